This design comes from an exercise in tuning for small area, a short achievable clock period and few clock cycles on the open sky130 flow, not from production work.
In this exercise RTL edits were held to simulation tests only and were not proved equivalent to the original.
Order is by start time. A run may have started before the one above it ended, and the first run may already hold edits.
The series may have gaps, and a smaller design here may also do less where the tests do not look.
Power figures rest on the tool's default switching activity, not on a simulated workload.

[flow/run.sh]
#!/bin/bash
# synth_recipe.tcl (not shown) runs the flow's synth.tcl, then flattens the netlist and writes it again
# the make line also repeats each setting of config.mk as NAME=value (left out here)
make -C /OpenROAD-flow-scripts/flow DESIGN_CONFIG=/design/flow/config.mk WORK_HOME=/design/flow/orfs CLKGATE_MAP_FILE= SYNTH_SCRIPT=/design/flow/synth_recipe.tcl finish
[flow/config.mk]
export PLATFORM = sky130hd
export DESIGN_NAME = l3_cache_top
export DESIGN_NICKNAME = l3_cache_top
export VERILOG_FILES = /design/flow/design.v
export SDC_FILE = /design/flow/constraint.sdc
export NUM_CORES = 4
export LEC_CHECK = 0
export CAP_MARGIN = 20
export CORE_MARGIN = 2
export CORE_UTILIZATION = 40
export SLEW_MARGIN = 20
[flow/constraint.sdc]
create_clock -name core_clock -period 6.0 [get_ports {clk}]
set_input_delay 1.2000 -clock core_clock [delete_from_list [all_inputs] [get_ports {clk}]]
set_output_delay 1.2000 -clock core_clock [all_outputs]
set_load 0.01 [all_outputs]
[flow/design.v]
`default_nettype none
package l3_cache_pkg;
  localparam int NUM_PORTS = 4;
  localparam int PORT_W    = 2;
  localparam int ADDR_W   = 16;
  localparam int DATA_W   = 32;
  localparam int INDEX_W  = 4;
  localparam int NUM_SETS = 16;
  localparam int TAG_W    = ADDR_W - INDEX_W;
  localparam int REQ_W    = 1 + ADDR_W + DATA_W + PORT_W;  
  typedef struct packed {
    logic              write;
    logic [ADDR_W-1:0] addr;
    logic [DATA_W-1:0] wdata;
    logic [PORT_W-1:0] port;
  } l3_req_t;
  typedef struct packed {
    logic [PORT_W-1:0] port;
    logic              write;
    logic [DATA_W-1:0] data;  
  } l3_rsp_t;
  typedef struct packed {
    logic              write;
    logic [ADDR_W-1:0] addr;
    logic [DATA_W-1:0] data;
  } mem_req_t;
endpackage
`default_nettype wire
`default_nettype none
module l3_req_arbiter (
  input  logic                                 clk,
  input  logic                                 reset,
  input  logic [l3_cache_pkg::NUM_PORTS-1:0]   port_valid,
  input  logic [l3_cache_pkg::NUM_PORTS*l3_cache_pkg::REQ_W-1:0] port_req,  
  output logic [l3_cache_pkg::NUM_PORTS-1:0]   port_ready,
  output logic                                 arb_valid,
  output l3_cache_pkg::l3_req_t                arb_req,
  input  logic                                 arb_ready
);
  localparam int NUM_PORTS = l3_cache_pkg::NUM_PORTS;
  localparam int PORT_W    = l3_cache_pkg::PORT_W;
  localparam int ADDR_W    = l3_cache_pkg::ADDR_W;
  localparam int DATA_W    = l3_cache_pkg::DATA_W;
  localparam int INDEX_W   = l3_cache_pkg::INDEX_W;
  localparam int NUM_SETS  = l3_cache_pkg::NUM_SETS;
  localparam int TAG_W     = l3_cache_pkg::TAG_W;
  localparam int REQ_W     = l3_cache_pkg::REQ_W;
  typedef l3_cache_pkg::l3_req_t  l3_req_t;
  typedef l3_cache_pkg::l3_rsp_t  l3_rsp_t;
  typedef l3_cache_pkg::mem_req_t mem_req_t;
  logic [PORT_W-1:0] last_port;    
  logic [PORT_W-1:0] grant_port;
  logic              grant_found;
  logic              can_accept;
  l3_req_t           grant_req;
  assign can_accept = !arb_valid || arb_ready;
  always_comb begin
    logic [PORT_W-1:0] cand;
    grant_found = 1'b0;
    grant_port  = last_port;
    for (int i = 1; i <= NUM_PORTS; i++) begin
      cand = last_port + PORT_W'(i);
      if (!grant_found && port_valid[cand]) begin
        grant_found = 1'b1;
        grant_port  = cand;
      end
    end
  end
  always_comb begin
    port_ready = '0;
    if (grant_found && can_accept) begin
      port_ready[grant_port] = 1'b1;
    end
  end
  always_comb begin
    grant_req      = port_req[grant_port*REQ_W +: REQ_W];
    grant_req.port = grant_port;
  end
  always_ff @(posedge clk or posedge reset) begin
    if (reset) begin
      arb_valid <= 1'b0;
      last_port <= PORT_W'(NUM_PORTS - 1);  
    end else if (can_accept) begin
      arb_valid <= grant_found;
      if (grant_found) begin
        last_port <= grant_port;
      end
    end
  end
  always_ff @(posedge clk) begin
    if (can_accept && grant_found) begin
      arb_req <= grant_req;
    end
  end
endmodule
`default_nettype wire
`default_nettype none
module l3_lookup (
  input  logic                               clk,
  input  logic                               reset,
  input  logic                               arb_valid,
  input  l3_cache_pkg::l3_req_t              arb_req,
  output logic                               arb_ready,
  output logic                               fill_valid,
  input  logic                               fill_ready,
  output logic                               fill_victim_dirty,
  output logic [l3_cache_pkg::ADDR_W-1:0]    fill_victim_addr,
  output logic [l3_cache_pkg::DATA_W-1:0]    fill_victim_data,
  output logic [l3_cache_pkg::ADDR_W-1:0]    fill_addr,
  input  logic                               fill_done,
  input  logic [l3_cache_pkg::DATA_W-1:0]    fill_data,
  output logic                               rsp_valid,
  output l3_cache_pkg::l3_rsp_t              rsp,
  input  logic                               rsp_ready
);
  localparam int NUM_PORTS = l3_cache_pkg::NUM_PORTS;
  localparam int PORT_W    = l3_cache_pkg::PORT_W;
  localparam int ADDR_W    = l3_cache_pkg::ADDR_W;
  localparam int DATA_W    = l3_cache_pkg::DATA_W;
  localparam int INDEX_W   = l3_cache_pkg::INDEX_W;
  localparam int NUM_SETS  = l3_cache_pkg::NUM_SETS;
  localparam int TAG_W     = l3_cache_pkg::TAG_W;
  localparam int REQ_W     = l3_cache_pkg::REQ_W;
  typedef l3_cache_pkg::l3_req_t  l3_req_t;
  typedef l3_cache_pkg::l3_rsp_t  l3_rsp_t;
  typedef l3_cache_pkg::mem_req_t mem_req_t;
  typedef enum logic [1:0] {
    IDLE,
    COMPARE,    
    WAIT_FILL,
    RESPOND
  } state_t;
  state_t state, next_state;
  logic [NUM_SETS-1:0][TAG_W-1:0]  tag_q;   
  logic [NUM_SETS-1:0][DATA_W-1:0] data_q;
  logic [NUM_SETS-1:0] valid_q;
  logic [NUM_SETS-1:0] dirty_q;
  l3_req_t          req_q;    
  l3_req_t          cur_req;
  logic [ADDR_W-1:0]  cur_addr;
  logic [INDEX_W-1:0] cur_index;
  logic [TAG_W-1:0]   cur_tag;
  logic             accept;
  logic             lookup_en;
  logic             hit;
  logic             fill_load;
  assign arb_ready = (state == IDLE);
  assign accept    = arb_valid && arb_ready;
  assign cur_req   = (state == IDLE) ? arb_req : req_q;
  assign cur_addr  = cur_req.addr;   
  assign cur_index = cur_addr[INDEX_W-1:0];
  assign cur_tag   = cur_addr[ADDR_W-1:INDEX_W];
  assign lookup_en = accept || (state == COMPARE);
  assign hit       = lookup_en && valid_q[cur_index] && (tag_q[cur_index] == cur_tag);
  assign fill_load = (state == WAIT_FILL) && fill_done;
  assign fill_valid        = (state == COMPARE) && !hit;
  assign fill_victim_dirty = valid_q[cur_index] && dirty_q[cur_index];
  assign fill_victim_addr  = {tag_q[cur_index], cur_index};
  assign fill_victim_data  = data_q[cur_index];
  assign fill_addr         = req_q.addr;
  assign rsp_valid = (state == RESPOND);
  always_comb begin
    next_state = state;
    case (state)
      IDLE: begin
        if (accept) begin
          next_state = hit ? RESPOND : COMPARE;
        end
      end
      COMPARE: begin
        if (hit) begin
          next_state = RESPOND;
        end else if (fill_ready) begin
          next_state = WAIT_FILL;
        end
      end
      WAIT_FILL: begin
        if (fill_done) begin
          next_state = COMPARE;  
        end
      end
      RESPOND: begin
        if (rsp_ready) begin
          next_state = IDLE;
        end
      end
      default: next_state = IDLE;
    endcase
  end
  always_ff @(posedge clk or posedge reset) begin
    if (reset) begin
      state   <= IDLE;
      valid_q <= '0;
      dirty_q <= '0;
    end else begin
      state <= next_state;
      if (hit && cur_req.write) begin
        dirty_q[cur_index] <= 1'b1;
      end
      if (fill_load) begin
        valid_q[cur_index] <= 1'b1;
        dirty_q[cur_index] <= 1'b0;  
      end
    end
  end
  always_ff @(posedge clk) begin
    if (accept) begin
      req_q <= arb_req;
    end
    if (hit) begin
      rsp.port  <= cur_req.port;
      rsp.write <= cur_req.write;
      rsp.data  <= cur_req.write ? cur_req.wdata : data_q[cur_index];
      if (cur_req.write) begin
        data_q[cur_index] <= cur_req.wdata;
      end
    end
    if (fill_load) begin
      tag_q[cur_index]  <= cur_tag;
      data_q[cur_index] <= fill_data;
    end
  end
endmodule
`default_nettype wire
`default_nettype none
module l3_line_fill (
  input  logic                               clk,
  input  logic                               reset,
  input  logic                               fill_valid,
  input  logic                               fill_victim_dirty,
  input  logic [l3_cache_pkg::ADDR_W-1:0]    fill_victim_addr,
  input  logic [l3_cache_pkg::DATA_W-1:0]    fill_victim_data,
  input  logic [l3_cache_pkg::ADDR_W-1:0]    fill_addr,
  output logic                               fill_ready,
  output logic                               fill_done,
  output logic [l3_cache_pkg::DATA_W-1:0]    fill_data,
  output logic                               mem_req_valid,
  output l3_cache_pkg::mem_req_t             mem_req,
  input  logic                               mem_req_ready,
  input  logic                               mem_rsp_valid,
  input  logic [l3_cache_pkg::DATA_W-1:0]    mem_rsp_data
);
  localparam int NUM_PORTS = l3_cache_pkg::NUM_PORTS;
  localparam int PORT_W    = l3_cache_pkg::PORT_W;
  localparam int ADDR_W    = l3_cache_pkg::ADDR_W;
  localparam int DATA_W    = l3_cache_pkg::DATA_W;
  localparam int INDEX_W   = l3_cache_pkg::INDEX_W;
  localparam int NUM_SETS  = l3_cache_pkg::NUM_SETS;
  localparam int TAG_W     = l3_cache_pkg::TAG_W;
  localparam int REQ_W     = l3_cache_pkg::REQ_W;
  typedef l3_cache_pkg::l3_req_t  l3_req_t;
  typedef l3_cache_pkg::l3_rsp_t  l3_rsp_t;
  typedef l3_cache_pkg::mem_req_t mem_req_t;
  typedef enum logic [1:0] {
    IDLE,
    WRITE_BACK,
    READ_REQ,
    READ_WAIT
  } state_t;
  state_t state, next_state;
  logic [ADDR_W-1:0] victim_addr_q;
  logic [DATA_W-1:0] victim_data_q;
  logic [ADDR_W-1:0] line_addr_q;    
  logic              start;
  logic              write_back;
  assign fill_ready = (state == IDLE);
  assign start      = fill_valid && fill_ready;
  assign write_back = (state == WRITE_BACK);
  always_comb begin
    mem_req_valid = write_back || (state == READ_REQ);
    mem_req.write = write_back;
    mem_req.addr  = write_back ? victim_addr_q : line_addr_q;
    mem_req.data  = write_back ? victim_data_q : '0;
  end
  always_comb begin
    next_state = state;
    case (state)
      IDLE: begin
        if (start) begin
          next_state = fill_victim_dirty ? WRITE_BACK : READ_REQ;  
        end
      end
      WRITE_BACK: begin
        if (mem_req_ready) begin
          next_state = READ_REQ;
        end
      end
      READ_REQ: begin
        if (mem_req_ready) begin
          next_state = READ_WAIT;
        end
      end
      READ_WAIT: begin
        if (mem_rsp_valid) begin
          next_state = IDLE;
        end
      end
      default: next_state = IDLE;
    endcase
  end
  always_ff @(posedge clk or posedge reset) begin
    if (reset) begin
      state     <= IDLE;
      fill_done <= 1'b0;
    end else begin
      state     <= next_state;
      fill_done <= (state == READ_WAIT) && mem_rsp_valid;  
    end
  end
  always_ff @(posedge clk) begin
    if (start) begin
      victim_addr_q <= fill_victim_addr;
      victim_data_q <= fill_victim_data;
      line_addr_q   <= fill_addr;
    end
    if ((state == READ_WAIT) && mem_rsp_valid) begin
      fill_data <= mem_rsp_data;
    end
  end
endmodule
`default_nettype wire
`default_nettype none
module l3_top (
  input  logic                                 clk,
  input  logic                                 reset,
  input  logic [l3_cache_pkg::NUM_PORTS-1:0]   port_valid,
  input  logic [l3_cache_pkg::NUM_PORTS*l3_cache_pkg::REQ_W-1:0] port_req,  
  output logic [l3_cache_pkg::NUM_PORTS-1:0]   port_ready,
  output logic                                 rsp_valid,
  output l3_cache_pkg::l3_rsp_t                rsp,
  input  logic                                 rsp_ready,
  output logic                                 mem_req_valid,
  output l3_cache_pkg::mem_req_t               mem_req,
  input  logic                                 mem_req_ready,
  input  logic                                 mem_rsp_valid,
  input  logic [l3_cache_pkg::DATA_W-1:0]      mem_rsp_data
);
  localparam int NUM_PORTS = l3_cache_pkg::NUM_PORTS;
  localparam int PORT_W    = l3_cache_pkg::PORT_W;
  localparam int ADDR_W    = l3_cache_pkg::ADDR_W;
  localparam int DATA_W    = l3_cache_pkg::DATA_W;
  localparam int INDEX_W   = l3_cache_pkg::INDEX_W;
  localparam int NUM_SETS  = l3_cache_pkg::NUM_SETS;
  localparam int TAG_W     = l3_cache_pkg::TAG_W;
  localparam int REQ_W     = l3_cache_pkg::REQ_W;
  typedef l3_cache_pkg::l3_req_t  l3_req_t;
  typedef l3_cache_pkg::l3_rsp_t  l3_rsp_t;
  typedef l3_cache_pkg::mem_req_t mem_req_t;
  logic    arb_valid;
  logic    arb_ready;
  l3_req_t arb_req;
  logic              fill_valid;
  logic              fill_ready;
  logic              fill_victim_dirty;
  logic [ADDR_W-1:0] fill_victim_addr;
  logic [DATA_W-1:0] fill_victim_data;
  logic [ADDR_W-1:0] fill_addr;
  logic              fill_done;
  logic [DATA_W-1:0] fill_data;
  l3_req_arbiter arbiter_i (
    .clk        (clk),
    .reset      (reset),
    .port_valid (port_valid),
    .port_req   (port_req),
    .port_ready (port_ready),
    .arb_valid  (arb_valid),
    .arb_req    (arb_req),
    .arb_ready  (arb_ready)
  );
  l3_lookup lookup_i (
    .clk               (clk),
    .reset             (reset),
    .arb_valid         (arb_valid),
    .arb_req           (arb_req),
    .arb_ready         (arb_ready),
    .fill_valid        (fill_valid),
    .fill_ready        (fill_ready),
    .fill_victim_dirty (fill_victim_dirty),
    .fill_victim_addr  (fill_victim_addr),
    .fill_victim_data  (fill_victim_data),
    .fill_addr         (fill_addr),
    .fill_done         (fill_done),
    .fill_data         (fill_data),
    .rsp_valid         (rsp_valid),
    .rsp               (rsp),
    .rsp_ready         (rsp_ready)
  );
  l3_line_fill line_fill_i (
    .clk               (clk),
    .reset             (reset),
    .fill_valid        (fill_valid),
    .fill_victim_dirty (fill_victim_dirty),
    .fill_victim_addr  (fill_victim_addr),
    .fill_victim_data  (fill_victim_data),
    .fill_addr         (fill_addr),
    .fill_ready        (fill_ready),
    .fill_done         (fill_done),
    .fill_data         (fill_data),
    .mem_req_valid     (mem_req_valid),
    .mem_req           (mem_req),
    .mem_req_ready     (mem_req_ready),
    .mem_rsp_valid     (mem_rsp_valid),
    .mem_rsp_data      (mem_rsp_data)
  );
endmodule
`default_nettype wire
`default_nettype none
module l3_cache_top (
  input  logic         clk,
  input  logic         reset,
  input  logic [3:0]   port_valid,
  input  logic [3:0]   port_write,
  input  logic [63:0]  port_addr,
  input  logic [127:0] port_wdata,
  output logic [3:0]   port_ready,
  output logic         rsp_valid,
  output logic [1:0]   rsp_port,
  output logic         rsp_write,
  output logic [31:0]  rsp_data,
  input  logic         rsp_ready,
  output logic         mem_req_valid,
  output logic         mem_req_write,
  output logic [15:0]  mem_req_addr,
  output logic [31:0]  mem_req_data,
  input  logic         mem_req_ready,
  input  logic         mem_rsp_valid,
  input  logic [31:0]  mem_rsp_data
);
  localparam int NUM_PORTS = l3_cache_pkg::NUM_PORTS;
  localparam int PORT_W    = l3_cache_pkg::PORT_W;
  localparam int ADDR_W    = l3_cache_pkg::ADDR_W;
  localparam int DATA_W    = l3_cache_pkg::DATA_W;
  localparam int INDEX_W   = l3_cache_pkg::INDEX_W;
  localparam int NUM_SETS  = l3_cache_pkg::NUM_SETS;
  localparam int TAG_W     = l3_cache_pkg::TAG_W;
  localparam int REQ_W     = l3_cache_pkg::REQ_W;
  typedef l3_cache_pkg::l3_req_t  l3_req_t;
  typedef l3_cache_pkg::l3_rsp_t  l3_rsp_t;
  typedef l3_cache_pkg::mem_req_t mem_req_t;
  logic [NUM_PORTS*REQ_W-1:0] port_req;
  l3_rsp_t  rsp;
  mem_req_t mem_req;
  always_comb begin
    for (int p = 0; p < NUM_PORTS; p++) begin
      port_req[p*REQ_W +: REQ_W] = {port_write[p], port_addr[p*ADDR_W +: ADDR_W],
                                    port_wdata[p*DATA_W +: DATA_W], PORT_W'(p)};
    end
  end
  l3_top l3_top_i (
    .clk           (clk),
    .reset         (reset),
    .port_valid    (port_valid),
    .port_req      (port_req),
    .port_ready    (port_ready),
    .rsp_valid     (rsp_valid),
    .rsp           (rsp),
    .rsp_ready     (rsp_ready),
    .mem_req_valid (mem_req_valid),
    .mem_req       (mem_req),
    .mem_req_ready (mem_req_ready),
    .mem_rsp_valid (mem_rsp_valid),
    .mem_rsp_data  (mem_rsp_data)
  );
  assign rsp_port      = rsp.port;
  assign rsp_write     = rsp.write;
  assign rsp_data      = rsp.data;
  assign mem_req_write = mem_req.write;
  assign mem_req_addr  = mem_req.addr;
  assign mem_req_data  = mem_req.data;
endmodule
`default_nettype wire
==> flow_metrics.py, run 1 <==
metrics = {
    "sta": {
        "fin_crit_ns": 5.34,
        "rsz0062_at_grt": "no",
        "setup_viol": 0,
        "tightest_slew_ns": 1.15,
        "drv_slew": 0,
        "finalHoldViolCount": 0,
        "fin_setup_tns_ns": 0,
        "slew-limit-headroom": 0.229,
        "fmax_mhz": 187,
        "post-route-period-util": 0.890,
        "finClkSkew_ns": 0.0690,
    },
    "power": {
        "power.share.clock": 0.202,
        "p_comb_frac": 0.521,
        "ir_drop_uv": 548,
        "p_seq_frac": 0.277,
        "leakage_nw": 20.7,
        "intPower_w": 0.0180,
        "switching_power_w": 0.0174,
        "power.density_nw_per_um2": 601,
        "switching_share": 0.493,
    },
    "logic_synthesis": {
        "yosys.cell_types.count": 95,
        "ys_top_cells_by_area": "edfxtp_1 (26%), dfxtp_1 (21%), nand2_1 (9.5%)",
        "ys_seq_elements": 977,
        "synth_top_area_frac": 0.256,
        "ys_seq_area_frac": 0.481,
        "syn_area_sq_um": 49900,
        "yosys_warnings": 4,
        "ys.flop_type": "dfxtp_1",
        "syn_avg_cell_area_sq_um": 8.69,
        "synth_edf_count": 425,
        "netlist_instances": 5744,
        "synth_area_leader_cell": "edfxtp_1",
        "syn_nets": 5991,
        "async_flop_share": 0.0409,
    },
    "die": {
        "die_h_um": 357,
        "start_util": 0.403,
        "rows": 129,
        "ios": 327,
        "coreArea_sq_um": 124000,
        "die_width_um": 357,
        "fp.dieArea_sq_um": 128000,
    },
    "setup_path": {
        "start_kind": "flip-flop",
        "crit_arrival_ns": 6.00,
        "max_stage_delay_ns": 0.65,
        "worst-r2r-cell-count": 14,
        "crit_chain": "buf_4 -> or2_2 -> buf_4 -> a21o_1 -> a32oi_1 -> a31oi_1 -> nor3_1 -> or2_2 -> or4_4 -> nor4_4 -> buf_4 -> buf_12 -> a21oi_1 -> o31ai_1",
        "crit_cells": 14,
        "critPathKind": "reg2reg",
        "slowest_stage": "a31oi_1",
        "required_ns": 6.66,
        "critPathCaptureType": "flip-flop",
        "critPathMostFrequentCell": "buf_4",
        "crit_buf_inv": 4,
        "cp_top_family": "compound AO/OA/AOI/OAI gates",
        "path_max_fanout": 79,
    },
    "routing": {
        "drtPass1Iterations": 9,
        "routed_wirelength_um": 220000,
        "route.detailed.drc": 0,
        "wire_per_inst_um": 28.9,
        "antenna_left": 0,
        "dr_total_vias": 48200,
        "via_per_inst": 6.36,
        "drt_iter0_markers": 6691,
    },
    "placement": {
        "detailed_place_hpwl_um": 139000,
        "io_buffers": 326,
        "place_congestion": 1.03,
    },
    "clock_network": {
        "cts_setup_buffers": 0,
        "cts_tree": "built",
        "ctsHoldBuffers": 0,
        "cts_resized": 0,
        "cts_buffers": 107,
        "clock-sinks": 977,
        "htreeDepth": 3,
        "clock_latency_ns": 0.78,
        "clock-root-buffer": "clkbuf_16",
        "cts.clk_slew.worst_paths_ns": 0.07,
        "clk_path_buf_depth": 3,
    },
    "global_route": {
        "grt_pass1_vias": 45100,
        "grt_max_degree": 192,
        "antenna_found_initial": 2,
        "grt_pass1_wl_um": 318000,
        "gr-total-overflow": 0,
        "grtUsageTotal": 0.335,
    },
    "finish": {
        "drive_gt1_frac": 0.0929,
        "syn_to_final_growth_pct": 17.9,
        "utilization": 0.475,
        "final_cell_mix": "nand2_1 (1257), o21ai_0 (603), dfxtp_1 (512)",
        "multiInputGateArea_sq_um": 23800,
        "final_common_cell": "nand2_1",
        "fin_nets": 6098,
        "seq_area_sq_um": 24000,
        "nFillCells": 11700,
    },
    "outcome": {
        "status": "no timing/DRC/antenna violations",
    },
    "min_path": {
        "hold_path_class": "reg2reg",
        "hold-path-cell-count": 0,
    },
    "flow_run": {
        "drv_cap": 0,
    },
}
-- metal layers --
layer | vias to the layer above | wire, um | part of all wire | track usage
li1 | 21100 | - | - | -
met1 | 23200 | 86600 | 0.39 | 0.448
met2 | 3246 | 94200 | 0.43 | 0.499
met3 | 708 | 24900 | 0.11 | 0.0822
met4 | 2 | 13800 | 0.063 | 0.179
met5 | - | 11 | 0.000050 | 0
-- sequential cells by signal, summed over array words and instances (netlist names), 16 cells and up --
register,count
l3_top_i.line_fill_i.fill_data,32
l3_top_i.lookup_i.req_q,51
l3_top_i.line_fill_i.victim_data_q,32
l3_top_i.arbiter_i.arb_req,51
l3_top_i.lookup_i.dirty_q,16
l3_top_i.line_fill_i.line_addr_q,16
l3_top_i.lookup_i.rsp,35
l3_top_i.line_fill_i.victim_addr_q,16
l3_top_i.lookup_i.data_q,512
l3_top_i.lookup_i.valid_q,16
l3_top_i.lookup_i.tag_q,192
-- layout make-up --
| class | count | share of cell area |
|---|---|---|
| timing repair buffer | 507 | 0.0838 |
| clock buffer | 120 | 0.0474 |
| antenna | 2 | 0.0000850 |
| inverter | 61 | 0.00427 |
| sequential | 977 | 0.408 |
| clock inverter | 83 | 0.0165 |
| tap | 1637 | 0.0348 |
| multi-input combinational | 4197 | 0.405 |
-- per-stage QoR --
stage / total power, W / setup slack [ns] / instances / hold slack (ns) / cell area (sq um)
floorplan: 0.0197 / 0.121 / 5744 / 0.423 / 49900
global placement: 0.0275 / 0.972 / 7378 / 0.428 / 55100
detailed placement: 0.0276 / 0.894 / 7379 / 0.434 / 55100
CTS: 0.0347 / 0.861 / 7582 / 0.435 / 58800
global route: 0.0364 / 0.461 / 7582 / 0.449 / 58800
finish: 0.0354 / 0.657 / 7584 / 0.432 / 58900
-- power by group through the flow --
stage / logic (W) / clock network [W] / registers (W)
3_3_place_gp: 0.0176 / 0 / 0.00988
5_1_grt: 0.0191 / 0.00744 / 0.00990
6_report: 0.0185 / 0.00714 / 0.00980
2_1_floorplan: 0.0103 / 0 / 0.00937
4_1_cts: 0.0178 / 0.00719 / 0.00977
3_5_place_dp: 0.0177 / 0 / 0.00989
-- cells by family after synthesis --
kind of cell,count (synthesis),share of synthesized area
flops,977,0.481
xor+xnor,18,0.00343
simple gates,2031,0.176
compound gates,1884,0.225
buf+inv,570,0.0470
fa+ha+maj,10,0.00251
mux,254,0.0645
-- final timing paths --
kind / startpoint / end / slack [ns]
max in group asynchronous: reset / l3_top_i.arbiter_i.arb_valid / 4.45
max reg2reg: l3_top_i.lookup_i.state[0] / l3_top_i.lookup_i.data_q[500] / 0.66
min in group asynchronous: reset / l3_top_i.lookup_i.state[0] / 0.97
max: l3_top_i.lookup_i.state[0] / l3_top_i.lookup_i.data_q[500] / 0.66
min reg2reg: l3_top_i.arbiter_i.arb_req[46] / l3_top_i.lookup_i.req_q[46] / 0.43
min: l3_top_i.arbiter_i.arb_req[46] / l3_top_i.lookup_i.req_q[46] / 0.43
-- synthesized netlist by cell type, types with 36 or more instances --
library cell,count
a31oi_1,52
mux2i_1,182
edfxtp_1,425
dfrtp_1,38
o31ai_1,68
dfxtp_1,512
a22o_1,52
nor3_1,97
inv_1,58
mux4_2,52
buf_2,57
o21ai_0,603
o21ai_1,287
nand3_1,315
or2_2,39
a221oi_1,112
clkbuf_1,402
nand2_1,1257
or3_1,36
o21a_1,44
and2_1,41
nor2_1,150
a21oi_1,453
Testbench counts, summed over its fixed seeds: cycles 21,558.
==> run 2: changes to the inputs <==
==> flow/design.v (replaced) <==
`default_nettype none
package l3_cache_pkg;
  localparam int NUM_PORTS = 4;
  localparam int PORT_W    = 2;
  localparam int ADDR_W   = 16;
  localparam int DATA_W   = 32;
  localparam int INDEX_W  = 4;
  localparam int NUM_SETS = 16;
  localparam int TAG_W    = ADDR_W - INDEX_W;
  localparam int REQ_W    = 1 + ADDR_W + DATA_W + PORT_W;  
  localparam int RSP_DEPTH = 12;  
  localparam int MEM_DEPTH = 4;   
  localparam int RSP_CNT_W = 4;   
  localparam int MEM_CNT_W = 3;   
  localparam int RID_W     = 4;   
  localparam int RD_LIMIT  = 15;  
  typedef struct packed {
    logic              write;
    logic [ADDR_W-1:0] addr;
    logic [DATA_W-1:0] wdata;
    logic [PORT_W-1:0] port;
  } l3_req_t;
  typedef struct packed {
    logic [PORT_W-1:0] port;
    logic              write;
    logic [DATA_W-1:0] data;  
  } l3_rsp_t;
  typedef struct packed {
    logic              write;
    logic [ADDR_W-1:0] addr;
    logic [DATA_W-1:0] data;
  } mem_req_t;
endpackage
`default_nettype wire
`default_nettype none
module l3_req_arbiter (
  input  logic                                 clk,
  input  logic                                 reset,
  input  logic [l3_cache_pkg::NUM_PORTS-1:0]   port_valid,
  input  logic [l3_cache_pkg::NUM_PORTS*l3_cache_pkg::REQ_W-1:0] port_req,  
  output logic [l3_cache_pkg::NUM_PORTS-1:0]   port_ready,
  input  logic                                 room,       
  output logic                                 accept,     
  output logic                                 arb_valid,
  output l3_cache_pkg::l3_req_t                arb_req
);
  localparam int NUM_PORTS = l3_cache_pkg::NUM_PORTS;
  localparam int PORT_W    = l3_cache_pkg::PORT_W;
  localparam int REQ_W     = l3_cache_pkg::REQ_W;
  typedef l3_cache_pkg::l3_req_t l3_req_t;
  logic [PORT_W-1:0]    last_port;    
  logic [PORT_W-1:0]    base;
  logic [NUM_PORTS-1:0] acc;
  logic [NUM_PORTS-1:0] cand;
  logic [NUM_PORTS-1:0] next_ready;
  logic [PORT_W-1:0]    acc_port;
  l3_req_t              acc_req;
  assign acc    = port_valid & port_ready;
  assign accept = |acc;
  always_comb begin
    acc_port = '0;
    acc_req  = '0;
    for (int p = 0; p < NUM_PORTS; p++) begin
      if (port_ready[p]) begin
        acc_port = PORT_W'(p);
        acc_req  = port_req[p*REQ_W +: REQ_W];
      end
    end
    acc_req.port = acc_port;
  end
  assign cand = port_valid & ~acc;
  assign base = accept ? acc_port : last_port;
  always_comb begin
    logic [PORT_W-1:0] c;
    logic              found;
    next_ready = '0;
    found      = 1'b0;
    for (int i = 1; i <= NUM_PORTS; i++) begin
      c = base + PORT_W'(i);
      if (!found && cand[c]) begin
        found         = 1'b1;
        next_ready[c] = room;
      end
    end
  end
  always_ff @(posedge clk or posedge reset) begin
    if (reset) begin
      port_ready <= '0;
      arb_valid  <= 1'b0;
      last_port  <= PORT_W'(NUM_PORTS - 1);  
    end else begin
      port_ready <= next_ready;
      arb_valid  <= accept;
      last_port  <= base;
    end
  end
  always_ff @(posedge clk) begin
    if (accept) begin
      arb_req <= acc_req;
    end
  end
endmodule
`default_nettype wire
`default_nettype none
module l3_lookup (
  input  logic                               clk,
  input  logic                               reset,
  input  logic                               arb_valid,
  input  l3_cache_pkg::l3_req_t              arb_req,
  output logic                               miss_push,
  output logic                               miss_wb,
  output logic [l3_cache_pkg::TAG_W-1:0]     miss_wb_tag,
  output logic [l3_cache_pkg::DATA_W-1:0]    miss_wb_data,
  output logic [l3_cache_pkg::ADDR_W-1:0]    miss_addr,
  output logic                               rq_push,
  output logic [l3_cache_pkg::PORT_W-1:0]    rq_port,
  output logic                               rq_write,
  output logic [l3_cache_pkg::DATA_W-1:0]    rq_data,
  output logic                               rq_wait,
  output logic [l3_cache_pkg::RID_W-1:0]     rq_rid,
  input  logic                               mem_rsp_valid,
  input  logic [l3_cache_pkg::DATA_W-1:0]    mem_rsp_data,
  output logic [l3_cache_pkg::RID_W-1:0]     ret_rid,
  output logic [l3_cache_pkg::RID_W-1:0]     rd_inflight
);
  localparam int ADDR_W   = l3_cache_pkg::ADDR_W;
  localparam int DATA_W   = l3_cache_pkg::DATA_W;
  localparam int INDEX_W  = l3_cache_pkg::INDEX_W;
  localparam int NUM_SETS = l3_cache_pkg::NUM_SETS;
  localparam int TAG_W    = l3_cache_pkg::TAG_W;
  localparam int RID_W    = l3_cache_pkg::RID_W;
  logic [NUM_SETS-1:0][TAG_W-1:0]  tag_q;   
  logic [NUM_SETS-1:0][DATA_W-1:0] data_q;
  logic [NUM_SETS-1:0][RID_W-1:0]  prid_q;  
  logic [NUM_SETS-1:0] valid_q;
  logic [NUM_SETS-1:0] dirty_q;
  logic [NUM_SETS-1:0] pend_q;
  logic [RID_W-1:0] alloc_q;   
  logic [RID_W-1:0] ret_q;     
  logic [ADDR_W-1:0]  cur_addr;
  logic [INDEX_W-1:0] cur_index;
  logic [TAG_W-1:0]   cur_tag;
  logic               hit;
  logic               miss;
  logic               line_pend;
  logic [RID_W-1:0]   line_prid;
  logic [DATA_W-1:0]  line_data;
  logic               line_ret;    
  logic [NUM_SETS-1:0] fill_hit;   
  assign cur_addr  = arb_req.addr;
  assign cur_index = cur_addr[INDEX_W-1:0];
  assign cur_tag   = cur_addr[ADDR_W-1:INDEX_W];
  assign hit       = valid_q[cur_index] && (tag_q[cur_index] == cur_tag);
  assign miss      = !hit;
  assign line_pend = pend_q[cur_index];
  assign line_prid = prid_q[cur_index];
  assign line_data = data_q[cur_index];
  assign line_ret  = mem_rsp_valid && line_pend && (line_prid == ret_q);
  assign ret_rid     = ret_q;
  assign rd_inflight = alloc_q - ret_q;
  assign miss_push    = arb_valid && miss;
  assign miss_wb      = valid_q[cur_index] && dirty_q[cur_index];
  assign miss_wb_tag  = tag_q[cur_index];
  assign miss_wb_data = line_data;
  assign miss_addr    = cur_addr;
  assign rq_push  = arb_valid;
  assign rq_port  = arb_req.port;
  assign rq_write = arb_req.write;
  always_comb begin
    rq_data = line_data;
    rq_wait = 1'b0;
    rq_rid  = line_prid;
    if (arb_req.write) begin
      rq_data = arb_req.wdata;
    end else if (miss) begin
      rq_wait = 1'b1;
      rq_rid  = alloc_q;
    end else if (line_ret) begin
      rq_data = mem_rsp_data;
    end else if (line_pend) begin
      rq_wait = 1'b1;
    end
  end
  always_comb begin
    for (int i = 0; i < NUM_SETS; i++) begin
      fill_hit[i] = mem_rsp_valid && pend_q[i] && (prid_q[i] == ret_q);
    end
  end
  always_ff @(posedge clk or posedge reset) begin
    if (reset) begin
      valid_q <= '0;
      pend_q  <= '0;
      alloc_q <= '0;
      ret_q   <= '0;
    end else begin
      if (mem_rsp_valid) begin
        ret_q <= ret_q + 1'b1;
      end
      pend_q <= pend_q & ~fill_hit;
      if (arb_valid) begin
        if (miss) begin
          alloc_q            <= alloc_q + 1'b1;
          valid_q[cur_index] <= 1'b1;
        end
        if (arb_req.write) begin
          pend_q[cur_index] <= 1'b0;
        end else if (miss) begin
          pend_q[cur_index] <= 1'b1;
        end
      end
    end
  end
  always_ff @(posedge clk) begin
    for (int i = 0; i < NUM_SETS; i++) begin
      if (fill_hit[i]) begin
        data_q[i] <= mem_rsp_data;
      end
    end
    if (arb_valid) begin
      if (miss) begin
        tag_q[cur_index]   <= cur_tag;
        dirty_q[cur_index] <= arb_req.write;
      end else if (arb_req.write) begin
        dirty_q[cur_index] <= 1'b1;
      end
      if (miss && !arb_req.write) begin
        prid_q[cur_index] <= alloc_q;
      end
      if (arb_req.write) begin
        data_q[cur_index] <= arb_req.wdata;
      end
    end
  end
endmodule
`default_nettype wire
`default_nettype none
module l3_line_fill (
  input  logic                               clk,
  input  logic                               reset,
  input  logic                               miss_push,
  input  logic                               miss_wb,
  input  logic [l3_cache_pkg::TAG_W-1:0]     miss_wb_tag,
  input  logic [l3_cache_pkg::DATA_W-1:0]    miss_wb_data,
  input  logic [l3_cache_pkg::ADDR_W-1:0]    miss_addr,
  output logic [l3_cache_pkg::MEM_CNT_W-1:0] mq_count,
  output logic                               mq_pop,
  output logic                               mem_req_valid,
  output l3_cache_pkg::mem_req_t             mem_req,
  input  logic                               mem_req_ready
);
  localparam int ADDR_W  = l3_cache_pkg::ADDR_W;
  localparam int DATA_W  = l3_cache_pkg::DATA_W;
  localparam int INDEX_W = l3_cache_pkg::INDEX_W;
  localparam int TAG_W   = l3_cache_pkg::TAG_W;
  localparam int DEPTH   = l3_cache_pkg::MEM_DEPTH;
  localparam int CNT_W   = l3_cache_pkg::MEM_CNT_W;
  logic [DEPTH-1:0][ADDR_W-1:0] addr_q;    
  logic [DEPTH-1:0][TAG_W-1:0]  wtag_q;    
  logic [DEPTH-1:0][DATA_W-1:0] wdata_q;   
  logic [DEPTH-1:0]             wb_q;      
  logic                         rd_done_q;  
  logic [CNT_W-1:0]             count_q;
  logic              take;
  logic [CNT_W-1:0]  wr_pos;
  assign mq_count = count_q;
  always_comb begin
    mem_req_valid = (count_q != '0);
    mem_req.write = rd_done_q;
    mem_req.addr  = rd_done_q ? {wtag_q[0], addr_q[0][INDEX_W-1:0]} : addr_q[0];
    mem_req.data  = wdata_q[0];
  end
  assign take   = mem_req_valid && mem_req_ready;
  assign mq_pop = take && (rd_done_q || !wb_q[0]);
  assign wr_pos = count_q - CNT_W'(mq_pop);
  always_ff @(posedge clk or posedge reset) begin
    if (reset) begin
      count_q   <= '0;
      rd_done_q <= 1'b0;
    end else begin
      count_q <= count_q + CNT_W'(miss_push) - CNT_W'(mq_pop);
      if (mq_pop) begin
        rd_done_q <= 1'b0;
      end else if (take) begin
        rd_done_q <= 1'b1;
      end
    end
  end
  always_ff @(posedge clk) begin
    for (int i = 0; i < DEPTH; i++) begin
      if (miss_push && (wr_pos == CNT_W'(i))) begin
        addr_q[i]  <= miss_addr;
        wtag_q[i]  <= miss_wb_tag;
        wdata_q[i] <= miss_wb_data;
        wb_q[i]    <= miss_wb;
      end else if (mq_pop) begin
        if (i < DEPTH - 1) begin
          addr_q[i]  <= addr_q[i+1];
          wtag_q[i]  <= wtag_q[i+1];
          wdata_q[i] <= wdata_q[i+1];
          wb_q[i]    <= wb_q[i+1];
        end
      end
    end
  end
endmodule
`default_nettype wire
`default_nettype none
module l3_rsp_queue (
  input  logic                               clk,
  input  logic                               reset,
  input  logic                               push,
  input  logic [l3_cache_pkg::PORT_W-1:0]    push_port,
  input  logic                               push_write,
  input  logic [l3_cache_pkg::DATA_W-1:0]    push_data,
  input  logic                               push_wait,
  input  logic [l3_cache_pkg::RID_W-1:0]     push_rid,
  input  logic                               mem_rsp_valid,
  input  logic [l3_cache_pkg::DATA_W-1:0]    mem_rsp_data,
  input  logic [l3_cache_pkg::RID_W-1:0]     ret_rid,
  output logic [l3_cache_pkg::RSP_CNT_W-1:0] count,
  output logic                               pop,
  output logic                               rsp_valid,
  output l3_cache_pkg::l3_rsp_t              rsp,
  input  logic                               rsp_ready
);
  localparam int PORT_W = l3_cache_pkg::PORT_W;
  localparam int DATA_W = l3_cache_pkg::DATA_W;
  localparam int RID_W  = l3_cache_pkg::RID_W;
  localparam int DEPTH  = l3_cache_pkg::RSP_DEPTH;
  localparam int CNT_W  = l3_cache_pkg::RSP_CNT_W;
  logic [DEPTH-1:0][PORT_W-1:0] port_q;
  logic [DEPTH-1:0]             write_q;
  logic [DEPTH-1:0][DATA_W-1:0] data_q;
  logic [DEPTH-1:0]             wait_q;
  logic [DEPTH-1:0][RID_W-1:0]  rid_q;
  logic [CNT_W-1:0]             count_q;
  logic [DEPTH-1:0] cap;    
  logic [CNT_W-1:0] wr_pos;
  assign count     = count_q;
  assign rsp_valid = (count_q != '0) && !wait_q[0];
  assign rsp.port  = port_q[0];
  assign rsp.write = write_q[0];
  assign rsp.data  = data_q[0];
  assign pop       = rsp_valid && rsp_ready;
  assign wr_pos    = count_q - CNT_W'(pop);
  always_comb begin
    for (int i = 0; i < DEPTH; i++) begin
      cap[i] = mem_rsp_valid && wait_q[i] && (rid_q[i] == ret_rid);
    end
  end
  always_ff @(posedge clk or posedge reset) begin
    if (reset) begin
      count_q <= '0;
    end else begin
      count_q <= count_q + CNT_W'(push) - CNT_W'(pop);
    end
  end
  always_ff @(posedge clk) begin
    for (int i = 0; i < DEPTH; i++) begin
      if (push && (wr_pos == CNT_W'(i))) begin
        port_q[i]  <= push_port;
        write_q[i] <= push_write;
        data_q[i]  <= push_data;
        wait_q[i]  <= push_wait;
        rid_q[i]   <= push_rid;
      end else if (pop) begin
        if (i < DEPTH - 1) begin
          port_q[i]  <= port_q[i+1];
          write_q[i] <= write_q[i+1];
          data_q[i]  <= cap[i+1] ? mem_rsp_data : data_q[i+1];
          wait_q[i]  <= wait_q[i+1] && !cap[i+1];
          rid_q[i]   <= rid_q[i+1];
        end
      end else if (cap[i]) begin
        data_q[i] <= mem_rsp_data;
        wait_q[i] <= 1'b0;
      end
    end
  end
endmodule
module l3_top (
  input  logic                                 clk,
  input  logic                                 reset,
  input  logic [l3_cache_pkg::NUM_PORTS-1:0]   port_valid,
  input  logic [l3_cache_pkg::NUM_PORTS*l3_cache_pkg::REQ_W-1:0] port_req,  
  output logic [l3_cache_pkg::NUM_PORTS-1:0]   port_ready,
  output logic                                 rsp_valid,
  output l3_cache_pkg::l3_rsp_t                rsp,
  input  logic                                 rsp_ready,
  output logic                                 mem_req_valid,
  output l3_cache_pkg::mem_req_t               mem_req,
  input  logic                                 mem_req_ready,
  input  logic                                 mem_rsp_valid,
  input  logic [l3_cache_pkg::DATA_W-1:0]      mem_rsp_data
);
  localparam int ADDR_W    = l3_cache_pkg::ADDR_W;
  localparam int DATA_W    = l3_cache_pkg::DATA_W;
  localparam int TAG_W     = l3_cache_pkg::TAG_W;
  localparam int PORT_W    = l3_cache_pkg::PORT_W;
  localparam int RID_W     = l3_cache_pkg::RID_W;
  localparam int RSP_DEPTH = l3_cache_pkg::RSP_DEPTH;
  localparam int MEM_DEPTH = l3_cache_pkg::MEM_DEPTH;
  localparam int RD_LIMIT  = l3_cache_pkg::RD_LIMIT;
  typedef l3_cache_pkg::l3_req_t l3_req_t;
  logic    room;
  logic    accept;
  logic    arb_valid;
  l3_req_t arb_req;
  logic              miss_push;
  logic              miss_wb;
  logic [TAG_W-1:0]  miss_wb_tag;
  logic [DATA_W-1:0] miss_wb_data;
  logic [ADDR_W-1:0] miss_addr;
  logic              rq_push;
  logic [PORT_W-1:0] rq_port;
  logic              rq_write;
  logic [DATA_W-1:0] rq_data;
  logic              rq_wait;
  logic [RID_W-1:0]  rq_rid;
  logic [RID_W-1:0]  ret_rid;
  logic [RID_W-1:0]  rd_inflight;
  logic [l3_cache_pkg::MEM_CNT_W-1:0] mq_count;
  logic              mq_pop;
  logic [l3_cache_pkg::RSP_CNT_W-1:0] rq_count;
  logic              rq_pop;
  always_comb begin
    int pending;
    pending = int'(arb_valid) + int'(accept);
    room = (int'(rq_count) + pending - int'(rq_pop) <= RSP_DEPTH - 1) &&
           (int'(mq_count) + pending - int'(mq_pop) <= MEM_DEPTH - 1) &&
           (int'(rd_inflight) + pending - int'(mem_rsp_valid) <= RD_LIMIT - 1);
  end
  l3_req_arbiter arbiter_i (
    .clk        (clk),
    .reset      (reset),
    .port_valid (port_valid),
    .port_req   (port_req),
    .port_ready (port_ready),
    .room       (room),
    .accept     (accept),
    .arb_valid  (arb_valid),
    .arb_req    (arb_req)
  );
  l3_lookup lookup_i (
    .clk           (clk),
    .reset         (reset),
    .arb_valid     (arb_valid),
    .arb_req       (arb_req),
    .miss_push     (miss_push),
    .miss_wb       (miss_wb),
    .miss_wb_tag   (miss_wb_tag),
    .miss_wb_data  (miss_wb_data),
    .miss_addr     (miss_addr),
    .rq_push       (rq_push),
    .rq_port       (rq_port),
    .rq_write      (rq_write),
    .rq_data       (rq_data),
    .rq_wait       (rq_wait),
    .rq_rid        (rq_rid),
    .mem_rsp_valid (mem_rsp_valid),
    .mem_rsp_data  (mem_rsp_data),
    .ret_rid       (ret_rid),
    .rd_inflight   (rd_inflight)
  );
  l3_line_fill line_fill_i (
    .clk           (clk),
    .reset         (reset),
    .miss_push     (miss_push),
    .miss_wb       (miss_wb),
    .miss_wb_tag   (miss_wb_tag),
    .miss_wb_data  (miss_wb_data),
    .miss_addr     (miss_addr),
    .mq_count      (mq_count),
    .mq_pop        (mq_pop),
    .mem_req_valid (mem_req_valid),
    .mem_req       (mem_req),
    .mem_req_ready (mem_req_ready)
  );
  l3_rsp_queue rsp_queue_i (
    .clk           (clk),
    .reset         (reset),
    .push          (rq_push),
    .push_port     (rq_port),
    .push_write    (rq_write),
    .push_data     (rq_data),
    .push_wait     (rq_wait),
    .push_rid      (rq_rid),
    .mem_rsp_valid (mem_rsp_valid),
    .mem_rsp_data  (mem_rsp_data),
    .ret_rid       (ret_rid),
    .count         (rq_count),
    .pop           (rq_pop),
    .rsp_valid     (rsp_valid),
    .rsp           (rsp),
    .rsp_ready     (rsp_ready)
  );
endmodule
`default_nettype wire
`default_nettype none
module l3_cache_top (
  input  logic         clk,
  input  logic         reset,
  input  logic [3:0]   port_valid,
  input  logic [3:0]   port_write,
  input  logic [63:0]  port_addr,
  input  logic [127:0] port_wdata,
  output logic [3:0]   port_ready,
  output logic         rsp_valid,
  output logic [1:0]   rsp_port,
  output logic         rsp_write,
  output logic [31:0]  rsp_data,
  input  logic         rsp_ready,
  output logic         mem_req_valid,
  output logic         mem_req_write,
  output logic [15:0]  mem_req_addr,
  output logic [31:0]  mem_req_data,
  input  logic         mem_req_ready,
  input  logic         mem_rsp_valid,
  input  logic [31:0]  mem_rsp_data
);
  localparam int NUM_PORTS = l3_cache_pkg::NUM_PORTS;
  localparam int PORT_W    = l3_cache_pkg::PORT_W;
  localparam int ADDR_W    = l3_cache_pkg::ADDR_W;
  localparam int DATA_W    = l3_cache_pkg::DATA_W;
  localparam int INDEX_W   = l3_cache_pkg::INDEX_W;
  localparam int NUM_SETS  = l3_cache_pkg::NUM_SETS;
  localparam int TAG_W     = l3_cache_pkg::TAG_W;
  localparam int REQ_W     = l3_cache_pkg::REQ_W;
  typedef l3_cache_pkg::l3_req_t  l3_req_t;
  typedef l3_cache_pkg::l3_rsp_t  l3_rsp_t;
  typedef l3_cache_pkg::mem_req_t mem_req_t;
  logic [NUM_PORTS*REQ_W-1:0] port_req;
  l3_rsp_t  rsp;
  mem_req_t mem_req;
  always_comb begin
    for (int p = 0; p < NUM_PORTS; p++) begin
      port_req[p*REQ_W +: REQ_W] = {port_write[p], port_addr[p*ADDR_W +: ADDR_W],
                                    port_wdata[p*DATA_W +: DATA_W], PORT_W'(p)};
    end
  end
  l3_top l3_top_i (
    .clk           (clk),
    .reset         (reset),
    .port_valid    (port_valid),
    .port_req      (port_req),
    .port_ready    (port_ready),
    .rsp_valid     (rsp_valid),
    .rsp           (rsp),
    .rsp_ready     (rsp_ready),
    .mem_req_valid (mem_req_valid),
    .mem_req       (mem_req),
    .mem_req_ready (mem_req_ready),
    .mem_rsp_valid (mem_rsp_valid),
    .mem_rsp_data  (mem_rsp_data)
  );
  assign rsp_port      = rsp.port;
  assign rsp_write     = rsp.write;
  assign rsp_data      = rsp.data;
  assign mem_req_write = mem_req.write;
  assign mem_req_addr  = mem_req.addr;
  assign mem_req_data  = mem_req.data;
endmodule
`default_nettype wire
==> run 2 against run 1 <==
Net effect:
- still clean
- core utilization shrank 1.4 points
- final area is 59% higher
- sequential power rose by 73%
- critical path depth is 5 lower
- maximum frequency grew 0.79%
- via count up 33%
- synthesized cell count up 33%
- worst setup slack gained 0.042 ns
- combinational power is 41% lower
- clock skew is 0.0035 ns higher
==> flow_metrics.py, run 2 <==
metrics = {
    "logic_synthesis": {
        "synth_top_area_frac": 0.268,
        "ys_top_cells_by_area": "edfxtp_1 (27%), dfxtp_1 (20%), mux2i_1 (7.3%)",
        "syn_avg_cell_area_sq_um": 10.7,
        "synthTopCellsByCount": "nand2_1 (833), dfxtp_1 (832), edfxtp_1 (727), o21ai_0 (664), clkbuf_1 (613)",
        "yosys.cell_types.count": 81,
        "ys_seq_area_frac": 0.489,
        "synth_area_leader_cell": "edfxtp_1",
        "yosysMostFrequentCell": "nand2_1",
        "syn_area_sq_um": 81600,
        "yosys_warnings": 6,
        "netlist_instances": 7637,
        "synth_edf_count": 727,
        "async_flop_share": 0.0341,
        "ys_seq_elements": 1614,
        "ys.flop_type": "dfxtp_1",
        "syn_nets": 7938,
    },
    "setup_path": {
        "critPathKind": "reg2reg",
        "worstSetupStartpoint": "l3_top_i.arbiter_i.arb_req[34]",
        "path_max_fanout": 192,
        "required_ns": 6.33,
        "cp_top_family": "simple AND/OR/NAND/NOR gates",
        "crit_buf_inv": 3,
        "crit_chain": "buf_4 -> mux4_2 -> nand2_1 -> and3_1 -> xnor2_1 -> or3_2 -> o21ai_4 -> clkinvlp_4 -> buf_12",
        "r2r_start": "l3_top_i.arbiter_i.arb_req[34]",
        "crit_arrival_ns": 5.63,
        "critPathCaptureType": "flip-flop",
        "max_stage_delay_ns": 0.86,
        "slowest_stage": "edfxtp_1",
        "start_kind": "flip-flop",
    },
    "clock_network": {
        "htreeDepth": 4,
        "cts_tree": "built",
        "cts.clk_slew.worst_paths_ns": 0.06,
        "clock-sinks": 1614,
        "clock-root-buffer": "clkbuf_16",
        "cts_resized": 0,
        "cts_buffers": 178,
        "cts_setup_buffers": 0,
        "clk_path_buf_depth": 3,
        "clock_latency_ns": 0.86,
        "ctsHoldBuffers": 0,
    },
    "finish": {
        "design_area_sq_um": 93300,
        "drive_gt1_frac": 0.151,
        "utilization": 0.461,
        "reg_top3": "l3_top_i.lookup_i.data_q x512, l3_top_i.rsp_queue_i.data_q x384, l3_top_i.lookup_i.tag_q x192",
        "largest_reg_flops": 512,
        "final_common_cell": "dfxtp_1",
        "final_cell_mix": "dfxtp_1 (832), nand2_1 (806), edfxtp_1 (727)",
        "syn_to_final_growth_pct": 14.4,
        "fin_nets": 7884,
        "top_register": "l3_top_i.lookup_i.data_q",
    },
    "global_route": {
        "antenna_found_initial": 5,
        "grt_pass1_wl_um": 417000,
        "grt_pass1_vias": 62000,
        "gr-total-overflow": 0,
        "grt_max_degree": 193,
        "grtUsageTotal": 0.263,
    },
    "power": {
        "switching_power_w": 0.0122,
        "switching_share": 0.311,
        "p_seq_frac": 0.434,
        "power.share.clock": 0.287,
        "ir_drop_uv": 345,
        "intPower_w": 0.0269,
        "p_comb_frac": 0.279,
        "power.density_nw_per_um2": 419,
        "leakage_nw": 36.1,
    },
    "sta": {
        "post-route-period-util": 0.883,
        "rsz0062_at_grt": "no",
        "setup_viol": 0,
        "slew-limit-headroom": 0.155,
        "drv_slew": 0,
        "tightest_slew_ns": 1.27,
        "finalHoldWorstSlack_ns": 0.470,
        "finalHoldViolCount": 0,
        "fmax_mhz": 189,
        "finClkSkew_ns": 0.0726,
        "fin_crit_ns": 5.30,
    },
    "placement": {
        "io_buffers": 326,
        "detailed_place_hpwl_um": 185000,
        "place_congestion": 0.976,
        "post_dp_cell_area_sq_um": 87300,
    },
    "routing": {
        "dr_total_vias": 64000,
        "drtPass1Iterations": 8,
        "routed_wirelength_um": 283000,
        "antenna_left": 0,
        "wire_per_inst_um": 27.2,
        "route.detailed.drc": 0,
        "via_per_inst": 6.14,
        "drt_iter0_markers": 6760,
    },
    "die": {
        "start_util": 0.403,
        "fp.dieArea_sq_um": 208000,
        "ios": 327,
        "coreArea_sq_um": 202000,
        "die_h_um": 456,
        "rows": 165,
        "die_width_um": 456,
    },
    "min_path": {
        "worstHoldStart": "l3_top_i.lookup_i.valid_q[14]",
        "hold_path_class": "reg2reg",
    },
    "flow_run": {
        "drv_cap": 0,
    },
    "outcome": {
        "status": "no timing/DRC/antenna violations",
    },
}
## run 2: changes by cell type after synthesis, sizes merged, moves of 151 or more
| cell | delta |
|---|---|
| dfxtp | +320 |
| mux2 | +226 |
| nand3 | -232 |
| o22ai | +151 |
| edfxtp | +302 |
| clkbuf | +213 |
| nand2 | -424 |
| mux4 | +157 |
| o22a | +314 |
| mux2i | +411 |
| a21oi | -288 |
| o211ai | +331 |
## run 2: path summary, 6_finish.rpt
path                                             endpoint  slack [ns]  cells past startpoint
max                            l3_top_i.lookup_i.tag_q[1]        0.70                      9
min                         l3_top_i.lookup_i.valid_q[14]        0.47                      1
max reg2reg                    l3_top_i.lookup_i.tag_q[1]        0.70                      9
min reg2reg                 l3_top_i.lookup_i.valid_q[14]        0.47                      1
max in group asynchronous      l3_top_i.lookup_i.ret_q[3]        4.35                      3
min in group asynchronous  l3_top_i.line_fill_i.rd_done_q        0.58                      2
## run 2: power groups by stage
stage	Clock (W)	Sequential, W	Combinational (W)
floorplan	0	0.0165	0.00808
global placement	0	0.0171	0.0105
detailed placement	0	0.0172	0.0108
CTS	0.0114	0.0170	0.0109
global route	0.0118	0.0174	0.0119
finish	0.0112	0.0170	0.0109
## run 2: metal layers
| layer | vias up | global-route usage | wire, um |
|---|---|---|---|
| met5 | - | 0 | 11 |
| met4 | 2 | 0.122 | 14100 |
| met3 | 627 | 0.0405 | 21200 |
| met2 | 2822 | 0.420 | 130000 |
| met1 | 31900 | 0.351 | 117000 |
| li1 | 28600 | - | - |
## run 2: cell families (layout without fill, tap and decap cells)
kind of cell / Yosys count / after routing / share of synthesized area
xor+xnor: 136 / 136 / 0.0146
flops: 1614 / 1614 / 0.489
other cells: 0 / 5 / 0
buf+inv: 938 / 1037 / 0.0502
compound gates: 2435 / 2435 / 0.199
mux: 1048 / 1048 / 0.165
simple gates: 1402 / 1402 / 0.0723
fa+ha+maj: 64 / 64 / 0.0105
## run 2: layout make-up
type / instances / area (sq um)
inverter: 90 / 348
fill: 18500 / 109000
timing repair buffer: 614 / 5710
antenna: 5 / 12.5
clock buffer: 269 / 5210
sequential: 1614 / 39900
tap: 2672 / 3340
multi-input combinational: 5085 / 38000
clock inverter: 64 / 776
## run 2: stage by stage
| step | total power, W | setup TNS [ns] | instances | setup WS, ns |
|---|---|---|---|---|
| detailed placement | 0.0280 | 0 | 10100 | 0.475 |
| finish | 0.0391 | 0 | 10400 | 0.699 |
| global placement | 0.0276 | 0 | 10100 | 0.474 |
| floorplan | 0.0246 | -114.92 | 7637 | -1.10 |
| global route | 0.0411 | 0 | 10400 | 0.597 |
| CTS | 0.0392 | 0 | 10400 | 0.872 |
Testbench counts for the RTL of run 2, summed over its fixed seeds: cycles 2,359.
==> run 3: changes to the inputs <==
--- a/flow/design.v
+++ b/flow/design.v
@@ -109,2 +109,3 @@
   input  l3_cache_pkg::l3_req_t              arb_req,
+  output logic                               miss_load,
   output logic                               miss_push,
@@ -144,2 +145,9 @@
   logic               miss;
+  logic [NUM_SETS-1:0] sel;       
+  logic [NUM_SETS-1:0] line_hit;
+  logic [NUM_SETS-1:0][2:0] flags;
+  logic [2:0]         line_flags;
+  logic               line_valid;
+  logic               line_dirty;
+  logic [TAG_W-1:0]   line_tag;
   logic               line_pend;
@@ -152,13 +160,33 @@
   assign cur_tag   = cur_addr[ADDR_W-1:INDEX_W];
-  assign hit       = valid_q[cur_index] && (tag_q[cur_index] == cur_tag);
-  assign miss      = !hit;
-  assign line_pend = pend_q[cur_index];
-  assign line_prid = prid_q[cur_index];
-  assign line_data = data_q[cur_index];
-  assign line_ret  = mem_rsp_valid && line_pend && (line_prid == ret_q);
+  always_comb begin
+    for (int i = 0; i < NUM_SETS; i++) begin
+      sel[i] = (cur_index == INDEX_W'(i));
+    end
+  end
+  l3_sel16 #(.W(TAG_W))  tag_sel_i  (.in(tag_q),   .sel(cur_index), .out(line_tag));
+  l3_sel16 #(.W(DATA_W)) data_sel_i (.in(data_q),  .sel(cur_index), .out(line_data));
+  l3_sel16 #(.W(RID_W))  prid_sel_i (.in(prid_q),  .sel(cur_index), .out(line_prid));
+  l3_sel16 #(.W(3))      flag_sel_i (.in(flags),   .sel(cur_index), .out(line_flags));
+  always_comb begin
+    for (int i = 0; i < NUM_SETS; i++) begin
+      flags[i] = {valid_q[i], dirty_q[i], pend_q[i]};
+    end
+  end
+  assign line_valid = line_flags[2];
+  assign line_dirty = line_flags[1];
+  assign line_pend  = line_flags[0];
+  always_comb begin
+    for (int i = 0; i < NUM_SETS; i++) begin
+      line_hit[i] = valid_q[i] && (tag_q[i] == cur_tag);
+    end
+  end
+  assign hit      = |(sel & line_hit);
+  assign miss     = !hit;
+  assign line_ret = |(sel & fill_hit);
   assign ret_rid     = ret_q;
   assign rd_inflight = alloc_q - ret_q;
+  assign miss_load    = arb_valid;
   assign miss_push    = arb_valid && miss;
-  assign miss_wb      = valid_q[cur_index] && dirty_q[cur_index];
-  assign miss_wb_tag  = tag_q[cur_index];
+  assign miss_wb      = line_valid && line_dirty;
+  assign miss_wb_tag  = line_tag;
   assign miss_wb_data = line_data;
@@ -198,12 +226,17 @@
       end
-      pend_q <= pend_q & ~fill_hit;
-      if (arb_valid) begin
-        if (miss) begin
-          alloc_q            <= alloc_q + 1'b1;
-          valid_q[cur_index] <= 1'b1;
-        end
-        if (arb_req.write) begin
-          pend_q[cur_index] <= 1'b0;
-        end else if (miss) begin
-          pend_q[cur_index] <= 1'b1;
+      if (arb_valid && miss) begin
+        alloc_q <= alloc_q + 1'b1;
+      end
+      for (int i = 0; i < NUM_SETS; i++) begin
+        if (arb_valid && sel[i]) begin
+          valid_q[i] <= 1'b1;
+          if (arb_req.write) begin
+            pend_q[i] <= 1'b0;
+          end else if (miss) begin
+            pend_q[i] <= 1'b1;
+          end else if (fill_hit[i]) begin
+            pend_q[i] <= 1'b0;
+          end
+        end else if (fill_hit[i]) begin
+          pend_q[i] <= 1'b0;
         end
@@ -214,18 +247,13 @@
     for (int i = 0; i < NUM_SETS; i++) begin
-      if (fill_hit[i]) begin
+      if (arb_valid && sel[i] && arb_req.write) begin
+        data_q[i] <= arb_req.wdata;
+      end else if (fill_hit[i]) begin
         data_q[i] <= mem_rsp_data;
       end
-    end
-    if (arb_valid) begin
-      if (miss) begin
-        tag_q[cur_index]   <= cur_tag;
-        dirty_q[cur_index] <= arb_req.write;
-      end else if (arb_req.write) begin
-        dirty_q[cur_index] <= 1'b1;
-      end
-      if (miss && !arb_req.write) begin
-        prid_q[cur_index] <= alloc_q;
-      end
-      if (arb_req.write) begin
-        data_q[cur_index] <= arb_req.wdata;
+      if (arb_valid && sel[i]) begin
+        tag_q[i]   <= cur_tag;
+        dirty_q[i] <= arb_req.write || (hit && dirty_q[i]);
+        if (miss && !arb_req.write) begin
+          prid_q[i] <= alloc_q;
+        end
       end
@@ -234,2 +262,27 @@
 endmodule
+module l3_sel16 #(
+  parameter int W = 1
+) (
+  input  logic [15:0][W-1:0] in,
+  input  logic [3:0]         sel,
+  output logic [W-1:0]       out
+);
+  logic [3:0][W-1:0] mid;
+  always_comb begin
+    for (int g = 0; g < 4; g++) begin
+      case (sel[1:0])
+        2'd0:    mid[g] = in[4*g];
+        2'd1:    mid[g] = in[4*g+1];
+        2'd2:    mid[g] = in[4*g+2];
+        default: mid[g] = in[4*g+3];
+      endcase
+    end
+    case (sel[3:2])
+      2'd0:    out = mid[0];
+      2'd1:    out = mid[1];
+      2'd2:    out = mid[2];
+      default: out = mid[3];
+    endcase
+  end
+endmodule
 `default_nettype wire
@@ -239,3 +292,4 @@
   input  logic                               reset,
-  input  logic                               miss_push,
+  input  logic                               miss_load,   
+  input  logic                               miss_push,   
   input  logic                               miss_wb,
@@ -289,3 +343,3 @@
     for (int i = 0; i < DEPTH; i++) begin
-      if (miss_push && (wr_pos == CNT_W'(i))) begin
+      if (miss_load && (wr_pos == CNT_W'(i))) begin
         addr_q[i]  <= miss_addr;
@@ -408,2 +462,3 @@
   l3_req_t arb_req;
+  logic              miss_load;
   logic              miss_push;
@@ -448,2 +503,3 @@
     .arb_req       (arb_req),
+    .miss_load     (miss_load),
     .miss_push     (miss_push),
@@ -467,2 +523,3 @@
     .reset         (reset),
+    .miss_load     (miss_load),
     .miss_push     (miss_push),
--- a/flow/config.mk
+++ b/flow/config.mk
@@ -10,2 +10,3 @@
 export CORE_UTILIZATION = 40
+export SETUP_SLACK_MARGIN = 2.5
 export SLEW_MARGIN = 20
==> run 3 against run 2 <==
Net effect:
- largest power group unchanged
- global-route usage is 1.3 points lower
- synthesized cell count down 15%
- hold slack improved by 0.0015 ns
- sequential power decreased by 12%
- die area rose by 0.27%
- maximum frequency grew 42%
- combinational power fell by 32%
- final area grew 3.0%
- critical path depth grew 10
- critical path type is now in2reg
- highest routed layer unchanged
- synthesized area increased by 0.27%
- via count decreased by 8.3%
- register-to-register slack improved by 1.6 ns
==> flow_metrics.py, run 3 <==
metrics = {
    "outcome": {
        "status": "no timing/DRC/antenna violations",
    },
    "setup_path": {
        "r2r_setup_slack_ns": 2.26,
        "start_kind": "primary input",
        "crit_arrival_ns": 4.47,
        "slowest_stage": "fa_2",
        "crit_chain": "clkdlybuf4s15_1 -> a22oi_2 -> nand2_4 -> ha_4 -> inv_6 -> ha_4 -> fa_2 -> inv_2 -> a21oi_2 -> nor2_1 -> nor2_2 -> ha_2 -> nor4b_2 -> nand3_1 -> a2111o_1 -> a221oi_2 -> nand4_1 -> buf_6 -> a221oi_4",
        "path_max_fanout": 4,
        "max_stage_delay_ns": 0.41,
        "critPathKind": "in2reg",
        "critPathCaptureType": "flip-flop",
        "critPathMostFrequentCell": "ha_4",
        "required_ns": 6.72,
    },
    "routing": {
        "wire_per_inst_um": 28.7,
        "antenna_left": 0,
        "route.detailed.drc": 0,
        "dr_total_vias": 58600,
        "drtPass1Iterations": 7,
        "via_per_inst": 6.19,
        "routed_wirelength_um": 272000,
        "drt_iter0_markers": 5999,
    },
    "logic_synthesis": {
        "syn_avg_cell_area_sq_um": 12.6,
        "yosysMostFrequentCell": "edfxtp_1",
        "synth_top_area_frac": 0.455,
        "synth_edf_count": 1239,
        "yosys_warnings": 10,
        "ys.flop_type": "edfxtp_1",
        "ys_seq_elements": 1614,
        "yosys.cell_types.count": 82,
        "synthTopCellsByCount": "edfxtp_1 (1239), mux2_2 (680), nand2_1 (545), clkbuf_1 (516), nor2_1 (414)",
        "ys_seq_area_frac": 0.550,
        "synth_area_leader_cell": "edfxtp_1",
        "netlist_instances": 6477,
        "syn_nets": 6763,
        "syn_area_sq_um": 81800,
        "async_flop_share": 0.0341,
        "ys_top_cells_by_area": "edfxtp_1 (45%), mux2_2 (9.4%), dfxtp_1 (7.8%)",
    },
    "global_route": {
        "grt_pass1_wl_um": 394000,
        "top_usage_layer": "met2",
        "grtUsageTotal": 0.251,
        "antenna_found_initial": 3,
        "grt_max_degree": 81,
        "met2_usage": 0.423,
        "gr-usage-met1": 0.324,
        "grt_use_met3": 0.0361,
        "grt_pass1_vias": 58300,
        "gr-total-overflow": 0,
    },
    "clock_network": {
        "clock-root-buffer": "clkbuf_16",
        "clock-sinks": 1614,
        "cts_buffers": 178,
        "htreeDepth": 4,
        "clk_path_buf_depth": 3,
        "clock_latency_ns": 0.86,
        "cts_tree": "built",
        "cts.clk_slew.worst_paths_ns": 0.06,
    },
    "sta": {
        "fin_ws_ns": 2.25,
        "setup_viol": 0,
        "fin_crit_ns": 3.75,
        "post-route-period-util": 0.624,
        "fin_setup_tns_ns": 0,
        "finClkSkew_ns": 0.0804,
        "finalHoldViolCount": 0,
        "tightest_slew_ns": 1.30,
        "slew-limit-headroom": 0.131,
        "fmax_mhz": 267,
        "rsz0062_at_grt": "yes",
        "drv_slew": 0,
    },
    "power": {
        "ir_drop_uv": 297,
        "leakage_nw": 33.4,
        "power.density_nw_per_um2": 343,
    },
    "placement": {
        "place_congestion": 0.906,
        "io_buffers": 326,
        "preCtsSetupSlack_ns": 0.387,
        "detailed_place_hpwl_um": 173000,
    },
    "finish": {
        "largest_reg_flops": 512,
        "drive_gt1_frac": 0.293,
        "final_cell_mix": "edfxtp_1 (1239), mux2_2 (679), nand2_1 (483)",
        "fin_nets": 6938,
        "final_common_cell": "edfxtp_1",
        "syn_to_final_growth_pct": 17.6,
        "reg_top3": "l3_top_i.lookup_i.data_q x512, l3_top_i.rsp_queue_i.data_q x384, l3_top_i.lookup_i.tag_q x192",
        "nFillCells": 17900,
        "top_register": "l3_top_i.lookup_i.data_q",
    },
    "flow_run": {
        "drv_cap": 0,
    },
    "die": {
        "die_width_um": 456,
        "fp.dieArea_sq_um": 208000,
        "ios": 327,
        "die_h_um": 456,
        "start_util": 0.403,
        "rows": 165,
        "coreArea_sq_um": 203000,
    },
    "min_path": {
        "hold_path_class": "reg2reg",
    },
}
[run 3: routing by layer]
layer	vias to the layer above	part of all wire
li1	25400	-
met1	30000	0.40
met2	2689	0.49
met3	575	0.070
met4	2	0.044
met5	-	0.000037
[run 3: area by class of cell]
| cell class | instances | area, sq um | area share |
|---|---|---|---|
| Antenna cell | 2 | 5.00 | 0.0000521 |
| Clock buffer | 258 | 4900 | 0.0510 |
| Clock inverter | 75 | 703 | 0.00731 |
| Inverter | 83 | 350 | 0.00364 |
| Multi-Input combinational cell | 4035 | 34600 | 0.360 |
| Sequential cell | 1614 | 45000 | 0.468 |
| Tap cell | 2672 | 3340 | 0.0348 |
| Timing Repair Buffer | 740 | 7160 | 0.0745 |
[run 3: worst paths after layout]
path | startpoint | endpoint | cells after the start
max in group asynchronous | reset | l3_top_i.lookup_i.ret_q[0] | 3
min reg2reg | l3_top_i.lookup_i.valid_q[2] | l3_top_i.lookup_i.valid_q[2] | 1
min in group asynchronous | reset | l3_top_i.arbiter_i.arb_valid | 2
min | l3_top_i.lookup_i.valid_q[2] | l3_top_i.lookup_i.valid_q[2] | 1
max | port_valid[1] | l3_top_i.arbiter_i.port_ready[1] | 19
max reg2reg | l3_top_i.arbiter_i.port_ready[2] | l3_top_i.arbiter_i.port_ready[1] | 18
[run 3: report_power, final]
part / internal, W / switching, W
logic: 0.00357 / 0.00388
clock network: 0.00590 / 0.00474
registers: 0.0139 / 0.000992
total: 0.0234 / 0.00961
[run 3: logic make-up (layout without fill, tap and decap cells)]
group                      after synthesis  in the layout  share of synthesized area
and+or+nand+nor                       1304           1307                     0.0698
adders and majority gates               49             49                    0.00805
AOI/OAI and AO/OA                     1420           1420                      0.135
xor gates and xnor gates               309            309                     0.0331
DFF                                   1614           1614                      0.550
other                                    0              2                          0
muxes                                  950            950                      0.158
buffers and inverters                  831           1156                     0.0453
[run 3: critical path: cells and delay by family]
family | cells | cell delay [ns]
AO/OA/AOI/OAI | 5 | 0.90
buffers and inverters | 4 | 0.51
adder cells (fa/ha/maj) | 4 | 1.01
AND/OR/NAND/NOR | 6 | 0.81
[run 3: per-stage QoR]
step	total power [W]	instances	hold WS [ns]	util	instance area (sq um)
2_1_floorplan	0.0201	6477	0.421	-	82200
5_1_grt	0.0344	9477	0.502	0.474	96100
4_1_cts	0.0330	9431	0.472	0.469	95100
6_report	0.0330	9479	0.471	0.474	96100
3_5_place_dp	0.0221	9012	0.458	0.434	87900
3_3_place_gp	0.0219	9012	0.448	0.433	87900
[run 3: timing repair]
action,4_1_cts,5_1_grt
hold endpoints to repair,0,0
setup endpoints to repair,1546,671
cloned,6,7
hold buffers,0,0
setup buffers,80,36
gates resized for setup,178,123
pin swaps,25,40
Testbench counts for the RTL of run 3, summed over its fixed seeds: cycles 2,359.
==> run 4: changes to the inputs <==
--- a/flow/design.v
+++ b/flow/design.v
@@ -43,4 +43,6 @@
   output logic                                 accept,     
+  output logic                                 granted,    
   output logic                                 arb_valid,
-  output l3_cache_pkg::l3_req_t                arb_req
+  output l3_cache_pkg::l3_req_t                arb_req,
+  output logic [l3_cache_pkg::ADDR_W-1:0]      nxt_addr    
 );
@@ -51,23 +53,24 @@
   logic [PORT_W-1:0]    last_port;    
+  logic [PORT_W-1:0]    rdy_port;     
   logic [PORT_W-1:0]    base;
-  logic [NUM_PORTS-1:0] acc;
   logic [NUM_PORTS-1:0] cand;
-  logic [NUM_PORTS-1:0] next_ready;
-  logic [PORT_W-1:0]    acc_port;
+  logic [NUM_PORTS-1:0] pick;
   l3_req_t              acc_req;
-  assign acc    = port_valid & port_ready;
-  assign accept = |acc;
   always_comb begin
-    acc_port = '0;
-    acc_req  = '0;
+    rdy_port = '0;
     for (int p = 0; p < NUM_PORTS; p++) begin
       if (port_ready[p]) begin
-        acc_port = PORT_W'(p);
-        acc_req  = port_req[p*REQ_W +: REQ_W];
+        rdy_port = PORT_W'(p);
       end
     end
-    acc_req.port = acc_port;
   end
-  assign cand = port_valid & ~acc;
-  assign base = accept ? acc_port : last_port;
+  assign granted  = |port_ready;
+  assign nxt_addr = acc_req.addr;
+  assign accept  = |(port_valid & port_ready);
+  always_comb begin
+    acc_req      = port_req[rdy_port*REQ_W +: REQ_W];
+    acc_req.port = rdy_port;
+  end
+  assign cand = port_valid & ~port_ready;
+  assign base = granted ? rdy_port : last_port;
   always_comb begin
@@ -75,4 +78,4 @@
     logic              found;
-    next_ready = '0;
-    found      = 1'b0;
+    pick  = '0;
+    found = 1'b0;
     for (int i = 1; i <= NUM_PORTS; i++) begin
@@ -80,4 +83,4 @@
       if (!found && cand[c]) begin
-        found         = 1'b1;
-        next_ready[c] = room;
+        found   = 1'b1;
+        pick[c] = 1'b1;
       end
@@ -91,3 +94,3 @@
     end else begin
-      port_ready <= next_ready;
+      port_ready <= room ? pick : '0;
       arb_valid  <= accept;
@@ -97,3 +100,3 @@
   always_ff @(posedge clk) begin
-    if (accept) begin
+    if (granted) begin
       arb_req <= acc_req;
@@ -109,2 +112,4 @@
   input  l3_cache_pkg::l3_req_t              arb_req,
+  input  logic                               nxt_load,   
+  input  logic [l3_cache_pkg::ADDR_W-1:0]    nxt_addr,   
   output logic                               miss_load,
@@ -140,2 +145,3 @@
   logic [RID_W-1:0] ret_q;     
+  logic [RID_W-1:0] infl_q;    
   logic [ADDR_W-1:0]  cur_addr;
@@ -146,3 +152,7 @@
   logic [NUM_SETS-1:0] sel;       
-  logic [NUM_SETS-1:0] line_hit;
+  logic [INDEX_W-1:0] nxt_index;
+  logic [TAG_W-1:0]   nxt_tag;
+  logic [NUM_SETS-1:0][TAG_W:0] tag_valid;
+  logic [TAG_W:0]     nxt_line;
+  logic               hit_q;       
   logic [NUM_SETS-1:0][2:0] flags;
@@ -177,8 +187,20 @@
   assign line_pend  = line_flags[0];
+  assign nxt_index = nxt_addr[INDEX_W-1:0];
+  assign nxt_tag   = nxt_addr[ADDR_W-1:INDEX_W];
+  l3_sel16 #(.W(TAG_W + 1)) nxt_sel_i (.in(tag_valid), .sel(nxt_index), .out(nxt_line));
   always_comb begin
     for (int i = 0; i < NUM_SETS; i++) begin
-      line_hit[i] = valid_q[i] && (tag_q[i] == cur_tag);
+      tag_valid[i] = {valid_q[i], tag_q[i]};
     end
   end
-  assign hit      = |(sel & line_hit);
+  always_ff @(posedge clk) begin
+    if (nxt_load) begin
+      if (arb_valid && (nxt_index == cur_index)) begin
+        hit_q <= (nxt_tag == cur_tag);
+      end else begin
+        hit_q <= nxt_line[TAG_W] && (nxt_line[TAG_W-1:0] == nxt_tag);
+      end
+    end
+  end
+  assign hit      = hit_q;
   assign miss     = !hit;
@@ -186,3 +208,3 @@
   assign ret_rid     = ret_q;
-  assign rd_inflight = alloc_q - ret_q;
+  assign rd_inflight = infl_q;
   assign miss_load    = arb_valid;
@@ -222,2 +244,3 @@
       ret_q   <= '0;
+      infl_q  <= '0;
     end else begin
@@ -229,2 +252,7 @@
       end
+      if (arb_valid && miss && !mem_rsp_valid) begin
+        infl_q <= infl_q + 1'b1;
+      end else if (mem_rsp_valid && !(arb_valid && miss)) begin
+        infl_q <= infl_q - 1'b1;
+      end
       for (int i = 0; i < NUM_SETS; i++) begin
@@ -315,15 +343,27 @@
   logic                         rd_done_q;  
+  logic                         valid_q;   
   logic [CNT_W-1:0]             count_q;
   logic              take;
+  logic              swap;      
   logic [CNT_W-1:0]  wr_pos;
+  logic [CNT_W-1:0]  count_d;
   assign mq_count = count_q;
   always_comb begin
-    mem_req_valid = (count_q != '0);
+    mem_req_valid = valid_q;
     mem_req.write = rd_done_q;
-    mem_req.addr  = rd_done_q ? {wtag_q[0], addr_q[0][INDEX_W-1:0]} : addr_q[0];
+    mem_req.addr  = addr_q[0];
     mem_req.data  = wdata_q[0];
   end
-  assign take   = mem_req_valid && mem_req_ready;
+  assign take   = valid_q && mem_req_ready;
   assign mq_pop = take && (rd_done_q || !wb_q[0]);
-  assign wr_pos = count_q - CNT_W'(mq_pop);
+  assign swap   = take && !rd_done_q && wb_q[0];
+  assign wr_pos = mq_pop ? count_q - 1'b1 : count_q;
+  always_comb begin
+    count_d = count_q;
+    if (miss_push && !mq_pop) begin
+      count_d = count_q + 1'b1;
+    end else if (mq_pop && !miss_push) begin
+      count_d = count_q - 1'b1;
+    end
+  end
   always_ff @(posedge clk or posedge reset) begin
@@ -331,8 +371,10 @@
       count_q   <= '0;
+      valid_q   <= 1'b0;
       rd_done_q <= 1'b0;
     end else begin
-      count_q <= count_q + CNT_W'(miss_push) - CNT_W'(mq_pop);
+      count_q <= count_d;
+      valid_q <= (count_d != '0);
       if (mq_pop) begin
         rd_done_q <= 1'b0;
-      end else if (take) begin
+      end else if (swap) begin
         rd_done_q <= 1'b1;
@@ -355,2 +397,4 @@
         end
+      end else if (swap && i == 0) begin
+        addr_q[0][ADDR_W-1:INDEX_W] <= wtag_q[0];
       end
@@ -390,6 +434,10 @@
   logic [CNT_W-1:0]             count_q;
-  logic [DEPTH-1:0] cap;    
+  logic                         valid_q;   
+  logic [DEPTH-1:0] cap;      
+  logic [DEPTH-1:0] load;     
+  logic [DEPTH-1:0] wait_d;
   logic [CNT_W-1:0] wr_pos;
+  logic [CNT_W-1:0] count_d;
   assign count     = count_q;
-  assign rsp_valid = (count_q != '0) && !wait_q[0];
+  assign rsp_valid = valid_q;
   assign rsp.port  = port_q[0];
@@ -397,7 +445,25 @@
   assign rsp.data  = data_q[0];
-  assign pop       = rsp_valid && rsp_ready;
-  assign wr_pos    = count_q - CNT_W'(pop);
+  assign pop       = valid_q && rsp_ready;
+  assign wr_pos    = pop ? count_q - 1'b1 : count_q;
   always_comb begin
     for (int i = 0; i < DEPTH; i++) begin
-      cap[i] = mem_rsp_valid && wait_q[i] && (rid_q[i] == ret_rid);
+      cap[i]  = mem_rsp_valid && wait_q[i] && (rid_q[i] == ret_rid);
+      load[i] = push && (wr_pos == CNT_W'(i));
+    end
+  end
+  always_comb begin
+    count_d = count_q;
+    if (push && !pop) begin
+      count_d = count_q + 1'b1;
+    end else if (pop && !push) begin
+      count_d = count_q - 1'b1;
+    end
+    for (int i = 0; i < DEPTH; i++) begin
+      if (load[i]) begin
+        wait_d[i] = push_wait;
+      end else if (pop) begin
+        wait_d[i] = (i < DEPTH - 1) ? (wait_q[i+1] && !cap[i+1]) : wait_q[i];
+      end else begin
+        wait_d[i] = wait_q[i] && !cap[i];
+      end
     end
@@ -407,4 +473,6 @@
       count_q <= '0;
+      valid_q <= 1'b0;
     end else begin
-      count_q <= count_q + CNT_W'(push) - CNT_W'(pop);
+      count_q <= count_d;
+      valid_q <= (count_d != '0) && !wait_d[0];
     end
@@ -412,4 +480,5 @@
   always_ff @(posedge clk) begin
+    wait_q <= wait_d;
     for (int i = 0; i < DEPTH; i++) begin
-      if (push && (wr_pos == CNT_W'(i))) begin
+      if (load[i]) begin
         port_q[i]  <= push_port;
@@ -417,3 +486,2 @@
         data_q[i]  <= push_data;
-        wait_q[i]  <= push_wait;
         rid_q[i]   <= push_rid;
@@ -424,3 +492,2 @@
           data_q[i]  <= cap[i+1] ? mem_rsp_data : data_q[i+1];
-          wait_q[i]  <= wait_q[i+1] && !cap[i+1];
           rid_q[i]   <= rid_q[i+1];
@@ -429,3 +496,2 @@
         data_q[i] <= mem_rsp_data;
-        wait_q[i] <= 1'b0;
       end
@@ -434,2 +500,21 @@
 endmodule
+module l3_fits #(
+  parameter int W     = 4,
+  parameter int LIMIT = 1
+) (
+  input  logic [W-1:0] count,
+  input  logic         a,
+  input  logic         g,
+  input  logic         freed,
+  output logic         ok
+);
+  logic le1, le2, le3;
+  logic ok0, ok1;
+  assign le1 = (count <= W'(LIMIT - 1));
+  assign le2 = (count <= W'(LIMIT - 2));
+  assign le3 = (count <= W'(LIMIT - 3));
+  assign ok0 = (a && g) ? le3 : (a || g) ? le2 : le1;    
+  assign ok1 = (a && g) ? le2 : (a || g) ? le1 : 1'b1;   
+  assign ok  = freed ? ok1 : ok0;
+endmodule
 module l3_top (
@@ -460,4 +545,6 @@
   logic    accept;
+  logic    granted;
   logic    arb_valid;
   l3_req_t arb_req;
+  logic [ADDR_W-1:0] nxt_addr;
   logic              miss_load;
@@ -480,9 +567,13 @@
   logic              rq_pop;
-  always_comb begin
-    int pending;
-    pending = int'(arb_valid) + int'(accept);
-    room = (int'(rq_count) + pending - int'(rq_pop) <= RSP_DEPTH - 1) &&
-           (int'(mq_count) + pending - int'(mq_pop) <= MEM_DEPTH - 1) &&
-           (int'(rd_inflight) + pending - int'(mem_rsp_valid) <= RD_LIMIT - 1);
-  end
+  logic rq_fits, mq_fits, rd_fits;
+  l3_fits #(.W(l3_cache_pkg::RSP_CNT_W), .LIMIT(RSP_DEPTH)) rq_fits_i (
+    .count (rq_count), .a (arb_valid), .g (granted), .freed (rq_pop), .ok (rq_fits)
+  );
+  l3_fits #(.W(l3_cache_pkg::MEM_CNT_W), .LIMIT(MEM_DEPTH)) mq_fits_i (
+    .count (mq_count), .a (arb_valid), .g (granted), .freed (mq_pop), .ok (mq_fits)
+  );
+  l3_fits #(.W(RID_W), .LIMIT(RD_LIMIT)) rd_fits_i (
+    .count (rd_inflight), .a (arb_valid), .g (granted), .freed (mem_rsp_valid), .ok (rd_fits)
+  );
+  assign room = rq_fits && mq_fits && rd_fits;
   l3_req_arbiter arbiter_i (
@@ -495,4 +586,6 @@
     .accept     (accept),
+    .granted    (granted),
     .arb_valid  (arb_valid),
-    .arb_req    (arb_req)
+    .arb_req    (arb_req),
+    .nxt_addr   (nxt_addr)
   );
@@ -503,2 +596,4 @@
     .arb_req       (arb_req),
+    .nxt_load      (granted),
+    .nxt_addr      (nxt_addr),
     .miss_load     (miss_load),
--- a/flow/config.mk
+++ b/flow/config.mk
@@ -9,4 +9,4 @@
 export CORE_MARGIN = 2
-export CORE_UTILIZATION = 40
-export SETUP_SLACK_MARGIN = 2.5
+export CORE_UTILIZATION = 50
+export SETUP_SLACK_MARGIN = 3.3
 export SLEW_MARGIN = 20
==> run 4 against run 3 <==
Net effect:
- highest routed layer unchanged
- clock-buffer cell count fell by 2
- critical path depth fell by 5
- largest power group is now combinational logic
- via count rose by 0.83%
- clock skew fell by 0.052 ns
==> flow_metrics.py, run 4 <==
metrics = {
    "sta": {
        "slew-limit-headroom": 0.239,
        "fin_setup_tns_ns": 0,
        "fmax_mhz": 278,
        "setup_viol": 0,
        "fin_crit_ns": 3.60,
        "drv_slew": 0,
        "tightest_slew_ns": 1.14,
        "rsz0062_at_grt": "yes",
        "finClkSkew_ns": 0.0284,
        "finalHoldViolCount": 0,
        "post-route-period-util": 0.599,
    },
    "routing": {
        "drt_iter0_markers": 7638,
        "antenna_left": 0,
        "wire_per_inst_um": 31.6,
        "routed_wirelength_um": 286000,
        "dr_total_vias": 59100,
        "via_per_inst": 6.55,
        "route.detailed.drc": 0,
        "drtPass1Iterations": 8,
    },
    "clock_network": {
        "cts_buffers": 177,
        "clock-sinks": 1621,
        "clock-root-buffer": "clkbuf_16",
        "clock_latency_ns": 0.83,
        "clk_path_buf_depth": 3,
        "cts.clk_slew.worst_paths_ns": 0.06,
        "htreeDepth": 4,
        "cts_tree": "built",
    },
    "logic_synthesis": {
        "ys_seq_area_frac": 0.566,
        "synthTopCellsByCount": "edfxtp_1 (1229), mux2_2 (659), nand2_1 (624), o21ai_0 (497), clkbuf_1 (451)",
        "synth_edf_count": 1229,
        "yosys_warnings": 10,
        "syn_nets": 6540,
        "ys.flop_type": "edfxtp_1",
        "yosys.cell_types.count": 75,
        "syn_avg_cell_area_sq_um": 12.7,
        "netlist_instances": 6281,
        "async_flop_share": 0.0376,
        "ys_seq_elements": 1621,
        "ys_top_cells_by_area": "edfxtp_1 (46%), mux2_2 (9.3%), dfxtp_1 (8.3%)",
        "synth_top_area_frac": 0.463,
        "synth_area_leader_cell": "edfxtp_1",
        "syn_area_sq_um": 79700,
        "yosysMostFrequentCell": "edfxtp_1",
    },
    "setup_path": {
        "crit_arrival_ns": 4.15,
        "start_kind": "flip-flop",
        "required_ns": 6.55,
        "critPathKind": "reg2reg",
        "path_max_fanout": 7,
        "critPathCaptureType": "flip-flop",
    },
    "finish": {
        "top_register": "l3_top_i.lookup_i.data_q",
        "drive_gt1_frac": 0.349,
        "syn_to_final_growth_pct": 24.9,
        "final_cell_mix": "edfxtp_1 (1229), mux2_2 (623), nand2_1 (546)",
        "largest_reg_flops": 512,
        "fin_nets": 7048,
        "fin_cells": 9028,
        "final_common_cell": "edfxtp_1",
        "reg_top3": "l3_top_i.lookup_i.data_q x512, l3_top_i.rsp_queue_i.data_q x384, l3_top_i.lookup_i.tag_q x192",
    },
    "placement": {
        "place_inst": 8180,
        "place_congestion": 0.900,
        "detailed_place_hpwl_um": 154000,
        "io_buffers": 326,
    },
    "power": {
        "ir_drop_uv": 353,
        "switching_share": 0.363,
        "leakage_nw": 35.2,
        "p_seq_frac": 0.356,
        "p_comb_frac": 0.413,
        "power.share.clock": 0.232,
        "intPower_w": 0.0298,
        "switching_power_w": 0.0170,
        "power.density_nw_per_um2": 470,
        "p_total_w": 0.0468,
    },
    "global_route": {
        "gr-total-overflow": 0,
        "grt_max_degree": 67,
        "grtUsageTotal": 0.337,
        "antenna_found_initial": 14,
        "grt_pass1_wl_um": 399000,
        "grt_pass1_vias": 56200,
    },
    "die": {
        "start_util": 0.503,
        "fp.dieArea_sq_um": 163000,
        "rows": 146,
        "coreArea_sq_um": 158000,
        "die_h_um": 403,
        "die_width_um": 403,
        "ios": 327,
    },
    "outcome": {
        "status": "no timing/DRC/antenna violations",
    },
    "min_path": {
        "hold_path_class": "reg2reg",
    },
    "flow_run": {
        "drv_cap": 0,
    },
}
-- run 4: layer usage --
layer	vias up	track usage	share of wire
li1	25200	-	-
met1	30000	0.468	0.40
met2	3274	0.517	0.45
met3	632	0.0863	0.11
met4	6	0.109	0.036
met5	-	0	0.00010
-- run 4: logic make-up (layout without fill, tap and decap cells) --
group | after synthesis | in the layout | synth area share
other | 0 | 13 | 0
AO/OA/AOI/OAI | 1503 | 1505 | 0.127
buffers and inverters | 785 | 1412 | 0.0434
XOR/XNOR | 130 | 130 | 0.0143
multiplexers | 1148 | 1148 | 0.188
flip-flops | 1621 | 1621 | 0.566
adder cells (fa/ha/maj) | 23 | 23 | 0.00368
AND/OR/NAND/NOR | 1071 | 1104 | 0.0579
-- run 4: path summary, 6_finish.rpt --
check | startpoint | end | slack (ns) | depth (start not counted)
min in group asynchronous | reset | l3_top_i.rsp_queue_i.count_q[2] | 0.64 | 2
setup reg to reg | l3_top_i.lookup_i.ret_q[0] | l3_top_i.rsp_queue_i.data_q[379] | 2.40 | 14
hold reg to reg | l3_top_i.lookup_i.infl_q[3] | l3_top_i.lookup_i.infl_q[3] | 0.47 | 1
hold / removal | l3_top_i.lookup_i.infl_q[3] | l3_top_i.lookup_i.infl_q[3] | 0.47 | 1
max in group asynchronous | reset | l3_top_i.arbiter_i.port_ready[1] | 4.02 | 4
setup / recovery | l3_top_i.lookup_i.ret_q[0] | l3_top_i.rsp_queue_i.data_q[379] | 2.40 | 14
-- run 4: cell type report --
| cell class | count | area, sq um |
|---|---|---|
| Sequential cell | 1621 | 45100 |
| Timing Repair inverter | 2 | 16.3 |
| Fill cell | 12100 | 58900 |
| Timing Repair Buffer | 1004 | 11100 |
| Antenna cell | 13 | 32.5 |
| Multi-Input combinational cell | 3910 | 34700 |
| Inverter | 73 | 335 |
| Clock buffer | 256 | 4960 |
| Clock inverter | 77 | 697 |
| Tap cell | 2072 | 2590 |
-- run 4: metrics by stage --
| step | setup slack [ns] | util | area [sq um] | hold WS, ns |
|---|---|---|---|---|
| global placement | 0.866 | 0.539 | 85300 | 0.469 |
| finish | 2.40 | 0.628 | 99500 | 0.474 |
| floorplan | 2.32 | - | 81600 | 0.424 |
| global route | 2.29 | 0.628 | 99500 | 0.486 |
| detailed placement | 0.852 | 0.539 | 85300 | 0.466 |
| CTS | 2.50 | 0.610 | 96600 | 0.480 |
-- run 4: repair_timing --
item	CTS	global route
pin swaps	91	68
setup buffers	268	130
gates cloned	78	26
gates resized for setup	754	414
hold buffers	0	0
endpoints found under the setup margin	2426	1440
-- run 4: power by group through the flow --
stage	clock, W	sequential [W]	combinational [W]
6_report	0.0108	0.0166	0.0193
5_1_grt	0.0113	0.0169	0.0202
4_1_cts	0.0109	0.0166	0.0171
3_5_place_dp	0	0.0169	0.0137
3_3_place_gp	0	0.0169	0.0134
2_1_floorplan	0	0.0160	0.00989
-- run 4: critical path: stages (launching register included) --
cell and delay, ns:
dfrtp_4 0.54, buf_4 0.20, nor2b_1 0.14, a2111oi_1 0.47, nand4_1 0.15, a21oi_1 0.27
nor4_4 0.10, a31oi_4 0.21, buf_12 0.18, buf_12 0.12, buf_16 0.14, mux2_4 0.32
mux2i_4 0.20, buf_6 0.17, mux2i_1 0.08
Testbench counts for the RTL of run 4, summed over its fixed seeds: cycles 2,359.
==> run 5: changes to the inputs <==
--- a/flow/design.v
+++ b/flow/design.v
@@ -143,2 +143,3 @@
   logic [NUM_SETS-1:0] pend_q;
+  logic [NUM_SETS-1:0] fnow_q;   
   logic [RID_W-1:0] alloc_q;   
@@ -146,63 +147,56 @@
   logic [RID_W-1:0] infl_q;    
-  logic [ADDR_W-1:0]  cur_addr;
-  logic [INDEX_W-1:0] cur_index;
-  logic [TAG_W-1:0]   cur_tag;
-  logic               hit;
-  logic               miss;
-  logic [NUM_SETS-1:0] sel;       
-  logic [INDEX_W-1:0] nxt_index;
-  logic [TAG_W-1:0]   nxt_tag;
-  logic [NUM_SETS-1:0][TAG_W:0] tag_valid;
-  logic [TAG_W:0]     nxt_line;
-  logic               hit_q;       
-  logic [NUM_SETS-1:0][2:0] flags;
-  logic [2:0]         line_flags;
-  logic               line_valid;
-  logic               line_dirty;
-  logic [TAG_W-1:0]   line_tag;
-  logic               line_pend;
-  logic [RID_W-1:0]   line_prid;
-  logic [DATA_W-1:0]  line_data;
-  logic               line_ret;    
-  logic [NUM_SETS-1:0] fill_hit;   
-  assign cur_addr  = arb_req.addr;
-  assign cur_index = cur_addr[INDEX_W-1:0];
-  assign cur_tag   = cur_addr[ADDR_W-1:INDEX_W];
-  always_comb begin
-    for (int i = 0; i < NUM_SETS; i++) begin
-      sel[i] = (cur_index == INDEX_W'(i));
-    end
-  end
-  l3_sel16 #(.W(TAG_W))  tag_sel_i  (.in(tag_q),   .sel(cur_index), .out(line_tag));
-  l3_sel16 #(.W(DATA_W)) data_sel_i (.in(data_q),  .sel(cur_index), .out(line_data));
-  l3_sel16 #(.W(RID_W))  prid_sel_i (.in(prid_q),  .sel(cur_index), .out(line_prid));
-  l3_sel16 #(.W(3))      flag_sel_i (.in(flags),   .sel(cur_index), .out(line_flags));
-  always_comb begin
-    for (int i = 0; i < NUM_SETS; i++) begin
-      flags[i] = {valid_q[i], dirty_q[i], pend_q[i]};
-    end
-  end
-  assign line_valid = line_flags[2];
-  assign line_dirty = line_flags[1];
-  assign line_pend  = line_flags[0];
+  logic [NUM_SETS-1:0] sel_q;    
+  logic                hit_q;    
+  logic [INDEX_W-1:0]  nxt_index;
+  logic [TAG_W-1:0]    nxt_tag;
+  logic [NUM_SETS-1:0] nxt_sel;
+  logic [NUM_SETS-1:0] nxt_hit;
+  logic [TAG_W-1:0]    cur_tag;
+  logic                hit;
+  logic                miss;
+  logic                rd_miss;
+  logic                same_line;
+  logic [NUM_SETS-1:0][DATA_W+TAG_W+RID_W+2:0] line_all;
+  logic [DATA_W+TAG_W+RID_W+2:0] line_sel;
+  logic                line_valid;
+  logic                line_dirty;
+  logic                line_pend;
+  logic [TAG_W-1:0]    line_tag;
+  logic [RID_W-1:0]    line_prid;
+  logic [DATA_W-1:0]   line_data;
+  logic                line_ret;    
+  logic [NUM_SETS-1:0] fill_hit;    
+  logic [NUM_SETS-1:0]            pend_d;
+  logic [NUM_SETS-1:0][RID_W-1:0] prid_d;
+  logic [RID_W-1:0]               ret_d;
   assign nxt_index = nxt_addr[INDEX_W-1:0];
   assign nxt_tag   = nxt_addr[ADDR_W-1:INDEX_W];
-  l3_sel16 #(.W(TAG_W + 1)) nxt_sel_i (.in(tag_valid), .sel(nxt_index), .out(nxt_line));
+  assign cur_tag   = arb_req.addr[ADDR_W-1:INDEX_W];
   always_comb begin
     for (int i = 0; i < NUM_SETS; i++) begin
-      tag_valid[i] = {valid_q[i], tag_q[i]};
+      nxt_sel[i] = (nxt_index == INDEX_W'(i));
+      nxt_hit[i] = valid_q[i] && (tag_q[i] == nxt_tag);
     end
   end
+  assign same_line = arb_valid && |(nxt_sel & sel_q);
   always_ff @(posedge clk) begin
     if (nxt_load) begin
-      if (arb_valid && (nxt_index == cur_index)) begin
-        hit_q <= (nxt_tag == cur_tag);
-      end else begin
-        hit_q <= nxt_line[TAG_W] && (nxt_line[TAG_W-1:0] == nxt_tag);
-      end
+      sel_q <= nxt_sel;
+      hit_q <= same_line ? (nxt_tag == cur_tag) : |(nxt_sel & nxt_hit);
+    end
+  end
+  always_comb begin
+    for (int i = 0; i < NUM_SETS; i++) begin
+      line_all[i] = {valid_q[i], dirty_q[i], pend_q[i], prid_q[i], tag_q[i], data_q[i]};
     end
   end
+  l3_pick16 #(.W(DATA_W + TAG_W + RID_W + 3)) line_pick_i (
+    .in (line_all), .sel (sel_q), .out (line_sel)
+  );
+  assign {line_valid, line_dirty, line_pend, line_prid, line_tag, line_data} = line_sel;
   assign hit      = hit_q;
-  assign miss     = !hit;
-  assign line_ret = |(sel & fill_hit);
+  assign miss     = !hit_q;
+  assign rd_miss  = arb_valid && miss && !arb_req.write;
+  assign fill_hit = mem_rsp_valid ? fnow_q : '0;
+  assign line_ret = mem_rsp_valid && |(sel_q & fnow_q);
   assign ret_rid     = ret_q;
@@ -214,3 +208,3 @@
   assign miss_wb_data = line_data;
-  assign miss_addr    = cur_addr;
+  assign miss_addr    = arb_req.addr;
   assign rq_push  = arb_valid;
@@ -234,4 +228,14 @@
   always_comb begin
+    ret_d = mem_rsp_valid ? ret_q + 1'b1 : ret_q;
     for (int i = 0; i < NUM_SETS; i++) begin
-      fill_hit[i] = mem_rsp_valid && pend_q[i] && (prid_q[i] == ret_q);
+      pend_d[i] = pend_q[i] && !fill_hit[i];
+      prid_d[i] = prid_q[i];
+      if (arb_valid && sel_q[i]) begin
+        if (arb_req.write) begin
+          pend_d[i] = 1'b0;
+        end else if (miss) begin
+          pend_d[i] = 1'b1;
+          prid_d[i] = alloc_q;
+        end
+      end
     end
@@ -242,2 +246,3 @@
       pend_q  <= '0;
+      fnow_q  <= '0;
       alloc_q <= '0;
@@ -246,4 +251,6 @@
     end else begin
-      if (mem_rsp_valid) begin
-        ret_q <= ret_q + 1'b1;
+      ret_q  <= ret_d;
+      pend_q <= pend_d;
+      for (int i = 0; i < NUM_SETS; i++) begin
+        fnow_q[i] <= pend_d[i] && (prid_d[i] == ret_d);
       end
@@ -257,15 +264,4 @@
       end
-      for (int i = 0; i < NUM_SETS; i++) begin
-        if (arb_valid && sel[i]) begin
-          valid_q[i] <= 1'b1;
-          if (arb_req.write) begin
-            pend_q[i] <= 1'b0;
-          end else if (miss) begin
-            pend_q[i] <= 1'b1;
-          end else if (fill_hit[i]) begin
-            pend_q[i] <= 1'b0;
-          end
-        end else if (fill_hit[i]) begin
-          pend_q[i] <= 1'b0;
-        end
+      if (arb_valid) begin
+        valid_q <= valid_q | sel_q;
       end
@@ -274,4 +270,5 @@
   always_ff @(posedge clk) begin
+    prid_q <= prid_d;
     for (int i = 0; i < NUM_SETS; i++) begin
-      if (arb_valid && sel[i] && arb_req.write) begin
+      if (arb_valid && sel_q[i] && arb_req.write) begin
         data_q[i] <= arb_req.wdata;
@@ -280,8 +277,5 @@
       end
-      if (arb_valid && sel[i]) begin
+      if (arb_valid && sel_q[i]) begin
         tag_q[i]   <= cur_tag;
         dirty_q[i] <= arb_req.write || (hit && dirty_q[i]);
-        if (miss && !arb_req.write) begin
-          prid_q[i] <= alloc_q;
-        end
       end
@@ -290,3 +284,3 @@
 endmodule
-module l3_sel16 #(
+module l3_pick16 #(
   parameter int W = 1
@@ -294,21 +288,10 @@
   input  logic [15:0][W-1:0] in,
-  input  logic [3:0]         sel,
+  input  logic [15:0]        sel,
   output logic [W-1:0]       out
 );
-  logic [3:0][W-1:0] mid;
   always_comb begin
-    for (int g = 0; g < 4; g++) begin
-      case (sel[1:0])
-        2'd0:    mid[g] = in[4*g];
-        2'd1:    mid[g] = in[4*g+1];
-        2'd2:    mid[g] = in[4*g+2];
-        default: mid[g] = in[4*g+3];
-      endcase
-    end
-    case (sel[3:2])
-      2'd0:    out = mid[0];
-      2'd1:    out = mid[1];
-      2'd2:    out = mid[2];
-      default: out = mid[3];
-    endcase
+    out = '0;
+    for (int i = 0; i < 16; i++) begin
+      out = out | (in[i] & {W{sel[i]}});
+    end
   end
--- a/flow/config.mk
+++ b/flow/config.mk
@@ -10,3 +10,3 @@
 export CORE_UTILIZATION = 50
-export SETUP_SLACK_MARGIN = 3.3
+export SETUP_SLACK_MARGIN = 3.2
 export SLEW_MARGIN = 20
==> run 5 against run 4 <==
Net effect:
- still clean on timing, DRC and antenna
- die area rose by 2.6%
- sequential power rose by 13%
- global-route usage rose by 9.2 points
- register-to-register slack improved by 0.21 ns
- combinational power rose by 9%
- hold slack got worse by 0.0098 ns
- clock-buffer cell count rose by 4
- maximum frequency rose by 6.2%
- total power rose by 8.5%
- clock skew rose by 0.024 ns
- core utilization fell by 0.88 points
==> flow_metrics.py, run 5 <==
metrics = {
    "finish": {
        "final_common_cell": "edfxtp_1",
        "reg_top3": "l3_top_i.lookup_i.data_q x512, l3_top_i.rsp_queue_i.data_q x384, l3_top_i.lookup_i.tag_q x192",
        "fin_nets": 8083,
        "largest_reg_flops": 512,
        "top_register": "l3_top_i.lookup_i.data_q",
        "nFillCells": 13200,
        "drive_gt1_frac": 0.286,
        "design_area_sq_um": 101000,
        "final_cell_mix": "edfxtp_1 (1181), mux2_2 (636), nand2_1 (586)",
        "syn_to_final_growth_pct": 23.3,
        "multiInputGateArea_sq_um": 36400,
        "seq_area_sq_um": 45300,
    },
    "die": {
        "die_h_um": 408,
        "start_util": 0.503,
        "rows": 148,
        "ios": 327,
        "coreArea_sq_um": 163000,
        "die_width_um": 408,
        "fp.dieArea_sq_um": 167000,
    },
    "clock_network": {
        "cts.clk_slew.worst_paths_ns": 0.06,
        "clock-sinks": 1653,
        "htreeDepth": 4,
        "cts_tree": "built",
        "cts_buffers": 176,
        "clk_path_buf_depth": 3,
        "clock_latency_ns": 0.84,
        "clock-root-buffer": "clkbuf_16",
    },
    "sta": {
        "fin_setup_tns_ns": 0,
        "drv_slew": 0,
        "finClkSkew_ns": 0.0521,
        "fmax_mhz": 295,
        "finalHoldViolCount": 0,
        "fin_crit_ns": 3.39,
        "tightest_slew_ns": 1.24,
        "setup_viol": 0,
        "post-route-period-util": 0.564,
        "rsz0062_at_grt": "yes",
        "slew-limit-headroom": 0.175,
    },
    "routing": {
        "dr_total_vias": 69600,
        "routed_wirelength_um": 375000,
        "drtPass1Iterations": 6,
        "antenna_left": 0,
        "via_per_inst": 6.86,
        "wire_per_inst_um": 37.0,
        "drt_iter0_markers": 10600,
        "route.detailed.drc": 0,
    },
    "global_route": {
        "top_usage_layer": "met2",
        "grt_pass1_vias": 64300,
        "met2_usage": 0.640,
        "grt_use_met3": 0.126,
        "grt_max_degree": 75,
        "grtUsageTotal": 0.429,
        "gr-total-overflow": 0,
        "gr-usage-met1": 0.562,
        "antenna_found_initial": 27,
        "grt_pass1_wl_um": 507000,
    },
    "power": {
        "ir_drop_uv": 378,
        "leakage_nw": 36.1,
        "power.density_nw_per_um2": 504,
    },
    "logic_synthesis": {
        "syn_area_sq_um": 81700,
        "ys_top_cells_by_area": "edfxtp_1 (43%), dfxtp_1 (9.7%), mux2_2 (8.8%)",
        "synth_top_area_frac": 0.434,
        "yosys_warnings": 6,
        "async_flop_share": 0.0466,
        "ys_seq_area_frac": 0.554,
        "syn_avg_cell_area_sq_um": 11.0,
        "ys_seq_elements": 1653,
        "syn_nets": 7676,
        "synth_edf_count": 1181,
        "synthTopCellsByCount": "edfxtp_1 (1181), nand2_1 (809), mux2_2 (639), nor2_1 (612), clkbuf_1 (581)",
        "yosysMostFrequentCell": "edfxtp_1",
        "ys.flop_type": "edfxtp_1",
        "synth_area_leader_cell": "edfxtp_1",
        "netlist_instances": 7417,
        "yosys.cell_types.count": 101,
    },
    "outcome": {
        "status": "no timing/DRC/antenna violations",
    },
    "placement": {
        "place_congestion": 1.07,
        "detailed_place_hpwl_um": 227000,
        "post_dp_cell_area_sq_um": 87600,
        "io_buffers": 326,
    },
    "setup_path": {
        "path_max_fanout": 8,
        "r2r_start": "l3_top_i.arbiter_i.port_ready[1]",
        "r2r_setup_slack_ns": 2.61,
        "critPathCaptureType": "flip-flop",
        "worst-r2r-cell-count": 11,
        "worstSetupStartpoint": "l3_top_i.arbiter_i.port_ready[1]",
        "critPathKind": "reg2reg",
        "start_kind": "flip-flop",
        "endpoint": "l3_top_i.lookup_i.hit_q",
        "crit_arrival_ns": 4.06,
        "reg2reg_to": "l3_top_i.lookup_i.hit_q",
        "required_ns": 6.67,
    },
    "min_path": {
        "hold_path_class": "reg2reg",
    },
    "flow_run": {
        "drv_cap": 0,
    },
}
-- run 5: cell type report --
cell class,instances,area share
inverter,130,0.00574
timing repair buffer,978,0.101
antenna,10,0.000248
multi-input combinational,4885,0.361
sequential,1653,0.450
clock inverter,55,0.00486
tap,2175,0.0270
clock buffer,260,0.0502
-- run 5: how the worst min path moves through the flow --
stage | from | endpoint | slack (ns) | depth (start not counted)
after floorplan | l3_top_i.lookup_i.infl_q[3] | l3_top_i.lookup_i.infl_q[3] | 0.44 | 1
after global placement | l3_top_i.lookup_i.infl_q[3] | l3_top_i.lookup_i.infl_q[3] | 0.46 | 1
after detailed placement | l3_top_i.lookup_i.infl_q[3] | l3_top_i.lookup_i.infl_q[3] | 0.46 | 1
after CTS | l3_top_i.lookup_i.infl_q[3] | l3_top_i.lookup_i.infl_q[3] | 0.47 | 1
after global routing | l3_top_i.lookup_i.infl_q[3] | l3_top_i.lookup_i.infl_q[3] | 0.49 | 1
final | l3_top_i.lookup_i.infl_q[3] | l3_top_i.lookup_i.infl_q[3] | 0.46 | 1
-- run 5: kinds of logic (layout without fill, tap and decap cells) --
kind of cell,Yosys count,count (layout),synth area share
xor+xnor,317,317,0.0340
compound gates,1864,1870,0.157
fa+ha+maj,25,25,0.00383
flops,1653,1653,0.554
mux,773,773,0.105
buf+inv,901,1423,0.0463
other cells,0,10,0
simple gates,1884,1900,0.100
-- run 5: metrics by stage --
stage	power [W]	utilization	instances	hold slack [ns]	setup slack (ns)
after global routing	0.0519	0.619	10100	0.490	2.60
after detailed placement	0.0354	0.539	9459	0.459	0.949
after floorplan	0.0278	-	7417	0.442	2.64
after CTS	0.0481	0.598	10000	0.470	2.65
final	0.0507	0.620	10100	0.464	2.61
after global placement	0.0351	0.538	9455	0.458	0.782
-- run 5: timing repair --
action / 4_1_cts / 5_1_grt
endpoints found under the setup margin: 2019 / 838
hold buffers: 0 / 0
setup buffers: 200 / 110
resized for setup: 564 / 650
pin swaps: 63 / 72
gates cloned: 38 / 14
-- run 5: power by group --
part | total (W) | internal (W) | switching, W
logic | 0.0211 | 0.00784 | 0.0133
registers | 0.0188 | 0.0162 | 0.00260
clock network | 0.0108 | 0.00605 | 0.00474
-- run 5: per-layer routing --
layer	up-vias	share of wire
li1	28600	-
met1	34500	0.37
met2	5194	0.43
met3	1320	0.13
met4	30	0.072
met5	-	0.00047
-- run 5: critical path: stages (launching register included) --
cell	delay [ns]
dfrtp_4	0.53
buf_8	0.15
buf_12	0.13
mux2_2	0.39
mux2i_4	0.17
buf_4	0.24
nand2b_2	0.32
o221ai_1	0.16
or4_1	0.53
nor4_1	0.30
a311oi_2	0.11
a32oi_1	0.20
Testbench counts for the RTL of run 5, summed over its fixed seeds: cycles 2,359.
==> run 6: changes to the inputs <==
--- a/flow/design.v
+++ b/flow/design.v
@@ -51,2 +51,4 @@
   localparam int REQ_W     = l3_cache_pkg::REQ_W;
+  localparam int ADDR_W    = l3_cache_pkg::ADDR_W;
+  localparam int DATA_W    = l3_cache_pkg::DATA_W;
   typedef l3_cache_pkg::l3_req_t l3_req_t;
@@ -58,2 +60,5 @@
   l3_req_t              acc_req;
+  logic [ADDR_W-1:0]    pick_addr;
+  logic [ADDR_W-1:0]    pick_addr_q;  
+  logic                 armed_q;      
   always_comb begin
@@ -67,3 +72,3 @@
   assign granted  = |port_ready;
-  assign nxt_addr = acc_req.addr;
+  assign nxt_addr = pick_addr_q;
   assign accept  = |(port_valid & port_ready);
@@ -73,3 +78,3 @@
   end
-  assign cand = port_valid & ~port_ready;
+  assign cand = armed_q ? (port_valid & ~port_ready) : '0;
   assign base = granted ? rdy_port : last_port;
@@ -91,2 +96,3 @@
       port_ready <= '0;
+      armed_q    <= 1'b0;
       arb_valid  <= 1'b0;
@@ -95,2 +101,3 @@
       port_ready <= room ? pick : '0;
+      armed_q    <= 1'b1;
       arb_valid  <= accept;
@@ -99,3 +106,10 @@
   end
+  always_comb begin
+    pick_addr = '0;
+    for (int p = 0; p < NUM_PORTS; p++) begin
+      pick_addr = pick_addr | (port_req[p*REQ_W + DATA_W + PORT_W +: ADDR_W] & {ADDR_W{pick[p]}});
+    end
+  end
   always_ff @(posedge clk) begin
+    pick_addr_q <= pick_addr;
     if (granted) begin
--- a/flow/config.mk
+++ b/flow/config.mk
@@ -10,3 +10,3 @@
 export CORE_UTILIZATION = 50
-export SETUP_SLACK_MARGIN = 3.2
+export SETUP_SLACK_MARGIN = 3.1
 export SLEW_MARGIN = 20
==> run 6 against run 5 <==
Net effect:
- still clean on timing, DRC and antenna
- register-to-register slack improved by 0.44 ns
- total power fell by 14%
- global-route usage is 7.9 points lower
- clock-buffer cell count fell by 11
- sequential cell count grew 17
- wire length shrank 21%
- synthesized cell count shrank 6.0%
- critical path depth fell by 4
- clock power is essentially flat
- cell count shrank 7.3%
- worst setup slack better by 0.44 ns
==> flow_metrics.py, run 6 <==
metrics = {
    "die": {
        "die_h_um": 403,
        "start_util": 0.503,
        "fp.dieArea_sq_um": 163000,
        "coreArea_sq_um": 158000,
        "ios": 327,
        "die_width_um": 403,
        "rows": 146,
    },
    "clock_network": {
        "htreeDepth": 4,
        "cts_buffers": 175,
        "clock-root-buffer": "clkbuf_16",
        "cts.clk_slew.worst_paths_ns": 0.06,
        "cts_tree": "built",
        "clk_path_buf_depth": 3,
        "ctsHoldBuffers": 0,
        "clock-sinks": 1670,
        "clock_latency_ns": 0.84,
    },
    "sta": {
        "finClkSkew_ns": 0.0410,
        "tightest_slew_ns": 1.29,
        "slew-limit-headroom": 0.131,
        "finalHoldViolCount": 0,
        "fin_crit_ns": 2.94,
        "fin_setup_tns_ns": 0,
        "drv_slew": 0,
        "fmax_mhz": 340,
        "post-route-period-util": 0.490,
        "rsz0062_at_grt": "yes",
        "setup_viol": 0,
    },
    "finish": {
        "syn_to_final_growth_pct": 18.1,
        "final_cell_mix": "edfxtp_1 (1181), mux2_2 (685), nand2_1 (604)",
        "fin_nets": 7439,
        "top_register": "l3_top_i.lookup_i.data_q",
        "largest_reg_flops": 512,
        "fin_cells": 9410,
        "drive_gt1_frac": 0.228,
        "reg_top3": "l3_top_i.lookup_i.data_q x512, l3_top_i.rsp_queue_i.data_q x384, l3_top_i.lookup_i.tag_q x192",
        "final_common_cell": "edfxtp_1",
    },
    "logic_synthesis": {
        "synthTopCellsByCount": "edfxtp_1 (1181), mux2_2 (689), nand2_1 (647), nor2_1 (577), clkbuf_1 (535)",
        "synth_area_leader_cell": "edfxtp_1",
        "ys_seq_area_frac": 0.573,
        "syn_area_sq_um": 79700,
        "syn_avg_cell_area_sq_um": 11.4,
        "synth_top_area_frac": 0.445,
        "synth_edf_count": 1181,
        "syn_nets": 7233,
        "netlist_instances": 6974,
        "ys_seq_elements": 1670,
        "ys.flop_type": "edfxtp_1",
        "yosys_warnings": 6,
        "yosys.cell_types.count": 72,
        "ys_top_cells_by_area": "edfxtp_1 (45%), dfxtp_1 (10%), mux2_2 (9.7%)",
        "async_flop_share": 0.0467,
        "yosysMostFrequentCell": "edfxtp_1",
    },
    "setup_path": {
        "critPathKind": "reg2reg",
        "crit_buf_inv": 4,
        "path_max_fanout": 27,
        "r2r_setup_slack_ns": 3.06,
        "required_ns": 6.56,
        "slowest_stage": "edfxtp_1",
        "crit_chain": "buf_6 -> nand2_1 -> inv_1 -> buf_4 -> nand2_4 -> buf_6 -> mux2_2",
        "max_stage_delay_ns": 0.50,
        "cp_top_family": "buffers and inverters",
        "crit_arrival_ns": 3.50,
        "critPathMostFrequentCell": "buf_6",
        "critPathCaptureType": "flip-flop",
        "start_kind": "flip-flop",
    },
    "power": {
        "power.density_nw_per_um2": 464,
        "leakage_nw": 32.9,
        "ir_drop_uv": 314,
    },
    "placement": {
        "detailed_place_hpwl_um": 176000,
        "place_congestion": 0.939,
        "io_buffers": 326,
        "place_inst": 8852,
    },
    "routing": {
        "route.detailed.drc": 0,
        "routed_wirelength_um": 295000,
        "wire_per_inst_um": 31.3,
        "drtPass1Iterations": 7,
        "antenna_left": 0,
        "via_per_inst": 6.51,
        "drt_iter0_markers": 7744,
        "dr_total_vias": 61300,
    },
    "global_route": {
        "grtUsageTotal": 0.350,
        "gr-total-overflow": 0,
        "grt_max_degree": 89,
        "antenna_found_initial": 13,
        "grt_pass1_vias": 57800,
        "grt_pass1_wl_um": 416000,
    },
    "flow_run": {
        "drv_cap": 0,
    },
    "outcome": {
        "status": "no timing/DRC/antenna violations",
    },
    "min_path": {
        "hold_path_class": "reg2reg",
    },
}
## run 6: changes by cell type in the layout (fill, tap and decap cells not counted), sizes merged, moves of 39 or more
cell   delta
o22ai    -94
inv      -44
a21oi    +66
a22oi    -70
mux2     +46
nand2   -161
o31ai    -39
buf     -233
## run 6: worst paths after layout
path	start	end	cells after the start
worst max-delay path	l3_top_i.lookup_i.sel_q[14]	l3_top_i.lookup_i.data_q[455]	7
worst min-delay path	l3_top_i.lookup_i.infl_q[3]	l3_top_i.lookup_i.infl_q[3]	1
worst max register to register	l3_top_i.lookup_i.sel_q[14]	l3_top_i.lookup_i.data_q[455]	7
worst min register to register	l3_top_i.lookup_i.infl_q[3]	l3_top_i.lookup_i.infl_q[3]	1
max in group asynchronous	reset	l3_top_i.line_fill_i.valid_q	3
min in group asynchronous	reset	l3_top_i.arbiter_i.arb_valid	2
## run 6: timing repair
| item | 4_1_cts | 5_1_grt |
|---|---|---|
| resized for setup | 329 | 169 |
| pin swaps | 23 | 32 |
| setup buffers | 93 | 85 |
| endpoints found under the setup margin | 1978 | 1276 |
| gates cloned | 30 | 13 |
## run 6: final cells by class
type / instances / area, sq um
fillers: 12800 / 64300
flip-flops and latches: 1670 / 45700
multi-input cells: 4493 / 32400
repair buffers: 751 / 7530
clock buffers: 249 / 4840
well taps: 2072 / 2590
clock inverters: 80 / 604
inverters: 89 / 429
diodes: 6 / 15.0
## run 6: where the power goes
part	total, W	internal [W]	switching, W
Sequential	0.0179	0.0157	0.00218
Clock	0.0105	0.00574	0.00479
Combinational	0.0152	0.00568	0.00948
Total	0.0436	0.0272	0.0165
## run 6: through the flow
| step | total power, W | instance area [sq um] | setup WS, ns | hold slack [ns] | util |
|---|---|---|---|---|---|
| floorplan | 0.0260 | 80200 | 2.82 | 0.424 | - |
| global placement | 0.0312 | 84900 | 1.41 | 0.466 | 0.536 |
| detailed placement | 0.0314 | 84900 | 1.37 | 0.469 | 0.536 |
| CTS | 0.0426 | 92500 | 2.75 | 0.476 | 0.584 |
| global route | 0.0452 | 94100 | 3.05 | 0.508 | 0.594 |
| finish | 0.0436 | 94100 | 3.06 | 0.473 | 0.594 |
## run 6: logic make-up (layout without fill, tap and decap cells)
logic type,after synthesis,in the layout,synth area share
simple gates,1600,1622,0.0857
buf+inv,840,1169,0.0445
xor+xnor,305,305,0.0335
compound gates,1681,1688,0.142
flops,1670,1670,0.573
other cells,1,7,0.0000471
fa+ha+maj,25,25,0.00393
mux,852,852,0.118
## run 6: per-layer routing
metal | vias to the layer above | global-route usage | part of all wire
li1 | 26400 | - | -
met1 | 30500 | 0.488 | 0.40
met2 | 3737 | 0.530 | 0.44
met3 | 665 | 0.0798 | 0.11
met4 | 10 | 0.136 | 0.044
met5 | - | 0 | 0.00027
## run 6: worst register-to-register path: cells and delay by family, from the launching register on
kind / cells / cell delay (ns)
buf+inv: 4 / 1.25
simple gates: 2 / 0.59
flops: 1 / 0.50
mux: 1 / 0.34
Testbench counts for the RTL of run 6, summed over its fixed seeds: cycles 2,359.
==> run 7: changes to the inputs <==
--- a/flow/design.v
+++ b/flow/design.v
@@ -11,5 +11,5 @@
   localparam int RSP_DEPTH = 12;  
-  localparam int MEM_DEPTH = 4;   
+  localparam int MEM_DEPTH = 3;   
   localparam int RSP_CNT_W = 4;   
-  localparam int MEM_CNT_W = 3;   
+  localparam int MEM_CNT_W = 2;   
   localparam int RID_W     = 4;   
@@ -44,4 +44,4 @@
   output logic                                 granted,    
-  output logic                                 arb_valid,
-  output l3_cache_pkg::l3_req_t                arb_req,
+  output logic                                 arb_valid,  
+  output l3_cache_pkg::l3_req_t                arb_req,    
   output logic [l3_cache_pkg::ADDR_W-1:0]      nxt_addr    
@@ -59,5 +59,4 @@
   logic [NUM_PORTS-1:0] pick;
-  l3_req_t              acc_req;
-  logic [ADDR_W-1:0]    pick_addr;
-  logic [ADDR_W-1:0]    pick_addr_q;  
+  logic [PORT_W-1:0]    pick_port;
+  l3_req_t              pick_req;
   logic                 armed_q;      
@@ -71,9 +70,6 @@
   end
-  assign granted  = |port_ready;
-  assign nxt_addr = pick_addr_q;
-  assign accept  = |(port_valid & port_ready);
-  always_comb begin
-    acc_req      = port_req[rdy_port*REQ_W +: REQ_W];
-    acc_req.port = rdy_port;
-  end
+  assign granted   = |port_ready;
+  assign accept    = |(port_valid & port_ready);
+  assign arb_valid = accept;
+  assign nxt_addr  = pick_req.addr;
   assign cand = armed_q ? (port_valid & ~port_ready) : '0;
@@ -97,3 +93,2 @@
       armed_q    <= 1'b0;
-      arb_valid  <= 1'b0;
       last_port  <= PORT_W'(NUM_PORTS - 1);  
@@ -102,3 +97,2 @@
       armed_q    <= 1'b1;
-      arb_valid  <= accept;
       last_port  <= base;
@@ -107,12 +101,14 @@
   always_comb begin
-    pick_addr = '0;
+    pick_port = '0;
+    pick_req  = '0;
     for (int p = 0; p < NUM_PORTS; p++) begin
-      pick_addr = pick_addr | (port_req[p*REQ_W + DATA_W + PORT_W +: ADDR_W] & {ADDR_W{pick[p]}});
+      if (pick[p]) begin
+        pick_port = PORT_W'(p);
+      end
+      pick_req = pick_req | (port_req[p*REQ_W +: REQ_W] & {REQ_W{pick[p]}});
     end
+    pick_req.port = pick_port;
   end
   always_ff @(posedge clk) begin
-    pick_addr_q <= pick_addr;
-    if (granted) begin
-      arb_req <= acc_req;
-    end
+    arb_req <= pick_req;
   end
@@ -126,3 +122,2 @@
   input  l3_cache_pkg::l3_req_t              arb_req,
-  input  logic                               nxt_load,   
   input  logic [l3_cache_pkg::ADDR_W-1:0]    nxt_addr,   
@@ -162,7 +157,5 @@
   logic [NUM_SETS-1:0] sel_q;    
-  logic                hit_q;    
   logic [INDEX_W-1:0]  nxt_index;
-  logic [TAG_W-1:0]    nxt_tag;
   logic [NUM_SETS-1:0] nxt_sel;
-  logic [NUM_SETS-1:0] nxt_hit;
+  logic [NUM_SETS-1:0] line_hit;
   logic [TAG_W-1:0]    cur_tag;
@@ -171,3 +164,2 @@
   logic                rd_miss;
-  logic                same_line;
   logic [NUM_SETS-1:0][DATA_W+TAG_W+RID_W+2:0] line_all;
@@ -186,3 +178,2 @@
   assign nxt_index = nxt_addr[INDEX_W-1:0];
-  assign nxt_tag   = nxt_addr[ADDR_W-1:INDEX_W];
   assign cur_tag   = arb_req.addr[ADDR_W-1:INDEX_W];
@@ -191,11 +182,6 @@
       nxt_sel[i] = (nxt_index == INDEX_W'(i));
-      nxt_hit[i] = valid_q[i] && (tag_q[i] == nxt_tag);
     end
   end
-  assign same_line = arb_valid && |(nxt_sel & sel_q);
   always_ff @(posedge clk) begin
-    if (nxt_load) begin
-      sel_q <= nxt_sel;
-      hit_q <= same_line ? (nxt_tag == cur_tag) : |(nxt_sel & nxt_hit);
-    end
+    sel_q <= nxt_sel;
   end
@@ -210,4 +196,9 @@
   assign {line_valid, line_dirty, line_pend, line_prid, line_tag, line_data} = line_sel;
-  assign hit      = hit_q;
-  assign miss     = !hit_q;
+  always_comb begin
+    for (int i = 0; i < NUM_SETS; i++) begin
+      line_hit[i] = valid_q[i] && (tag_q[i] == cur_tag);
+    end
+  end
+  assign hit      = |(sel_q & line_hit);
+  assign miss     = !hit;
   assign rd_miss  = arb_valid && miss && !arb_req.write;
@@ -566,9 +557,9 @@
   l3_fits #(.W(l3_cache_pkg::RSP_CNT_W), .LIMIT(RSP_DEPTH)) rq_fits_i (
-    .count (rq_count), .a (arb_valid), .g (granted), .freed (rq_pop), .ok (rq_fits)
+    .count (rq_count), .a (granted), .g (1'b0), .freed (rq_pop), .ok (rq_fits)
   );
   l3_fits #(.W(l3_cache_pkg::MEM_CNT_W), .LIMIT(MEM_DEPTH)) mq_fits_i (
-    .count (mq_count), .a (arb_valid), .g (granted), .freed (mq_pop), .ok (mq_fits)
+    .count (mq_count), .a (granted), .g (1'b0), .freed (mq_pop), .ok (mq_fits)
   );
   l3_fits #(.W(RID_W), .LIMIT(RD_LIMIT)) rd_fits_i (
-    .count (rd_inflight), .a (arb_valid), .g (granted), .freed (mem_rsp_valid), .ok (rd_fits)
+    .count (rd_inflight), .a (granted), .g (1'b0), .freed (mem_rsp_valid), .ok (rd_fits)
   );
@@ -593,3 +584,2 @@
     .arb_req       (arb_req),
-    .nxt_load      (granted),
     .nxt_addr      (nxt_addr),
==> run 7 against run 6 <==
Net effect:
- via count is 3.2% lower
- hold slack better by 0.013 ns
- highest routed layer unchanged
- critical path type unchanged
- sequential cell count is 80 lower
- sequential share of layout area is 3.7 points lower
- total power is 27% higher
- still clean on timing, DRC and antenna
- sequential power hardly changed
- core utilization is 4.4 points higher
- critical path depth is 11 higher
==> flow_metrics.py, run 7 <==
metrics = {
    "outcome": {
        "status": "no timing/DRC/antenna violations",
    },
    "power": {
        "power.density_nw_per_um2": 580,
        "p_comb_frac": 0.488,
        "p_total_w": 0.0554,
        "power.share.clock": 0.194,
        "ir_drop_uv": 446,
        "intPower_w": 0.0331,
        "leakage_nw": 36.0,
        "switching_share": 0.403,
        "p_seq_frac": 0.318,
        "switching_power_w": 0.0223,
    },
    "global_route": {
        "gr-total-overflow": 0,
        "grtUsageTotal": 0.356,
        "grt_pass1_wl_um": 399000,
        "grt_max_degree": 79,
        "grt_pass1_vias": 56000,
        "antenna_found_initial": 14,
    },
    "clock_network": {
        "cts.clk_slew.worst_paths_ns": 0.06,
        "cts_buffers": 172,
        "clock_latency_ns": 0.82,
        "clk_path_buf_depth": 3,
        "cts_tree": "built",
        "htreeDepth": 4,
        "clock-sinks": 1590,
        "ctsHoldBuffers": 0,
        "clock-root-buffer": "clkbuf_16",
    },
    "routing": {
        "wire_per_inst_um": 31.6,
        "route.detailed.drc": 0,
        "drtPass1Iterations": 10,
        "dr_total_vias": 59300,
        "via_per_inst": 6.59,
        "antenna_left": 0,
        "drt_iter0_markers": 7281,
        "routed_wirelength_um": 284000,
    },
    "logic_synthesis": {
        "ys.flop_type": "edfxtp_1",
        "ys_seq_elements": 1590,
        "synth_edf_count": 1052,
        "syn_area_sq_um": 75400,
        "yosys_warnings": 6,
        "yosys.cell_types.count": 72,
        "async_flop_share": 0.0478,
        "netlist_instances": 6471,
        "synth_top_area_frac": 0.419,
        "ys_seq_area_frac": 0.567,
        "ys_top_cells_by_area": "edfxtp_1 (42%), dfxtp_1 (12%), mux2_2 (8.5%)",
        "synth_area_leader_cell": "edfxtp_1",
        "syn_avg_cell_area_sq_um": 11.6,
        "syn_nets": 6727,
        "synthTopCellsByCount": "edfxtp_1 (1052), mux2_2 (569), clkbuf_1 (491), dfxtp_1 (462), nand2_1 (410)",
        "yosysMostFrequentCell": "edfxtp_1",
    },
    "placement": {
        "io_buffers": 326,
        "place_congestion": 0.895,
        "detailed_place_hpwl_um": 163000,
        "post_dp_cell_area_sq_um": 82300,
        "preCtsSetupSlack_ns": 1.24,
    },
    "sta": {
        "slew-limit-headroom": 0.262,
        "fin_setup_tns_ns": 0,
        "fin_crit_ns": 3.57,
        "setup_viol": 0,
        "drv_slew": 0,
        "post-route-period-util": 0.594,
        "finalHoldWorstSlack_ns": 0.487,
        "fin_ws_ns": 2.43,
        "fmax_mhz": 280,
        "rsz0062_at_grt": "yes",
        "finalHoldViolCount": 0,
        "finClkSkew_ns": 0.0284,
        "tightest_slew_ns": 1.11,
    },
    "setup_path": {
        "required_ns": 6.56,
        "critPathKind": "reg2reg",
        "path_max_fanout": 8,
        "max_stage_delay_ns": 0.60,
        "crit_arrival_ns": 4.13,
        "cp_top_family": "buffers and inverters",
        "critPathCaptureType": "flip-flop",
        "slowest_stage": "or4_4",
        "start_kind": "flip-flop",
        "crit_chain": "buf_6 -> buf_4 -> xnor2_1 -> nand4_1 -> nor4_1 -> or4_4 -> nor4_4 -> buf_6 -> buf_12 -> buf_12 -> buf_12 -> buf_6 -> buf_6 -> o21ai_4 -> a22oi_2 -> buf_4 -> buf_12 -> a21oi_2",
        "crit_buf_inv": 10,
    },
    "die": {
        "start_util": 0.503,
        "ios": 327,
        "coreArea_sq_um": 150000,
        "fp.dieArea_sq_um": 154000,
        "die_width_um": 392,
        "die_h_um": 392,
        "rows": 142,
    },
    "finish": {
        "final_cell_mix": "edfxtp_1 (1052), dfxtp_1 (433), mux2_4 (373)",
        "fin_nets": 7096,
        "syn_to_final_growth_pct": 26.8,
        "largest_reg_flops": 512,
        "reg_top3": "l3_top_i.lookup_i.data_q x512, l3_top_i.rsp_queue_i.data_q x384, l3_top_i.lookup_i.tag_q x192",
        "final_common_cell": "edfxtp_1",
        "drive_gt1_frac": 0.312,
        "top_register": "l3_top_i.lookup_i.data_q",
        "design_area_sq_um": 95500,
    },
    "min_path": {
        "hold_path_class": "reg2reg",
    },
    "flow_run": {
        "drv_cap": 0,
    },
}
run 7: changes by cell type in the layout (fill, tap and decap cells not counted), moves of 111 or more:
cell | before | now
mux2_4 | 4 | 373
o21ai_2 | 9 | 214
a21oi_1 | 229 | 10
nand2_1 | 604 | 346
mux2i_1 | 157 | 37
mux2_2 | 685 | 267
o22ai_1 | 294 | 103
o21ai_1 | 27 | 138
o31ai_1 | 288 | 2
edfxtp_1 | 1181 | 1052
o211ai_1 | 8 | 198
nor2_1 | 546 | 232
o22a_1 | 33 | 224
run 7: metrics by stage:
step	instances	util
global placement	8238	0.550
finish	9009	0.638
CTS	8893	0.623
detailed placement	8239	0.550
global route	9001	0.638
floorplan	6471	-
run 7: cell type report:
class                      instances  area (sq um)
timing repair inverter             3          22.5
tap                             2016          2520
multi-input combinational       4021         33900
sequential                      1590         42800
inverter                         119           484
clock buffer                     254          5120
timing repair buffer             933         10100
clock inverter                    65           520
antenna                            8          20.0
fill                           11500         54300
run 7: repair_timing:
action,4_1_cts,5_1_grt
gates resized for setup,438,336
endpoints found under the setup margin,1942,1298
cloned,43,10
setup buffers,292,98
pin swaps,296,144
run 7: logic make-up (layout without fill, tap and decap cells):
group | after synthesis | in the layout | synth area share
buffers and inverters | 877 | 1374 | 0.0499
AOI/OAI and AO/OA | 1809 | 1810 | 0.169
muxes | 680 | 680 | 0.101
adders and majority gates | 20 | 20 | 0.00339
DFF | 1590 | 1590 | 0.567
xor gates and xnor gates | 306 | 306 | 0.0356
other | 1 | 9 | 0.0000498
and+or+nand+nor | 1188 | 1204 | 0.0742
run 7: per-layer routing:
metal	wire (um)	vias to the layer above	global-route usage
met5	112	-	0
met4	14700	16	0.165
met3	25700	690	0.0684
met2	133000	3172	0.571
met1	111000	30100	0.467
li1	-	25400	-
run 7: power groups by stage:
stage | sequential [W] | combinational (W) | clock (W)
after floorplan | 0.0165 | 0.0134 | 0
after global placement | 0.0182 | 0.0177 | 0
after detailed placement | 0.0182 | 0.0180 | 0
after CTS | 0.0176 | 0.0240 | 0.0108
after global routing | 0.0179 | 0.0282 | 0.0112
final | 0.0176 | 0.0270 | 0.0107
run 7: worst paths after layout:
kind,start,to,slack [ns],depth (start not counted)
min reg2reg,l3_top_i.lookup_i.infl_q[3],l3_top_i.lookup_i.infl_q[3],0.49,1
min,l3_top_i.lookup_i.infl_q[3],l3_top_i.lookup_i.infl_q[3],0.49,1
min in group asynchronous,reset,l3_top_i.rsp_queue_i.valid_q,0.80,2
max in group asynchronous,reset,l3_top_i.lookup_i.pend_q[10],4.30,3
max,l3_top_i.arbiter_i.arb_req[45],l3_top_i.rsp_queue_i.data_q[10],2.43,18
max reg2reg,l3_top_i.arbiter_i.arb_req[45],l3_top_i.rsp_queue_i.data_q[10],2.43,18
run 7: worst register-to-register path, stage by stage (launching register included):
cell	delay, ns
dfxtp_4	0.41
buf_6	0.15
buf_4	0.13
xnor2_1	0.12
nand4_1	0.17
nor4_1	0.09
or4_4	0.60
nor4_4	0.30
buf_6	0.17
buf_12	0.13
buf_12	0.11
buf_12	0.13
buf_6	0.12
buf_6	0.10
o21ai_4	0.06
a22oi_2	0.20
buf_4	0.16
buf_12	0.13
a21oi_2	0.06
Testbench counts for the RTL of run 7, summed over its fixed seeds: cycles 2,293.
==> run 8: changes to the inputs <==
--- a/flow/design.v
+++ b/flow/design.v
@@ -11,5 +11,6 @@
   localparam int RSP_DEPTH = 12;  
-  localparam int MEM_DEPTH = 3;   
+  localparam int MEM_DEPTH = 4;   
   localparam int RSP_CNT_W = 4;   
-  localparam int MEM_CNT_W = 2;   
+  localparam int RSP_PTR_W = 4;   
+  localparam int MEM_CNT_W = 3;   
   localparam int RID_W     = 4;   
@@ -44,4 +45,4 @@
   output logic                                 granted,    
-  output logic                                 arb_valid,  
-  output l3_cache_pkg::l3_req_t                arb_req,    
+  output logic                                 arb_valid,
+  output l3_cache_pkg::l3_req_t                arb_req,
   output logic [l3_cache_pkg::ADDR_W-1:0]      nxt_addr    
@@ -59,4 +60,5 @@
   logic [NUM_PORTS-1:0] pick;
-  logic [PORT_W-1:0]    pick_port;
-  l3_req_t              pick_req;
+  l3_req_t              acc_req;
+  logic [ADDR_W-1:0]    pick_addr;
+  logic [ADDR_W-1:0]    pick_addr_q;  
   logic                 armed_q;      
@@ -70,6 +72,9 @@
   end
-  assign granted   = |port_ready;
-  assign accept    = |(port_valid & port_ready);
-  assign arb_valid = accept;
-  assign nxt_addr  = pick_req.addr;
+  assign granted  = |port_ready;
+  assign nxt_addr = pick_addr_q;
+  assign accept  = |(port_valid & port_ready);
+  always_comb begin
+    acc_req      = port_req[rdy_port*REQ_W +: REQ_W];
+    acc_req.port = rdy_port;
+  end
   assign cand = armed_q ? (port_valid & ~port_ready) : '0;
@@ -93,2 +98,3 @@
       armed_q    <= 1'b0;
+      arb_valid  <= 1'b0;
       last_port  <= PORT_W'(NUM_PORTS - 1);  
@@ -97,2 +103,3 @@
       armed_q    <= 1'b1;
+      arb_valid  <= accept;
       last_port  <= base;
@@ -101,14 +108,12 @@
   always_comb begin
-    pick_port = '0;
-    pick_req  = '0;
+    pick_addr = '0;
     for (int p = 0; p < NUM_PORTS; p++) begin
-      if (pick[p]) begin
-        pick_port = PORT_W'(p);
-      end
-      pick_req = pick_req | (port_req[p*REQ_W +: REQ_W] & {REQ_W{pick[p]}});
+      pick_addr = pick_addr | (port_req[p*REQ_W + DATA_W + PORT_W +: ADDR_W] & {ADDR_W{pick[p]}});
     end
-    pick_req.port = pick_port;
   end
   always_ff @(posedge clk) begin
-    arb_req <= pick_req;
+    pick_addr_q <= pick_addr;
+    if (granted) begin
+      arb_req <= acc_req;
+    end
   end
@@ -122,2 +127,3 @@
   input  l3_cache_pkg::l3_req_t              arb_req,
+  input  logic                               nxt_load,   
   input  logic [l3_cache_pkg::ADDR_W-1:0]    nxt_addr,   
@@ -157,5 +163,7 @@
   logic [NUM_SETS-1:0] sel_q;    
+  logic                hit_q;    
   logic [INDEX_W-1:0]  nxt_index;
+  logic [TAG_W-1:0]    nxt_tag;
   logic [NUM_SETS-1:0] nxt_sel;
-  logic [NUM_SETS-1:0] line_hit;
+  logic [NUM_SETS-1:0] nxt_hit;
   logic [TAG_W-1:0]    cur_tag;
@@ -164,2 +172,3 @@
   logic                rd_miss;
+  logic                same_line;
   logic [NUM_SETS-1:0][DATA_W+TAG_W+RID_W+2:0] line_all;
@@ -178,2 +187,3 @@
   assign nxt_index = nxt_addr[INDEX_W-1:0];
+  assign nxt_tag   = nxt_addr[ADDR_W-1:INDEX_W];
   assign cur_tag   = arb_req.addr[ADDR_W-1:INDEX_W];
@@ -182,6 +192,11 @@
       nxt_sel[i] = (nxt_index == INDEX_W'(i));
+      nxt_hit[i] = valid_q[i] && (tag_q[i] == nxt_tag);
     end
   end
+  assign same_line = arb_valid && |(nxt_sel & sel_q);
   always_ff @(posedge clk) begin
-    sel_q <= nxt_sel;
+    if (nxt_load) begin
+      sel_q <= nxt_sel;
+      hit_q <= same_line ? (nxt_tag == cur_tag) : |(nxt_sel & nxt_hit);
+    end
   end
@@ -196,9 +211,4 @@
   assign {line_valid, line_dirty, line_pend, line_prid, line_tag, line_data} = line_sel;
-  always_comb begin
-    for (int i = 0; i < NUM_SETS; i++) begin
-      line_hit[i] = valid_q[i] && (tag_q[i] == cur_tag);
-    end
-  end
-  assign hit      = |(sel_q & line_hit);
-  assign miss     = !hit;
+  assign hit      = hit_q;
+  assign miss     = !hit_q;
   assign rd_miss  = arb_valid && miss && !arb_req.write;
@@ -416,25 +426,47 @@
   localparam int CNT_W  = l3_cache_pkg::RSP_CNT_W;
-  logic [DEPTH-1:0][PORT_W-1:0] port_q;
-  logic [DEPTH-1:0]             write_q;
-  logic [DEPTH-1:0][DATA_W-1:0] data_q;
-  logic [DEPTH-1:0]             wait_q;
-  logic [DEPTH-1:0][RID_W-1:0]  rid_q;
-  logic [CNT_W-1:0]             count_q;
-  logic                         valid_q;   
-  logic [DEPTH-1:0] cap;      
-  logic [DEPTH-1:0] load;     
-  logic [DEPTH-1:0] wait_d;
-  logic [CNT_W-1:0] wr_pos;
-  logic [CNT_W-1:0] count_d;
+  localparam int RING   = DEPTH - 1;   
+  localparam int PTR_W  = l3_cache_pkg::RSP_PTR_W;
+  logic              h_v_q;
+  logic [PORT_W-1:0] h_port_q;
+  logic              h_write_q;
+  logic [DATA_W-1:0] h_data_q;
+  logic              h_wait_q;
+  logic [RID_W-1:0]  h_rid_q;
+  logic              valid_q;    
+  logic [RING-1:0][PORT_W-1:0] port_q;
+  logic [RING-1:0]             write_q;
+  logic [RING-1:0][DATA_W-1:0] data_q;
+  logic [RING-1:0]             wait_q;
+  logic [RING-1:0][RID_W-1:0]  rid_q;
+  logic [PTR_W-1:0]            rd_q;
+  logic [PTR_W-1:0]            wr_q;
+  logic [CNT_W-1:0]            n_q;       
+  logic [CNT_W-1:0]            count_q;   
+  logic              h_cap;
+  logic [RING-1:0]   cap;
+  logic [RING-1:0]   load;
+  logic              h_take;    
+  logic              from_ring;
+  logic              to_ring;
+  logic [PORT_W-1:0] r_port;
+  logic              r_write;
+  logic [DATA_W-1:0] r_data;
+  logic              r_wait;
+  logic [RID_W-1:0]  r_rid;
+  logic              h_v_d;
+  logic              h_wait_d;
   assign count     = count_q;
   assign rsp_valid = valid_q;
-  assign rsp.port  = port_q[0];
-  assign rsp.write = write_q[0];
-  assign rsp.data  = data_q[0];
+  assign rsp.port  = h_port_q;
+  assign rsp.write = h_write_q;
+  assign rsp.data  = h_data_q;
   assign pop       = valid_q && rsp_ready;
-  assign wr_pos    = pop ? count_q - 1'b1 : count_q;
+  assign h_take    = !h_v_q || pop;
+  assign from_ring = h_take && (n_q != '0);
+  assign to_ring   = push && !(h_take && (n_q == '0));
+  assign h_cap = mem_rsp_valid && h_wait_q && (h_rid_q == ret_rid);
   always_comb begin
-    for (int i = 0; i < DEPTH; i++) begin
+    for (int i = 0; i < RING; i++) begin
       cap[i]  = mem_rsp_valid && wait_q[i] && (rid_q[i] == ret_rid);
-      load[i] = push && (wr_pos == CNT_W'(i));
+      load[i] = to_ring && (wr_q == PTR_W'(i));
     end
@@ -442,15 +474,14 @@
   always_comb begin
-    count_d = count_q;
-    if (push && !pop) begin
-      count_d = count_q + 1'b1;
-    end else if (pop && !push) begin
-      count_d = count_q - 1'b1;
-    end
-    for (int i = 0; i < DEPTH; i++) begin
-      if (load[i]) begin
-        wait_d[i] = push_wait;
-      end else if (pop) begin
-        wait_d[i] = (i < DEPTH - 1) ? (wait_q[i+1] && !cap[i+1]) : wait_q[i];
-      end else begin
-        wait_d[i] = wait_q[i] && !cap[i];
+    r_port  = '0;
+    r_write = 1'b0;
+    r_data  = '0;
+    r_wait  = 1'b0;
+    r_rid   = '0;
+    for (int i = 0; i < RING; i++) begin
+      if (rd_q == PTR_W'(i)) begin
+        r_port  = port_q[i];
+        r_write = write_q[i];
+        r_data  = cap[i] ? mem_rsp_data : data_q[i];
+        r_wait  = wait_q[i] && !cap[i];
+        r_rid   = rid_q[i];
       end
@@ -458,9 +489,38 @@
   end
+  always_comb begin
+    if (h_take) begin
+      h_v_d    = (n_q != '0) || push;
+      h_wait_d = (n_q != '0) ? r_wait : push_wait;
+    end else begin
+      h_v_d    = 1'b1;
+      h_wait_d = h_wait_q && !h_cap;
+    end
+  end
   always_ff @(posedge clk or posedge reset) begin
     if (reset) begin
-      count_q <= '0;
+      h_v_q   <= 1'b0;
       valid_q <= 1'b0;
+      rd_q    <= '0;
+      wr_q    <= '0;
+      n_q     <= '0;
+      count_q <= '0;
     end else begin
-      count_q <= count_d;
-      valid_q <= (count_d != '0) && !wait_d[0];
+      h_v_q   <= h_v_d;
+      valid_q <= h_v_d && !h_wait_d;
+      if (from_ring) begin
+        rd_q <= (rd_q == PTR_W'(RING - 1)) ? '0 : rd_q + 1'b1;
+      end
+      if (to_ring) begin
+        wr_q <= (wr_q == PTR_W'(RING - 1)) ? '0 : wr_q + 1'b1;
+      end
+      if (to_ring && !from_ring) begin
+        n_q <= n_q + 1'b1;
+      end else if (from_ring && !to_ring) begin
+        n_q <= n_q - 1'b1;
+      end
+      if (push && !pop) begin
+        count_q <= count_q + 1'b1;
+      end else if (pop && !push) begin
+        count_q <= count_q - 1'b1;
+      end
     end
@@ -468,4 +528,19 @@
   always_ff @(posedge clk) begin
-    wait_q <= wait_d;
-    for (int i = 0; i < DEPTH; i++) begin
+    h_wait_q <= h_wait_d;
+    if (h_take) begin
+      if (n_q != '0) begin
+        h_port_q  <= r_port;
+        h_write_q <= r_write;
+        h_data_q  <= r_data;
+        h_rid_q   <= r_rid;
+      end else begin
+        h_port_q  <= push_port;
+        h_write_q <= push_write;
+        h_data_q  <= push_data;
+        h_rid_q   <= push_rid;
+      end
+    end else if (h_cap) begin
+      h_data_q <= mem_rsp_data;
+    end
+    for (int i = 0; i < RING; i++) begin
       if (load[i]) begin
@@ -474,12 +549,7 @@
         data_q[i]  <= push_data;
+        wait_q[i]  <= push_wait;
         rid_q[i]   <= push_rid;
-      end else if (pop) begin
-        if (i < DEPTH - 1) begin
-          port_q[i]  <= port_q[i+1];
-          write_q[i] <= write_q[i+1];
-          data_q[i]  <= cap[i+1] ? mem_rsp_data : data_q[i+1];
-          rid_q[i]   <= rid_q[i+1];
-        end
       end else if (cap[i]) begin
         data_q[i] <= mem_rsp_data;
+        wait_q[i] <= 1'b0;
       end
@@ -557,9 +627,9 @@
   l3_fits #(.W(l3_cache_pkg::RSP_CNT_W), .LIMIT(RSP_DEPTH)) rq_fits_i (
-    .count (rq_count), .a (granted), .g (1'b0), .freed (rq_pop), .ok (rq_fits)
+    .count (rq_count), .a (arb_valid), .g (granted), .freed (rq_pop), .ok (rq_fits)
   );
   l3_fits #(.W(l3_cache_pkg::MEM_CNT_W), .LIMIT(MEM_DEPTH)) mq_fits_i (
-    .count (mq_count), .a (granted), .g (1'b0), .freed (mq_pop), .ok (mq_fits)
+    .count (mq_count), .a (arb_valid), .g (granted), .freed (mq_pop), .ok (mq_fits)
   );
   l3_fits #(.W(RID_W), .LIMIT(RD_LIMIT)) rd_fits_i (
-    .count (rd_inflight), .a (granted), .g (1'b0), .freed (mem_rsp_valid), .ok (rd_fits)
+    .count (rd_inflight), .a (arb_valid), .g (granted), .freed (mem_rsp_valid), .ok (rd_fits)
   );
@@ -584,2 +654,3 @@
     .arb_req       (arb_req),
+    .nxt_load      (granted),
     .nxt_addr      (nxt_addr),
--- a/flow/config.mk
+++ b/flow/config.mk
@@ -9,4 +9,6 @@
 export CORE_MARGIN = 2
-export CORE_UTILIZATION = 50
-export SETUP_SLACK_MARGIN = 3.1
+export CORE_UTILIZATION = 60
+export CTS_CLUSTER_DIAMETER = 60
+export CTS_CLUSTER_SIZE = 20
+export SETUP_SLACK_MARGIN = 3.4
 export SLEW_MARGIN = 20
==> run 8 against run 7 <==
Net effect:
- still clean
- cell count increased by 1.3%
- worst setup slack better by 0.23 ns
- clock skew is 0.0086 ns higher
- sequential power grew 5%
- largest cell class unchanged
- largest power group unchanged
==> flow_metrics.py, run 8 <==
metrics = {
    "outcome": {
        "status": "no timing/DRC/antenna violations",
    },
    "placement": {
        "preCtsSetupSlack_ns": 1.19,
        "place_inst": 8431,
        "detailed_place_hpwl_um": 181000,
        "place_congestion": 1.00,
        "io_buffers": 326,
        "post_dp_cell_area_sq_um": 85700,
    },
    "routing": {
        "wl_met2_um": 136000,
        "drtPass1Iterations": 8,
        "m1WireLength_um": 111000,
        "top_layer_used": "met5",
        "drt_iter0_markers": 9895,
        "antenna_left": 0,
        "dr_total_vias": 63800,
        "via_per_inst": 6.99,
        "wire_per_inst_um": 34.1,
        "route.detailed.drc": 0,
        "wl_met3_um": 41400,
        "routed_wirelength_um": 311000,
    },
    "finish": {
        "drive_gt1_frac": 0.332,
        "design_area_sq_um": 100000,
        "largest_reg_flops": 512,
        "reg_top3": "l3_top_i.lookup_i.data_q x512, l3_top_i.rsp_queue_i.data_q x352, l3_top_i.lookup_i.tag_q x192",
        "top_register": "l3_top_i.lookup_i.data_q",
        "final_cell_mix": "edfxtp_1 (1159), mux2_2 (671), mux2i_1 (511)",
        "syn_to_final_growth_pct": 23.6,
        "nFillCells": 8660,
        "fin_nets": 7499,
        "fin_cells": 9124,
        "final_common_cell": "edfxtp_1",
    },
    "clock_network": {
        "htreeDepth": 4,
        "ctsHoldBuffers": 0,
        "clock-root-buffer": "clkbuf_16",
        "cts_buffers": 136,
        "clock-sinks": 1683,
        "cts_tree": "built",
        "clock_latency_ns": 0.80,
        "cts.clk_slew.worst_paths_ns": 0.08,
        "clk_path_buf_depth": 3,
    },
    "logic_synthesis": {
        "netlist_instances": 6792,
        "ys_seq_area_frac": 0.565,
        "synth_edf_count": 1159,
        "async_flop_share": 0.0541,
        "ys.flop_type": "edfxtp_1",
        "ys_seq_elements": 1683,
        "synth_top_area_frac": 0.430,
        "ys_top_cells_by_area": "edfxtp_1 (43%), dfxtp_1 (11%), mux2_2 (9.3%)",
        "yosysMostFrequentCell": "edfxtp_1",
        "yosys.cell_types.count": 78,
        "synthTopCellsByCount": "edfxtp_1 (1159), mux2_2 (672), mux2i_1 (551), clkbuf_1 (524), nor2_1 (460)",
        "syn_avg_cell_area_sq_um": 11.9,
        "synth_area_leader_cell": "edfxtp_1",
        "yosys_warnings": 6,
        "syn_nets": 7056,
        "syn_area_sq_um": 80900,
    },
    "setup_path": {
        "required_ns": 6.52,
        "critPathCaptureType": "flip-flop",
        "start_kind": "flip-flop",
        "crit_arrival_ns": 3.86,
        "critPathKind": "reg2reg",
        "path_max_fanout": 8,
    },
    "die": {
        "die_width_um": 371,
        "fp.dieArea_sq_um": 138000,
        "coreArea_sq_um": 134000,
        "rows": 134,
        "die_h_um": 371,
        "start_util": 0.606,
        "ios": 327,
    },
    "power": {
        "ir_drop_uv": 356,
        "power.density_nw_per_um2": 498,
        "leakage_nw": 37.1,
    },
    "sta": {
        "post-route-period-util": 0.557,
        "fmax_mhz": 299,
        "fin_ws_ns": 2.66,
        "rsz0062_at_grt": "yes",
        "fin_setup_tns_ns": 0,
        "fin_crit_ns": 3.34,
        "finalHoldViolCount": 0,
        "finClkSkew_ns": 0.0370,
        "finalHoldWorstSlack_ns": 0.473,
        "setup_viol": 0,
        "tightest_slew_ns": 1.16,
        "drv_slew": 0,
        "slew-limit-headroom": 0.229,
    },
    "min_path": {
        "hold_path_class": "reg2reg",
    },
    "global_route": {
        "gr-total-overflow": 0,
        "grt_max_degree": 70,
        "antenna_found_initial": 20,
        "grt_pass1_vias": 60200,
        "grt_pass1_wl_um": 428000,
        "grtUsageTotal": 0.433,
    },
    "flow_run": {
        "drv_cap": 0,
    },
}
-- run 8: cell types whose count changed after synthesis, moves of 68 or more --
cell,change
mux2_2,+103
mux2i_1,+511
or3_1,-90
mux2_1,-71
a21oi_1,+307
o21ai_1,-322
o22a_1,-221
edfxtp_1,+107
o211ai_1,-192
o22ai_1,-82
nor2_1,+206
a22oi_1,+76
nand3_1,-68
-- run 8: critical path, cell delays in order (launching register included) --
cell and delay [ns]:
dfrtp_4 0.52, buf_4 0.15, xor2_1 0.16, or4b_4 0.59, buf_12 0.18, buf_16 0.16, mux2_4 0.31, a22o_1 0.24
or4_4 0.50, a21oi_2 0.17, o21ai_1 0.08
-- run 8: stage by stage --
| stage | total power, W | utilization |
|---|---|---|
| floorplan | 0.0278 | - |
| global route | 0.0512 | 0.749 |
| global placement | 0.0338 | 0.641 |
| detailed placement | 0.0342 | 0.642 |
| CTS | 0.0471 | 0.724 |
| finish | 0.0498 | 0.749 |
-- run 8: path summary, 6_finish.rpt --
kind / from / to / slack, ns / depth (start not counted)
min in group asynchronous: reset / l3_top_i.rsp_queue_i.rd_q[2] / 0.88 / 2
min reg2reg: l3_top_i.rsp_queue_i.count_q[3] / l3_top_i.rsp_queue_i.count_q[3] / 0.47 / 1
max reg2reg: l3_top_i.lookup_i.ret_q[3] / l3_top_i.rsp_queue_i.h_data_q[8] / 2.66 / 10
max in group asynchronous: reset / l3_top_i.lookup_i.ret_q[0] / 4.05 / 3
max: l3_top_i.lookup_i.ret_q[3] / l3_top_i.rsp_queue_i.h_data_q[8] / 2.66 / 10
min: l3_top_i.rsp_queue_i.count_q[3] / l3_top_i.rsp_queue_i.count_q[3] / 0.47 / 1
-- run 8: per-layer routing --
| layer | global-route usage | vias to the layer above |
|---|---|---|
| li1 | - | 26200 |
| met1 | 0.569 | 31700 |
| met5 | 0 | - |
| met2 | 0.646 | 4746 |
| met3 | 0.122 | 1116 |
| met4 | 0.248 | 10 |
-- run 8: cells by family (layout without fill, tap and decap cells) --
logic type      after synthesis  after routing  share of synthesized area
mux                        1250           1250                      0.167
flops                      1683           1683                      0.565
xor+xnor                    308            308                     0.0333
fa+ha+maj                    30             30                    0.00482
simple gates               1363           1375                     0.0757
buf+inv                     809           1343                     0.0410
compound gates             1348           1354                      0.112
other cells                   1             13                  0.0000463
-- run 8: report_power, final --
part	total, W	switching, W	internal (W)
logic	0.0219	0.0130	0.00897
clock network	0.00946	0.00461	0.00485
registers	0.0184	0.00220	0.0162
-- run 8: repair_timing --
item / CTS / global route
pin swaps: 172 / 114
endpoints found under the hold margin: 0 / 0
setup endpoints to repair: 2302 / 1034
resized for setup: 1164 / 516
gates cloned: 57 / 19
setup buffers: 257 / 99
-- run 8: layout make-up --
type,instances,area (sq um),share of cell area
timing repair buffer,981,10600,0.105
clock inverter,76,757,0.00757
inverter,113,641,0.00640
timing repair inverter,2,17.5,0.000175
multi-input combinational,4318,36200,0.362
tap,1768,2210,0.0221
clock buffer,171,3800,0.0379
antenna,12,30.0,0.000300
sequential,1683,45800,0.458
Testbench counts for the RTL of run 8, summed over its fixed seeds: cycles 2,359.
==> run 9: changes to the inputs <==
--- a/flow/design.v
+++ b/flow/design.v
@@ -11,6 +11,6 @@
   localparam int RSP_DEPTH = 12;  
-  localparam int MEM_DEPTH = 4;   
+  localparam int MEM_DEPTH = 3;   
   localparam int RSP_CNT_W = 4;   
   localparam int RSP_PTR_W = 4;   
-  localparam int MEM_CNT_W = 3;   
+  localparam int MEM_CNT_W = 2;   
   localparam int RID_W     = 4;   
@@ -45,4 +45,4 @@
   output logic                                 granted,    
-  output logic                                 arb_valid,
-  output l3_cache_pkg::l3_req_t                arb_req,
+  output logic                                 arb_valid,  
+  output l3_cache_pkg::l3_req_t                arb_req,    
   output logic [l3_cache_pkg::ADDR_W-1:0]      nxt_addr    
@@ -55,38 +55,32 @@
   typedef l3_cache_pkg::l3_req_t l3_req_t;
-  logic [PORT_W-1:0]    last_port;    
-  logic [PORT_W-1:0]    rdy_port;     
-  logic [PORT_W-1:0]    base;
+  logic [PORT_W-1:0]    spec_q;       
+  logic [NUM_PORTS-1:0] spec_oh_q;    
   logic [NUM_PORTS-1:0] cand;
-  logic [NUM_PORTS-1:0] pick;
-  l3_req_t              acc_req;
-  logic [ADDR_W-1:0]    pick_addr;
-  logic [ADDR_W-1:0]    pick_addr_q;  
+  logic [PORT_W-1:0]    pick_port;
+  logic                 found;
+  logic                 grant;
+  logic [PORT_W-1:0]    spec_d;
+  l3_req_t              spec_req;
   logic                 armed_q;      
+  assign granted   = |port_ready;
+  assign accept    = |(port_valid & port_ready);
+  assign arb_valid = accept;
   always_comb begin
-    rdy_port = '0;
+    spec_req = '0;
     for (int p = 0; p < NUM_PORTS; p++) begin
-      if (port_ready[p]) begin
-        rdy_port = PORT_W'(p);
-      end
+      spec_req = spec_req | (port_req[p*REQ_W +: REQ_W] & {REQ_W{spec_oh_q[p]}});
     end
+    spec_req.port = spec_q;
   end
-  assign granted  = |port_ready;
-  assign nxt_addr = pick_addr_q;
-  assign accept  = |(port_valid & port_ready);
-  always_comb begin
-    acc_req      = port_req[rdy_port*REQ_W +: REQ_W];
-    acc_req.port = rdy_port;
-  end
+  assign nxt_addr = spec_req.addr;
   assign cand = armed_q ? (port_valid & ~port_ready) : '0;
-  assign base = granted ? rdy_port : last_port;
   always_comb begin
     logic [PORT_W-1:0] c;
-    logic              found;
-    pick  = '0;
-    found = 1'b0;
-    for (int i = 1; i <= NUM_PORTS; i++) begin
-      c = base + PORT_W'(i);
+    pick_port = spec_q;
+    found     = 1'b0;
+    for (int i = 0; i < NUM_PORTS; i++) begin
+      c = spec_q + PORT_W'(i);
       if (!found && cand[c]) begin
-        found   = 1'b1;
-        pick[c] = 1'b1;
+        found     = 1'b1;
+        pick_port = c;
       end
@@ -94,2 +88,4 @@
   end
+  assign grant  = room && (|(cand & spec_oh_q));
+  assign spec_d = grant ? spec_q + 1'b1 : pick_port;
   always_ff @(posedge clk or posedge reset) begin
@@ -98,15 +94,9 @@
       armed_q    <= 1'b0;
-      arb_valid  <= 1'b0;
-      last_port  <= PORT_W'(NUM_PORTS - 1);  
+      spec_q     <= '0;                  
+      spec_oh_q  <= NUM_PORTS'(1);
     end else begin
-      port_ready <= room ? pick : '0;
       armed_q    <= 1'b1;
-      arb_valid  <= accept;
-      last_port  <= base;
-    end
-  end
-  always_comb begin
-    pick_addr = '0;
-    for (int p = 0; p < NUM_PORTS; p++) begin
-      pick_addr = pick_addr | (port_req[p*REQ_W + DATA_W + PORT_W +: ADDR_W] & {ADDR_W{pick[p]}});
+      port_ready <= grant ? spec_oh_q : '0;
+      spec_q     <= spec_d;
+      spec_oh_q  <= NUM_PORTS'(1) << spec_d;
     end
@@ -114,6 +104,3 @@
   always_ff @(posedge clk) begin
-    pick_addr_q <= pick_addr;
-    if (granted) begin
-      arb_req <= acc_req;
-    end
+    arb_req <= spec_req;
   end
@@ -127,3 +114,2 @@
   input  l3_cache_pkg::l3_req_t              arb_req,
-  input  logic                               nxt_load,   
   input  logic [l3_cache_pkg::ADDR_W-1:0]    nxt_addr,   
@@ -161,5 +147,3 @@
   logic [RID_W-1:0] ret_q;     
-  logic [RID_W-1:0] infl_q;    
   logic [NUM_SETS-1:0] sel_q;    
-  logic                hit_q;    
   logic [INDEX_W-1:0]  nxt_index;
@@ -168,2 +152,4 @@
   logic [NUM_SETS-1:0] nxt_hit;
+  logic                same_line;
+  logic                hit_q;    
   logic [TAG_W-1:0]    cur_tag;
@@ -172,3 +158,2 @@
   logic                rd_miss;
-  logic                same_line;
   logic [NUM_SETS-1:0][DATA_W+TAG_W+RID_W+2:0] line_all;
@@ -197,6 +182,4 @@
   always_ff @(posedge clk) begin
-    if (nxt_load) begin
-      sel_q <= nxt_sel;
-      hit_q <= same_line ? (nxt_tag == cur_tag) : |(nxt_sel & nxt_hit);
-    end
+    sel_q <= nxt_sel;
+    hit_q <= same_line ? (nxt_tag == cur_tag) : |(nxt_sel & nxt_hit);
   end
@@ -217,3 +200,3 @@
   assign ret_rid     = ret_q;
-  assign rd_inflight = infl_q;
+  assign rd_inflight = alloc_q - ret_q;
   assign miss_load    = arb_valid;
@@ -264,3 +247,2 @@
       ret_q   <= '0;
-      infl_q  <= '0;
     end else begin
@@ -274,7 +256,2 @@
       end
-      if (arb_valid && miss && !mem_rsp_valid) begin
-        infl_q <= infl_q + 1'b1;
-      end else if (mem_rsp_valid && !(arb_valid && miss)) begin
-        infl_q <= infl_q - 1'b1;
-      end
       if (arb_valid) begin
@@ -457,2 +434,6 @@
   logic              h_wait_d;
+  logic [RID_W-1:0]  h_rid_d;
+  logic              h_cnow_q;    
+  logic [RING-1:0]   cnow_q;      
+  logic [RID_W-1:0]  ret_d;
   assign count     = count_q;
@@ -466,6 +447,7 @@
   assign to_ring   = push && !(h_take && (n_q == '0));
-  assign h_cap = mem_rsp_valid && h_wait_q && (h_rid_q == ret_rid);
+  assign h_cap = mem_rsp_valid && h_cnow_q;
+  assign ret_d = mem_rsp_valid ? ret_rid + 1'b1 : ret_rid;
   always_comb begin
     for (int i = 0; i < RING; i++) begin
-      cap[i]  = mem_rsp_valid && wait_q[i] && (rid_q[i] == ret_rid);
+      cap[i]  = mem_rsp_valid && cnow_q[i];
       load[i] = to_ring && (wr_q == PTR_W'(i));
@@ -493,2 +475,3 @@
       h_wait_d = (n_q != '0) ? r_wait : push_wait;
+      h_rid_d  = (n_q != '0) ? r_rid : push_rid;
     end else begin
@@ -496,2 +479,3 @@
       h_wait_d = h_wait_q && !h_cap;
+      h_rid_d  = h_rid_q;
     end
@@ -529,2 +513,10 @@
     h_wait_q <= h_wait_d;
+    h_cnow_q <= h_wait_d && (h_rid_d == ret_d);
+    for (int i = 0; i < RING; i++) begin
+      if (load[i]) begin
+        cnow_q[i] <= push_wait && (push_rid == ret_d);
+      end else begin
+        cnow_q[i] <= wait_q[i] && !cap[i] && (rid_q[i] == ret_d);
+      end
+    end
     if (h_take) begin
@@ -627,9 +619,9 @@
   l3_fits #(.W(l3_cache_pkg::RSP_CNT_W), .LIMIT(RSP_DEPTH)) rq_fits_i (
-    .count (rq_count), .a (arb_valid), .g (granted), .freed (rq_pop), .ok (rq_fits)
+    .count (rq_count), .a (granted), .g (1'b0), .freed (rq_pop), .ok (rq_fits)
   );
   l3_fits #(.W(l3_cache_pkg::MEM_CNT_W), .LIMIT(MEM_DEPTH)) mq_fits_i (
-    .count (mq_count), .a (arb_valid), .g (granted), .freed (mq_pop), .ok (mq_fits)
+    .count (mq_count), .a (granted), .g (1'b0), .freed (mq_pop), .ok (mq_fits)
   );
   l3_fits #(.W(RID_W), .LIMIT(RD_LIMIT)) rd_fits_i (
-    .count (rd_inflight), .a (arb_valid), .g (granted), .freed (mem_rsp_valid), .ok (rd_fits)
+    .count (rd_inflight), .a (granted), .g (1'b0), .freed (mem_rsp_valid), .ok (rd_fits)
   );
@@ -654,3 +646,2 @@
     .arb_req       (arb_req),
-    .nxt_load      (granted),
     .nxt_addr      (nxt_addr),
==> run 9 against run 8 <==
Net effect:
- clock-buffer cell count decreased by 13
- sequential cell count decreased by 67
- die area decreased by 3.6%
- synthesized area decreased by 3.6%
- global-route usage increased by 4.6 points
- combinational power increased by 33%
- maximum frequency increased by 14%
- wire length increased by 12%
- sequential power decreased by 3%
- still clean
- core utilization increased by 4.2 points
- clock power increased by 5.2%
- critical path type unchanged
==> flow_metrics.py, run 9 <==
metrics = {
    "outcome": {
        "status": "no timing/DRC/antenna violations",
    },
    "setup_path": {
        "required_ns": 6.66,
        "slowest_stage": "dfxtp_2",
        "max_stage_delay_ns": 0.70,
        "critPathKind": "reg2reg",
        "worstSetupStartpoint": "l3_top_i.lookup_i.hit_q",
        "path_max_fanout": 19,
        "start_kind": "flip-flop",
        "crit_chain": "buf_4 -> nor2_2 -> buf_6 -> o41ai_1 -> xnor2_1 -> nand4_1 -> buf_4 -> o21ai_0",
        "crit_arrival_ns": 3.59,
        "critPathMostFrequentCell": "buf_4",
        "r2r_start": "l3_top_i.lookup_i.hit_q",
        "critPathCaptureType": "flip-flop",
    },
    "clock_network": {
        "cts_tree": "built",
        "htreeDepth": 4,
        "clock-sinks": 1616,
        "clock_latency_ns": 0.82,
        "cts_buffers": 137,
        "cts.clk_slew.worst_paths_ns": 0.08,
        "clock-root-buffer": "clkbuf_16",
        "ctsHoldBuffers": 0,
        "clk_path_buf_depth": 3,
    },
    "power": {
        "leakage_nw": 40.0,
        "ir_drop_uv": 383,
        "power.density_nw_per_um2": 557,
        "p_total_w": 0.0570,
    },
    "routing": {
        "dr_total_vias": 67800,
        "drtPass1Iterations": 9,
        "antenna_left": 0,
        "wire_per_inst_um": 37.9,
        "routed_wirelength_um": 348000,
        "route.detailed.drc": 0,
        "via_per_inst": 7.39,
        "drt_iter0_markers": 12000,
    },
    "logic_synthesis": {
        "syn_area_sq_um": 78000,
        "netlist_instances": 6677,
        "yosysMostFrequentCell": "edfxtp_1",
        "syn_avg_cell_area_sq_um": 11.7,
        "synth_top_area_frac": 0.395,
        "async_flop_share": 0.0551,
        "yosys.cell_types.count": 93,
        "ys_seq_area_frac": 0.552,
        "synth_edf_count": 1026,
        "ys.flop_type": "edfxtp_1",
        "yosys_warnings": 6,
        "ys_seq_elements": 1616,
        "ys_top_cells_by_area": "edfxtp_1 (39%), dfxtp_1 (13%), mux2_2 (10%)",
        "synth_area_leader_cell": "edfxtp_1",
        "syn_nets": 6929,
        "synthTopCellsByCount": "edfxtp_1 (1026), mux2_2 (717), dfxtp_1 (501), nand2_1 (469), clkbuf_1 (398)",
    },
    "die": {
        "start_util": 0.603,
        "die_width_um": 365,
        "coreArea_sq_um": 129000,
        "rows": 132,
        "ios": 327,
        "fp.dieArea_sq_um": 133000,
        "die_h_um": 365,
    },
    "sta": {
        "rsz0062_at_grt": "yes",
        "finalHoldViolCount": 0,
        "slew-limit-headroom": 0.243,
        "tightest_slew_ns": 1.13,
        "fin_crit_ns": 2.93,
        "fin_setup_tns_ns": 0,
        "setup_viol": 0,
        "drv_slew": 0,
        "post-route-period-util": 0.489,
        "fmax_mhz": 341,
        "finClkSkew_ns": 0.0497,
    },
    "global_route": {
        "grt_max_degree": 90,
        "grt_pass1_wl_um": 453000,
        "grt_pass1_vias": 61900,
        "antenna_found_initial": 13,
        "gr-total-overflow": 0,
        "grtUsageTotal": 0.480,
    },
    "finish": {
        "drive_gt1_frac": 0.370,
        "largest_reg_flops": 512,
        "utilization": 0.791,
        "syn_to_final_growth_pct": 31.1,
        "fin_nets": 7568,
        "top_register": "l3_top_i.lookup_i.data_q",
        "reg_top3": "l3_top_i.lookup_i.data_q x512, l3_top_i.rsp_queue_i.data_q x352, l3_top_i.lookup_i.tag_q x192",
        "final_cell_mix": "edfxtp_1 (1026), dfxtp_1 (481), mux2_2 (468)",
        "final_common_cell": "edfxtp_1",
    },
    "placement": {
        "detailed_place_hpwl_um": 167000,
        "io_buffers": 326,
        "place_congestion": 0.993,
    },
    "min_path": {
        "hold_path_class": "reg2reg",
        "worstHoldStart": "l3_top_i.rsp_queue_i.h_rid_q[2]",
    },
    "flow_run": {
        "drv_cap": 0,
    },
}
==> run 9: cell count changes in the layout (fill, tap and decap cells not counted), sizes merged, moves of 92 or more <==
cell    before   now
mux2i      551   324
a22oi      371   255
nor2       465   303
buf        722   855
a22o        76   168
o21ai      194   287
edfxtp    1159  1026
==> run 9: worst max-delay path, delay by kind of cell (launching register included) <==
family          cells  cell delay, ns
compound gates      2            1.00
flops               1            0.70
xor+xnor            1            0.18
buf+inv             3            0.73
simple gates        2            0.18
==> run 9: cell families (layout without fill, tap and decap cells) <==
group	count (synthesis)	count (layout)	share of synthesized area
other	1	5	0.0000481
DFF	1616	1616	0.552
buffers and inverters	777	1449	0.0438
adders and majority gates	16	16	0.00282
xor gates and xnor gates	277	277	0.0311
AOI/OAI and AO/OA	1626	1631	0.143
and+or+nand+nor	1320	1387	0.0811
muxes	1044	1044	0.146
==> run 9: worst paths after layout <==
check	end	slack, ns	depth (start not counted)
setup reg to reg	l3_top_i.rsp_queue_i.cnow_q[2]	3.07	8
hold / removal	l3_top_i.rsp_queue_i.h_rid_q[2]	0.48	2
setup / recovery	l3_top_i.rsp_queue_i.cnow_q[2]	3.07	8
min in group asynchronous	l3_top_i.rsp_queue_i.rd_q[1]	0.85	3
max in group asynchronous	l3_top_i.line_fill_i.count_q[0]	4.54	3
hold reg to reg	l3_top_i.rsp_queue_i.h_rid_q[2]	0.48	2
==> run 9: final cells by class <==
class                   count  area [sq um]
multi-input cells        4356         39000
clock inverters            86          1130
well taps                1742          2180
flip-flops and latches   1616         43200
clock buffers             158          3680
inverters                  69           387
repair buffers           1129         12600
diodes                      4          10.0
fillers                  7680         27000
repair inverters            7          92.6
==> run 9: timing repair <==
action	in CTS	in global routing
cloned	80	48
setup buffers	394	195
gates resized for setup	822	667
setup endpoints to repair	2016	712
pin swaps	165	234
==> run 9: where the power goes <==
part / switching [W] / internal [W] / leakage, nW / total (W)
logic: 0.0174 / 0.0118 / 23.0 / 0.0292
clock network: 0.00454 / 0.00541 / 2.35 / 0.00995
registers: 0.00257 / 0.0153 / 14.6 / 0.0178
==> run 9: through the flow <==
stage | worst slack [ns] | instance area, sq um | hold WS, ns | std cells
5_1_grt | 3.06 | 102000 | 0.525 | 9163
2_1_floorplan | 2.79 | 82500 | 0.345 | 6677
3_3_place_gp | 1.40 | 84700 | 0.455 | 8202
3_5_place_dp | 1.36 | 84700 | 0.464 | 8202
4_1_cts | 3.19 | 96700 | 0.479 | 8920
6_report | 3.07 | 102000 | 0.479 | 9167
==> run 9: routing by layer <==
| metal | track usage | vias to the layer above | share of wire |
|---|---|---|---|
| met1 | 0.592 | 32500 | 0.32 |
| li1 | - | 26700 | - |
| met5 | 0 | - | 0.00045 |
| met4 | 0.341 | 10 | 0.10 |
| met3 | 0.159 | 2154 | 0.16 |
| met2 | 0.709 | 6470 | 0.41 |
Testbench counts for the RTL of run 9, summed over its fixed seeds: cycles 2,293.
==> run 10: changes to the inputs <==
--- a/flow/config.mk
+++ b/flow/config.mk
@@ -14 +14,2 @@
 export SLEW_MARGIN = 20
+export TNS_END_PERCENT = 5
==> run 10 against run 9 <==
Net effect:
- register-to-register slack worse by 0.05 ns
- total power fell by 8.8%
- still clean
- worst setup slack worse by 0.055 ns
- via count decreased by 3.9%
- final area decreased by 6.7%
- maximum frequency decreased by 1.8%
- die area stayed put
- synthesized area did not move
- global-route usage is 0.76 points lower
- first-iteration DRC count down 17%
- clock skew fell by 0.022 ns
- clock power shrank 4.2%
==> flow_metrics.py, run 10 <==
metrics = {
    "outcome": {
        "status": "no timing/DRC/antenna violations",
    },
    "logic_synthesis": {
        "yosysMostFrequentCell": "edfxtp_1",
        "syn_avg_cell_area_sq_um": 11.7,
        "ys.flop_type": "edfxtp_1",
        "synth_area_leader_cell": "edfxtp_1",
        "syn_area_sq_um": 78000,
        "netlist_instances": 6677,
        "ys_seq_elements": 1616,
        "ys_top_cells_by_area": "edfxtp_1 (39%), dfxtp_1 (13%), mux2_2 (10%)",
        "yosys.cell_types.count": 93,
        "ys_seq_area_frac": 0.552,
        "synthTopCellsByCount": "edfxtp_1 (1026), mux2_2 (717), dfxtp_1 (501), nand2_1 (469), clkbuf_1 (398)",
        "syn_nets": 6929,
        "async_flop_share": 0.0551,
        "synth_top_area_frac": 0.395,
        "yosys_warnings": 6,
        "synth_edf_count": 1026,
    },
    "die": {
        "coreArea_sq_um": 129000,
        "start_util": 0.603,
        "ios": 327,
        "die_h_um": 365,
        "rows": 132,
        "fp.dieArea_sq_um": 133000,
        "die_width_um": 365,
    },
    "finish": {
        "drive_gt1_frac": 0.282,
        "final_common_cell": "edfxtp_1",
        "fin_nets": 7365,
        "top_register": "l3_top_i.lookup_i.data_q",
        "largest_reg_flops": 512,
        "fin_cells": 8980,
        "syn_to_final_growth_pct": 22.3,
        "final_cell_mix": "edfxtp_1 (1026), mux2_2 (715), dfxtp_1 (484)",
        "reg_top3": "l3_top_i.lookup_i.data_q x512, l3_top_i.rsp_queue_i.data_q x352, l3_top_i.lookup_i.tag_q x192",
    },
    "global_route": {
        "grt_use_met3": 0.169,
        "grt_pass1_vias": 61900,
        "gr-total-overflow": 0,
        "antenna_found_initial": 31,
        "met2_usage": 0.699,
        "grt_pass1_wl_um": 446000,
        "grtUsageTotal": 0.472,
        "grt_max_degree": 74,
        "gr-usage-met1": 0.564,
        "top_usage_layer": "met2",
    },
    "placement": {
        "io_buffers": 326,
        "place_congestion": 0.965,
        "place_inst": 8287,
        "detailed_place_hpwl_um": 177000,
        "preCtsSetupSlack_ns": 1.26,
    },
    "sta": {
        "fin_setup_tns_ns": 0,
        "finalHoldViolCount": 0,
        "post-route-period-util": 0.498,
        "fin_crit_ns": 2.99,
        "rsz0062_at_grt": "yes",
        "fin_ws_ns": 3.01,
        "slew-limit-headroom": 0.202,
        "fmax_mhz": 335,
        "drv_slew": 0,
        "tightest_slew_ns": 1.19,
        "setup_viol": 0,
        "finClkSkew_ns": 0.0282,
        "finalHoldWorstSlack_ns": 0.479,
    },
    "power": {
        "switching_share": 0.427,
        "leakage_nw": 36.9,
        "ir_drop_uv": 374,
        "p_seq_frac": 0.335,
        "power.share.clock": 0.183,
        "power.density_nw_per_um2": 544,
        "switching_power_w": 0.0222,
        "p_comb_frac": 0.481,
        "intPower_w": 0.0297,
    },
    "routing": {
        "drt_iter0_markers": 9976,
        "dr_total_vias": 65200,
        "via_per_inst": 7.26,
        "wire_per_inst_um": 36.2,
        "route.detailed.drc": 0,
        "antenna_left": 0,
        "routed_wirelength_um": 325000,
        "drtPass1Iterations": 7,
    },
    "min_path": {
        "hold_path_class": "reg2reg",
    },
    "setup_path": {
        "start_kind": "flip-flop",
        "crit_arrival_ns": 3.52,
        "critPathKind": "reg2reg",
        "critPathCaptureType": "flip-flop",
        "path_max_fanout": 16,
        "required_ns": 6.54,
    },
    "clock_network": {
        "clock_latency_ns": 0.80,
        "cts_tree": "built",
        "clk_path_buf_depth": 3,
        "htreeDepth": 4,
        "clock-root-buffer": "clkbuf_16",
        "clock-sinks": 1616,
        "cts_buffers": 138,
        "cts.clk_slew.worst_paths_ns": 0.08,
    },
    "flow_run": {
        "drv_cap": 0,
    },
}
## run 10: path summary, 6_finish.rpt
check                                                start                              end  slack, ns  cells past startpoint
setup / recovery                l3_top_i.lookup_i.sel_q[4]     l3_top_i.line_fill_i.wb_q[1]       3.01                      7
hold / removal             l3_top_i.rsp_queue_i.h_rid_q[2]  l3_top_i.rsp_queue_i.h_rid_q[2]       0.48                      2
setup reg to reg                l3_top_i.lookup_i.sel_q[4]     l3_top_i.line_fill_i.wb_q[1]       3.01                      7
hold reg to reg            l3_top_i.rsp_queue_i.h_rid_q[2]  l3_top_i.rsp_queue_i.h_rid_q[2]       0.48                      2
max in group asynchronous                            reset      l3_top_i.lookup_i.pend_q[7]       3.82                      3
min in group asynchronous                            reset     l3_top_i.lookup_i.valid_q[7]       0.89                      2
## run 10: layout make-up
| class | instances | area, sq um |
|---|---|---|
| Timing Repair inverter | 10 | 111 |
| Inverter | 69 | 368 |
| Clock inverter | 83 | 853 |
| Sequential cell | 1616 | 43200 |
| Antenna cell | 20 | 50.0 |
| Multi-Input combinational cell | 4297 | 34100 |
| Timing Repair Buffer | 981 | 10800 |
| Clock buffer | 162 | 3750 |
| Tap cell | 1742 | 2180 |
| Fill cell | 8755 | 33900 |
## run 10: layer usage
layer | up-vias | share of wire
li1 | 26200 | -
met1 | 31800 | 0.34
met2 | 5484 | 0.43
met3 | 1691 | 0.14
met4 | 34 | 0.094
met5 | - | 0.00074
## run 10: repair_timing
action / CTS / global route
setup buffers: 291 / 67
pin swaps: 151 / 62
cloned: 56 / 14
hold buffers: 0 / 0
hold endpoints to repair: 0 / 0
endpoints found under the setup margin: 2081 / 1433
resized for setup: 601 / 155
## run 10: cell families after synthesis
| logic type | synth area share |
|---|---|
| mux | 0.146 |
| buf+inv | 0.0438 |
| fa+ha+maj | 0.00282 |
| simple gates | 0.0811 |
| other cells | 0.0000481 |
| flops | 0.552 |
| xor+xnor | 0.0311 |
| compound gates | 0.143 |
## run 10: per-stage QoR
stage / power [W] / instance area (sq um) / util
after floorplan: 0.0280 / 78200 / -
after global placement: 0.0358 / 82900 / 0.641
after detailed placement: 0.0361 / 83000 / 0.641
after CTS: 0.0494 / 93800 / 0.725
after global routing: 0.0531 / 95300 / 0.737
final: 0.0519 / 95400 / 0.738
## run 10: power by group through the flow
stage	combinational (W)	clock (W)	sequential, W
floorplan	0.0115	0	0.0165
global placement	0.0180	0	0.0178
detailed placement	0.0182	0	0.0179
CTS	0.0226	0.00947	0.0173
global route	0.0256	0.00989	0.0176
finish	0.0250	0.00953	0.0174
## run 10: worst max-delay path, stage by stage (launching register included)
cell and delay (ns):
dfxtp_4 0.40, buf_4 0.18, buf_4 0.25, a22o_1 0.25, a221oi_1 0.77, nand3_1 0.26, o22a_1 0.32, mux2_2 0.28
==> run 11: changes to the inputs <==
--- a/flow/config.mk
+++ b/flow/config.mk
@@ -12,3 +12,3 @@
 export CTS_CLUSTER_SIZE = 20
-export SETUP_SLACK_MARGIN = 3.4
+export SETUP_SLACK_MARGIN = 3.2
 export SLEW_MARGIN = 20
==> run 11 against run 10 <==
Net effect:
- still clean
- core utilization shrank 2.3 points
- via count is 3.2% lower
- synthesized cell count is the same
- sequential cell count unchanged
- cell count down 1.8%
- clock-buffer cell count unchanged
- final area fell by 3.2%
- wire length down 5.5%
==> flow_metrics.py, run 11 <==
metrics = {
    "outcome": {
        "status": "no timing/DRC/antenna violations",
    },
    "routing": {
        "routed_wirelength_um": 307000,
        "via_per_inst": 7.15,
        "antenna_left": 0,
        "dr_total_vias": 63100,
        "wire_per_inst_um": 34.8,
        "drt_iter0_markers": 9664,
        "drtPass1Iterations": 7,
        "route.detailed.drc": 0,
    },
    "logic_synthesis": {
        "async_flop_share": 0.0551,
        "ys_top_cells_by_area": "edfxtp_1 (39%), dfxtp_1 (13%), mux2_2 (10%)",
        "yosys_warnings": 6,
        "syn_avg_cell_area_sq_um": 11.7,
        "synthTopCellsByCount": "edfxtp_1 (1026), mux2_2 (717), dfxtp_1 (501), nand2_1 (469), clkbuf_1 (398)",
        "ys_seq_area_frac": 0.552,
        "synth_area_leader_cell": "edfxtp_1",
        "ys_seq_elements": 1616,
        "yosys.cell_types.count": 93,
        "netlist_instances": 6677,
        "syn_area_sq_um": 78000,
        "ys.flop_type": "edfxtp_1",
        "synth_top_area_frac": 0.395,
        "yosysMostFrequentCell": "edfxtp_1",
        "synth_edf_count": 1026,
        "syn_nets": 6929,
    },
    "finish": {
        "drive_gt1_frac": 0.252,
        "fin_nets": 7204,
        "final_cell_mix": "edfxtp_1 (1026), mux2_2 (717), dfxtp_1 (484)",
        "nFillCells": 9197,
        "fin_cells": 8818,
        "syn_to_final_growth_pct": 18.4,
        "utilization": 0.714,
        "final_common_cell": "edfxtp_1",
        "reg_top3": "l3_top_i.lookup_i.data_q x512, l3_top_i.rsp_queue_i.data_q x352, l3_top_i.lookup_i.tag_q x192",
        "largest_reg_flops": 512,
        "top_register": "l3_top_i.lookup_i.data_q",
        "multiInputGateArea_sq_um": 33300,
        "seq_area_sq_um": 43100,
    },
    "global_route": {
        "top_usage_layer": "met2",
        "gr-total-overflow": 0,
        "grtUsageTotal": 0.442,
        "gr-usage-met1": 0.546,
        "grt_pass1_wl_um": 422000,
        "grt_pass1_vias": 59700,
        "grt_use_met3": 0.128,
        "grt_max_degree": 74,
        "met2_usage": 0.677,
        "antenna_found_initial": 24,
    },
    "die": {
        "coreArea_sq_um": 129000,
        "start_util": 0.603,
        "ios": 327,
        "fp.dieArea_sq_um": 133000,
        "rows": 132,
        "die_h_um": 365,
        "die_width_um": 365,
    },
    "clock_network": {
        "cts_buffers": 138,
        "cts_tree": "built",
        "clock-root-buffer": "clkbuf_16",
        "ctsHoldBuffers": 0,
        "htreeDepth": 4,
        "clock-sinks": 1616,
        "clk_path_buf_depth": 3,
        "cts.clk_slew.worst_paths_ns": 0.08,
        "clock_latency_ns": 0.80,
    },
    "setup_path": {
        "cp_top_family": "buffers and inverters",
        "crit_buf_inv": 1,
        "critPathKind": "reg2out",
        "crit_arrival_ns": 1.92,
        "path_max_fanout": 1,
        "start_kind": "flip-flop",
        "max_stage_delay_ns": 0.61,
        "slowest_stage": "clkdlybuf4s50_1",
        "critPathCaptureType": "output pin",
        "worst-r2r-cell-count": 9,
        "required_ns": 4.80,
        "crit_cells": 1,
        "crit_chain": "clkdlybuf4s50_1",
        "r2r_setup_slack_ns": 2.90,
    },
    "power": {
        "power.density_nw_per_um2": 535,
        "leakage_nw": 35.3,
        "ir_drop_uv": 379,
    },
    "sta": {
        "finalHoldViolCount": 0,
        "rsz0062_at_grt": "yes",
        "finClkSkew_ns": 0.0243,
        "fin_crit_ns": 3.12,
        "setup_viol": 0,
        "post-route-period-util": 0.520,
        "drv_slew": 0,
        "tightest_slew_ns": 0.980,
        "fmax_mhz": 321,
        "fin_setup_tns_ns": 0,
        "slew-limit-headroom": 0.347,
    },
    "flow_run": {
        "drv_cap": 0,
    },
    "placement": {
        "place_inst": 8287,
        "io_buffers": 326,
        "place_congestion": 0.965,
        "detailed_place_hpwl_um": 177000,
    },
    "min_path": {
        "hold_path_class": "reg2reg",
        "hold-path-cell-count": 0,
    },
}
run 11: cell count changes in the layout (fill, tap and decap cells not counted), sizes merged, moves of 4 or more:
cell,change
bufbuf,-10
clkdlybuf4s50,+76
dlymetal6s2s,-6
dlygate4sd2,-66
clkbuf,+5
inv,-4
buf,-154
run 11: cell type report:
class / instances / share of cell area
antenna: 19 / 0.000515
clock buffer: 162 / 0.0406
clock inverter: 83 / 0.00924
inverter: 69 / 0.00383
multi-input combinational: 4295 / 0.360
sequential: 1616 / 0.467
tap: 1742 / 0.0236
timing repair buffer: 825 / 0.0937
timing repair inverter: 7 / 0.000975
run 11: power breakdown:
part	internal (W)	total [W]	switching, W
Combinational	0.00814	0.0225	0.0143
Sequential	0.0153	0.0174	0.00219
Clock	0.00502	0.00950	0.00448
run 11: logic make-up (layout without fill, tap and decap cells):
kind of cell | Yosys count | in the layout | share of synthesized area
compound gates | 1626 | 1626 | 0.143
xor+xnor | 277 | 277 | 0.0311
fa+ha+maj | 16 | 16 | 0.00282
buf+inv | 777 | 1146 | 0.0438
flops | 1616 | 1616 | 0.552
mux | 1044 | 1044 | 0.146
other cells | 1 | 20 | 0.0000481
simple gates | 1320 | 1331 | 0.0811
run 11: metrics by stage:
stage / total power, W / hold WS, ns / instance area, sq um / setup WS, ns
after floorplan: 0.0280 / 0.345 / 78200 / 2.62
after global placement: 0.0358 / 0.456 / 82900 / 1.35
after detailed placement: 0.0361 / 0.469 / 83000 / 1.26
after CTS: 0.0480 / 0.491 / 91200 / 2.85
after global routing: 0.0507 / 0.520 / 92300 / 2.85
final: 0.0494 / 0.486 / 92400 / 2.88
run 11: worst paths after layout:
kind,from,endpoint
setup / recovery,l3_top_i.rsp_queue_i.h_data_q[26],rsp_data[26]
hold / removal,l3_top_i.arbiter_i.arb_req[37],l3_top_i.line_fill_i.addr_q[35]
setup reg to reg,l3_top_i.lookup_i.sel_q[12],l3_top_i.rsp_queue_i.h_data_q[22]
hold reg to reg,l3_top_i.arbiter_i.arb_req[37],l3_top_i.line_fill_i.addr_q[35]
max in group asynchronous,reset,l3_top_i.lookup_i.pend_q[12]
min in group asynchronous,reset,l3_top_i.arbiter_i.spec_oh_q[1]
run 11: worst register-to-register path: stages, from the launching register on:
cell and delay, ns:
dfxtp_4 0.68, buf_4 0.44, buf_4 0.29, a22o_1 0.17
a221oi_1 0.06, nand4_1 0.19, a21oi_1 0.10, o31ai_4 0.72
a22oi_1 0.16, o21ai_0 0.13
run 11: what timing repair did:
item	CTS	global route
setup buffers	196	28
cloned	18	25
pin swaps	96	17
endpoints found under the hold margin	0	0
resized for setup	312	112
setup endpoints to repair	1940	1905
run 11: layer usage:
layer  wire [um]  up-vias
met4       25600       22
li1            -    25900
met5         224        -
met3       42100     1431
met1      105000    30700
met2      134000     5043
==> run 12: changes to the inputs <==
--- a/flow/config.mk
+++ b/flow/config.mk
@@ -12,4 +12,4 @@
 export CTS_CLUSTER_SIZE = 20
-export SETUP_SLACK_MARGIN = 3.2
+export SETUP_SLACK_MARGIN = 3.4
 export SLEW_MARGIN = 20
-export TNS_END_PERCENT = 5
+export TNS_END_PERCENT = 0
==> run 12 against run 11 <==
Net effect:
- still clean on timing, DRC and antenna
- die area unchanged
- clock skew increased by 0.0042 ns
- first-iteration DRC count increased by 6.4%
- non-clock buffer count increased by 26
- worst setup slack improved by 0.063 ns
- cell count increased by 0.35%
- combinational power about the same
- critical path depth increased by 6
- clock-buffer cell count increased by 5
- critical endpoint is now l3_top_i.rsp_queue_i.h_data_q[31]
==> flow_metrics.py, run 12 <==
metrics = {
    "die": {
        "die_h_um": 365,
        "rows": 132,
        "coreArea_sq_um": 129000,
        "fp.dieArea_sq_um": 133000,
        "die_width_um": 365,
        "ios": 327,
        "start_util": 0.603,
    },
    "routing": {
        "dr_total_vias": 62800,
        "routed_wirelength_um": 307000,
        "wire_per_inst_um": 34.7,
        "drtPass1Iterations": 7,
        "route.detailed.drc": 0,
        "drt_iter0_markers": 10300,
        "via_per_inst": 7.09,
        "antenna_left": 0,
    },
    "setup_path": {
        "crit_arrival_ns": 3.70,
        "critPathCaptureType": "flip-flop",
        "crit_buf_inv": 1,
        "critPathKind": "in2reg",
        "max_stage_delay_ns": 0.75,
        "crit_chain": "dlygate4sd2_1 -> mux2i_1 -> mux4_2 -> o311ai_2 -> a21oi_1 -> nor3_1 -> a221o_1",
        "slowest_stage": "dlygate4sd2_1",
        "required_ns": 6.65,
        "path_max_fanout": 11,
        "r2r_start": "l3_top_i.lookup_i.sel_q[12]",
        "worstSetupStartpoint": "mem_rsp_data[31]",
        "cp_top_family": "buffers and inverters",
        "start_kind": "primary input",
    },
    "logic_synthesis": {
        "synth_top_area_frac": 0.395,
        "synth_area_leader_cell": "edfxtp_1",
        "ys_seq_elements": 1616,
        "synth_edf_count": 1026,
        "netlist_instances": 6677,
        "ys.flop_type": "edfxtp_1",
        "syn_area_sq_um": 78000,
        "yosysMostFrequentCell": "edfxtp_1",
        "yosys_warnings": 6,
        "syn_nets": 6929,
        "async_flop_share": 0.0551,
        "syn_avg_cell_area_sq_um": 11.7,
        "ys_seq_area_frac": 0.552,
        "synthTopCellsByCount": "edfxtp_1 (1026), mux2_2 (717), dfxtp_1 (501), nand2_1 (469), clkbuf_1 (398)",
        "ys_top_cells_by_area": "edfxtp_1 (39%), dfxtp_1 (13%), mux2_2 (10%)",
        "yosys.cell_types.count": 93,
    },
    "clock_network": {
        "cts.clk_slew.worst_paths_ns": 0.08,
        "htreeDepth": 4,
        "clk_path_buf_depth": 3,
        "clock-root-buffer": "clkbuf_16",
        "clock-sinks": 1616,
        "clock_latency_ns": 0.80,
        "cts_tree": "built",
        "cts_buffers": 136,
    },
    "finish": {
        "reg_top3": "l3_top_i.lookup_i.data_q x512, l3_top_i.rsp_queue_i.data_q x352, l3_top_i.lookup_i.tag_q x192",
        "final_cell_mix": "edfxtp_1 (1026), mux2_2 (717), dfxtp_1 (484)",
        "design_area_sq_um": 92700,
        "utilization": 0.717,
        "final_common_cell": "edfxtp_1",
        "drive_gt1_frac": 0.257,
        "syn_to_final_growth_pct": 18.8,
        "largest_reg_flops": 512,
        "top_register": "l3_top_i.lookup_i.data_q",
        "fin_nets": 7226,
        "nFillCells": 9130,
    },
    "global_route": {
        "gr-total-overflow": 0,
        "grt_pass1_wl_um": 427000,
        "antenna_found_initial": 25,
        "grt_max_degree": 68,
        "grt_pass1_vias": 60000,
        "grtUsageTotal": 0.449,
    },
    "power": {
        "p_total_w": 0.0497,
        "intPower_w": 0.0285,
        "leakage_nw": 35.6,
        "p_comb_frac": 0.457,
        "switching_share": 0.427,
        "power.density_nw_per_um2": 536,
        "power.share.clock": 0.191,
        "switching_power_w": 0.0212,
        "p_seq_frac": 0.352,
        "ir_drop_uv": 378,
    },
    "placement": {
        "detailed_place_hpwl_um": 177000,
        "place_congestion": 0.965,
        "post_dp_cell_area_sq_um": 82900,
        "io_buffers": 326,
    },
    "min_path": {
        "hold_path_class": "reg2reg",
        "worstHoldStart": "l3_top_i.arbiter_i.arb_req[36]",
    },
    "sta": {
        "slew-limit-headroom": 0.197,
        "drv_slew": 0,
        "tightest_slew_ns": 1.20,
        "fin_crit_ns": 3.06,
        "finalHoldViolCount": 0,
        "finClkSkew_ns": 0.0285,
        "fin_setup_tns_ns": 0,
        "setup_viol": 0,
        "rsz0062_at_grt": "yes",
        "post-route-period-util": 0.509,
        "fmax_mhz": 327,
    },
    "flow_run": {
        "drv_cap": 0,
    },
    "outcome": {
        "status": "no timing/DRC/antenna violations",
    },
}
-- run 12: cell counts after synthesis --
No cell type changed its count.
-- run 12: routing by layer --
metal  wire length, um  global-route usage
met2            132000               0.674
met3             42500               0.133
met1            107000               0.566
met4             25700               0.294
met5                90                   0
-- run 12: stage by stage --
stage / setup slack, ns / hold WS, ns / cells
after floorplan: 2.52 / 0.345 / 6677
after global placement: 1.33 / 0.454 / 8297
after detailed placement: 1.21 / 0.468 / 8297
after CTS: 3.17 / 0.493 / 8775
after global routing: 3.01 / 0.519 / 8830
final: 2.94 / 0.483 / 8849
-- run 12: path summary, 6_finish.rpt --
check | depth (start not counted) | slack [ns] | end
setup / recovery | 7 | 2.94 | l3_top_i.rsp_queue_i.h_data_q[31]
hold / removal | 0 | 0.48 | l3_top_i.line_fill_i.addr_q[34]
setup reg to reg | 9 | 3.03 | l3_top_i.rsp_queue_i.h_data_q[31]
hold reg to reg | 0 | 0.48 | l3_top_i.line_fill_i.addr_q[34]
max in group asynchronous | 3 | 3.86 | l3_top_i.lookup_i.alloc_q[0]
min in group asynchronous | 2 | 0.99 | l3_top_i.arbiter_i.armed_q
-- run 12: cells by family (layout without fill, tap and decap cells) --
family | after synthesis | in the layout | share of synthesized area
AO/OA/AOI/OAI | 1626 | 1628 | 0.143
flip-flops | 1616 | 1616 | 0.552
AND/OR/NAND/NOR | 1320 | 1330 | 0.0811
multiplexers | 1044 | 1044 | 0.146
buffers and inverters | 777 | 1169 | 0.0438
XOR/XNOR | 277 | 277 | 0.0311
adder cells (fa/ha/maj) | 16 | 16 | 0.00282
other | 1 | 27 | 0.0000481
-- run 12: cell type report --
cell class              instances  area [sq um]  share of cell area
flip-flops and latches       1616         43200               0.466
multi-input cells            4296         33500               0.361
repair buffers                851          8790              0.0949
clock buffers                 167          3750              0.0404
well taps                    1742          2180              0.0235
clock inverters                78           876             0.00945
inverters                      69           354             0.00382
diodes                         26          65.1            0.000702
repair inverters                4          27.5            0.000297
-- run 12: worst register-to-register path, stage by stage (launching register included) --
cell and delay (ns):
dfxtp_4 0.53, a22oi_2 0.31, nand2_2 0.11, or4_4 0.54, buf_12 0.20, a21oi_2 0.17
o31ai_2 0.09, buf_6 0.16, a32o_1 0.23, a221o_1 0.37
-- run 12: power by group through the flow --
| stage | sequential [W] | clock, W | combinational [W] |
|---|---|---|---|
| 6_report | 0.0175 | 0.00949 | 0.0227 |
| 2_1_floorplan | 0.0165 | 0 | 0.0114 |
| 4_1_cts | 0.0174 | 0.00946 | 0.0211 |
| 3_5_place_dp | 0.0179 | 0 | 0.0182 |
| 5_1_grt | 0.0177 | 0.00985 | 0.0234 |
| 3_3_place_gp | 0.0178 | 0 | 0.0180 |
-- run 12: repair_timing --
item	CTS	global route
endpoints found under the hold margin	0	0
pin swaps	95	44
cloned	31	7
setup endpoints to repair	2190	1908
resized for setup	513	100
hold buffers	0	0
setup buffers	202	41
==> run 13: changes to the inputs <==
--- a/flow/design.v
+++ b/flow/design.v
@@ -168,2 +168,4 @@
   logic [NUM_SETS-1:0] fill_hit;    
+  logic [NUM_SETS-1:0] wsel;        
+  logic [NUM_SETS-1:0] fsel;        
   logic [NUM_SETS-1:0]            pend_d;
@@ -261,2 +263,8 @@
   end
+  always_comb begin
+    for (int i = 0; i < NUM_SETS; i++) begin
+      wsel[i] = arb_valid && sel_q[i] && arb_req.write;
+      fsel[i] = fill_hit[i] && !wsel[i];
+    end
+  end
   always_ff @(posedge clk) begin
@@ -264,6 +272,4 @@
     for (int i = 0; i < NUM_SETS; i++) begin
-      if (arb_valid && sel_q[i] && arb_req.write) begin
-        data_q[i] <= arb_req.wdata;
-      end else if (fill_hit[i]) begin
-        data_q[i] <= mem_rsp_data;
+      if (wsel[i] || fsel[i]) begin
+        data_q[i] <= (arb_req.wdata & {DATA_W{wsel[i]}}) | (mem_rsp_data & {DATA_W{fsel[i]}});
       end
==> run 13 against run 12 <==
Net effect:
- still clean
- worst setup slack better by 0.038 ns
- synthesized cell count is 1.6% higher
- combinational power is 13% lower
- non-clock buffer count is 55 lower
- clock skew is 0.0025 ns higher
- hold slack worse by 0.014 ns
- core utilization is 0.29 points lower
- final area is 3.5% lower
- total power is 5.7% lower
- largest cell class unchanged
==> flow_metrics.py, run 13 <==
metrics = {
    "setup_path": {
        "start_kind": "primary input",
        "path_max_fanout": 32,
        "required_ns": 6.46,
        "crit_arrival_ns": 3.48,
        "critPathCaptureType": "flip-flop",
        "critPathKind": "in2reg",
    },
    "die": {
        "coreArea_sq_um": 125000,
        "start_util": 0.603,
        "die_width_um": 359,
        "rows": 130,
        "ios": 327,
        "die_h_um": 359,
        "fp.dieArea_sq_um": 129000,
    },
    "clock_network": {
        "cts_tree": "built",
        "cts_buffers": 136,
        "cts.clk_slew.worst_paths_ns": 0.07,
        "clock_latency_ns": 0.81,
        "clk_path_buf_depth": 3,
        "htreeDepth": 4,
        "clock-sinks": 1616,
        "clock-root-buffer": "clkbuf_16",
    },
    "routing": {
        "wire_per_inst_um": 33.9,
        "route.detailed.drc": 0,
        "wl_met3_um": 44300,
        "dr_total_vias": 62800,
        "drt_iter0_markers": 10600,
        "via_per_inst": 7.20,
        "routed_wirelength_um": 296000,
        "drtPass1Iterations": 7,
        "wl_met2_um": 128000,
        "antenna_left": 0,
        "m1WireLength_um": 104000,
        "top_layer_used": "met5",
    },
    "finish": {
        "reg_top3": "l3_top_i.lookup_i.data_q x512, l3_top_i.rsp_queue_i.data_q x352, l3_top_i.lookup_i.tag_q x192",
        "nFillCells": 8927,
        "final_common_cell": "edfxtp_1",
        "largest_reg_flops": 512,
        "final_cell_mix": "edfxtp_1 (1026), a22o_1 (553), dfxtp_1 (484)",
        "syn_to_final_growth_pct": 18.3,
        "fin_nets": 7218,
        "drive_gt1_frac": 0.165,
        "top_register": "l3_top_i.lookup_i.data_q",
        "utilization": 0.714,
    },
    "logic_synthesis": {
        "syn_avg_cell_area_sq_um": 11.1,
        "ys.flop_type": "edfxtp_1",
        "synth_edf_count": 1026,
        "yosys_warnings": 6,
        "yosysMostFrequentCell": "edfxtp_1",
        "synthTopCellsByCount": "edfxtp_1 (1026), a22o_1 (554), nor2_1 (503), dfxtp_1 (501), nand2_1 (486)",
        "async_flop_share": 0.0551,
        "ys_top_cells_by_area": "edfxtp_1 (41%), dfxtp_1 (13%), a22o_1 (6.4%)",
        "ys_seq_area_frac": 0.570,
        "synth_area_leader_cell": "edfxtp_1",
        "yosys.cell_types.count": 82,
        "netlist_instances": 6785,
        "syn_nets": 7037,
        "synth_top_area_frac": 0.408,
        "syn_area_sq_um": 75500,
        "ys_seq_elements": 1616,
    },
    "global_route": {
        "grt_pass1_vias": 58300,
        "grt_max_degree": 106,
        "antenna_found_initial": 13,
        "grtUsageTotal": 0.431,
        "grt_pass1_wl_um": 407000,
        "gr-total-overflow": 0,
    },
    "sta": {
        "slew-limit-headroom": 0.251,
        "finalHoldViolCount": 0,
        "finClkSkew_ns": 0.0310,
        "post-route-period-util": 0.503,
        "tightest_slew_ns": 1.12,
        "fmax_mhz": 331,
        "setup_viol": 0,
        "fin_crit_ns": 3.02,
        "drv_slew": 0,
        "fin_setup_tns_ns": 0,
        "rsz0062_at_grt": "yes",
    },
    "placement": {
        "io_buffers": 326,
        "place_congestion": 1.03,
        "detailed_place_hpwl_um": 170000,
    },
    "min_path": {
        "hold_path_class": "reg2reg",
    },
    "power": {
        "ir_drop_uv": 366,
        "p_total_w": 0.0468,
        "leakage_nw": 35.7,
        "power.density_nw_per_um2": 524,
    },
    "outcome": {
        "status": "no timing/DRC/antenna violations",
    },
    "flow_run": {
        "drv_cap": 0,
    },
}
[run 13: cell count changes after synthesis, moves of 58 or more]
cell      delta
o221ai_1    -58
a22oi_1    +204
mux2_2     -643
o31ai_1     -60
a22o_1     +388
xor2_1      +80
nand3_1     -78
clkbuf_1    +70
mux2i_1     +74
a21oi_1     +70
nor2_1     +204
nor4_1      +59
a221oi_1    -92
[run 13: cell families (layout without fill, tap and decap cells)]
family,after synthesis,after routing,synth area share
AOI/OAI and AO/OA,2101,2103,0.197
xor gates and xnor gates,300,300,0.0348
adders and majority gates,16,16,0.00292
buffers and inverters,883,1164,0.0491
DFF,1616,1616,0.570
muxes,475,475,0.0647
other,1,7,0.0000496
and+or+nand+nor,1393,1397,0.0816
[run 13: repair_timing]
item                                     CTS  global route
setup buffers                            105           115
endpoints found under the setup margin  2319          2016
gates resized for setup                  372           249
endpoints found under the hold margin      0             0
hold buffers                               0             0
pin swaps                                 35            78
gates cloned                               8            19
[run 13: report_power, final]
| part | internal, W | total, W | switching, W |
|---|---|---|---|
| clock network | 0.00531 | 0.00981 | 0.00450 |
| registers | 0.0150 | 0.0174 | 0.00232 |
| logic | 0.00687 | 0.0197 | 0.0128 |
| total | 0.0272 | 0.0468 | 0.0196 |
[run 13: layout make-up]
class	instances	area, sq um	share of cell area
multi-input cells	4292	30600	0.342
inverters	122	564	0.00631
flip-flops and latches	1616	43200	0.483
clock inverters	86	1120	0.0126
clock buffers	158	3700	0.0413
well taps	1650	2060	0.0231
repair inverters	2	15.0	0.000168
repair buffers	796	8190	0.0916
diodes	6	15.0	0.000168
[run 13: per-layer routing]
| layer | up-vias | GRT usage |
|---|---|---|
| li1 | 25800 | - |
| met4 | 22 | 0.235 |
| met3 | 1205 | 0.136 |
| met2 | 5232 | 0.645 |
| met5 | - | 0.0163 |
| met1 | 30600 | 0.559 |
[run 13: per-stage QoR]
stage	instance area, sq um	setup WS [ns]	std cells	hold WS [ns]
3_5_place_dp	79900	1.12	8231	0.456
2_1_floorplan	75600	2.50	6785	0.345
4_1_cts	86900	3.09	8588	0.469
6_report	89400	2.98	8728	0.469
3_3_place_gp	79800	1.21	8230	0.441
5_1_grt	89400	3.03	8722	0.493
[run 13: worst max-delay path, cell delays in order]
cell and delay (ns):
clkdlybuf4s50_1 0.44, a22oi_2 0.17, and2_4 0.20, clkinvlp_4 0.10, buf_12 0.16, clkbuf_16 0.18, and3_2 0.26, a21oi_4 0.27
clkinvlp_4 0.15, buf_6 0.25
[run 13: path summary, 6_finish.rpt]
| check | from | to | slack, ns | cells past startpoint |
|---|---|---|---|---|
| max | port_valid[0] | l3_top_i.lookup_i.data_q[400] | 2.98 | 10 |
| min | l3_top_i.rsp_queue_i.count_q[3] | l3_top_i.rsp_queue_i.count_q[3] | 0.47 | 1 |
| max reg2reg | l3_top_i.lookup_i.sel_q[6] | l3_top_i.rsp_queue_i.h_data_q[27] | 3.08 | 11 |
| min reg2reg | l3_top_i.rsp_queue_i.count_q[3] | l3_top_i.rsp_queue_i.count_q[3] | 0.47 | 1 |
| max in group asynchronous | reset | l3_top_i.lookup_i.fnow_q[11] | 4.01 | 3 |
| min in group asynchronous | reset | l3_top_i.rsp_queue_i.rd_q[3] | 0.77 | 2 |
Testbench counts for the RTL of run 13, summed over its fixed seeds: cycles 2,293.
==> run 14: changes to the inputs <==
--- a/flow/config.mk
+++ b/flow/config.mk
@@ -9,6 +9,6 @@
 export CORE_MARGIN = 2
-export CORE_UTILIZATION = 60
+export CORE_UTILIZATION = 65
 export CTS_CLUSTER_DIAMETER = 60
 export CTS_CLUSTER_SIZE = 20
-export SETUP_SLACK_MARGIN = 3.4
+export SETUP_SLACK_MARGIN = 3.6
 export SLEW_MARGIN = 20
==> run 14 against run 13 <==
Net effect:
- via count is 0.92% higher
- sequential cell count did not move
- total power decreased by 1.6%
- clock-buffer cell count increased by 3
- global-route usage up 4.5 points
- die area down 7.6%
- critical path depth unchanged
- still clean on timing, DRC and antenna
- synthesized cell count unchanged
- hold slack improved by 0.0032 ns
- first-iteration DRC count up 6.2%
- register-to-register slack lost 0.18 ns
- cell count is 2.2% lower
==> flow_metrics.py, run 14 <==
metrics = {
    "sta": {
        "setup_viol": 0,
        "fmax_mhz": 323,
        "slew-limit-headroom": 0.312,
        "post-route-period-util": 0.516,
        "rsz0062_at_grt": "yes",
        "fin_setup_tns_ns": 0,
        "finClkSkew_ns": 0.0489,
        "drv_slew": 0,
        "finalHoldViolCount": 0,
        "tightest_slew_ns": 1.03,
        "fin_crit_ns": 3.10,
        "fin_ws_ns": 2.90,
    },
    "routing": {
        "wire_per_inst_um": 34.2,
        "route.detailed.drc": 0,
        "drtPass1Iterations": 9,
        "antenna_left": 0,
        "routed_wirelength_um": 292000,
        "dr_total_vias": 63400,
        "via_per_inst": 7.43,
        "drt_iter0_markers": 11200,
    },
    "clock_network": {
        "cts_buffers": 132,
        "cts_tree": "built",
        "clk_path_buf_depth": 3,
        "ctsHoldBuffers": 0,
        "htreeDepth": 4,
        "clock-root-buffer": "clkbuf_16",
        "clock_latency_ns": 0.80,
        "clock-sinks": 1616,
        "cts.clk_slew.worst_paths_ns": 0.08,
    },
    "logic_synthesis": {
        "syn_avg_cell_area_sq_um": 11.1,
        "synth_edf_count": 1026,
        "ys_top_cells_by_area": "edfxtp_1 (41%), dfxtp_1 (13%), a22o_1 (6.4%)",
        "synth_top_area_frac": 0.408,
        "yosys.cell_types.count": 82,
        "synth_area_leader_cell": "edfxtp_1",
        "syn_area_sq_um": 75500,
        "ys_seq_area_frac": 0.570,
        "syn_nets": 7037,
        "ys.flop_type": "edfxtp_1",
        "yosysMostFrequentCell": "edfxtp_1",
        "ys_seq_elements": 1616,
        "netlist_instances": 6785,
        "synthTopCellsByCount": "edfxtp_1 (1026), a22o_1 (554), nor2_1 (503), dfxtp_1 (501), nand2_1 (486)",
        "yosys_warnings": 6,
        "async_flop_share": 0.0551,
    },
    "power": {
        "switching_power_w": 0.0196,
        "p_total_w": 0.0461,
        "p_comb_frac": 0.424,
        "power.density_nw_per_um2": 523,
        "leakage_nw": 35.0,
        "power.share.clock": 0.202,
        "switching_share": 0.425,
        "intPower_w": 0.0265,
        "p_seq_frac": 0.374,
        "ir_drop_uv": 315,
    },
    "finish": {
        "multiInputGateArea_sq_um": 30500,
        "design_area_sq_um": 88100,
        "largest_reg_flops": 512,
        "final_common_cell": "edfxtp_1",
        "nFillCells": 7658,
        "syn_to_final_growth_pct": 16.7,
        "drive_gt1_frac": 0.154,
        "reg_top3": "l3_top_i.lookup_i.data_q x512, l3_top_i.rsp_queue_i.data_q x352, l3_top_i.lookup_i.tag_q x192",
        "final_cell_mix": "edfxtp_1 (1026), a22o_1 (553), dfxtp_1 (484)",
        "seq_area_sq_um": 43100,
        "fin_nets": 7153,
        "top_register": "l3_top_i.lookup_i.data_q",
        "utilization": 0.762,
    },
    "setup_path": {
        "max_stage_delay_ns": 0.42,
        "critPathKind": "reg2reg",
        "worst-r2r-cell-count": 10,
        "slowest_stage": "nor3_1",
        "crit_buf_inv": 4,
        "critPathMostFrequentCell": "inv_1",
        "path_max_fanout": 22,
        "r2r_start": "l3_top_i.lookup_i.sel_q[9]",
        "start_kind": "flip-flop",
        "r2r_setup_slack_ns": 2.90,
        "crit_arrival_ns": 3.63,
        "reg2reg_to": "l3_top_i.rsp_queue_i.h_data_q[24]",
        "crit_chain": "buf_6 -> buf_4 -> a22oi_1 -> nand4_1 -> nor3_1 -> inv_1 -> mux2i_1 -> o21ai_0 -> a222oi_1 -> inv_1",
        "critPathCaptureType": "flip-flop",
        "cp_top_family": "compound AO/OA/AOI/OAI gates",
        "crit_cells": 10,
        "required_ns": 6.53,
    },
    "min_path": {
        "hold-path-cell-count": 0,
        "hold_path_class": "reg2reg",
        "hold-path-endpoint": "l3_top_i.line_fill_i.addr_q[35]",
        "worstHoldStart": "l3_top_i.arbiter_i.arb_req[37]",
    },
    "global_route": {
        "grt_max_degree": 72,
        "grtUsageTotal": 0.476,
        "gr-total-overflow": 0,
        "grt_pass1_wl_um": 409000,
        "grt_pass1_vias": 59300,
        "antenna_found_initial": 7,
    },
    "placement": {
        "place_congestion": 1.02,
        "post_dp_cell_area_sq_um": 79900,
        "detailed_place_hpwl_um": 174000,
        "io_buffers": 326,
        "preCtsSetupSlack_ns": 1.08,
    },
    "die": {
        "ios": 327,
        "die_h_um": 345,
        "coreArea_sq_um": 116000,
        "start_util": 0.653,
        "rows": 125,
        "fp.dieArea_sq_um": 119000,
        "die_width_um": 345,
    },
    "outcome": {
        "status": "no timing/DRC/antenna violations",
    },
    "flow_run": {
        "drv_cap": 0,
    },
}
[run 14: cell counts after synthesis]
No cell type changed its count.
[run 14: power groups by stage]
stage / Clock [W] / Sequential [W] / Combinational [W]
after floorplan: 0 / 0.0160 / 0.0110
after global placement: 0 / 0.0174 / 0.0163
after detailed placement: 0 / 0.0175 / 0.0166
after CTS: 0.00924 / 0.0171 / 0.0181
after global routing: 0.00968 / 0.0174 / 0.0202
final: 0.00931 / 0.0172 / 0.0196
[run 14: through the flow]
stage	hold slack, ns	std cells
floorplan	0.345	6785
global placement	0.441	8124
detailed placement	0.466	8125
CTS	0.474	8481
global route	0.481	8535
finish	0.472	8539
[run 14: how the worst max path moves through the flow]
| stage | slack, ns | end | startpoint |
|---|---|---|---|
| floorplan | 2.50 | l3_top_i.lookup_i.data_q[352] | port_valid[0] |
| global placement | 1.19 | l3_top_i.lookup_i.fnow_q[1] | port_valid[0] |
| detailed placement | 1.08 | l3_top_i.lookup_i.fnow_q[1] | port_valid[3] |
| CTS | 3.01 | l3_top_i.rsp_queue_i.h_data_q[27] | l3_top_i.lookup_i.fnow_q[3] |
| global route | 2.91 | l3_top_i.rsp_queue_i.h_data_q[27] | l3_top_i.rsp_queue_i.rd_q[0] |
| finish | 2.90 | l3_top_i.rsp_queue_i.h_data_q[24] | l3_top_i.lookup_i.sel_q[9] |
[run 14: area by class of cell]
class | instances | share of cell area
Inverter | 122 | 0.00656
Timing Repair inverter | 2 | 0.000142
Clock inverter | 83 | 0.0106
Tap cell | 1524 | 0.0216
Clock buffer | 161 | 0.0412
Sequential cell | 1616 | 0.490
Multi-Input combinational cell | 4291 | 0.346
Timing Repair Buffer | 736 | 0.0838
Antenna cell | 4 | 0.000114
[run 14: cells by family after synthesis]
kind of cell    count (synthesis)  synth area share
flops                        1616             0.570
simple gates                 1393            0.0816
other cells                     1         0.0000496
xor+xnor                      300            0.0348
mux                           475            0.0647
buf+inv                       883            0.0491
fa+ha+maj                      16           0.00292
compound gates               2101             0.197
[run 14: repair_timing]
action                      CTS  global route
gates cloned                  9             8
setup endpoints to repair  2380          2127
resized for setup           335           170
setup buffers               103            46
pin swaps                    55            57
[run 14: layer usage]
metal | global-route usage | share of wire | vias to the layer above
met5 | 0.00962 | 0.00060 | -
met4 | 0.299 | 0.077 | 6
met3 | 0.167 | 0.16 | 1510
met2 | 0.698 | 0.43 | 5918
met1 | 0.605 | 0.34 | 30300
li1 | - | - | 25600
==> run 15: changes to the inputs <==
--- a/flow/design.v
+++ b/flow/design.v
@@ -66,3 +66,3 @@
   assign accept    = |(port_valid & port_ready);
-  assign arb_valid = accept;
+  assign arb_valid = granted;
   always_comb begin
@@ -436,2 +436,6 @@
   logic [DATA_W-1:0] r_data;
+  logic [DATA_W-1:0] r_word;
+  logic              r_wait0;
+  logic              r_cnow;
+  logic              r_cap;
   logic              r_wait;
@@ -464,4 +468,5 @@
     r_write = 1'b0;
-    r_data  = '0;
-    r_wait  = 1'b0;
+    r_word  = '0;
+    r_wait0 = 1'b0;
+    r_cnow  = 1'b0;
     r_rid   = '0;
@@ -471,4 +476,5 @@
         r_write = write_q[i];
-        r_data  = cap[i] ? mem_rsp_data : data_q[i];
-        r_wait  = wait_q[i] && !cap[i];
+        r_word  = data_q[i];
+        r_wait0 = wait_q[i];
+        r_cnow  = cnow_q[i];
         r_rid   = rid_q[i];
@@ -476,2 +482,5 @@
     end
+    r_cap  = mem_rsp_valid && r_cnow;
+    r_data = r_cap ? mem_rsp_data : r_word;
+    r_wait = r_wait0 && !r_cap;
   end
--- a/flow/config.mk
+++ b/flow/config.mk
@@ -9,6 +9,6 @@
 export CORE_MARGIN = 2
-export CORE_UTILIZATION = 65
+export CORE_UTILIZATION = 60
 export CTS_CLUSTER_DIAMETER = 60
 export CTS_CLUSTER_SIZE = 20
-export SETUP_SLACK_MARGIN = 3.6
+export SETUP_SLACK_MARGIN = 3.4
 export SLEW_MARGIN = 20
==> run 15 against run 14 <==
Net effect:
- worst setup slack worse by 0.0078 ns
- global-route usage is 5.3 points lower
- sequential power about the same
- critical endpoint is now l3_top_i.lookup_i.data_q[294]
- largest cell class unchanged
- largest power group unchanged
==> flow_metrics.py, run 15 <==
metrics = {
    "die": {
        "coreArea_sq_um": 126000,
        "ios": 327,
        "die_h_um": 360,
        "start_util": 0.605,
        "die_width_um": 360,
        "rows": 130,
        "fp.dieArea_sq_um": 129000,
    },
    "setup_path": {
        "required_ns": 6.43,
        "reg2reg_to": "l3_top_i.rsp_queue_i.h_data_q[16]",
        "r2r_start": "l3_top_i.lookup_i.sel_q[4]",
        "critPathCaptureType": "flip-flop",
        "worst-r2r-cell-count": 10,
        "r2r_setup_slack_ns": 2.94,
        "start_kind": "primary input",
        "crit_arrival_ns": 3.53,
        "path_max_fanout": 34,
        "critPathKind": "in2reg",
    },
    "min_path": {
        "worstHoldStart": "l3_top_i.arbiter_i.arb_req[34]",
        "hold-path-cell-count": 0,
        "hold-path-endpoint": "l3_top_i.line_fill_i.addr_q[32]",
        "hold_path_class": "reg2reg",
    },
    "flow_run": {
        "drv_cap": 0,
    },
    "global_route": {
        "grt_max_degree": 74,
        "gr-total-overflow": 0,
        "antenna_found_initial": 7,
        "grt_pass1_vias": 55400,
        "grtUsageTotal": 0.423,
        "grt_pass1_wl_um": 395000,
    },
    "clock_network": {
        "cts_tree": "built",
        "ctsHoldBuffers": 0,
        "htreeDepth": 4,
        "clock_latency_ns": 0.80,
        "cts_buffers": 136,
        "clock-sinks": 1616,
        "cts.clk_slew.worst_paths_ns": 0.08,
        "clk_path_buf_depth": 3,
        "clock-root-buffer": "clkbuf_16",
    },
    "sta": {
        "drv_slew": 0,
        "tightest_slew_ns": 1.16,
        "fmax_mhz": 322,
        "rsz0062_at_grt": "yes",
        "fin_crit_ns": 3.10,
        "finalHoldViolCount": 0,
        "fin_setup_tns_ns": 0,
        "post-route-period-util": 0.517,
        "finalHoldWorstSlack_ns": 0.476,
        "finClkSkew_ns": 0.0401,
        "setup_viol": 0,
        "slew-limit-headroom": 0.226,
    },
    "logic_synthesis": {
        "syn_area_sq_um": 75900,
        "async_flop_share": 0.0551,
        "yosysMostFrequentCell": "edfxtp_1",
        "yosys-mux-area-fraction": 0.0330,
        "synth_xor_area_frac": 0.0372,
        "ys.flop_type": "edfxtp_1",
        "synth_top_area_frac": 0.545,
        "synth_area_leader_cell": "edfxtp_1",
        "ys_seq_area_frac": 0.614,
        "syn_nets": 6572,
        "synth_edf_count": 1378,
        "synth_adder_area_share": 0.00290,
        "ys_top_cells_by_area": "edfxtp_1 (55%), a22o_1 (6.7%), dfxtp_1 (3.9%)",
        "synth-compound-area-share": 0.185,
        "ys_seq_elements": 1616,
        "netlist_instances": 6320,
        "synth_comb_area_leader": "compound AO/OA/AOI/OAI gates",
        "syn_avg_cell_area_sq_um": 12.0,
        "post_synth_and_or_nand_nor_area_fraction": 0.0793,
        "synthTopCellsByCount": "edfxtp_1 (1378), nand2_1 (591), a22o_1 (579), o21ai_0 (459), a22oi_1 (394)",
        "yosys_warnings": 6,
        "yosys.cell_types.count": 84,
    },
    "power": {
        "leakage_nw": 30.6,
        "ir_drop_uv": 339,
        "p_total_w": 0.0450,
        "power.share.clock": 0.210,
        "switching_share": 0.420,
        "p_seq_frac": 0.377,
        "switching_power_w": 0.0189,
        "power.density_nw_per_um2": 520,
        "p_comb_frac": 0.413,
        "intPower_w": 0.0261,
    },
    "finish": {
        "seq_area_sq_um": 46600,
        "multiInputGateArea_sq_um": 26900,
        "final_common_cell": "edfxtp_1",
        "syn_to_final_growth_pct": 14.1,
        "largest_reg_flops": 512,
        "reg_top3": "l3_top_i.lookup_i.data_q x512, l3_top_i.rsp_queue_i.data_q x352, l3_top_i.lookup_i.tag_q x192",
        "drive_gt1_frac": 0.148,
        "nFillCells": 9036,
        "top_register": "l3_top_i.lookup_i.data_q",
        "final_cell_mix": "edfxtp_1 (1378), a22o_1 (579), nand2_1 (554)",
        "fin_nets": 6586,
    },
    "routing": {
        "route.detailed.drc": 0,
        "drtPass1Iterations": 7,
        "drt_iter0_markers": 10000,
        "antenna_left": 0,
        "wire_per_inst_um": 34.6,
        "routed_wirelength_um": 280000,
        "via_per_inst": 7.18,
        "dr_total_vias": 58100,
    },
    "placement": {
        "detailed_place_hpwl_um": 166000,
        "io_buffers": 326,
        "place_congestion": 0.947,
    },
    "outcome": {
        "status": "no timing/DRC/antenna violations",
    },
}
==> run 15: final cells by class <==
class                           count  area share
Sequential cell                  1616       0.538
Multi-Input combinational cell   3876       0.311
Timing Repair Buffer              604      0.0691
Clock buffer                      151      0.0410
Tap cell                         1650      0.0238
Clock inverter                     93      0.0122
Inverter                          100     0.00472
Antenna cell                        3   0.0000867
==> run 15: repair_timing <==
item | CTS | global route
setup endpoints to repair | 2354 | 1866
cloned | 11 | 2
setup buffers | 55 | 7
pin swaps | 32 | 7
resized for setup | 235 | 45
==> run 15: worst max-delay path by stage <==
stage,start,endpoint,slack (ns),cells past startpoint
after floorplan,rsp_ready,l3_top_i.rsp_queue_i.data_q[100],2.54,9
after global routing,rsp_ready,l3_top_i.rsp_queue_i.data_q[120],2.94,9
after CTS,rsp_ready,l3_top_i.rsp_queue_i.data_q[120],3.08,9
final,mem_rsp_valid,l3_top_i.lookup_i.data_q[294],2.90,5
after global placement,rsp_ready,l3_top_i.rsp_queue_i.data_q[13],1.19,10
after detailed placement,rsp_ready,l3_top_i.rsp_queue_i.data_q[12],1.11,10
==> run 15: kinds of logic (layout without fill, tap and decap cells) <==
kind of cell / count (synthesis) / in the layout
AO/OA/AOI/OAI: 2009 / 2011
buffers and inverters: 839 / 948
adder cells (fa/ha/maj): 16 / 16
other: 1 / 4
flip-flops: 1616 / 1616
AND/OR/NAND/NOR: 1320 / 1328
multiplexers: 197 / 197
XOR/XNOR: 322 / 323
==> run 15: worst max-delay path, cell delays in order <==
cell	delay, ns
buf_2	0.18
buf_6	0.38
nand2_1	0.48
nand2_2	0.70
buf_4	0.54
==> run 15: per-layer routing <==
layer	global-route usage	vias to the layer above	routed length, um
met5	0.00296	-	106
met4	0.212	8	16500
met3	0.132	991	41400
met2	0.632	4807	122000
met1	0.562	28400	99800
li1	-	23900	-
==> run 15: metrics by stage <==
stage | util | area (sq um) | setup slack, ns | std cells
after detailed placement | 0.638 | 80200 | 1.11 | 7771
after global routing | 0.690 | 86600 | 2.94 | 8092
final | 0.690 | 86600 | 2.90 | 8093
after CTS | 0.687 | 86300 | 3.08 | 8081
after global placement | 0.638 | 80100 | 1.19 | 7768
after floorplan | - | 76000 | 2.54 | 6320
==> run 15: power groups by stage <==
stage | clock network (W) | registers [W] | logic (W)
after floorplan | 0 | 0.0159 | 0.0106
after global placement | 0 | 0.0171 | 0.0163
after detailed placement | 0 | 0.0171 | 0.0165
after CTS | 0.00941 | 0.0169 | 0.0177
after global routing | 0.00985 | 0.0171 | 0.0194
final | 0.00946 | 0.0170 | 0.0186
Testbench counts for the RTL of run 15, summed over its fixed seeds: cycles 2,293.
==> run 16: changes to the inputs <==
--- a/flow/config.mk
+++ b/flow/config.mk
@@ -9,6 +9,6 @@
 export CORE_MARGIN = 2
-export CORE_UTILIZATION = 60
+export CORE_UTILIZATION = 58
 export CTS_CLUSTER_DIAMETER = 60
 export CTS_CLUSTER_SIZE = 20
-export SETUP_SLACK_MARGIN = 3.4
+export SETUP_SLACK_MARGIN = 3.6
 export SLEW_MARGIN = 20
==> run 16 against run 15 <==
Net effect:
- critical path depth is the same
- sequential power about the same
- core utilization up 1.1 points
- maximum frequency rose by 8.4%
- cell count increased by 4.6%
- clock power grew 3.0%
==> flow_metrics.py, run 16 <==
metrics = {
    "sta": {
        "finClkSkew_ns": 0.0423,
        "fin_ws_ns": 3.14,
        "fin_crit_ns": 2.86,
        "setup_viol": 0,
        "finalHoldWorstSlack_ns": 0.475,
        "finalHoldViolCount": 0,
        "drv_slew": 0,
        "fmax_mhz": 349,
        "rsz0062_at_grt": "yes",
        "tightest_slew_ns": 1.10,
        "fin_setup_tns_ns": 0,
        "slew-limit-headroom": 0.269,
        "post-route-period-util": 0.477,
    },
    "setup_path": {
        "r2r_start": "l3_top_i.arbiter_i.port_ready[2]",
        "r2r_setup_slack_ns": 3.20,
        "reg2reg_to": "l3_top_i.lookup_i.data_q[426]",
        "required_ns": 6.48,
        "worst-r2r-cell-count": 7,
        "worstSetupStartpoint": "mem_rsp_valid",
        "start_kind": "primary input",
        "endpoint": "l3_top_i.lookup_i.data_q[485]",
        "critPathMostFrequentCell": "buf_4",
        "crit_chain": "buf_2 -> buf_4 -> nand2_1 -> nand2_8 -> buf_4",
        "critPathKind": "in2reg",
        "slowest_stage": "nand2_1",
        "critPathCaptureType": "flip-flop",
        "path_max_fanout": 21,
        "crit_arrival_ns": 3.34,
        "max_stage_delay_ns": 0.48,
    },
    "placement": {
        "place_inst": 7872,
        "place_congestion": 0.931,
        "detailed_place_hpwl_um": 167000,
        "preCtsSetupSlack_ns": 1.02,
        "post_dp_cell_area_sq_um": 80400,
        "io_buffers": 326,
    },
    "logic_synthesis": {
        "syn_area_sq_um": 75900,
        "synth_top_area_frac": 0.545,
        "ys_seq_area_frac": 0.614,
        "synth_edf_count": 1378,
        "ys.flop_type": "edfxtp_1",
        "synth_adder_area_share": 0.00290,
        "yosysMostFrequentCell": "edfxtp_1",
        "synth-compound-area-share": 0.185,
        "yosys_warnings": 6,
        "yosys.cell_types.count": 84,
        "netlist_instances": 6320,
        "async_flop_share": 0.0551,
        "synth_area_leader_cell": "edfxtp_1",
        "synthTopCellsByCount": "edfxtp_1 (1378), nand2_1 (591), a22o_1 (579), o21ai_0 (459), a22oi_1 (394)",
        "yosys-mux-area-fraction": 0.0330,
        "syn_nets": 6572,
        "synth_comb_area_leader": "compound AO/OA/AOI/OAI gates",
        "ys_top_cells_by_area": "edfxtp_1 (55%), a22o_1 (6.7%), dfxtp_1 (3.9%)",
        "synth_xor_area_frac": 0.0372,
        "ys_seq_elements": 1616,
        "syn_avg_cell_area_sq_um": 12.0,
        "post_synth_and_or_nand_nor_area_fraction": 0.0793,
    },
    "finish": {
        "top_register": "l3_top_i.lookup_i.data_q",
        "syn_to_final_growth_pct": 19.7,
        "reg_top3": "l3_top_i.lookup_i.data_q x512, l3_top_i.rsp_queue_i.data_q x352, l3_top_i.lookup_i.tag_q x192",
        "multiInputGateArea_sq_um": 27400,
        "final_common_cell": "edfxtp_1",
        "seq_area_sq_um": 46700,
        "final_cell_mix": "edfxtp_1 (1378), a22o_1 (579), nand2_1 (545)",
        "fin_cells": 8464,
        "nFillCells": 9106,
        "drive_gt1_frac": 0.194,
        "fin_nets": 6852,
        "largest_reg_flops": 512,
        "design_area_sq_um": 90900,
    },
    "die": {
        "fp.dieArea_sq_um": 134000,
        "rows": 132,
        "die_width_um": 366,
        "die_h_um": 366,
        "coreArea_sq_um": 130000,
        "start_util": 0.586,
        "ios": 327,
    },
    "clock_network": {
        "clock-sinks": 1616,
        "clock-root-buffer": "clkbuf_16",
        "cts.clk_slew.worst_paths_ns": 0.08,
        "ctsHoldBuffers": 0,
        "clock_latency_ns": 0.80,
        "cts_tree": "built",
        "clk_path_buf_depth": 3,
        "cts_buffers": 138,
        "htreeDepth": 4,
    },
    "power": {
        "power.density_nw_per_um2": 526,
        "p_seq_frac": 0.355,
        "ir_drop_uv": 392,
        "switching_power_w": 0.0200,
        "intPower_w": 0.0279,
        "power.share.clock": 0.204,
        "switching_share": 0.418,
        "p_comb_frac": 0.442,
        "leakage_nw": 33.2,
    },
    "global_route": {
        "grtUsageTotal": 0.413,
        "antenna_found_initial": 15,
        "grt_pass1_wl_um": 400000,
        "grt_use_met3": 0.109,
        "gr-total-overflow": 0,
        "gr-usage-met1": 0.566,
        "top_usage_layer": "met2",
        "met2_usage": 0.620,
        "grt_max_degree": 90,
        "grt_pass1_vias": 55600,
    },
    "routing": {
        "antenna_left": 0,
        "via_per_inst": 7.14,
        "drtPass1Iterations": 9,
        "route.detailed.drc": 0,
        "dr_total_vias": 60500,
        "routed_wirelength_um": 297000,
        "wire_per_inst_um": 35.1,
        "drt_iter0_markers": 10000,
    },
    "outcome": {
        "status": "no timing/DRC/antenna violations",
    },
    "flow_run": {
        "drv_cap": 0,
    },
    "min_path": {
        "hold_path_class": "reg2reg",
    },
}
[run 16: layout make-up]
type | instances | area share
clock buffers | 160 | 0.0417
diodes | 6 | 0.000165
well taps | 1742 | 0.0240
inverters | 100 | 0.00493
clock inverters | 96 | 0.0116
repair inverters | 3 | 0.000275
multi-input cells | 3874 | 0.302
flip-flops and latches | 1616 | 0.514
repair buffers | 867 | 0.102
[run 16: worst max-delay path: cells and delay by family]
family        cells  cell delay, ns
simple gates      2            0.96
buf+inv           3            1.10
[run 16: how the worst min path moves through the flow]
| stage | cells past startpoint | start | endpoint | slack (ns) |
|---|---|---|---|---|
| finish | 0 | l3_top_i.arbiter_i.arb_req[37] | l3_top_i.line_fill_i.addr_q[35] | 0.47 |
| global route | 0 | l3_top_i.arbiter_i.arb_req[37] | l3_top_i.line_fill_i.addr_q[35] | 0.50 |
| CTS | 0 | l3_top_i.arbiter_i.arb_req[37] | l3_top_i.line_fill_i.addr_q[35] | 0.48 |
| detailed placement | 0 | l3_top_i.arbiter_i.arb_req[37] | l3_top_i.line_fill_i.addr_q[35] | 0.46 |
| global placement | 0 | l3_top_i.arbiter_i.arb_req[37] | l3_top_i.line_fill_i.addr_q[35] | 0.45 |
| floorplan | 0 | l3_top_i.arbiter_i.spec_q[0] | l3_top_i.arbiter_i.arb_req[0] | 0.35 |
[run 16: metal layers]
layer | vias to the layer above | wire, um | part of all wire
li1 | 24500 | - | -
met1 | 29600 | 105000 | 0.35
met2 | 5184 | 129000 | 0.44
met3 | 1135 | 42900 | 0.14
met4 | 16 | 19400 | 0.065
met5 | - | 364 | 0.0012
[run 16: power by group through the flow]
stage	Combinational, W	Sequential, W	Clock (W)
global route	0.0218	0.0171	0.0102
floorplan	0.0106	0.0159	0
CTS	0.0178	0.0169	0.00973
detailed placement	0.0163	0.0173	0
finish	0.0211	0.0170	0.00974
global placement	0.0161	0.0173	0
[run 16: cells by family (layout without fill, tap and decap cells)]
kind of cell / after synthesis / after routing
multiplexers: 197 / 197
other: 1 / 7
adder cells (fa/ha/maj): 16 / 16
AND/OR/NAND/NOR: 1320 / 1327
flip-flops: 1616 / 1616
XOR/XNOR: 322 / 323
AO/OA/AOI/OAI: 2009 / 2010
buffers and inverters: 839 / 1226
[run 16: stage by stage]
step / utilization / power, W
after floorplan: - / 0.0265
after global placement: 0.620 / 0.0334
after detailed placement: 0.620 / 0.0336
after CTS: 0.673 / 0.0445
after global routing: 0.701 / 0.0491
final: 0.701 / 0.0478
[run 16: what timing repair did]
item / CTS / global route
pin swaps: 35 / 67
cloned: 11 / 31
endpoints found under the setup margin: 2391 / 2248
setup buffers: 94 / 194
gates resized for setup: 242 / 325
==> run 17: changes to the inputs <==
--- a/flow/config.mk
+++ b/flow/config.mk
@@ -9,6 +9,6 @@
 export CORE_MARGIN = 2
-export CORE_UTILIZATION = 58
+export CORE_UTILIZATION = 60
 export CTS_CLUSTER_DIAMETER = 60
 export CTS_CLUSTER_SIZE = 20
-export SETUP_SLACK_MARGIN = 3.6
+export SETUP_SLACK_MARGIN = 3.3
 export SLEW_MARGIN = 20
==> run 17 against run 16 <==
Net effect:
- still clean on timing, DRC and antenna
- critical endpoint is now l3_top_i.lookup_i.data_q[294]
- combinational power fell by 12%
- register-to-register slack worse by 0.26 ns
- sequential cell count unchanged
- hold slack better by 0.0012 ns
- wire length decreased by 5.6%
==> flow_metrics.py, run 17 <==
metrics = {
    "placement": {
        "io_buffers": 326,
        "place_congestion": 0.947,
        "detailed_place_hpwl_um": 166000,
        "post_dp_cell_area_sq_um": 80200,
    },
    "clock_network": {
        "cts_tree": "built",
        "cts_buffers": 136,
        "ctsHoldBuffers": 0,
        "clk_path_buf_depth": 3,
        "htreeDepth": 4,
        "cts.clk_slew.worst_paths_ns": 0.08,
        "clock-root-buffer": "clkbuf_16",
        "clock-sinks": 1616,
        "clock_latency_ns": 0.80,
    },
    "finish": {
        "final_cell_mix": "edfxtp_1 (1378), a22o_1 (579), nand2_1 (554)",
        "largest_reg_flops": 512,
        "multiInputGateArea_sq_um": 26900,
        "drive_gt1_frac": 0.148,
        "top_register": "l3_top_i.lookup_i.data_q",
        "fin_nets": 6586,
        "seq_area_sq_um": 46600,
        "nFillCells": 9036,
        "final_common_cell": "edfxtp_1",
        "reg_top3": "l3_top_i.lookup_i.data_q x512, l3_top_i.rsp_queue_i.data_q x352, l3_top_i.lookup_i.tag_q x192",
        "syn_to_final_growth_pct": 14.1,
        "design_area_sq_um": 86600,
    },
    "sta": {
        "finalHoldViolCount": 0,
        "fin_crit_ns": 3.10,
        "fin_setup_tns_ns": 0,
        "tightest_slew_ns": 1.16,
        "fmax_mhz": 322,
        "post-route-period-util": 0.517,
        "slew-limit-headroom": 0.226,
        "finalHoldWorstSlack_ns": 0.476,
        "rsz0062_at_grt": "yes",
        "drv_slew": 0,
        "setup_viol": 0,
        "finClkSkew_ns": 0.0401,
    },
    "power": {
        "leakage_nw": 30.6,
        "power.share.clock": 0.210,
        "p_comb_frac": 0.413,
        "p_seq_frac": 0.377,
        "intPower_w": 0.0261,
        "power.density_nw_per_um2": 520,
        "ir_drop_uv": 339,
        "switching_power_w": 0.0189,
        "switching_share": 0.420,
    },
    "setup_path": {
        "path_max_fanout": 34,
        "required_ns": 6.43,
        "worst-r2r-cell-count": 10,
        "r2r_start": "l3_top_i.lookup_i.sel_q[4]",
        "reg2reg_to": "l3_top_i.rsp_queue_i.h_data_q[16]",
        "crit_arrival_ns": 3.53,
        "critPathCaptureType": "flip-flop",
        "endpoint": "l3_top_i.lookup_i.data_q[294]",
        "critPathKind": "in2reg",
        "start_kind": "primary input",
        "worstSetupStartpoint": "mem_rsp_valid",
        "r2r_setup_slack_ns": 2.94,
    },
    "die": {
        "fp.dieArea_sq_um": 129000,
        "die_width_um": 360,
        "die_h_um": 360,
        "rows": 130,
        "ios": 327,
        "start_util": 0.605,
        "coreArea_sq_um": 126000,
    },
    "global_route": {
        "grtUsageTotal": 0.423,
        "grt_pass1_wl_um": 395000,
        "antenna_found_initial": 7,
        "grt_pass1_vias": 55400,
        "gr-total-overflow": 0,
        "grt_max_degree": 74,
    },
    "logic_synthesis": {
        "yosys_warnings": 6,
        "syn_avg_cell_area_sq_um": 12.0,
        "syn_area_sq_um": 75900,
        "synth_area_leader_cell": "edfxtp_1",
        "yosysMostFrequentCell": "edfxtp_1",
        "synth_edf_count": 1378,
        "netlist_instances": 6320,
        "ys.flop_type": "edfxtp_1",
        "syn_nets": 6572,
        "ys_seq_elements": 1616,
        "ys_top_cells_by_area": "edfxtp_1 (55%), a22o_1 (6.7%), dfxtp_1 (3.9%)",
        "yosys.cell_types.count": 84,
        "ys_seq_area_frac": 0.614,
        "synth_top_area_frac": 0.545,
        "async_flop_share": 0.0551,
        "synthTopCellsByCount": "edfxtp_1 (1378), nand2_1 (591), a22o_1 (579), o21ai_0 (459), a22oi_1 (394)",
    },
    "routing": {
        "wire_per_inst_um": 34.6,
        "route.detailed.drc": 0,
        "dr_total_vias": 58100,
        "antenna_left": 0,
        "via_per_inst": 7.18,
        "drtPass1Iterations": 7,
        "drt_iter0_markers": 10000,
        "routed_wirelength_um": 280000,
    },
    "outcome": {
        "status": "no timing/DRC/antenna violations",
    },
    "min_path": {
        "hold_path_class": "reg2reg",
    },
    "flow_run": {
        "drv_cap": 0,
    },
}
-- run 17: cell counts after synthesis --
No cell type changed its count.
-- run 17: layer usage --
| layer | wire length [um] | part of all wire | vias to the layer above | track usage |
|---|---|---|---|---|
| li1 | - | - | 23900 | - |
| met1 | 99800 | 0.36 | 28400 | 0.562 |
| met2 | 122000 | 0.44 | 4807 | 0.632 |
| met3 | 41400 | 0.15 | 991 | 0.132 |
| met4 | 16500 | 0.059 | 8 | 0.212 |
| met5 | 106 | 0.00038 | - | 0.00296 |
-- run 17: worst min path at each step --
stage | cells past startpoint | to | slack (ns) | startpoint
floorplan | 0 | l3_top_i.arbiter_i.arb_req[0] | 0.35 | l3_top_i.arbiter_i.spec_q[0]
global placement | 0 | l3_top_i.line_fill_i.addr_q[32] | 0.45 | l3_top_i.arbiter_i.arb_req[34]
detailed placement | 0 | l3_top_i.line_fill_i.addr_q[32] | 0.46 | l3_top_i.arbiter_i.arb_req[34]
CTS | 0 | l3_top_i.line_fill_i.addr_q[32] | 0.48 | l3_top_i.arbiter_i.arb_req[34]
global route | 0 | l3_top_i.line_fill_i.addr_q[32] | 0.50 | l3_top_i.arbiter_i.arb_req[34]
finish | 0 | l3_top_i.line_fill_i.addr_q[32] | 0.48 | l3_top_i.arbiter_i.arb_req[34]
-- run 17: worst max-delay path: stages --
cell and delay (ns):
buf_2 0.18, buf_6 0.38, nand2_1 0.48, nand2_2 0.70, buf_4 0.54
-- run 17: cell families (layout without fill, tap and decap cells) --
family          after synthesis  count (layout)  synth area share
compound gates             2009            2011             0.185
flops                      1616            1616             0.614
simple gates               1320            1328            0.0793
buf+inv                     839             948            0.0491
xor+xnor                    322             323            0.0372
mux                         197             197            0.0330
fa+ha+maj                    16              16           0.00290
other cells                   1               4         0.0000494
-- run 17: layout make-up --
cell class,instances,area share
inverter,100,0.00472
tap,1650,0.0238
multi-input combinational,3876,0.311
clock buffer,151,0.0410
timing repair buffer,604,0.0691
clock inverter,93,0.0122
sequential,1616,0.538
antenna,3,0.0000867
-- run 17: repair_timing --
action | in CTS | in global routing
setup buffers | 55 | 7
hold endpoints to repair | 0 | 0
gates cloned | 11 | 2
resized for setup | 235 | 45
setup endpoints to repair | 2074 | 1618
pin swaps | 32 | 7
-- run 17: power groups by stage --
stage / clock network (W) / logic (W) / registers [W]
after CTS: 0.00941 / 0.0177 / 0.0169
final: 0.00946 / 0.0186 / 0.0170
after global routing: 0.00985 / 0.0194 / 0.0171
after global placement: 0 / 0.0163 / 0.0171
after detailed placement: 0 / 0.0165 / 0.0171
after floorplan: 0 / 0.0106 / 0.0159
-- run 17: through the flow --
stage | std cells | setup WS [ns] | total power (W) | utilization
5_1_grt | 8092 | 2.94 | 0.0463 | 0.690
3_3_place_gp | 7768 | 1.19 | 0.0334 | 0.638
6_report | 8093 | 2.90 | 0.0450 | 0.690
4_1_cts | 8081 | 3.08 | 0.0440 | 0.687
3_5_place_dp | 7771 | 1.11 | 0.0336 | 0.638
2_1_floorplan | 6320 | 2.54 | 0.0265 | -
==> run 18: changes to the inputs <==
--- a/flow/config.mk
+++ b/flow/config.mk
@@ -9,6 +9,6 @@
 export CORE_MARGIN = 2
-export CORE_UTILIZATION = 60
+export CORE_UTILIZATION = 58
 export CTS_CLUSTER_DIAMETER = 60
 export CTS_CLUSTER_SIZE = 20
-export SETUP_SLACK_MARGIN = 3.3
+export SETUP_SLACK_MARGIN = 3.8
 export SLEW_MARGIN = 20
==> run 18 against run 17 <==
Net effect:
- combinational power grew 15%
- non-clock buffer count grew 234
- global-route usage grew 1.6 points
- critical path type unchanged
- highest routed layer unchanged
- wire length grew 7.0%
- die area grew 3.4%
- via count grew 3.9%
- hold slack lost 0.010 ns
- sequential power is essentially flat
- largest power group unchanged
- worst setup slack gained 0.22 ns
- critical path depth is the same
- still clean
- final area grew 4.1%
- clock-buffer cell count grew 2
==> flow_metrics.py, run 18 <==
metrics = {
    "outcome": {
        "status": "no timing/DRC/antenna violations",
    },
    "clock_network": {
        "clock-root-buffer": "clkbuf_16",
        "clk_path_buf_depth": 3,
        "cts_tree": "built",
        "clock_latency_ns": 0.80,
        "clock-sinks": 1616,
        "cts_buffers": 137,
        "htreeDepth": 4,
        "cts.clk_slew.worst_paths_ns": 0.07,
    },
    "sta": {
        "tightest_slew_ns": 1.20,
        "setup_viol": 0,
        "fmax_mhz": 347,
        "slew-limit-headroom": 0.200,
        "rsz0062_at_grt": "yes",
        "finalHoldViolCount": 0,
        "fin_setup_tns_ns": 0,
        "finalHoldWorstSlack_ns": 0.466,
        "drv_slew": 0,
        "finClkSkew_ns": 0.0417,
        "post-route-period-util": 0.481,
        "fin_crit_ns": 2.89,
    },
    "logic_synthesis": {
        "ys_seq_area_frac": 0.614,
        "syn_avg_cell_area_sq_um": 12.0,
        "netlist_instances": 6320,
        "ys_top_cells_by_area": "edfxtp_1 (55%), a22o_1 (6.7%), dfxtp_1 (3.9%)",
        "synthTopCellsByCount": "edfxtp_1 (1378), nand2_1 (591), a22o_1 (579), o21ai_0 (459), a22oi_1 (394)",
        "synth_top_area_frac": 0.545,
        "ys.flop_type": "edfxtp_1",
        "yosysMostFrequentCell": "edfxtp_1",
        "yosys_warnings": 6,
        "ys_seq_elements": 1616,
        "async_flop_share": 0.0551,
        "synth_area_leader_cell": "edfxtp_1",
        "synth_edf_count": 1378,
        "syn_area_sq_um": 75900,
        "yosys.cell_types.count": 84,
        "syn_nets": 6572,
    },
    "finish": {
        "reg_top3": "l3_top_i.lookup_i.data_q x512, l3_top_i.rsp_queue_i.data_q x352, l3_top_i.lookup_i.tag_q x192",
        "design_area_sq_um": 90200,
        "final_common_cell": "edfxtp_1",
        "syn_to_final_growth_pct": 18.7,
        "fin_nets": 6841,
        "drive_gt1_frac": 0.190,
        "top_register": "l3_top_i.lookup_i.data_q",
        "final_cell_mix": "edfxtp_1 (1378), a22o_1 (579), nand2_1 (548)",
        "largest_reg_flops": 512,
        "nFillCells": 9304,
    },
    "power": {
        "p_seq_frac": 0.355,
        "intPower_w": 0.0275,
        "leakage_nw": 32.4,
        "power.density_nw_per_um2": 531,
        "switching_share": 0.425,
        "power.share.clock": 0.199,
        "p_comb_frac": 0.446,
        "ir_drop_uv": 337,
        "switching_power_w": 0.0203,
    },
    "setup_path": {
        "required_ns": 6.66,
        "path_max_fanout": 35,
        "critPathKind": "in2reg",
        "crit_arrival_ns": 3.54,
        "r2r_start": "l3_top_i.lookup_i.sel_q[10]",
        "critPathCaptureType": "flip-flop",
        "worstSetupStartpoint": "mem_rsp_valid",
        "start_kind": "primary input",
    },
    "routing": {
        "drt_iter0_markers": 9645,
        "via_per_inst": 7.15,
        "routed_wirelength_um": 300000,
        "drtPass1Iterations": 9,
        "antenna_left": 0,
        "route.detailed.drc": 0,
        "wire_per_inst_um": 35.5,
        "dr_total_vias": 60400,
    },
    "global_route": {
        "grt_max_degree": 82,
        "antenna_found_initial": 6,
        "grt_pass1_vias": 57300,
        "grtUsageTotal": 0.440,
        "grt_pass1_wl_um": 422000,
        "gr-total-overflow": 0,
    },
    "die": {
        "rows": 132,
        "ios": 327,
        "coreArea_sq_um": 130000,
        "die_width_um": 366,
        "fp.dieArea_sq_um": 134000,
        "die_h_um": 366,
        "start_util": 0.586,
    },
    "placement": {
        "place_congestion": 0.937,
        "detailed_place_hpwl_um": 170000,
        "post_dp_cell_area_sq_um": 80300,
        "io_buffers": 326,
    },
    "min_path": {
        "worstHoldStart": "l3_top_i.arbiter_i.arb_req[36]",
        "hold_path_class": "reg2reg",
    },
    "flow_run": {
        "drv_cap": 0,
    },
}
## run 18: cell count changes in the layout (fill, tap and decap cells not counted), sizes merged, moves of 2 or more
cell / previous run / this run
clkinvlp: 24 / 15
inv: 117 / 115
clkdlybuf4s50: 297 / 228
dlygate4sd2: 25 / 63
nand2: 605 / 619
buf: 280 / 514
bufbuf: 0 / 6
or3: 12 / 16
nor2: 291 / 293
clkinv: 38 / 46
clkdlybuf4s15: 0 / 26
## run 18: worst max-delay path: stages
cell and delay (ns):
buf_2 0.29, buf_12 0.29, nand2_1 0.42, nor2_2 1.07, a22o_1 0.25
## run 18: per-stage QoR
stage / total power [W] / cells / util / setup slack (ns)
2_1_floorplan: 0.0265 / 6320 / - / 2.91
3_3_place_gp: 0.0336 / 7871 / 0.619 / 1.35
3_5_place_dp: 0.0338 / 7871 / 0.620 / 1.35
4_1_cts: 0.0466 / 8425 / 0.694 / 3.30
5_1_grt: 0.0491 / 8436 / 0.695 / 3.12
6_report: 0.0478 / 8440 / 0.695 / 3.11
## run 18: per-layer routing
| layer | GRT usage | vias up | share of wire |
|---|---|---|---|
| met5 | 0 | - | 0.00015 |
| met4 | 0.246 | 6 | 0.070 |
| met3 | 0.148 | 1154 | 0.15 |
| met2 | 0.645 | 5145 | 0.43 |
| met1 | 0.574 | 29600 | 0.35 |
| li1 | - | 24500 | - |
## run 18: what timing repair did
item | CTS | global route
setup buffers | 264 | 10
gates cloned | 46 | 1
resized for setup | 565 | 24
setup endpoints to repair | 2682 | 2351
pin swaps | 94 | 11
hold endpoints to repair | 0 | 0
hold buffers | 0 | 0
## run 18: final timing paths
| kind | depth (start not counted) | end | slack [ns] |
|---|---|---|---|
| min reg2reg | 0 | l3_top_i.line_fill_i.addr_q[34] | 0.47 |
| max in group asynchronous | 3 | l3_top_i.lookup_i.alloc_q[1] | 3.94 |
| min | 0 | l3_top_i.line_fill_i.addr_q[34] | 0.47 |
| max reg2reg | 10 | l3_top_i.rsp_queue_i.h_data_q[25] | 3.13 |
| max | 5 | l3_top_i.lookup_i.data_q[48] | 3.11 |
| min in group asynchronous | 2 | l3_top_i.rsp_queue_i.n_q[0] | 0.90 |
## run 18: power groups by stage
stage | clock network [W] | registers (W) | logic (W)
detailed placement | 0 | 0.0174 | 0.0165
global route | 0.00991 | 0.0172 | 0.0220
CTS | 0.00949 | 0.0169 | 0.0202
global placement | 0 | 0.0173 | 0.0163
finish | 0.00951 | 0.0170 | 0.0213
floorplan | 0 | 0.0159 | 0.0107
## run 18: cell families (layout without fill, tap and decap cells)
kind of cell	count (synthesis)	count (layout)	synth area share
flops	1616	1616	0.614
buf+inv	839	1182	0.0491
simple gates	1320	1348	0.0793
mux	197	198	0.0330
fa+ha+maj	16	16	0.00290
other cells	1	5	0.0000494
compound gates	2009	2010	0.185
xor+xnor	322	323	0.0372
## run 18: cell type report
cell class / count / area (sq um) / share of cell area
repair buffers: 838 / 8480 / 0.0940
clock buffers: 153 / 3570 / 0.0396
multi-input cells: 3896 / 27700 / 0.308
inverters: 100 / 429 / 0.00476
flip-flops and latches: 1616 / 46700 / 0.518
diodes: 4 / 10.0 / 0.000111
well taps: 1742 / 2180 / 0.0242
clock inverters: 91 / 1070 / 0.0119

-- what the ideal ports hide --
In the flow no input, the clock included, has a driving cell. The finished layouts below were timed again as built, in two steps. Step 1: set_driving_cell puts a clkbuf_16 on clk and a buf_2 on each other input, an assumption about the parent block. Step 2 times the ports against the registers' clock, not the clock port: input delays grow and output delays shrink by t, the midpoint of the rising clock arrivals with the driver on. a / b / c = ideal / step 1 / step 2; a / b = the first two.
run	t, ns	setup slack, ns	clock arrival spread, ns
run 1	0.824	0.657 / 0.657 / 0.657	0.071 / 0.071
run 2	0.904	0.699 / 0.699 / 0.405	0.073 / 0.074
run 3	0.907	2.254 / 2.265 / 1.387	0.080 / 0.081
run 4	0.909	2.403 / 2.403 / 1.596	0.029 / 0.028
run 5	0.911	2.614 / 2.614 / 1.768	0.053 / 0.053
run 6	0.909	3.058 / 3.017 / 2.236	0.041 / 0.041
run 7	0.891	2.435 / 2.435 / 1.889	0.028 / 0.029
run 8	0.865	2.660 / 2.660 / 1.976	0.037 / 0.037
run 9	0.885	3.069 / 3.069 / 2.202	0.053 / 0.053
run 10	0.874	3.014 / 3.014 / 2.278	0.032 / 0.032
run 11	0.872	2.880 / 2.793 / 2.104	0.026 / 0.026
run 12	0.873	2.943 / 2.996 / 2.122	0.031 / 0.031
run 13	0.871	2.982 / 3.029 / 2.159	0.031 / 0.031
run 14	0.857	2.905 / 2.905 / 2.151	0.049 / 0.049
run 15	0.867	2.897 / 2.915 / 2.048	0.040 / 0.040
run 16	0.865	3.136 / 3.138 / 2.332	0.045 / 0.045
run 17	0.867	2.897 / 2.915 / 2.048	0.040 / 0.040
run 18	0.874	3.114 / 3.133 / 2.310	0.042 / 0.042
After both steps every run listed still meets setup and hold.
